This is an optimization exercise on Yosys and OpenROAD, whose aim is small area, not a production implementation. RTL that was checked went through simulation tests only; none was proved equivalent to the original. Order is by start time. A run may have started before the one above it ended, and the first run may already hold edits. Some runs may be left out. An edit can pass the tests and still lose a function that they never use. No functional check of the RTL was part of runs 1, 4, 5 and 7.

==> design/flow/config.mk <==
export PLATFORM = sky130hd
export DESIGN_NAME = robotSenseTop
export DESIGN_NICKNAME = robotSenseTop
export VERILOG_FILES = /design/flow/design.v
export SDC_FILE = /design/flow/constraint.sdc
export NUM_CORES = 4
export LEC_CHECK = 0
export CAP_MARGIN = 20
export CORE_MARGIN = 2
export CORE_UTILIZATION = 40
export SLEW_MARGIN = 20
==> design/flow/design.v <==
package robotSensePkg;
	typedef enum logic [2:0] {
		AXIS_PROP_LEFT,
		AXIS_PROP_RIGHT,
		AXIS_ODO_LEFT,
		AXIS_ODO_RIGHT,
		AXIS_GRIPPER,
		AXIS_RAKE_LEFT,
		AXIS_RAKE_RIGHT
	} axisIdx_t;
	typedef enum logic [3:0] {
		REG_STATUS       = 4'd0,
		REG_SPEED0       = 4'd1,
		REG_SPEED1       = 4'd2,
		REG_SPEED2       = 4'd3,
		REG_SPEED3       = 4'd4,
		REG_SPEED4       = 4'd5,
		REG_SPEED5       = 4'd6,
		REG_SPEED6       = 4'd7,
		REG_BEACON_START = 4'd8,
		REG_BEACON_END   = 4'd9,
		REG_CONFIG       = 4'd10,
		REG_WINDOW       = 4'd11
	} regAddr_t;
	typedef enum logic [1:0] {
		WAIT,
		RECEPTION,
		GLITCH
	} beaconState_t;
	typedef struct packed {
		logic phaseA;
		logic phaseB;
	} encoderPins_t;
	typedef struct packed {
		logic [16-1:0] speed;
		logic                   forward;
	} speedSample_t;
	typedef struct packed {
		logic [16-1:0] startAngle;
		logic [16-1:0] endAngle;
		logic                   turn;
	} beaconResult_t;
	typedef struct packed {
		logic left;
		logic right;
		logic gripper;
		logic rakeLeft;
		logic rakeRight;
	} limitSwitches_t;
	typedef struct packed {
		logic                   strobe;
		regAddr_t               addr;
		logic [16-1:0] data;
	} regWrite_t;
	typedef struct packed {
		logic [1:0]             intEnable;
		logic [1:0]             auxOut;
		logic [16-1:0] windowUnits;
	} robotConfig_t;
endpackage
`timescale 1ns/1ps
module encoderChannel (
	input  logic         CLOCK_50,
	input  logic         reset,
	input  robotSensePkg::encoderPins_t pins,
	input  logic         invert,
	input  logic         windowEnd,
	output robotSensePkg::speedSample_t speed
);
	logic [1:0]                  syncPipe [2];
	robotSensePkg::encoderPins_t lastPins;
	robotSensePkg::encoderPins_t pinsNow;
	robotSensePkg::encoderPins_t rise;
	logic [16-1:0] edgeCount [2];
	logic [16:0]   countSum;
	assign pinsNow = syncPipe[2-1];
	assign rise = robotSensePkg::encoderPins_t'(pinsNow & ~lastPins);
	always_ff @(posedge CLOCK_50 or posedge reset) begin
		if (reset) begin
			for (int s = 0; s < 2; s++) begin
				syncPipe[s] <= '0;
			end
			lastPins <= '0;
		end else begin
			syncPipe[0] <= pins;
			for (int s = 1; s < 2; s++) begin
				syncPipe[s] <= syncPipe[s-1];
			end
			lastPins <= pinsNow;
		end
	end
	always_ff @(posedge CLOCK_50 or posedge reset) begin
		if (reset) begin
			for (int c = 0; c < 2; c++) begin
				edgeCount[c] <= '0;
			end
		end else begin
			for (int c = 0; c < 2; c++) begin
				if (windowEnd)
					edgeCount[c] <= {{(16-1){1'b0}}, rise[c]};
				else if (rise[c] && edgeCount[c] != '1)
					edgeCount[c] <= edgeCount[c] + 1'b1;
			end
		end
	end
	assign countSum = {1'b0, edgeCount[0]} + {1'b0, edgeCount[1]};
	always_ff @(posedge CLOCK_50 or posedge reset) begin
		if (reset) begin
			speed <= '0;
		end else begin
			if (windowEnd)
				speed.speed <= countSum[16:1];
			if (rise.phaseA)
				speed.forward <= pinsNow.phaseB ^ invert;
		end
	end
endmodule
`timescale 1ns/1ps
module speedMeter (
	input  logic                                  CLOCK_50,
	input  logic                                  reset,
	input  logic [2*7-1:0]               encoders,
	input  logic         [16-1:0]        windowUnits,
	input  logic                                  windowRestart,
	output logic [7*(16+1)-1:0] speeds
);
	localparam logic [7-1:0] invertMask = 7'b0000110;
	logic [16-1:0] unitsEff;
	logic [31:0]            windowLength;
	logic [31:0]            cycleCount;
	logic                   windowEnd;
	assign unitsEff = (windowUnits == '0) ? {{(16-1){1'b0}}, 1'b1} : windowUnits;
	assign windowLength = 32'(unitsEff) * 32'(100);
	assign windowEnd = (cycleCount >= windowLength - 32'd1);
	always_ff @(posedge CLOCK_50 or posedge reset) begin
		if (reset)
			cycleCount <= '0;
		else if (windowRestart || windowEnd)
			cycleCount <= '0;
		else
			cycleCount <= cycleCount + 32'd1;
	end
	for (genvar i = 0; i < 7; i++) begin : gAxis
		encoderChannel channel_i (
			.CLOCK_50  (CLOCK_50),
			.reset     (reset),
			.pins      (encoders[2*i +: 2]),
			.invert    (invertMask[i]),
			.windowEnd (windowEnd),
			.speed     (speeds[i*(16+1) +: 16+1])
		);
	end
endmodule
`timescale 1ns/1ps
module beaconCapture (
	input  logic          CLOCK_50,
	input  logic          reset,
	input  logic          sign,
	input  logic          sync,
	input  logic          turretTick,
	output robotSensePkg::beaconResult_t beacon
);
	localparam int holdWidth = $clog2(20 + 1);
	logic [2:0]             syncPipe [2];
	logic [2:0]             inNow;
	logic [1:0]             lastEdge;
	logic                   signNow;
	logic                   syncRise;
	logic                   tickRise;
	logic [16-1:0] angle;
	logic [16-1:0] pendStart;
	logic [16-1:0] pendEnd;
	logic [holdWidth-1:0]   holdCount;
	logic                   holdDone;
	robotSensePkg::beaconState_t           state;
	robotSensePkg::beaconState_t           nextState;
	assign inNow = syncPipe[2-1];
	assign signNow = inNow[2];
	assign syncRise = inNow[1] & ~lastEdge[1];
	assign tickRise = inNow[0] & ~lastEdge[0];
	always_ff @(posedge CLOCK_50 or posedge reset) begin
		if (reset) begin
			for (int s = 0; s < 2; s++) begin
				syncPipe[s] <= '0;
			end
			lastEdge <= '0;
		end else begin
			syncPipe[0] <= {sign, sync, turretTick};
			for (int s = 1; s < 2; s++) begin
				syncPipe[s] <= syncPipe[s-1];
			end
			lastEdge <= inNow[1:0];
		end
	end
	always_ff @(posedge CLOCK_50 or posedge reset) begin
		if (reset)
			angle <= '0;
		else if (syncRise)
			angle <= '0;
		else if (tickRise)
			angle <= angle + 1'b1;
	end
	assign holdDone = tickRise && (holdCount == holdWidth'(20 - 1));
	always_comb begin
		nextState = state;
		case (state)
			robotSensePkg::WAIT: begin
				if (signNow)
					nextState = robotSensePkg::RECEPTION;
			end
			robotSensePkg::RECEPTION: begin
				if (!signNow)
					nextState = robotSensePkg::GLITCH;
			end
			robotSensePkg::GLITCH: begin
				if (signNow)
					nextState = robotSensePkg::RECEPTION;
				else if (holdDone)
					nextState = robotSensePkg::WAIT;
			end
			default: nextState = robotSensePkg::WAIT;
		endcase
	end
	always_ff @(posedge CLOCK_50 or posedge reset) begin
		if (reset) begin
			state <= robotSensePkg::WAIT;
			holdCount <= '0;
			beacon <= '0;
		end else begin
			state <= nextState;
			if (state == robotSensePkg::RECEPTION && nextState == robotSensePkg::GLITCH)
				holdCount <= '0;
			else if (state == robotSensePkg::GLITCH && tickRise)
				holdCount <= holdCount + 1'b1;
			if (state == robotSensePkg::GLITCH && nextState == robotSensePkg::WAIT) begin
				beacon.startAngle <= pendStart;
				beacon.endAngle <= pendEnd;
			end
			if (syncRise)
				beacon.turn <= ~beacon.turn;
		end
	end
	always_ff @(posedge CLOCK_50) begin
		if (state == robotSensePkg::WAIT && nextState == robotSensePkg::RECEPTION)
			pendStart <= angle;
		if (state == robotSensePkg::RECEPTION && nextState == robotSensePkg::GLITCH)
			pendEnd <= angle;
	end
endmodule
`timescale 1ns/1ps
module sensorRegs (
	input  logic                           CLOCK_50,
	input  logic                           reset,
	input  robotSensePkg::regWrite_t                      regWrite,
	input  robotSensePkg::regAddr_t                       regReadAddr,
	input  logic [7*(16+1)-1:0]      speeds,
	input  robotSensePkg::beaconResult_t                  beacon,
	input  robotSensePkg::limitSwitches_t                 limits,
	input  logic                           startCord,
	input  logic         [1:0]             keys,
	input  logic                           id,
	output logic         [16-1:0] regReadData,
	output robotSensePkg::robotConfig_t                   robotConfig,
	output logic                           windowRestart,
	output logic                           int1,
	output logic                           int2
);
	logic [8:0]             syncPipe [2];
	logic [8:0]             pinsNow;
	robotSensePkg::limitSwitches_t         limitsSync;
	logic                   startSync;
	logic                   idSync;
	logic [1:0]             keysSync;
	logic [16-1:0] statusWord;
	logic [16-1:0] readWord;
	robotSensePkg::axisIdx_t               readAxis;
	always_ff @(posedge CLOCK_50 or posedge reset) begin
		if (reset) begin
			for (int s = 0; s < 2; s++) begin
				syncPipe[s] <= '0;
			end
		end else begin
			syncPipe[0] <= {keys, startCord, id, limits};
			for (int s = 1; s < 2; s++) begin
				syncPipe[s] <= syncPipe[s-1];
			end
		end
	end
	assign pinsNow = syncPipe[2-1];
	assign limitsSync = robotSensePkg::limitSwitches_t'(pinsNow[4:0]);
	assign idSync = pinsNow[5];
	assign startSync = pinsNow[6];
	assign keysSync = pinsNow[8:7];
	always_ff @(posedge CLOCK_50 or posedge reset) begin
		if (reset) begin
			robotConfig.intEnable <= '0;
			robotConfig.auxOut <= '0;
			robotConfig.windowUnits <= 16'(5000);
			windowRestart <= 1'b0;
		end else begin
			windowRestart <= regWrite.strobe && regWrite.addr == robotSensePkg::REG_WINDOW;
			if (regWrite.strobe && regWrite.addr == robotSensePkg::REG_CONFIG) begin
				robotConfig.intEnable <= regWrite.data[1:0];
				robotConfig.auxOut <= regWrite.data[5:4];
			end
			if (regWrite.strobe && regWrite.addr == robotSensePkg::REG_WINDOW)
				robotConfig.windowUnits <= regWrite.data;
		end
	end
	assign int1 = robotConfig.intEnable[0] ? keysSync[0] : 1'b1;
	assign int2 = robotConfig.intEnable[1] ? keysSync[1] : 1'b1;
	assign statusWord = {
		beacon.turn, 1'b0, startSync,
		limitsSync.rakeRight, limitsSync.rakeLeft, limitsSync.gripper,
		limitsSync.right, limitsSync.left,
		speeds[int'(robotSensePkg::AXIS_ODO_RIGHT)*(16+1)], speeds[int'(robotSensePkg::AXIS_ODO_LEFT)*(16+1)],
		speeds[int'(robotSensePkg::AXIS_GRIPPER)*(16+1)],
		speeds[int'(robotSensePkg::AXIS_RAKE_RIGHT)*(16+1)], speeds[int'(robotSensePkg::AXIS_RAKE_LEFT)*(16+1)],
		speeds[int'(robotSensePkg::AXIS_PROP_RIGHT)*(16+1)], speeds[int'(robotSensePkg::AXIS_PROP_LEFT)*(16+1)],
		idSync
	};
	assign readAxis = robotSensePkg::axisIdx_t'(regReadAddr - robotSensePkg::REG_SPEED0);
	always_comb begin
		readWord = '0;
		case (regReadAddr)
			robotSensePkg::REG_STATUS: readWord = statusWord;
			robotSensePkg::REG_SPEED0, robotSensePkg::REG_SPEED1, robotSensePkg::REG_SPEED2, robotSensePkg::REG_SPEED3,
			robotSensePkg::REG_SPEED4, robotSensePkg::REG_SPEED5, robotSensePkg::REG_SPEED6: readWord = speeds[int'(readAxis)*(16+1)+1 +: 16];
			robotSensePkg::REG_BEACON_START: readWord = beacon.startAngle;
			robotSensePkg::REG_BEACON_END: readWord = beacon.endAngle;
			robotSensePkg::REG_CONFIG: readWord = {10'b0, robotConfig.auxOut, 2'b0, robotConfig.intEnable};
			robotSensePkg::REG_WINDOW: readWord = robotConfig.windowUnits;
			default: readWord = '0;
		endcase
	end
	always_ff @(posedge CLOCK_50 or posedge reset) begin
		if (reset)
			regReadData <= '0;
		else
			regReadData <= readWord;
	end
endmodule
`timescale 1ns/1ps
module robotSenseTop (
	input  logic                     CLOCK_50,
	input  logic                     reset,
	input  logic [2*7-1:0] encoders,
	input  logic                     beaconSign,
	input  logic                     beaconSync,
	input  logic                     turretA,
	input  logic [4:0]               limits,
	input  logic                     startCord,
	input  logic [1:0]               keys,
	input  logic                     id,
	input  logic [20:0]              regWrite,
	input  logic [3:0]               regReadAddr,
	output logic [16-1:0]   regReadData,
	output logic                     int1,
	output logic                     int2,
	output logic [1:0]               auxOut
);
	logic [7*(16+1)-1:0]        speeds;
	robotSensePkg::beaconResult_t                  beacon;
	robotSensePkg::robotConfig_t                   robotConfig;
	logic                           windowRestart;
	assign auxOut = robotConfig.auxOut;
	speedMeter speedMeter_i (
		.CLOCK_50      (CLOCK_50),
		.reset         (reset),
		.encoders      (encoders),
		.windowUnits   (robotConfig.windowUnits),
		.windowRestart (windowRestart),
		.speeds        (speeds)
	);
	beaconCapture beaconCapture_i (
		.CLOCK_50   (CLOCK_50),
		.reset      (reset),
		.sign       (beaconSign),
		.sync       (beaconSync),
		.turretTick (turretA),
		.beacon     (beacon)
	);
	sensorRegs sensorRegs_i (
		.CLOCK_50      (CLOCK_50),
		.reset         (reset),
		.regWrite      (regWrite),
		.regReadAddr   (robotSensePkg::regAddr_t'(regReadAddr)),
		.speeds        (speeds),
		.beacon        (beacon),
		.limits        (limits),
		.startCord     (startCord),
		.keys          (keys),
		.id            (id),
		.regReadData   (regReadData),
		.robotConfig   (robotConfig),
		.windowRestart (windowRestart),
		.int1          (int1),
		.int2          (int2)
	);
endmodule
==> design/flow/run.sh <==
#!/bin/bash
# synth_recipe.tcl (not shown) runs the flow's synth.tcl, then flattens the netlist and writes it again
# the make line also repeats each setting of config.mk as NAME=value (left out here)
make -C /OpenROAD-flow-scripts/flow DESIGN_CONFIG=/design/flow/config.mk WORK_HOME=/design/flow/orfs CLKGATE_MAP_FILE= SYNTH_SCRIPT=/design/flow/synth_recipe.tcl finish
==> design/flow/constraint.sdc <==
create_clock -name core_clock -period 20.0 [get_ports {CLOCK_50}]
set_input_delay 4.0000 -clock core_clock [delete_from_list [all_inputs] [get_ports {CLOCK_50}]]
set_output_delay 4.0000 -clock core_clock [all_outputs]
set_load 0.01 [all_outputs]
==> metrics.md, run 1 <==
| Metric | Value |
|---|---|
| Hold Path Class | `reg2reg` |
| Drt first-iter violations | `1502` |
| First-pass GRT wire length | `131000 um` |
| Met3 Wirelength | `3340 um` |
| CP Class | `reg2reg` |
| Fin worst setup slack | `10410 ps` |
| Worst-path clk slew | `60 ps` |
| DRT Pass-1 Iters | `5` |
| CP Launch Type | `flip-flop` |
| Reg2reg start | `sensorRegs_i.robotConfig[15]` |
| Total Die Area | `0.0842 mm2` |
| Clock latency on the worst-skew pair | `620 ps` |
| Largest area contributor in the netlist | `dfrtp_1` |
| Netlist cell types | `97` |
| Critical Path AT | `10120 ps` |
| Synth area leaders | `dfrtp_1, ha_1, nor2_1, xor2_1, xnor2_1` |
| Minimum clock period | `9590 ps` |
| Worst slew pin tran | `1060 ps` |
| Vias | `24400` |
| Die width | `290 um` |
| Initial core utilization | `0.405` |
| Met1 wire length | `38500 um` |
| CP dominant cell by count | `ha_1` |
| Number of nets in the layout | `3719` |
| Multi-input gate area | `0.0173 mm2` |
| Max_cap viols | `0` |
| Clock Sinks | `568` |
| Worst slack at placement | `10440 ps` |
| Highest Signal Layer | `met4` |
| Final GP Congestion | `0.892` |
| Largest net degree at the start of global routing | `136` |
| GRT Total Usage | `0.192` |
| Critical Path End Type | `flip-flop` |
| Critical path fanouts, max | `104` |
| Ys async rst share | `0.944` |
| Initial antenna violation count | `1` |
| Cell row count | `104` |
| Hold_buf cts | `0` |
| Routed WL per cell | `17.7 um` |
| Top FF cell, synth | `dfrtp_1` |
| DR WL met2 | `36100 um` |
| Slew headroom | `0.292` |
| Outcome | `complete, no violations` |
| Number of synthesized register bits | `568` |
| CTS resizes | `0` |
| Syn_nets | `3674` |
| Crit path launch | `sensorRegs_i.robotConfig[15]` |
| PortBufs | `72` |
| H-tree Lvls | `3` |
| Beginning of the worst hold path | `speedMeter_i.gAxis[3].channel_i.syncPipe[0][0]` |
| Final Hold Fails | `0` |
| Yosys warns | `8` |
| Synthesized area per cell | `9.66 um2` |
| Post-route setup TNS | `0 ps` |
| RSZ-0062 raised after global routing | `false` |
| CORE AREA | `0.0808 mm2` |
| DRC viols | `0` |
| CP max stage cell | `buf_4` |
| Post-synth EDFFs | `32` |
| Final WL | `80600 um` |
| Mapped Area | `0.0328 mm2` |
| Tcrit/Tclk final | `0.480` |
| Top-area cell type share of the netlist area | `0.406` |
| Post-CTS Setup Bufs | `0` |
| Top post-synthesis cells by count | `nor2_1, dfrtp_1, nand2_1, ha_1, xor2_1` |
| CTS tree | `done` |
| Fin util | `0.455` |
| Height of the die | `290 um` |
| Drt via density | `5.36` |
| Fill cells | `7598` |
| Root Buffer | `clkbuf_16` |
| Total CTS buffers | `68` |
| Max Freq | `104 MHz` |
| Share of cells above drive strength 1 | `0.0751` |
| Global route overflow | `0` |
| Register area | `0.0144 mm2` |
| IO Count | `73` |
| Detailed placer's ending HPWL | `57900 um` |
| Pins over their slew limit | `0` |
| Syn Inst Count | `3391` |
| Most frequent cell after synthesis | `nor2_1` |
| Clock Path Buffers | `3` |
| Setup-failing EPs final | `0` |
| Vias in the first global route | `23400` |
| P&R area growth vs syn | `12.2%` |
| Final ANT Viol Nets | `0` |
| CP peak stage delay | `930 ps` |
| Worst Skew | `28.9 ps` |
| Worst Path Required | `20520 ps` |
| Register area share after synthesis | `0.439` |
metal layers:
metal | vias to the layer above | track usage
met1 | 11800 | 0.273
met2 | 485 | 0.299
met4 | 0 | 0.0666
met5 | - | 0
met3 | 130 | 0.0289
li1 | 12000 | -
stage by stage:
stage	instances	instance area, um2	hold slack, ps
floorplan	3391	32800	331
global placement	4426	34500	332
detailed placement	4426	34500	335
CTS	4548	36800	335
global route	4549	36800	343
finish	4549	36800	340
flip-flops by register name, summed over array words and instances (netlist names), 18 cells and up:
register and cells:
beaconCapture_i.beacon 33, speedMeter_i.gAxis.channel_i.edgeCount 224, speedMeter_i.gAxis.channel_i.syncPipe 28, sensorRegs_i.robotConfig 20, sensorRegs_i.syncPipe 18, speedMeter_i.gAxis.channel_i.speed 119
speedMeter_i.cycleCount 32
cells in the final DEF (no fill, tap or decap), types with 70 or more instances in the layout:
cell type / Yosys / routed
nand2_1: 258 / 258
xnor2_1: 149 / 149
a21oi_1: 205 / 205
nand3_1: 149 / 149
inv_1: 134 / 133
dfrtp_1: 531 / 531
o21ai_0: 118 / 118
xor2_1: 206 / 206
clkdlybuf4s50_1: 0 / 70
nor2_1: 534 / 534
ha_1: 212 / 211
worst max-delay path: cells and delay by family (launching register included):
kind | cells | cell delay (ps)
buffers and inverters | 7 | 2870
and+or+nand+nor | 11 | 2490
AOI/OAI and AO/OA | 9 | 1800
adders and majority gates | 6 | 1770
DFF | 1 | 430
cell families after synthesis:
logic type      after synthesis  synth area share
mux                         115            0.0463
buf+inv                     252            0.0320
fa+ha+maj                   230            0.0920
xor+xnor                    356            0.0954
flops                       568             0.439
simple gates               1282             0.180
compound gates              588             0.115
layout make-up:
class	count	area share
diodes	1	0.0000681
clock buffers	95	0.0526
clock inverters	27	0.0102
inverters	134	0.0139
multi-input cells	2571	0.472
flip-flops and latches	568	0.391
well taps	1060	0.0361
repair buffers	93	0.0243
final timing paths:
path,end,slack (ps),cells after the start
max in group asynchronous,speedMeter_i.gAxis[0].channel_i.edgeCount[1][3],13650,5
min reg2reg,speedMeter_i.gAxis[3].channel_i.syncPipe[1][0],340,0
max,speedMeter_i.gAxis[1].channel_i.edgeCount[1][0],10410,33
max reg2reg,speedMeter_i.gAxis[1].channel_i.edgeCount[1][0],10410,33
min in group asynchronous,speedMeter_i.cycleCount[20],3850,2
min,speedMeter_i.gAxis[3].channel_i.syncPipe[1][0],340,0
Power of run 1 is not shown: the default activity estimate is doubtful for this run.
==> inputs of run 2 (changes only) <==
--- a/design/flow/design.v
+++ b/design/flow/design.v
@@ -59,59 +59,71 @@
 	} robotConfig_t;
 endpackage
 `timescale 1ns/1ps
-module encoderChannel (
-	input  logic         CLOCK_50,
-	input  logic         reset,
-	input  robotSensePkg::encoderPins_t pins,
-	input  logic         invert,
-	input  logic         windowEnd,
-	output robotSensePkg::speedSample_t speed
+module encoderChannel #(
+	parameter bit INVERT = 1'b0
+) (
+	input  logic                   CLOCK_50,
+	input  logic                   reset,
+	input  logic [1:0]             pins,
+	input  logic                   windowEnd,
+	output logic [16-1:0] speed,
+	output logic                   forward
 );
-	logic [1:0]                  syncPipe [2];
-	robotSensePkg::encoderPins_t lastPins;
-	robotSensePkg::encoderPins_t pinsNow;
-	robotSensePkg::encoderPins_t rise;
-	logic [16-1:0] edgeCount [2];
-	logic [16:0]   countSum;
-	assign pinsNow = syncPipe[2-1];
-	assign rise = robotSensePkg::encoderPins_t'(pinsNow & ~lastPins);
-	always_ff @(posedge CLOCK_50 or posedge reset) begin
-		if (reset) begin
-			for (int s = 0; s < 2; s++) begin
-				syncPipe[s] <= '0;
-			end
-			lastPins <= '0;
-		end else begin
-			syncPipe[0] <= pins;
-			for (int s = 1; s < 2; s++) begin
-				syncPipe[s] <= syncPipe[s-1];
-			end
-			lastPins <= pinsNow;
+	logic [1:0]             sync0;
+	logic [1:0]             pinsNow;
+	logic [1:0]             lastPins;
+	logic [1:0]             rise;
+	logic [16-1:0] countA;
+	logic [16-1:0] countB;
+	logic [16:0]   carryA;
+	logic [16:0]   carryB;
+	logic [16:0]   sumCarry;
+	logic [16-1:0] sumBits;
+	logic [16-1:0] nextA;
+	logic [16-1:0] nextB;
+	assign rise = pinsNow & ~lastPins;
+	assign carryA[0] = rise[1] & ~(&countA);
+	assign carryB[0] = rise[0] & ~(&countB);
+	for (genvar i = 0; i < 16; i++) begin : gCount
+		assign carryA[i+1] = carryA[i] & countA[i];
+		assign carryB[i+1] = carryB[i] & countB[i];
+		if (i == 0) begin : gLow
+			assign nextA[i] = windowEnd ? rise[1] : countA[i] ^ carryA[i];
+			assign nextB[i] = windowEnd ? rise[0] : countB[i] ^ carryB[i];
+		end else begin : gHigh
+			assign nextA[i] = ~windowEnd & (countA[i] ^ carryA[i]);
+			assign nextB[i] = ~windowEnd & (countB[i] ^ carryB[i]);
 		end
 	end
-	always_ff @(posedge CLOCK_50 or posedge reset) begin
-		if (reset) begin
-			for (int c = 0; c < 2; c++) begin
-				edgeCount[c] <= '0;
-			end
-		end else begin
-			for (int c = 0; c < 2; c++) begin
-				if (windowEnd)
-					edgeCount[c] <= {{(16-1){1'b0}}, rise[c]};
-				else if (rise[c] && edgeCount[c] != '1)
-					edgeCount[c] <= edgeCount[c] + 1'b1;
-			end
+	assign sumCarry[0] = 1'b0;
+	for (genvar i = 0; i < 16; i++) begin : gSum
+		logic bitSum;
+		assign bitSum = countA[i] ^ countB[i] ^ sumCarry[i];
+		assign sumCarry[i+1] = (countA[i] & countB[i]) | (sumCarry[i] & (countA[i] ^ countB[i]));
+		if (i > 0) begin : gKeep
+			assign sumBits[i-1] = bitSum;
 		end
 	end
-	assign countSum = {1'b0, edgeCount[0]} + {1'b0, edgeCount[1]};
+	assign sumBits[16-1] = sumCarry[16];
 	always_ff @(posedge CLOCK_50 or posedge reset) begin
 		if (reset) begin
+			sync0 <= '0;
+			pinsNow <= '0;
+			lastPins <= '0;
+			countA <= '0;
+			countB <= '0;
 			speed <= '0;
+			forward <= 1'b0;
 		end else begin
+			sync0 <= pins;
+			pinsNow <= sync0;
+			lastPins <= pinsNow;
+			countA <= nextA;
+			countB <= nextB;
 			if (windowEnd)
-				speed.speed <= countSum[16:1];
-			if (rise.phaseA)
-				speed.forward <= pinsNow.phaseB ^ invert;
+				speed <= sumBits;
+			if (rise[1])
+				forward <= pinsNow[0] ^ INVERT;
 		end
 	end
 endmodule
@@ -125,29 +137,41 @@
 	output logic [7*(16+1)-1:0] speeds
 );
 	localparam logic [7-1:0] invertMask = 7'b0000110;
+	logic [6:0]             unitCycle;
+	logic [16-1:0] unitCount;
 	logic [16-1:0] unitsEff;
-	logic [31:0]            windowLength;
-	logic [31:0]            cycleCount;
+	logic                   unitLast;
 	logic                   windowEnd;
-	assign unitsEff = (windowUnits == '0) ? {{(16-1){1'b0}}, 1'b1} : windowUnits;
-	assign windowLength = 32'(unitsEff) * 32'(100);
-	assign windowEnd = (cycleCount >= windowLength - 32'd1);
+	assign unitsEff = {windowUnits[16-1:1], windowUnits[0] | (windowUnits == '0)};
+	assign unitLast = (unitCycle == 7'(100 - 1));
+	logic [16:0] borrow;
+	assign borrow[0] = unitLast;
+	for (genvar i = 0; i < 16; i++) begin : gCmp
+		assign borrow[i+1] = (unitCount[i] & ~unitsEff[i]) | (borrow[i] & (unitCount[i] | ~unitsEff[i]));
+	end
+	assign windowEnd = borrow[16];
 	always_ff @(posedge CLOCK_50 or posedge reset) begin
-		if (reset)
-			cycleCount <= '0;
-		else if (windowRestart || windowEnd)
-			cycleCount <= '0;
-		else
-			cycleCount <= cycleCount + 32'd1;
+		if (reset) begin
+			unitCycle <= '0;
+			unitCount <= 16'(1);
+		end else if (windowRestart || windowEnd) begin
+			unitCycle <= '0;
+			unitCount <= 16'(1);
+		end else if (unitLast) begin
+			unitCycle <= '0;
+			unitCount <= unitCount + 1'b1;
+		end else begin
+			unitCycle <= unitCycle + 1'b1;
+		end
 	end
 	for (genvar i = 0; i < 7; i++) begin : gAxis
-		encoderChannel channel_i (
+		encoderChannel #(.INVERT(invertMask[i])) channel_i (
 			.CLOCK_50  (CLOCK_50),
 			.reset     (reset),
 			.pins      (encoders[2*i +: 2]),
-			.invert    (invertMask[i]),
 			.windowEnd (windowEnd),
-			.speed     (speeds[i*(16+1) +: 16+1])
+			.speed     (speeds[i*(16+1)+1 +: 16]),
+			.forward   (speeds[i*(16+1)])
 		);
 	end
 endmodule
@@ -160,8 +184,8 @@
 	input  logic          turretTick,
 	output robotSensePkg::beaconResult_t beacon
 );
-	localparam int holdWidth = $clog2(20 + 1);
-	logic [2:0]             syncPipe [2];
+	localparam int holdWidth = $clog2(20);
+	logic [2:0]             sync0;
 	logic [2:0]             inNow;
 	logic [1:0]             lastEdge;
 	logic                   signNow;
@@ -172,67 +196,37 @@
 	logic [16-1:0] pendEnd;
 	logic [holdWidth-1:0]   holdCount;
 	logic                   holdDone;
-	robotSensePkg::beaconState_t           state;
-	robotSensePkg::beaconState_t           nextState;
-	assign inNow = syncPipe[2-1];
+	logic                   inReception;
+	logic                   inGlitch;
 	assign signNow = inNow[2];
 	assign syncRise = inNow[1] & ~lastEdge[1];
 	assign tickRise = inNow[0] & ~lastEdge[0];
+	assign holdDone = tickRise && (holdCount == holdWidth'(20 - 1));
 	always_ff @(posedge CLOCK_50 or posedge reset) begin
 		if (reset) begin
-			for (int s = 0; s < 2; s++) begin
-				syncPipe[s] <= '0;
-			end
+			sync0 <= '0;
+			inNow <= '0;
 			lastEdge <= '0;
-		end else begin
-			syncPipe[0] <= {sign, sync, turretTick};
-			for (int s = 1; s < 2; s++) begin
-				syncPipe[s] <= syncPipe[s-1];
-			end
-			lastEdge <= inNow[1:0];
-		end
-	end
-	always_ff @(posedge CLOCK_50 or posedge reset) begin
-		if (reset)
 			angle <= '0;
-		else if (syncRise)
-			angle <= '0;
-		else if (tickRise)
-			angle <= angle + 1'b1;
-	end
-	assign holdDone = tickRise && (holdCount == holdWidth'(20 - 1));
-	always_comb begin
-		nextState = state;
-		case (state)
-			robotSensePkg::WAIT: begin
-				if (signNow)
-					nextState = robotSensePkg::RECEPTION;
-			end
-			robotSensePkg::RECEPTION: begin
-				if (!signNow)
-					nextState = robotSensePkg::GLITCH;
-			end
-			robotSensePkg::GLITCH: begin
-				if (signNow)
-					nextState = robotSensePkg::RECEPTION;
-				else if (holdDone)
-					nextState = robotSensePkg::WAIT;
-			end
-			default: nextState = robotSensePkg::WAIT;
-		endcase
-	end
-	always_ff @(posedge CLOCK_50 or posedge reset) begin
-		if (reset) begin
-			state <= robotSensePkg::WAIT;
+			inReception <= 1'b0;
+			inGlitch <= 1'b0;
 			holdCount <= '0;
 			beacon <= '0;
 		end else begin
-			state <= nextState;
-			if (state == robotSensePkg::RECEPTION && nextState == robotSensePkg::GLITCH)
+			sync0 <= {sign, sync, turretTick};
+			inNow <= sync0;
+			lastEdge <= inNow[1:0];
+			if (syncRise)
+				angle <= '0;
+			else if (tickRise)
+				angle <= angle + 1'b1;
+			inReception <= signNow;
+			inGlitch <= ~signNow & (inReception | (inGlitch & ~holdDone));
+			if (inGlitch)
+				holdCount <= holdCount + tickRise;
+			else
 				holdCount <= '0;
-			else if (state == robotSensePkg::GLITCH && tickRise)
-				holdCount <= holdCount + 1'b1;
-			if (state == robotSensePkg::GLITCH && nextState == robotSensePkg::WAIT) begin
+			if (inGlitch && !signNow && holdDone) begin
 				beacon.startAngle <= pendStart;
 				beacon.endAngle <= pendEnd;
 			end
@@ -241,9 +235,9 @@
 		end
 	end
 	always_ff @(posedge CLOCK_50) begin
-		if (state == robotSensePkg::WAIT && nextState == robotSensePkg::RECEPTION)
+		if (!inReception && !inGlitch)
 			pendStart <= angle;
-		if (state == robotSensePkg::RECEPTION && nextState == robotSensePkg::GLITCH)
+		if (inReception)
 			pendEnd <= angle;
 	end
 endmodule
@@ -265,7 +259,7 @@
 	output logic                           int1,
 	output logic                           int2
 );
-	logic [8:0]             syncPipe [2];
+	logic [8:0]             sync0;
 	logic [8:0]             pinsNow;
 	robotSensePkg::limitSwitches_t         limitsSync;
 	logic                   startSync;
@@ -273,20 +267,15 @@
 	logic [1:0]             keysSync;
 	logic [16-1:0] statusWord;
 	logic [16-1:0] readWord;
-	robotSensePkg::axisIdx_t               readAxis;
 	always_ff @(posedge CLOCK_50 or posedge reset) begin
 		if (reset) begin
-			for (int s = 0; s < 2; s++) begin
-				syncPipe[s] <= '0;
-			end
+			sync0 <= '0;
+			pinsNow <= '0;
 		end else begin
-			syncPipe[0] <= {keys, startCord, id, limits};
-			for (int s = 1; s < 2; s++) begin
-				syncPipe[s] <= syncPipe[s-1];
-			end
+			sync0 <= {keys, startCord, id, limits};
+			pinsNow <= sync0;
 		end
 	end
-	assign pinsNow = syncPipe[2-1];
 	assign limitsSync = robotSensePkg::limitSwitches_t'(pinsNow[4:0]);
 	assign idSync = pinsNow[5];
 	assign startSync = pinsNow[6];
@@ -319,19 +308,19 @@
 		speeds[int'(robotSensePkg::AXIS_PROP_RIGHT)*(16+1)], speeds[int'(robotSensePkg::AXIS_PROP_LEFT)*(16+1)],
 		idSync
 	};
-	assign readAxis = robotSensePkg::axisIdx_t'(regReadAddr - robotSensePkg::REG_SPEED0);
+	logic [15:0] readSel;
+	assign readSel = 16'(1) << regReadAddr;
 	always_comb begin
-		readWord = '0;
-		case (regReadAddr)
-			robotSensePkg::REG_STATUS: readWord = statusWord;
-			robotSensePkg::REG_SPEED0, robotSensePkg::REG_SPEED1, robotSensePkg::REG_SPEED2, robotSensePkg::REG_SPEED3,
-			robotSensePkg::REG_SPEED4, robotSensePkg::REG_SPEED5, robotSensePkg::REG_SPEED6: readWord = speeds[int'(readAxis)*(16+1)+1 +: 16];
-			robotSensePkg::REG_BEACON_START: readWord = beacon.startAngle;
-			robotSensePkg::REG_BEACON_END: readWord = beacon.endAngle;
-			robotSensePkg::REG_CONFIG: readWord = {10'b0, robotConfig.auxOut, 2'b0, robotConfig.intEnable};
-			robotSensePkg::REG_WINDOW: readWord = robotConfig.windowUnits;
-			default: readWord = '0;
-		endcase
+		readWord = {16{readSel[robotSensePkg::REG_STATUS]}} & statusWord;
+		for (int a = 0; a < 7; a++) begin
+			readWord |= {16{readSel[int'(robotSensePkg::REG_SPEED0) + a]}}
+				& speeds[a*(16+1)+1 +: 16];
+		end
+		readWord |= {16{readSel[robotSensePkg::REG_BEACON_START]}} & beacon.startAngle;
+		readWord |= {16{readSel[robotSensePkg::REG_BEACON_END]}} & beacon.endAngle;
+		readWord |= {16{readSel[robotSensePkg::REG_CONFIG]}}
+			& {10'b0, robotConfig.auxOut, 2'b0, robotConfig.intEnable};
+		readWord |= {16{readSel[robotSensePkg::REG_WINDOW]}} & robotConfig.windowUnits;
 	end
 	always_ff @(posedge CLOCK_50 or posedge reset) begin
 		if (reset)
--- a/design/flow/config.mk
+++ b/design/flow/config.mk
@@ -9,3 +9,4 @@
 export CORE_MARGIN = 2
 export CORE_UTILIZATION = 40
 export SLEW_MARGIN = 20
+export SYNTH_HIERARCHICAL = 1
==> metrics.md, run 2 <==
| Metric | Value |
|---|---|
| Share of cells above drive strength 1 | `0.160 (+0.0846)` |
| Worst hold endpoint | `speedMeter_i.gAxis[2].channel_i.pinsNow[0]` |
| Final WL | `59000 um (-27%)` |
| Number of synthesized register bits | `559 (-1.6%)` |
| Mapped Area | `0.0267 mm2 (-19%)` |
| Fill cells | `5877 (-23%)` |
| Commonest non-fill, non-tap cell in the layout | `dfrtp_1` |
| CORE AREA | `0.0659 mm2 (-18%)` |
| Tcrit/Tclk final | `0.340 (-0.139)` |
| Crit path cell chain | `and2_1 > fa_1 > fa_1 > fa_1 > fa_1 > fa_1 > fa_1 > fa_1 > fa_1 > fa_1 > fa_1 > fa_1 > fa_1 > inv_1 > fa_1 > inv_1 > fa_1 > inv_1 > fa_1 > a21oi_1` |
| Yosys warns | `11 (+3)` |
| Initial antenna violation count | `5 (+4)` |
| Largest net degree at the start of global routing | `199 (+46%)` |
| Number of nets in the layout | `2388 (-36%)` |
| Drt via density | `5.22 (-2.7%)` |
| CP dominant cell by count | `fa_1` |
| Minimum clock period | `6810 ps (-2790 ps)` |
| Global route overflow | `0 (unchanged)` |
| CP max stage cell | `fa_1` |
| Max Freq | `147 MHz (+41%)` |
| CTS resizes | `0 (unchanged)` |
| Hold_buf cts | `0 (unchanged)` |
| Ant diodes | `0 (-1)` |
| Largest area contributor in the netlist | `dfrtp_1` |
| Top FF cell, synth | `dfrtp_1` |
| CP peak stage delay | `420 ps (-510 ps)` |
| Hold depth | `0 (unchanged)` |
| GRT Total Usage | `0.176 (-0.0166)` |
| Top-area cell type share of the netlist area | `0.489 (+0.0832)` |
| Reg2reg start | `speedMeter_i.gAxis[4].channel_i.countA[0]` |
| Ys async rst share | `0.943 (about the same)` |
| CP Launch Type | `flip-flop` |
| DRC viols | `0 (unchanged)` |
| P&R area growth vs syn | `13.5%` |
| Critical Path AT | `7340 ps (-2780 ps)` |
| Clock Sinks | `559 (-1.6%)` |
| Initial core utilization | `0.405 (about the same)` |
| First-pass GRT wire length | `95000 um (-27%)` |
| Post-CTS Setup Bufs | `0 (unchanged)` |
| Worst Skew | `37.4 ps (+8.55 ps)` |
| Clock Path Buffers | `3 (unchanged)` |
| Drt first-iter violations | `1000 (-33%)` |
| Total Die Area | `0.0688 mm2 (-18%)` |
| Cell row count | `94 (-9.6%)` |
| Height of the die | `262 um (-9.6%)` |
| Beginning of the worst hold path | `speedMeter_i.gAxis[2].channel_i.sync0[0]` |
| Pins over their slew limit | `0 (unchanged)` |
| Vias | `15300 (-37%)` |
| Worst-path clk slew | `60 ps (about the same)` |
| Most frequent cell after synthesis | `dfrtp_1` |
| Multi-input gate area | `0.0117 mm2 (-32%)` |
| RSZ-0062 raised after global routing | `false` |
| Register area | `0.0142 mm2 (-1.6%)` |
| R2R cell count | `20 (-39%)` |
| Setup-failing EPs final | `0 (unchanged)` |
| Syn_nets | `2302 (-37%)` |
| CP Class | `reg2reg` |
| Vias in the first global route | `16100 (-31%)` |
| Netlist cell types | `76 (-22%)` |
| CTS tree | `done` |
| Die width | `262 um (-9.6%)` |
| Routed WL per cell | `20.1 um (+14%)` |
| Register area share after synthesis | `0.531 (+0.0917)` |
| Slew headroom | `0.145 (-0.147)` |
| Top post-synthesis cells by count | `dfrtp_1, nor2b_1, ha_1, mux2_2, fa_1` |
| Worst Path Required | `20540 ps (+20 ps)` |
| DRT Pass-1 Iters | `5 (unchanged)` |
| Critical path fanouts, max | `3 (-97%)` |
| Commonest non-fill, non-tap cells in the layout | `dfrtp_1, nor2b_1, ha_1` |
| Detailed placer's ending HPWL | `42700 um (-26%)` |
| Post-route setup TNS | `0 ps (unchanged)` |
| Final ANT Viol Nets | `0 (unchanged)` |
| Post-synth EDFFs | `32 (unchanged)` |
| Final Hold Fails | `0 (unchanged)` |
| Final GP Congestion | `0.900 (+0.92%)` |
| IO Count | `73 (unchanged)` |
| Largest registers | `speedMeter_i.gAxis.channel_i.countA (112), speedMeter_i.gAxis.channel_i.countB (112), speedMeter_i.gAxis.channel_i.speed (112)` |
| Critical Path End Type | `flip-flop` |
| Synthesized area per cell | `13.8 um2 (+43%)` |
| Max_cap viols | `0 (unchanged)` |
| Worst slew pin tran | `1280 ps (+221 ps)` |
| Syn Inst Count | `1929 (-43%)` |
| H-tree Lvls | `2 (-1)` |
| Hold Path Class | `reg2reg` |
| Outcome | `complete, no violations` |
| R2r setup slk | `13190 ps (+2790 ps)` |
| Root Buffer | `clkbuf_16` |
| Clock latency on the worst-skew pair | `640 ps (+20 ps)` |
| PortBufs | `72 (unchanged)` |
| FF-to-FF End | `speedMeter_i.gAxis[4].channel_i.speed[14]` |
| Synth area leaders | `dfrtp_1, ha_1, fa_1, mux2_2, nor2b_1` |
| Total CTS buffers | `60 (-12%)` |
[run 2: cell count changes after synthesis, moves of 114 or more]
cell / change
a21oi_1: -183
nand2_1: -232
nand3_1: -132
nor2_1: -465
nor2b_1: +194
o21ai_0: -114
xor2_1: -195
[run 2: per-module statistics from Yosys, one instance, submodules excluded, excerpt]
module / cells inside / flops+latches / cell area, um2 / times used
sensorRegs: 271 / 55 / 3270 / 1
speedMeter: 168 / 23 / 1510 / 1
beaconCapture: 221 / 96 / 3540 / 1
[run 2: worst max-delay path by stage]
| stage | from | endpoint | depth (start not counted) |
|---|---|---|---|
| after floorplan | speedMeter_i.gAxis[1].channel_i.countA[0] | speedMeter_i.gAxis[1].channel_i.speed[14] | 20 |
| after detailed placement | speedMeter_i.gAxis[4].channel_i.countA[0] | speedMeter_i.gAxis[4].channel_i.speed[14] | 20 |
| after CTS | speedMeter_i.gAxis[4].channel_i.countA[0] | speedMeter_i.gAxis[4].channel_i.speed[14] | 20 |
| after global routing | speedMeter_i.gAxis[4].channel_i.countA[0] | speedMeter_i.gAxis[4].channel_i.speed[14] | 20 |
| after global placement | speedMeter_i.gAxis[6].channel_i.countA[0] | speedMeter_i.gAxis[6].channel_i.speed[14] | 20 |
| final | speedMeter_i.gAxis[4].channel_i.countA[0] | speedMeter_i.gAxis[4].channel_i.speed[14] | 20 |
[run 2: stage by stage]
| stage | utilization | setup slack, ps | cell area (um2) | hold WS, ps | std cells |
|---|---|---|---|---|---|
| global route | 0.460 | 13010 | 30300 | 337 | 2930 |
| CTS | 0.460 | 13270 | 30300 | 341 | 2930 |
| finish | 0.460 | 13190 | 30300 | 331 | 2930 |
| global placement | 0.428 | 13510 | 28200 | 332 | 2817 |
| detailed placement | 0.428 | 13280 | 28200 | 335 | 2817 |
| floorplan | - | 13680 | 26700 | 331 | 1929 |
[run 2: logic make-up (layout without fill, tap and decap cells)]
| group | count (synthesis) | after routing | share of synthesized area |
|---|---|---|---|
| AOI/OAI and AO/OA | 118 | 118 | 0.0344 |
| xor gates and xnor gates | 48 | 48 | 0.0158 |
| buffers and inverters | 154 | 291 | 0.0290 |
| and+or+nand+nor | 504 | 504 | 0.111 |
| muxes | 223 | 223 | 0.0981 |
| DFF | 559 | 559 | 0.531 |
| adders and majority gates | 323 | 323 | 0.181 |
[run 2: layout make-up]
cell class / count / area share
multi-input combinational: 1216 / 0.388
clock buffer: 81 / 0.0569
timing repair buffer: 90 / 0.0282
sequential: 559 / 0.468
clock inverter: 32 / 0.0126
tap: 864 / 0.0357
inverter: 88 / 0.0109
[run 2: worst max-delay path, delay by kind of cell (launching register included)]
kind                     cells  cell delay (ps)
flip-flops                   1              400
AO/OA/AOI/OAI                1              150
AND/OR/NAND/NOR              1              180
adder cells (fa/ha/maj)     15             5780
buffers and inverters        3              210
[run 2: layer usage]
metal,wire length [um],vias to the layer above,track usage
li1,-,6925,-
met1,26800,7914,0.248
met2,27400,331,0.273
met3,3120,108,0.0340
met4,1700,4,0.0568
met5,23,-,0
Power of run 2 is not shown: the default activity estimate is doubtful for this run.
==> inputs of run 3 (changes only) <==
--- a/design/flow/config.mk
+++ b/design/flow/config.mk
@@ -8,5 +8,7 @@
 export CAP_MARGIN = 20
 export CORE_MARGIN = 2
 export CORE_UTILIZATION = 40
+export CTS_BUF_LIST = sky130_fd_sc_hd__clkbuf_8
+export CTS_CLUSTER_SIZE = 30
 export SLEW_MARGIN = 20
 export SYNTH_HIERARCHICAL = 1
==> metrics.md, run 3 <==
| Metric | Value |
|---|---|
| Outcome | `complete, no violations` |
| Root Buffer | `clkbuf_8` |
| Worst slack at placement | `13280 ps (unchanged)` |
| Top post-synthesis cells by count | `dfrtp_1, nor2b_1, ha_1, mux2_2, fa_1` |
| Synth area leaders | `dfrtp_1, ha_1, fa_1, mux2_2, nor2b_1` |
| Final WL | `59400 um (+0.69%)` |
| Vias in the first global route | `16400 (+1.7%)` |
| Die width | `262 um (unchanged)` |
| CP Launch Type | `flip-flop` |
| Clock Path Buffers | `3 (unchanged)` |
| Height of the die | `262 um (unchanged)` |
| FF-to-FF End | `speedMeter_i.gAxis[4].channel_i.speed[14]` |
| IO Count | `73 (unchanged)` |
| CORE AREA | `0.0659 mm2 (unchanged)` |
| DRC viols | `0 (unchanged)` |
| Synthesized area per cell | `13.8 um2 (unchanged)` |
| Mapped Area | `0.0267 mm2 (unchanged)` |
| Syn Inst Count | `1929 (unchanged)` |
| Minimum clock period | `6790 ps (-16.5 ps)` |
| Top FF cell, synth | `dfrtp_1` |
| Cell row count | `94 (unchanged)` |
| DRT Pass-1 Iters | `5 (unchanged)` |
| Slew headroom | `0.144 (-0.00133)` |
| CTS tree | `done` |
| CP dominant cell by count | `fa_1` |
| CP Class | `reg2reg` |
| Critical Path End Type | `flip-flop` |
| Hold Path Class | `reg2reg` |
| GRT Total Usage | `0.178 (+0.00215)` |
| PortBufs | `72 (unchanged)` |
| Setup-failing EPs final | `0 (unchanged)` |
| Hold_buf cts | `0 (unchanged)` |
| Critical path buffers and inverters | `3 (unchanged)` |
| Number of synthesized register bits | `559 (unchanged)` |
| Hold depth | `0 (unchanged)` |
| Yosys warns | `11 (unchanged)` |
| Largest net degree at the start of global routing | `199 (unchanged)` |
| Total CTS buffers | `98 (+63%)` |
| Initial core utilization | `0.405 (unchanged)` |
| CP max stage cell | `fa_1` |
| R2r setup slk | `13210 ps (+20 ps)` |
| Pins over their slew limit | `0 (unchanged)` |
| Vias | `15400 (+0.79%)` |
| H-tree Lvls | `3 (+1)` |
| Total Die Area | `0.0688 mm2 (unchanged)` |
| Commonest non-fill, non-tap cells in the layout | `dfrtp_1, nor2b_1, ha_1` |
| Top-area cell type share of the netlist area | `0.489 (unchanged)` |
| Worst hold endpoint | `speedMeter_i.gAxis[2].channel_i.pinsNow[0]` |
| Post-CTS Setup Bufs | `0 (unchanged)` |
| Worst Skew | `36.5 ps (-0.907 ps)` |
| Syn_nets | `2302 (unchanged)` |
| Ys async rst share | `0.943 (unchanged)` |
| Fin util | `0.458 (-0.00182)` |
| Critical Path AT | `7370 ps (+30 ps)` |
| Netlist cell types | `76 (unchanged)` |
| Largest registers | `speedMeter_i.gAxis.channel_i.countA (112), speedMeter_i.gAxis.channel_i.countB (112), speedMeter_i.gAxis.channel_i.speed (112)` |
| Max Freq | `147 MHz (+0.24%)` |
| Drt first-iter violations | `1021 (+2.1%)` |
| P&R area growth vs syn | `13.0%` |
| R2R cell count | `20 (unchanged)` |
| Worst-path clk slew | `60 ps (about the same)` |
| CP peak stage delay | `420 ps (about the same)` |
| Final ANT Viol Nets | `0 (unchanged)` |
| Critical path fanouts, max | `3 (unchanged)` |
| Fin worst setup slack | `13210 ps (+16.5 ps)` |
| Final Hold Fails | `0 (unchanged)` |
| Global route overflow | `0 (unchanged)` |
| Register area share after synthesis | `0.531 (unchanged)` |
| Post-synth EDFFs | `32 (unchanged)` |
| WHS | `332 ps (+1.11 ps)` |
| First-pass GRT wire length | `96000 um (+1.0%)` |
| Crit path cell chain | `and2_1 > fa_1 > fa_1 > fa_1 > fa_1 > fa_1 > fa_1 > fa_1 > fa_1 > fa_1 > fa_1 > fa_1 > fa_1 > inv_1 > fa_1 > inv_1 > fa_1 > inv_1 > fa_1 > a21oi_1` |
| Initial antenna violation count | `4 (-1)` |
| Beginning of the worst hold path | `speedMeter_i.gAxis[2].channel_i.sync0[0]` |
| Max_cap viols | `0 (unchanged)` |
| Final GP Congestion | `0.900 (unchanged)` |
| CTS resizes | `0 (unchanged)` |
| RSZ-0062 raised after global routing | `false` |
| Commonest non-fill, non-tap cell in the layout | `dfrtp_1` |
| Ant diodes | `0 (unchanged)` |
| Clock latency on the worst-skew pair | `690 ps (+50 ps)` |
| Worst Path Required | `20580 ps (+40 ps)` |
| Crit path launch | `speedMeter_i.gAxis[4].channel_i.countA[0]` |
| Share of cells above drive strength 1 | `0.173 (+0.0132)` |
| Drt via density | `5.15 (-1.3%)` |
| Routed WL per cell | `19.9 um (-1.4%)` |
| Detailed placer's ending HPWL | `42700 um (unchanged)` |
| Clock Sinks | `559 (unchanged)` |
| Post-route setup TNS | `0 ps (unchanged)` |
| Cell family with most CP delay | `adder cells` |
| Worst slew pin tran | `1280 ps (+2.00 ps)` |
| Reg2reg start | `speedMeter_i.gAxis[4].channel_i.countA[0]` |
| Number of nets in the layout | `2426 (+1.6%)` |
| Most frequent cell after synthesis | `dfrtp_1` |
| Tcrit/Tclk final | `0.340 (-0.000825)` |
| Largest area contributor in the netlist | `dfrtp_1` |
-- run 3: cell counts after synthesis --
No cell type changed its count.
-- run 3: modules after synthesis (local to each module, per instance), a selection --
module         flops+latches  cells inside
sensorRegs                55           271
beaconCapture             96           221
speedMeter                23           168
-- run 3: worst max-delay path by stage --
stage | slack, ps | cells past startpoint | end
global placement | 13510 | 20 | speedMeter_i.gAxis[6].channel_i.speed[14]
CTS | 13270 | 20 | speedMeter_i.gAxis[4].channel_i.speed[14]
detailed placement | 13280 | 20 | speedMeter_i.gAxis[4].channel_i.speed[14]
floorplan | 13680 | 20 | speedMeter_i.gAxis[1].channel_i.speed[14]
global route | 13040 | 20 | speedMeter_i.gAxis[4].channel_i.speed[14]
finish | 13210 | 20 | speedMeter_i.gAxis[4].channel_i.speed[14]
-- run 3: metal layers --
layer / global-route usage / vias up / wire length [um]
li1: - / 6990 / -
met3: 0.0437 / 119 / 3610
met2: 0.274 / 376 / 27500
met4: 0.0582 / 2 / 1810
met1: 0.246 / 7915 / 26500
met5: 0 / - / 11
-- run 3: stage by stage --
stage          instances  instance area (um2)
4_1_cts             2992                30200
6_report            2992                30200
2_1_floorplan       1929                26700
3_5_place_dp        2817                28200
5_1_grt             2992                30200
3_3_place_gp        2817                28200
-- run 3: logic make-up after synthesis --
| family | after synthesis | share of synthesized area |
|---|---|---|
| AO/OA/AOI/OAI | 118 | 0.0344 |
| XOR/XNOR | 48 | 0.0158 |
| adder cells (fa/ha/maj) | 323 | 0.181 |
| buffers and inverters | 154 | 0.0290 |
| flip-flops | 559 | 0.531 |
| multiplexers | 223 | 0.0981 |
| AND/OR/NAND/NOR | 504 | 0.111 |
-- run 3: cell type report --
| type | count | area [um2] |
|---|---|---|
| Clock buffer | 121 | 1670 |
| Clock inverter | 54 | 319 |
| Fill cell | 5917 | 35700 |
| Inverter | 88 | 330 |
| Multi-Input combinational cell | 1216 | 11700 |
| Sequential cell | 559 | 14200 |
| Tap cell | 864 | 1080 |
| Timing Repair Buffer | 90 | 853 |
-- run 3: worst register-to-register path, delay by kind of cell, from the launching register on --
kind / cells / cell delay, ps
compound gates: 1 / 150
fa+ha+maj: 15 / 5790
buf+inv: 3 / 210
flops: 1 / 400
simple gates: 1 / 180
Power of run 3 is not shown: the default activity estimate is doubtful for this run.
==> inputs of run 4 (changes only) <==
--- a/design/flow/design.v
+++ b/design/flow/design.v
@@ -105,11 +105,13 @@
 		end
 	end
 	assign sumBits[16-1] = sumCarry[16];
+	always_ff @(posedge CLOCK_50) begin
+		lastPins <= pinsNow;
+	end
 	always_ff @(posedge CLOCK_50 or posedge reset) begin
 		if (reset) begin
 			sync0 <= '0;
 			pinsNow <= '0;
-			lastPins <= '0;
 			countA <= '0;
 			countB <= '0;
 			speed <= '0;
@@ -117,7 +119,6 @@
 		end else begin
 			sync0 <= pins;
 			pinsNow <= sync0;
-			lastPins <= pinsNow;
 			countA <= nextA;
 			countB <= nextB;
 			if (windowEnd)
@@ -206,26 +207,19 @@
 		if (reset) begin
 			sync0 <= '0;
 			inNow <= '0;
-			lastEdge <= '0;
 			angle <= '0;
 			inReception <= 1'b0;
 			inGlitch <= 1'b0;
-			holdCount <= '0;
 			beacon <= '0;
 		end else begin
 			sync0 <= {sign, sync, turretTick};
 			inNow <= sync0;
-			lastEdge <= inNow[1:0];
 			if (syncRise)
 				angle <= '0;
 			else if (tickRise)
 				angle <= angle + 1'b1;
 			inReception <= signNow;
 			inGlitch <= ~signNow & (inReception | (inGlitch & ~holdDone));
-			if (inGlitch)
-				holdCount <= holdCount + tickRise;
-			else
-				holdCount <= '0;
 			if (inGlitch && !signNow && holdDone) begin
 				beacon.startAngle <= pendStart;
 				beacon.endAngle <= pendEnd;
@@ -235,6 +229,11 @@
 		end
 	end
 	always_ff @(posedge CLOCK_50) begin
+		lastEdge <= inNow[1:0];
+		if (inGlitch)
+			holdCount <= holdCount + tickRise;
+		else
+			holdCount <= '0;
 		if (!inReception && !inGlitch)
 			pendStart <= angle;
 		if (inReception)
==> design/flow/flow/run.sh (new file) <==
#!/bin/bash
# Standard ORFS layout with three changes: an area-oriented ABC mapping script,
# a clock tree without dummy loads and with larger sink clusters, and the
# smallest buffer on each port.
set -euo pipefail
W=$(pwd)
rm -rf "$W/scripts_own"
cp -r "$FLOW_HOME/scripts" "$W/scripts_own"
cp "$W/flow/abc_area.script" "$W/scripts_own/abc_speed.script"
bash "$W/standard.sh" \
	SCRIPTS_DIR="$W/scripts_own" \
	"CTS_ARGS=-sink_clustering_enable -repair_clock_nets -dont_use_dummy_load -sink_clustering_size 30 -sink_clustering_max_diameter 100 -buf_list sky130_fd_sc_hd__clkbuf_16" \
	"BUFFER_PORTS_ARGS=-buffer_cell sky130_fd_sc_hd__buf_1" \
	finish > "$W/standard.log" 2>&1
==> design/flow/flow/abc_area.script (new file) <==
strash
dc2
dch
amap
==> design/flow/standard.sh (new file) <==
#!/bin/bash
# synth_recipe.tcl (not shown) runs the flow's synth.tcl, then flattens the netlist and writes it again
# the make line also repeats each setting of config.mk as NAME=value (left out here)
make -C /OpenROAD-flow-scripts/flow DESIGN_CONFIG=/design/flow/config.mk WORK_HOME=/design/flow/orfs CLKGATE_MAP_FILE= SYNTH_SCRIPT=/design/flow/synth_recipe.tcl "${@:-finish}"
--- a/design/flow/config.mk
+++ b/design/flow/config.mk
@@ -8,7 +8,5 @@
 export CAP_MARGIN = 20
 export CORE_MARGIN = 2
 export CORE_UTILIZATION = 40
-export CTS_BUF_LIST = sky130_fd_sc_hd__clkbuf_8
-export CTS_CLUSTER_SIZE = 30
 export SLEW_MARGIN = 20
 export SYNTH_HIERARCHICAL = 1
removed: design/flow/run.sh
==> metrics.md, run 4 <==
| Metric | Value |
|---|---|
| Netlist cell types | `43 (-43%)` |
| CP peak stage delay | `750 ps (+330 ps)` |
| Global route overflow | `0 (unchanged)` |
| First-pass GRT wire length | `90700 um (-5.5%)` |
| Total Die Area | `0.0639 mm2 (-7.1%)` |
| Syn Inst Count | `1826 (-5.3%)` |
| Vias in the first global route | `15700 (-4.2%)` |
| Minimum clock period | `7110 ps (+323 ps)` |
| Number of synthesized register bits | `559 (unchanged)` |
| Height of the die | `253 um (-3.6%)` |
| Share of cells above drive strength 1 | `0.0391 (-0.134)` |
| P&R area growth vs syn | `8.76%` |
| Top post-synthesis cells by count | `dfrtp_1, nor2b_1, ha_1, o22a_1, clkinv_1` |
| Hold Path Class | `reg2reg` |
| Total CTS buffers | `25 (-74%)` |
| Top FF cell, synth | `dfrtp_1` |
| Final WL | `56600 um (-4.7%)` |
| DRC viols | `0 (unchanged)` |
| Synth area leaders | `dfrtp_1, ha_1, fa_1, nor2b_1, o22a_1` |
| CP dominant cell by count | `nor2_1` |
| DRT Pass-1 Iters | `9 (+4)` |
| Fill cells | `5662 (-4.3%)` |
| Drt first-iter violations | `1241 (+22%)` |
| Worst Path Required | `20450 ps (-130 ps)` |
| Routed WL per cell | `20.7 um (+4.2%)` |
| Largest net degree at the start of global routing | `193 (-3.0%)` |
| Vias | `15000 (-2.7%)` |
| Register area share after synthesis | `0.567 (+0.0367)` |
| Initial core utilization | `0.403 (-0.00223)` |
| Mapped Area | `0.0248 mm2 (-7.2%)` |
| Initial antenna violation count | `2 (-2)` |
| H-tree Lvls | `1 (-2)` |
| Worst-path clk slew | `110 ps (+50 ps)` |
| Final ANT Viol Nets | `0 (unchanged)` |
| Ys async rst share | `0.905 (-0.0376)` |
| PortBufs | `72 (unchanged)` |
| Most frequent cell after synthesis | `dfrtp_1` |
| Design area | `0.0269 mm2 (-11%)` |
| Synthesized area per cell | `13.6 um2 (-1.9%)` |
| Critical Path End Type | `flip-flop` |
| GRT Total Usage | `0.183 (+0.00493)` |
| CP Launch Type | `flip-flop` |
| Clock Path Buffers | `3 (unchanged)` |
| Slew headroom | `0.216 (+0.0722)` |
| Yosys warns | `11 (unchanged)` |
| CP Class | `reg2reg` |
| Final Hold Fails | `0 (unchanged)` |
| Number of nets in the layout | `2321 (-4.3%)` |
| Hold_buf cts | `0 (unchanged)` |
| Post-CTS Setup Bufs | `0 (unchanged)` |
| Drt via density | `5.48 (+6.4%)` |
| Final GP Congestion | `0.827 (-8.1%)` |
| Max Freq | `141 MHz (-4.5%)` |
| Clock latency on the worst-skew pair | `610 ps (-80 ps)` |
| Clock Sinks | `559 (unchanged)` |
| Worst Skew | `51.0 ps (+14.5 ps)` |
| Largest registers | `speedMeter_i.gAxis.channel_i.countA (112), speedMeter_i.gAxis.channel_i.countB (112), speedMeter_i.gAxis.channel_i.speed (112)` |
| Pins over their slew limit | `0 (unchanged)` |
| Post-synth EDFFs | `32 (unchanged)` |
| Outcome | `complete, no violations` |
| Worst slew pin tran | `1150 ps (-138 ps)` |
| CP max stage cell | `buf_4` |
| CTS tree | `done` |
| IO Count | `73 (unchanged)` |
| RSZ-0062 raised after global routing | `false` |
| Root Buffer | `clkbuf_16` |
| Tcrit/Tclk final | `0.356 (+0.0162)` |
| Post-route setup TNS | `0 ps (unchanged)` |
| Detailed placer's ending HPWL | `41700 um (-2.3%)` |
| Cell row count | `91 (-3.2%)` |
| Critical Path AT | `7560 ps (+190 ps)` |
| Setup-failing EPs final | `0 (unchanged)` |
| CORE AREA | `0.0615 mm2 (-6.6%)` |
| Die width | `253 um (-3.6%)` |
| CTS resizes | `0 (unchanged)` |
| Post-DP Area | `0.0263 mm2 (-6.6%)` |
| Max_cap viols | `0 (unchanged)` |
| Commonest non-fill, non-tap cells in the layout | `dfrtp_1, nor2b_1, ha_1` |
| Critical path fanouts, max | `83 (+80)` |
| Commonest non-fill, non-tap cell in the layout | `dfrtp_1` |
| Top-area cell type share of the netlist area | `0.505 (+0.0165)` |
| Syn_nets | `2199 (-4.5%)` |
| Largest area contributor in the netlist | `dfrtp_1` |
[run 4: cell count changes in the layout (fill, tap and decap cells not counted), sizes merged, moves of 69 or more]
cell,delta
buf,+74
clkbuf,-96
clkdlybuf4s50,-69
clkinv,+103
inv,-118
mux2,-168
o22a,+149
[run 4: kinds of logic (layout without fill, tap and decap cells)]
kind of cell               Yosys count  in the layout  synth area share
adders and majority gates          320            320             0.194
and+or+nand+nor                    491            491             0.111
AOI/OAI and AO/OA                  336            336             0.110
other                                0              1                 0
DFF                                559            559             0.567
buffers and inverters              120            240            0.0182
[run 4: Yosys stat by module, one instance, submodules excluded, a selection]
module         area [um2]  flip-flops and latches  cells inside  times used
sensorRegs           2480                      55           201           1
beaconCapture        3280                      96           212           1
speedMeter           1270                      23           154           1
[run 4: final timing paths]
check | cells past startpoint | to | slack (ps) | start
min in group asynchronous | 3 | speedMeter_i.gAxis[3].channel_i.countA[10] | 3670 | reset
min reg2reg | 0 | speedMeter_i.gAxis[3].channel_i.pinsNow[1] | 350 | speedMeter_i.gAxis[3].channel_i.sync0[1]
min | 0 | speedMeter_i.gAxis[3].channel_i.pinsNow[1] | 350 | speedMeter_i.gAxis[3].channel_i.sync0[1]
max in group asynchronous | 4 | sensorRegs_i.sync0[6] | 15350 | reset
max reg2reg | 30 | speedMeter_i.gAxis[6].channel_i.speed[1] | 12890 | speedMeter_i.unitCycle[0]
max | 30 | speedMeter_i.gAxis[6].channel_i.speed[1] | 12890 | speedMeter_i.unitCycle[0]
[run 4: cell type report]
class	instances	area (um2)	area share
Antenna cell	1	2.50	0.0000929
Clock buffer	25	626	0.0232
Inverter	120	455	0.0169
Multi-Input combinational cell	1147	10300	0.384
Sequential cell	559	14100	0.522
Tap cell	790	988	0.0367
Timing Repair Buffer	95	468	0.0174
[run 4: per-stage QoR]
stage,hold slack [ps],util,setup slack [ps],std cells
floorplan,331,-,5580,1826
global placement,334,0.427,13120,2710
detailed placement,335,0.428,12920,2711
CTS,358,0.438,12850,2736
global route,365,0.438,11970,2736
finish,354,0.438,12890,2737
[run 4: critical path, delay by kind of cell, from the launching register on]
family                   cells  cell delay (ps)
AO/OA/AOI/OAI               17             3090
buffers and inverters        4             2200
AND/OR/NAND/NOR              8              990
flip-flops                   1              390
adder cells (fa/ha/maj)      1              190
[run 4: metal layers]
layer | wire (um) | up-vias | GRT usage
met3 | 2870 | 65 | 0.0214
met4 | 1220 | 2 | 0.0374
met1 | 26000 | 7720 | 0.263
li1 | - | 6880 | -
met5 | 15 | - | 0
met2 | 26600 | 320 | 0.299
Power of run 4 is not shown: the default activity estimate is doubtful for this run.
==> inputs of run 5 (changes only) <==
--- a/design/flow/flow/run.sh
+++ b/design/flow/flow/run.sh
@@ -9,6 +9,6 @@
 cp "$W/flow/abc_area.script" "$W/scripts_own/abc_speed.script"
 bash "$W/standard.sh" \
 	SCRIPTS_DIR="$W/scripts_own" \
-	"CTS_ARGS=-sink_clustering_enable -repair_clock_nets -dont_use_dummy_load -sink_clustering_size 30 -sink_clustering_max_diameter 100 -buf_list sky130_fd_sc_hd__clkbuf_16" \
+	"CTS_ARGS=-sink_clustering_enable -repair_clock_nets -dont_use_dummy_load -sink_clustering_size 20 -sink_clustering_max_diameter 80 -buf_list sky130_fd_sc_hd__clkbuf_16" \
 	"BUFFER_PORTS_ARGS=-buffer_cell sky130_fd_sc_hd__buf_1" \
 	finish > "$W/standard.log" 2>&1
==> metrics.md, run 5 <==
| Metric | Value |
|---|---|
| Outcome | `complete, no violations` |
| Critical Path AT | `7540 ps (-20 ps)` |
| Total CTS buffers | `36 (+44%)` |
| Cell row count | `91 (unchanged)` |
| CTS tree | `done` |
| Post-synth EDFFs | `32 (unchanged)` |
| Vias | `15000 (+0.29%)` |
| Vias in the first global route | `15700 (+0.36%)` |
| Final Hold Fails | `0 (unchanged)` |
| Ys async rst share | `0.905 (unchanged)` |
| Commonest non-fill, non-tap cell in the layout | `dfrtp_1` |
| CP Launch Type | `flip-flop` |
| Max Freq | `141 MHz (+0.17%)` |
| Synthesized area per cell | `13.6 um2 (unchanged)` |
| CP peak stage delay | `730 ps (-20 ps)` |
| Final ANT Viol Nets | `0 (unchanged)` |
| H-tree Lvls | `2 (+1)` |
| Share of cells above drive strength 1 | `0.0445 (+0.00540)` |
| IO Count | `73 (unchanged)` |
| Worst Skew | `58.1 ps (+7.05 ps)` |
| P&R area growth vs syn | `9.88%` |
| Routed WL per cell | `20.8 um (+0.49%)` |
| Clock Sinks | `559 (unchanged)` |
| Setup-failing EPs final | `0 (unchanged)` |
| Drt via density | `5.47 (-0.11%)` |
| Syn Inst Count | `1826 (unchanged)` |
| CP max stage cell | `buf_4` |
| Critical path fanouts, max | `83 (unchanged)` |
| Largest area contributor in the netlist | `dfrtp_1` |
| Worst Path Required | `20440 ps (about the same)` |
| Top FF cell, synth | `dfrtp_1` |
| Register area share after synthesis | `0.567 (unchanged)` |
| Initial antenna violation count | `2 (unchanged)` |
| Clock Path Buffers | `3 (unchanged)` |
| DRT Pass-1 Iters | `9 (unchanged)` |
| Mapped Area | `0.0248 mm2 (unchanged)` |
| Synth area leaders | `dfrtp_1, ha_1, fa_1, nor2b_1, o22a_1` |
| Top post-synthesis cells by count | `dfrtp_1, nor2b_1, ha_1, o22a_1, clkinv_1` |
| Initial core utilization | `0.403 (unchanged)` |
| Critical Path End Type | `flip-flop` |
| Worst-path clk slew | `80 ps (-30 ps)` |
| CTS resizes | `0 (unchanged)` |
| Max_cap viols | `0 (unchanged)` |
| Number of synthesized register bits | `559 (unchanged)` |
| CP Class | `reg2reg` |
| DRC viols | `0 (unchanged)` |
| Fin util | `0.443 (+0.00450)` |
| Root Buffer | `clkbuf_16` |
| CORE AREA | `0.0615 mm2 (unchanged)` |
| Pins over their slew limit | `0 (unchanged)` |
| Drt first-iter violations | `1202 (-3.1%)` |
| Commonest non-fill, non-tap cells in the layout | `dfrtp_1, nor2b_1, ha_1` |
| Number of nets in the layout | `2332 (+0.47%)` |
| Die width | `253 um (unchanged)` |
| Most frequent cell after synthesis | `dfrtp_1` |
| Top-area cell type share of the netlist area | `0.505 (unchanged)` |
| Total Die Area | `0.0639 mm2 (unchanged)` |
| Crit path launch | `speedMeter_i.unitCycle[0]` |
| Minimum clock period | `7100 ps (-12.1 ps)` |
| Hold_buf cts | `0 (unchanged)` |
| Fill cells | `5642 (-0.35%)` |
| Post-route setup TNS | `0 ps (unchanged)` |
| Largest net degree at the start of global routing | `193 (unchanged)` |
| Yosys warns | `11 (unchanged)` |
| Worst slew pin tran | `1000 ps (-142 ps)` |
| First-pass GRT wire length | `91400 um (+0.77%)` |
| GRT Total Usage | `0.186 (+0.00294)` |
| RSZ-0062 raised after global routing | `false` |
| Global route overflow | `0 (unchanged)` |
| CP dominant cell by count | `nor2_1` |
| Height of the die | `253 um (unchanged)` |
| Tcrit/Tclk final | `0.355 (-0.000605)` |
| Netlist cell types | `43 (unchanged)` |
| Syn_nets | `2199 (unchanged)` |
| Hold Path Class | `reg2reg` |
| Final GP Congestion | `0.827 (unchanged)` |
| Reg2reg start | `speedMeter_i.unitCycle[0]` |
| Final WL | `57100 um (+0.90%)` |
| PortBufs | `72 (unchanged)` |
| Slew headroom | `0.325 (+0.109)` |
| Post-CTS Setup Bufs | `0 (unchanged)` |
| Detailed placer's ending HPWL | `41700 um (unchanged)` |
| Largest registers | `speedMeter_i.gAxis.channel_i.countA (112), speedMeter_i.gAxis.channel_i.countB (112), speedMeter_i.gAxis.channel_i.speed (112)` |
| Clock latency on the worst-skew pair | `590 ps (-20 ps)` |
| Beginning of the worst hold path | `speedMeter_i.gAxis[6].channel_i.sync0[1]` |
==> run 5: modules after synthesis, one instance, submodules excluded, excerpt <==
module,area (um2),cells inside,flops+latches
beaconCapture,3280,212,96
sensorRegs,2480,201,55
speedMeter,1270,154,23
==> run 5: layout make-up <==
type                       count  area [um2]  share of cell area
antenna                        1        2.50           0.0000920
clock buffer                  36         901              0.0331
tap                          790         988              0.0363
timing repair buffer          95         468              0.0172
inverter                     120         455              0.0167
multi-input combinational   1147       10300               0.380
sequential                   559       14100               0.516
==> run 5: final timing paths <==
kind	end	slack, ps	depth (start not counted)
hold / removal	speedMeter_i.gAxis[6].channel_i.pinsNow[1]	320	0
max in group asynchronous	sensorRegs_i.robotConfig[9]	15330	4
setup reg to reg	speedMeter_i.gAxis[6].channel_i.speed[8]	12900	30
setup / recovery	speedMeter_i.gAxis[6].channel_i.speed[8]	12900	30
min in group asynchronous	sensorRegs_i.regReadData[5]	3710	3
hold reg to reg	speedMeter_i.gAxis[6].channel_i.pinsNow[1]	320	0
==> run 5: kinds of logic after synthesis <==
logic type                 Yosys count  synth area share
AOI/OAI and AO/OA                  336             0.110
buffers and inverters              120            0.0182
DFF                                559             0.567
and+or+nand+nor                    491             0.111
adders and majority gates          320             0.194
==> run 5: through the flow <==
stage,setup slack (ps),hold WS [ps],area [um2],instances
finish,12900,323,27200,2748
global route,12000,331,27200,2747
CTS,12860,325,27200,2747
detailed placement,12920,335,26300,2711
global placement,13120,334,26300,2710
floorplan,5580,331,24800,1826
==> run 5: metal layers <==
layer  wire length, um  global-route usage  vias to the layer above
met5                17                   0                        -
li1                  -                   -                     6918
met4              1240              0.0438                        2
met1             25600               0.263                     7720
met3              3440              0.0311                       66
met2             26900               0.299                      325
==> run 5: worst max-delay path, delay by kind of cell, from the launching register on <==
family                     cells  cell delay, ps
and+or+nand+nor                8            1000
adders and majority gates      1             190
DFF                            1             380
AOI/OAI and AO/OA             17            3110
buffers and inverters          4            2180
Power of run 5 is not shown: the default activity estimate is doubtful for this run.
==> inputs of run 6 (changes only) <==
--- a/design/flow/design.v
+++ b/design/flow/design.v
@@ -91,8 +91,8 @@
 			assign nextA[i] = windowEnd ? rise[1] : countA[i] ^ carryA[i];
 			assign nextB[i] = windowEnd ? rise[0] : countB[i] ^ carryB[i];
 		end else begin : gHigh
-			assign nextA[i] = ~windowEnd & (countA[i] ^ carryA[i]);
-			assign nextB[i] = ~windowEnd & (countB[i] ^ carryB[i]);
+			assign nextA[i] = countA[i] ? ~(carryA[i] | windowEnd) : (carryA[i] & ~windowEnd);
+			assign nextB[i] = countB[i] ? ~(carryB[i] | windowEnd) : (carryB[i] & ~windowEnd);
 		end
 	end
 	assign sumCarry[0] = 1'b0;
@@ -144,25 +144,43 @@
 	logic                   unitLast;
 	logic                   windowEnd;
 	assign unitsEff = {windowUnits[16-1:1], windowUnits[0] | (windowUnits == '0)};
-	assign unitLast = (unitCycle == 7'(100 - 1));
+	localparam logic [6:0] cycleLast = 100 - 1;
+	assign unitLast = &(unitCycle | ~cycleLast);
 	logic [16:0] borrow;
 	assign borrow[0] = unitLast;
 	for (genvar i = 0; i < 16; i++) begin : gCmp
 		assign borrow[i+1] = (unitCount[i] & ~unitsEff[i]) | (borrow[i] & (unitCount[i] | ~unitsEff[i]));
 	end
 	assign windowEnd = borrow[16];
+	logic                   windowClear;
+	logic                   cycleClear;
+	logic [7:0]             cycleCarry;
+	logic [6:0]             cycleNext;
+	logic [16:0]   unitCarry;
+	logic [16-1:0] unitNext;
+	assign windowClear = windowRestart | windowEnd;
+	assign cycleClear = windowClear | unitLast;
+	assign cycleCarry[0] = 1'b1;
+	for (genvar i = 0; i < 7; i++) begin : gCycle
+		assign cycleCarry[i+1] = cycleCarry[i] & unitCycle[i];
+		assign cycleNext[i] = unitCycle[i] ? ~(cycleCarry[i] | cycleClear) : (cycleCarry[i] & ~cycleClear);
+	end
+	assign unitCarry[0] = unitLast;
+	for (genvar i = 0; i < 16; i++) begin : gUnit
+		assign unitCarry[i+1] = unitCarry[i] & unitCount[i];
+		if (i == 0) begin : gLow
+			assign unitNext[i] = unitCount[i] ? (~unitCarry[i] | windowClear) : (unitCarry[i] | windowClear);
+		end else begin : gHigh
+			assign unitNext[i] = unitCount[i] ? ~(unitCarry[i] | windowClear) : (unitCarry[i] & ~windowClear);
+		end
+	end
 	always_ff @(posedge CLOCK_50 or posedge reset) begin
 		if (reset) begin
 			unitCycle <= '0;
 			unitCount <= 16'(1);
-		end else if (windowRestart || windowEnd) begin
-			unitCycle <= '0;
-			unitCount <= 16'(1);
-		end else if (unitLast) begin
-			unitCycle <= '0;
-			unitCount <= unitCount + 1'b1;
 		end else begin
-			unitCycle <= unitCycle + 1'b1;
+			unitCycle <= cycleNext;
+			unitCount <= unitNext;
 		end
 	end
 	for (genvar i = 0; i < 7; i++) begin : gAxis
@@ -203,6 +221,20 @@
 	assign syncRise = inNow[1] & ~lastEdge[1];
 	assign tickRise = inNow[0] & ~lastEdge[0];
 	assign holdDone = tickRise && (holdCount == holdWidth'(20 - 1));
+	logic [16:0]   angleCarry;
+	logic [16-1:0] angleNext;
+	logic [holdWidth:0]     holdCarry;
+	logic [holdWidth-1:0]   holdNext;
+	assign angleCarry[0] = tickRise;
+	for (genvar i = 0; i < 16; i++) begin : gAngle
+		assign angleCarry[i+1] = angleCarry[i] & angle[i];
+		assign angleNext[i] = angle[i] ? ~(angleCarry[i] | syncRise) : (angleCarry[i] & ~syncRise);
+	end
+	assign holdCarry[0] = tickRise;
+	for (genvar i = 0; i < holdWidth; i++) begin : gHold
+		assign holdCarry[i+1] = holdCarry[i] & holdCount[i];
+		assign holdNext[i] = holdCount[i] ? ~holdCarry[i] & inGlitch : holdCarry[i] & inGlitch;
+	end
 	always_ff @(posedge CLOCK_50 or posedge reset) begin
 		if (reset) begin
 			sync0 <= '0;
@@ -214,10 +246,7 @@
 		end else begin
 			sync0 <= {sign, sync, turretTick};
 			inNow <= sync0;
-			if (syncRise)
-				angle <= '0;
-			else if (tickRise)
-				angle <= angle + 1'b1;
+			angle <= angleNext;
 			inReception <= signNow;
 			inGlitch <= ~signNow & (inReception | (inGlitch & ~holdDone));
 			if (inGlitch && !signNow && holdDone) begin
@@ -230,10 +259,7 @@
 	end
 	always_ff @(posedge CLOCK_50) begin
 		lastEdge <= inNow[1:0];
-		if (inGlitch)
-			holdCount <= holdCount + tickRise;
-		else
-			holdCount <= '0;
+		holdCount <= holdNext;
 		if (!inReception && !inGlitch)
 			pendStart <= angle;
 		if (inReception)
--- a/design/flow/flow/run.sh
+++ b/design/flow/flow/run.sh
@@ -9,6 +9,6 @@
 cp "$W/flow/abc_area.script" "$W/scripts_own/abc_speed.script"
 bash "$W/standard.sh" \
 	SCRIPTS_DIR="$W/scripts_own" \
-	"CTS_ARGS=-sink_clustering_enable -repair_clock_nets -dont_use_dummy_load -sink_clustering_size 20 -sink_clustering_max_diameter 80 -buf_list sky130_fd_sc_hd__clkbuf_16" \
+	"CTS_ARGS=-sink_clustering_enable -repair_clock_nets -dont_use_dummy_load -sink_clustering_size 30 -sink_clustering_max_diameter 100 -buf_list sky130_fd_sc_hd__clkbuf_16" \
 	"BUFFER_PORTS_ARGS=-buffer_cell sky130_fd_sc_hd__buf_1" \
 	finish > "$W/standard.log" 2>&1
==> metrics.md, run 6 <==
| Metric | Value |
|---|---|
| Outcome | `complete, no violations` |
| Max Freq | `134 MHz (-5.1%)` |
| Slew headroom | `0.352 (+0.0270)` |
| Register area share after synthesis | `0.587 (+0.0200)` |
| Post-route setup TNS | `0 ps (unchanged)` |
| Vias in the first global route | `16600 (+5.3%)` |
| Post-synth EDFFs | `32 (unchanged)` |
| DRC viols | `0 (unchanged)` |
| Worst slew pin tran | `964 ps (-40.2 ps)` |
| Worst Path Required | `20500 ps (+60 ps)` |
| Total Die Area | `0.0618 mm2 (-3.3%)` |
| Met1 wire length | `26400 um (+3.1%)` |
| Initial antenna violation count | `2 (unchanged)` |
| Critical Path AT | `7990 ps (+450 ps)` |
| Netlist cell types | `41 (-4.7%)` |
| Ant diodes | `0 (-1)` |
| Ys async rst share | `0.905 (unchanged)` |
| Routed WL per cell | `19.7 um (-5.0%)` |
| Share of cells above drive strength 1 | `0.0366 (-0.00789)` |
| RSZ-0062 raised after global routing | `false` |
| Met3 Wirelength | `3490 um (+1.5%)` |
| Mapped Area | `0.0239 mm2 (-3.4%)` |
| Yosys warns | `11 (unchanged)` |
| CTS resizes | `0 (unchanged)` |
| CP Launch Type | `flip-flop` |
| PortBufs | `72 (unchanged)` |
| Top FF cell, synth | `dfrtp_1` |
| Design area | `0.0261 mm2 (-4.1%)` |
| IO Count | `73 (unchanged)` |
| Max_cap viols | `0 (unchanged)` |
| Hold_buf cts | `0 (unchanged)` |
| Syn_nets | `2241 (+1.9%)` |
| Global route overflow | `0 (unchanged)` |
| CORE AREA | `0.0590 mm2 (-4.0%)` |
| Vias | `16500 (+9.6%)` |
| Final ANT Viol Nets | `0 (unchanged)` |
| Worst Skew | `48.5 ps (-9.55 ps)` |
| Post-DP Area | `0.0255 mm2 (-3.1%)` |
| Synth area leaders | `dfrtp_1, fa_1, o22a_1, nor2_1, edfxtp_1` |
| Pins over their slew limit | `0 (unchanged)` |
| FF-to-FF End | `speedMeter_i.gAxis[1].channel_i.speed[14]` |
| Synthesized area per cell | `11.6 um2 (-15%)` |
| R2r setup slk | `12510 ps (-380 ps)` |
| GRT Total Usage | `0.191 (+0.00563)` |
| Largest registers | `speedMeter_i.gAxis.channel_i.countA (112), speedMeter_i.gAxis.channel_i.countB (112), speedMeter_i.gAxis.channel_i.speed (112)` |
| Commonest non-fill, non-tap cells in the layout | `dfrtp_1, nor2_1, clkinv_1` |
| Initial core utilization | `0.405 (+0.00255)` |
| Beginning of the worst hold path | `speedMeter_i.gAxis[1].channel_i.sync0[0]` |
| Reg2reg start | `speedMeter_i.gAxis[1].channel_i.countB[0]` |
| Drt first-iter violations | `1390 (+16%)` |
| Height of the die | `249 um (-1.7%)` |
| Most frequent cell after synthesis | `dfrtp_1` |
| Cell row count | `89 (-2.2%)` |
| Post-CTS Setup Bufs | `0 (unchanged)` |
| Tcrit/Tclk final | `0.374 (+0.0192)` |
| Hold Path Class | `reg2reg` |
| Number of synthesized register bits | `559 (unchanged)` |
| First-pass GRT wire length | `95000 um (+4.0%)` |
| Worst hold endpoint | `speedMeter_i.gAxis[1].channel_i.pinsNow[0]` |
| Commonest non-fill, non-tap cell in the layout | `dfrtp_1` |
| Syn Inst Count | `2065 (+13%)` |
| Final WL | `58500 um (+2.3%)` |
| Top-area cell type share of the netlist area | `0.523 (+0.0178)` |
| Minimum clock period | `7490 ps (+384 ps)` |
| Clock Path Buffers | `3 (unchanged)` |
| Die width | `249 um (-1.7%)` |
| DRT Pass-1 Iters | `6 (-3)` |
| CP Class | `reg2reg` |
| P&R area growth vs syn | `9.06%` |
| Worst-path clk slew | `110 ps (+30 ps)` |
| Largest area contributor in the netlist | `dfrtp_1` |
| Final GP Congestion | `0.897 (+8.5%)` |
| Critical Path End Type | `flip-flop` |
| Clock Sinks | `559 (unchanged)` |
| Critical path fanouts, max | `3 (-96%)` |
| Highest Signal Layer | `met5` |
| Hold depth | `0 (unchanged)` |
| H-tree Lvls | `1 (-1)` |
| CTS tree | `done` |
| Fill cells | `5481 (-2.9%)` |
| Number of nets in the layout | `2366 (+1.5%)` |
| Final Hold Fails | `0 (unchanged)` |
| DR WL met2 | `27200 um (+1.2%)` |
| Total CTS buffers | `24 (-33%)` |
| Setup-failing EPs final | `0 (unchanged)` |
| Drt via density | `5.56 (+1.7%)` |
| Root Buffer | `clkbuf_16` |
| Detailed placer's ending HPWL | `42600 um (+2.1%)` |
| R2R cell count | `20 (-33%)` |
| Largest net degree at the start of global routing | `90 (-53%)` |
| Top post-synthesis cells by count | `dfrtp_1, nor2_1, clkinv_1, nor3_1, o22a_1` |
| Clock latency on the worst-skew pair | `600 ps (about the same)` |
==> run 6: through the flow <==
stage,utilization,hold WS [ps],setup WS [ps],cells
2_1_floorplan,-,331,7120,2065
3_3_place_gp,0.431,333,12540,2935
4_1_cts,0.442,338,12450,2961
5_1_grt,0.442,349,12100,2961
3_5_place_dp,0.432,335,12470,2937
6_report,0.442,342,12510,2961
==> run 6: critical path, cell delays in order (launching register included) <==
cell      delay, ps
dfrtp_1         410
and2_0          180
fa_1            450
fa_1            460
fa_1            460
fa_1            460
fa_1            460
fa_1            460
fa_1            460
fa_1            460
fa_1            460
fa_1            460
fa_1            460
fa_1            430
clkinv_1         70
fa_1            170
clkinv_1         80
fa_1            420
clkinv_1         70
fa_1            390
a21oi_1         150
==> run 6: cell type report <==
class | count | area [um2] | share of cell area
Clock buffer | 24 | 601 | 0.0230
Inverter | 222 | 838 | 0.0321
Multi-Input combinational cell | 1284 | 9130 | 0.350
Sequential cell | 559 | 14100 | 0.539
Tap cell | 773 | 967 | 0.0371
Timing Repair Buffer | 99 | 505 | 0.0194
==> run 6: logic make-up after synthesis <==
| group | synth area share |
|---|---|
| buffers and inverters | 0.0348 |
| adders and majority gates | 0.0973 |
| and+or+nand+nor | 0.139 |
| AOI/OAI and AO/OA | 0.141 |
| DFF | 0.587 |
==> run 6: how the worst max path moves through the flow <==
stage                     slack [ps]                                         to                                      start  cells after the start
after floorplan                 7120   speedMeter_i.gAxis[0].channel_i.speed[2]                  speedMeter_i.unitCycle[0]                     25
after global placement         12540  speedMeter_i.gAxis[1].channel_i.speed[14]  speedMeter_i.gAxis[1].channel_i.countB[0]                     20
after detailed placement       12470  speedMeter_i.gAxis[1].channel_i.speed[14]  speedMeter_i.gAxis[1].channel_i.countB[0]                     20
after CTS                      12450  speedMeter_i.gAxis[1].channel_i.speed[14]  speedMeter_i.gAxis[1].channel_i.countB[0]                     20
after global routing           12100  speedMeter_i.gAxis[1].channel_i.speed[14]  speedMeter_i.gAxis[1].channel_i.countB[0]                     20
final                          12510  speedMeter_i.gAxis[1].channel_i.speed[14]  speedMeter_i.gAxis[1].channel_i.countB[0]                     20
==> run 6: per-module statistics from Yosys (local to each module, per instance), excerpt <==
module | flip-flops and latches | cell area [um2] | cells | times used
beaconCapture | 96 | 3200 | 199 | 1
sensorRegs | 55 | 2480 | 201 | 1
speedMeter | 23 | 1160 | 143 | 1
==> run 6: layer usage <==
metal  global-route usage  vias up
met3               0.0304       66
met2                0.305      394
met1                0.274     8336
met4               0.0476        2
li1                     -     7671
met5                    0        -
Power of run 6 is not shown: the default activity estimate is doubtful for this run.
==> inputs of run 7 (changes only) <==
--- a/design/flow/design.v
+++ b/design/flow/design.v
@@ -106,6 +106,10 @@
 	end
 	assign sumBits[16-1] = sumCarry[16];
 	always_ff @(posedge CLOCK_50) begin
+		if (windowEnd)
+			speed <= sumBits;
+	end
+	always_ff @(posedge CLOCK_50) begin
 		lastPins <= pinsNow;
 	end
 	always_ff @(posedge CLOCK_50 or posedge reset) begin
@@ -114,15 +118,12 @@
 			pinsNow <= '0;
 			countA <= '0;
 			countB <= '0;
-			speed <= '0;
 			forward <= 1'b0;
 		end else begin
 			sync0 <= pins;
 			pinsNow <= sync0;
 			countA <= nextA;
 			countB <= nextB;
-			if (windowEnd)
-				speed <= sumBits;
 			if (rise[1])
 				forward <= pinsNow[0] ^ INVERT;
 		end
@@ -135,7 +136,8 @@
 	input  logic [2*7-1:0]               encoders,
 	input  logic         [16-1:0]        windowUnits,
 	input  logic                                  windowRestart,
-	output logic [7*(16+1)-1:0] speeds
+	output logic [7*(16+1)-1:0] speeds,
+	output logic                                  speedValid
 );
 	localparam logic [7-1:0] invertMask = 7'b0000110;
 	logic [6:0]             unitCycle;
@@ -178,9 +180,12 @@
 		if (reset) begin
 			unitCycle <= '0;
 			unitCount <= 16'(1);
+			speedValid <= 1'b0;
 		end else begin
 			unitCycle <= cycleNext;
 			unitCount <= unitNext;
+			if (windowEnd)
+				speedValid <= 1'b1;
 		end
 	end
 	for (genvar i = 0; i < 7; i++) begin : gAxis
@@ -201,7 +206,8 @@
 	input  logic          sign,
 	input  logic          sync,
 	input  logic          turretTick,
-	output robotSensePkg::beaconResult_t beacon
+	output robotSensePkg::beaconResult_t beacon,
+	output logic          beaconValid
 );
 	localparam int holdWidth = $clog2(20);
 	logic [2:0]             sync0;
@@ -242,22 +248,27 @@
 			angle <= '0;
 			inReception <= 1'b0;
 			inGlitch <= 1'b0;
-			beacon <= '0;
+			beacon.turn <= 1'b0;
+			beaconValid <= 1'b0;
 		end else begin
 			sync0 <= {sign, sync, turretTick};
 			inNow <= sync0;
 			angle <= angleNext;
 			inReception <= signNow;
 			inGlitch <= ~signNow & (inReception | (inGlitch & ~holdDone));
-			if (inGlitch && !signNow && holdDone) begin
-				beacon.startAngle <= pendStart;
-				beacon.endAngle <= pendEnd;
-			end
+			if (inGlitch && !signNow && holdDone)
+				beaconValid <= 1'b1;
 			if (syncRise)
 				beacon.turn <= ~beacon.turn;
 		end
 	end
 	always_ff @(posedge CLOCK_50) begin
+		if (inGlitch && !signNow && holdDone) begin
+			beacon.startAngle <= pendStart;
+			beacon.endAngle <= pendEnd;
+		end
+	end
+	always_ff @(posedge CLOCK_50) begin
 		lastEdge <= inNow[1:0];
 		holdCount <= holdNext;
 		if (!inReception && !inGlitch)
@@ -273,7 +284,9 @@
 	input  robotSensePkg::regWrite_t                      regWrite,
 	input  robotSensePkg::regAddr_t                       regReadAddr,
 	input  logic [7*(16+1)-1:0]      speeds,
+	input  logic                           speedValid,
 	input  robotSensePkg::beaconResult_t                  beacon,
+	input  logic                           beaconValid,
 	input  robotSensePkg::limitSwitches_t                 limits,
 	input  logic                           startCord,
 	input  logic         [1:0]             keys,
@@ -338,11 +351,11 @@
 	always_comb begin
 		readWord = {16{readSel[robotSensePkg::REG_STATUS]}} & statusWord;
 		for (int a = 0; a < 7; a++) begin
-			readWord |= {16{readSel[int'(robotSensePkg::REG_SPEED0) + a]}}
+			readWord |= {16{readSel[int'(robotSensePkg::REG_SPEED0) + a] & speedValid}}
 				& speeds[a*(16+1)+1 +: 16];
 		end
-		readWord |= {16{readSel[robotSensePkg::REG_BEACON_START]}} & beacon.startAngle;
-		readWord |= {16{readSel[robotSensePkg::REG_BEACON_END]}} & beacon.endAngle;
+		readWord |= {16{readSel[robotSensePkg::REG_BEACON_START] & beaconValid}} & beacon.startAngle;
+		readWord |= {16{readSel[robotSensePkg::REG_BEACON_END] & beaconValid}} & beacon.endAngle;
 		readWord |= {16{readSel[robotSensePkg::REG_CONFIG]}}
 			& {10'b0, robotConfig.auxOut, 2'b0, robotConfig.intEnable};
 		readWord |= {16{readSel[robotSensePkg::REG_WINDOW]}} & robotConfig.windowUnits;
@@ -377,6 +390,8 @@
 	robotSensePkg::beaconResult_t                  beacon;
 	robotSensePkg::robotConfig_t                   robotConfig;
 	logic                           windowRestart;
+	logic                           speedValid;
+	logic                           beaconValid;
 	assign auxOut = robotConfig.auxOut;
 	speedMeter speedMeter_i (
 		.CLOCK_50      (CLOCK_50),
@@ -384,7 +399,8 @@
 		.encoders      (encoders),
 		.windowUnits   (robotConfig.windowUnits),
 		.windowRestart (windowRestart),
-		.speeds        (speeds)
+		.speeds        (speeds),
+		.speedValid    (speedValid)
 	);
 	beaconCapture beaconCapture_i (
 		.CLOCK_50   (CLOCK_50),
@@ -392,7 +408,8 @@
 		.sign       (beaconSign),
 		.sync       (beaconSync),
 		.turretTick (turretA),
-		.beacon     (beacon)
+		.beacon     (beacon),
+		.beaconValid (beaconValid)
 	);
 	sensorRegs sensorRegs_i (
 		.CLOCK_50      (CLOCK_50),
@@ -400,7 +417,9 @@
 		.regWrite      (regWrite),
 		.regReadAddr   (robotSensePkg::regAddr_t'(regReadAddr)),
 		.speeds        (speeds),
+		.speedValid    (speedValid),
 		.beacon        (beacon),
+		.beaconValid   (beaconValid),
 		.limits        (limits),
 		.startCord     (startCord),
 		.keys          (keys),
--- a/design/flow/flow/run.sh
+++ b/design/flow/flow/run.sh
@@ -9,6 +9,6 @@
 cp "$W/flow/abc_area.script" "$W/scripts_own/abc_speed.script"
 bash "$W/standard.sh" \
 	SCRIPTS_DIR="$W/scripts_own" \
-	"CTS_ARGS=-sink_clustering_enable -repair_clock_nets -dont_use_dummy_load -sink_clustering_size 30 -sink_clustering_max_diameter 100 -buf_list sky130_fd_sc_hd__clkbuf_16" \
+	"CTS_ARGS=-sink_clustering_enable -repair_clock_nets -dont_use_dummy_load -sink_clustering_size 16 -sink_clustering_max_diameter 80 -buf_list {sky130_fd_sc_hd__clkbuf_8 sky130_fd_sc_hd__clkbuf_16} -sink_clustering_buffer sky130_fd_sc_hd__clkbuf_8" \
 	"BUFFER_PORTS_ARGS=-buffer_cell sky130_fd_sc_hd__buf_1" \
 	finish > "$W/standard.log" 2>&1
==> metrics.md, run 7 <==
| Metric | Value |
|---|---|
| Die width | `247 um (-0.79%)` |
| CORE AREA | `0.0579 mm2 (-1.9%)` |
| Vias in the first global route | `15000 (-9.4%)` |
| Total Die Area | `0.0608 mm2 (-1.6%)` |
| Adder-cell share of the synthesized area | `0.0989 (+0.00158)` |
| Worst Skew | `43.6 ps (-4.95 ps)` |
| Worst Path Required | `20420 ps (-80 ps)` |
| Critical path fanouts, max | `3 (unchanged)` |
| CP Class | `reg2reg` |
| Synth area leaders | `dfrtp_1, edfxtp_1, fa_1, nor2_1, clkinv_1` |
| CP max stage cell | `fa_1` |
| M1 GR Usage | `0.265 (-0.00930)` |
| Largest registers | `speedMeter_i.gAxis.channel_i.countA (112), speedMeter_i.gAxis.channel_i.countB (112), speedMeter_i.gAxis.channel_i.speed (112)` |
| Most frequent cell after synthesis | `dfrtp_1` |
| Combinational family with the most area after synthesis | `simple AND/OR/NAND/NOR gates` |
| Outcome | `complete, no violations` |
| Mapped Area | `0.0235 mm2 (-1.6%)` |
| Global route overflow | `0 (unchanged)` |
| DRC viols | `0 (unchanged)` |
| Worst slew pin tran | `1070 ps (+103 ps)` |
| CTS tree | `done` |
| CP dominant cell by count | `fa_1` |
| P&R area growth vs syn | `9.03% (about the same)` |
| Number of synthesized register bits | `561 (+0.36%)` |
| Yosys warns | `11 (unchanged)` |
| Total CTS buffers | `41 (+71%)` |
| Setup-failing EPs final | `0 (unchanged)` |
| Critical path buffers and inverters | `4 (+1)` |
| H-tree Lvls | `2 (+1)` |
| Pins over their slew limit | `0 (unchanged)` |
| Post-CTS Setup Bufs | `0 (unchanged)` |
| Tcrit/Tclk final | `0.375 (+0.000715)` |
| Cell family with most CP delay | `adder cells` |
| Drt first-iter violations | `1356 (-2.4%)` |
| Cell row count | `88 (-1.1%)` |
| Top post-synthesis cells by count | `dfrtp_1, nor2_1, clkinv_1, edfxtp_1, nor3_1` |
| Synthesized area per cell | `12.2 um2 (+5.6%)` |
| Max_cap viols | `0 (unchanged)` |
| Top-area cell type share of the netlist area | `0.381 (-0.142)` |
| Syn Inst Count | `1924 (-6.8%)` |
| Final ANT Viol Nets | `0 (unchanged)` |
| Routed WL per cell | `19.3 um (-2.3%)` |
| Slew headroom | `0.289 (-0.0632)` |
| Post-route setup TNS | `0 ps (unchanged)` |
| Commonest non-fill, non-tap cells in the layout | `dfrtp_1, nor2_1, clkinv_1` |
| Simple-gate share of the synthesized area | `0.135 (-0.00411)` |
| Root Buffer | `clkbuf_16` |
| Initial core utilization | `0.406 (+0.00111)` |
| Hold Path Class | `reg2reg` |
| Number of nets in the layout | `2240 (-5.3%)` |
| Final GP Congestion | `0.889 (-0.88%)` |
| IO Count | `73 (unchanged)` |
| DRT Pass-1 Iters | `7 (+1)` |
| Worst-path clk slew | `110 ps (about the same)` |
| Minimum clock period | `7500 ps (+14.3 ps)` |
| Largest net degree at the start of global routing | `166 (+84%)` |
| Crit path cell chain | `and2_0 > fa_1 > fa_1 > fa_1 > fa_1 > fa_1 > fa_1 > fa_1 > fa_1 > fa_1 > fa_1 > fa_1 > fa_1 > clkinv_1 > fa_1 > clkinv_1 > fa_1 > clkinv_1 > fa_1 > clkinv_1` |
| Ys async rst share | `0.649 (-0.256)` |
| Fill cells | `5290 (-3.5%)` |
| Syn_nets | `2100 (-6.3%)` |
| Post-synth EDFFs | `176 (+450%)` |
| Clock Sinks | `561 (+0.36%)` |
| Share of cells above drive strength 1 | `0.0403 (+0.00369)` |
| GR Layer Usage met2 | `0.289 (-0.0164)` |
| CP peak stage delay | `470 ps (about the same)` |
| Xor and xnor area share after synthesis | `0 (unchanged)` |
| CP Launch Type | `flip-flop` |
| Detailed placer's ending HPWL | `39500 um (-7.3%)` |
| Final Hold Fails | `0 (unchanged)` |
| Met3 usage | `0.0286 (-0.00171)` |
| Critical Path End Type | `flip-flop` |
| Height of the die | `247 um (-0.79%)` |
| PortBufs | `72 (unchanged)` |
| Vias | `15100 (-8.2%)` |
| Mux share of post-synthesis cell area | `0 (unchanged)` |
| Largest area contributor in the netlist | `dfrtp_1` |
| Commonest non-fill, non-tap cell in the layout | `dfrtp_1` |
| Clock Path Buffers | `3 (unchanged)` |
| Hold_buf cts | `0 (unchanged)` |
| Final WL | `54600 um (-6.7%)` |
| CTS resizes | `0 (unchanged)` |
| Netlist cell types | `44 (+7.3%)` |
| Clock latency on the worst-skew pair | `560 ps (-40 ps)` |
| First-pass GRT wire length | `86600 um (-8.9%)` |
| Drt via density | `5.35 (-3.8%)` |
| Initial antenna violation count | `1 (-1)` |
| Max Freq | `133 MHz (-0.19%)` |
| Critical Path AT | `7920 ps (-70 ps)` |
| Register area share after synthesis | `0.630 (+0.0423)` |
| RSZ-0062 raised after global routing | `false` |
| Ant diodes | `0 (unchanged)` |
| Top FF cell, synth | `dfrtp_1` |
| Complex-gate fraction of the synthesized area | `0.0992 (-0.0419)` |
| GRT Total Usage | `0.185 (-0.00611)` |
| Busiest grt layer | `met2` |
-- run 7: changes by cell type after synthesis, moves of 15 or more --
cell,before,now
a21oi_1,90,66
a221oi_1,11,29
a222oi_1,43,17
a22o_1,5,21
dfrtp_1,500,358
edfxtp_1,32,176
nor2_1,287,259
nor3b_1,0,15
nor4_1,24,9
o22a_1,139,8
-- run 7: worst paths after layout --
check	startpoint	to	slack (ps)	depth (start not counted)
setup / recovery	speedMeter_i.gAxis[2].channel_i.countB[0]	speedMeter_i.gAxis[2].channel_i.speed[14]	12500	20
hold / removal	speedMeter_i.gAxis[5].channel_i.sync0[1]	speedMeter_i.gAxis[5].channel_i.pinsNow[1]	310	0
setup reg to reg	speedMeter_i.gAxis[2].channel_i.countB[0]	speedMeter_i.gAxis[2].channel_i.speed[14]	12500	20
hold reg to reg	speedMeter_i.gAxis[5].channel_i.sync0[1]	speedMeter_i.gAxis[5].channel_i.pinsNow[1]	310	0
max in group asynchronous	reset	sensorRegs_i.pinsNow[0]	15450	4
min in group asynchronous	reset	beaconCapture_i.sync0[1]	3620	3
-- run 7: routing by layer --
| layer | routed length [um] | share of wire | vias up |
|---|---|---|---|
| met4 | 1650 | 0.030 | 2 |
| met3 | 3240 | 0.059 | 80 |
| met1 | 24800 | 0.45 | 7585 |
| met5 | 12 | 0.00022 | - |
| met2 | 24800 | 0.46 | 376 |
| li1 | - | - | 7081 |
-- run 7: final cells by class --
type,count,area (um2),share of cell area
timing repair buffer,97,490,0.0191
clock buffer,41,621,0.0242
sequential,561,14800,0.578
multi-input combinational,1131,7900,0.308
inverter,232,871,0.0339
tap,765,957,0.0373
-- run 7: per-module statistics from Yosys, one instance, submodules excluded, a selection --
module,times used,cells,flip-flops and latches
speedMeter,1,143,24
beaconCapture,1,167,97
sensorRegs,1,236,55
-- run 7: through the flow --
stage,worst slack (ps),util,hold WS (ps),cells,area (um2)
2_1_floorplan,3600,-,331,1924,23500
5_1_grt,12170,0.443,314,2827,25700
3_5_place_dp,12500,0.432,335,2785,25000
3_3_place_gp,12550,0.432,331,2785,25000
4_1_cts,12460,0.443,315,2826,25600
6_report,12500,0.443,307,2827,25700
-- run 7: kinds of logic (layout without fill, tap and decap cells) --
family,count (synthesis),after routing
AOI/OAI and AO/OA,329,329
adders and majority gates,123,123
buffers and inverters,232,370
DFF,561,561
and+or+nand+nor,679,679
Power of run 7 is not shown: the default activity estimate is doubtful for this run.
==> inputs of run 8 (changes only) <==
--- a/design/flow/design.v
+++ b/design/flow/design.v
@@ -146,8 +146,8 @@
 	logic                   unitLast;
 	logic                   windowEnd;
 	assign unitsEff = {windowUnits[16-1:1], windowUnits[0] | (windowUnits == '0)};
-	localparam logic [6:0] cycleLast = 100 - 1;
-	assign unitLast = &(unitCycle | ~cycleLast);
+	localparam logic [6:0] cycleLast = 7'b1001011;
+	assign unitLast = (unitCycle == cycleLast);
 	logic [16:0] borrow;
 	assign borrow[0] = unitLast;
 	for (genvar i = 0; i < 16; i++) begin : gCmp
@@ -156,17 +156,12 @@
 	assign windowEnd = borrow[16];
 	logic                   windowClear;
 	logic                   cycleClear;
-	logic [7:0]             cycleCarry;
 	logic [6:0]             cycleNext;
 	logic [16:0]   unitCarry;
 	logic [16-1:0] unitNext;
 	assign windowClear = windowRestart | windowEnd;
 	assign cycleClear = windowClear | unitLast;
-	assign cycleCarry[0] = 1'b1;
-	for (genvar i = 0; i < 7; i++) begin : gCycle
-		assign cycleCarry[i+1] = cycleCarry[i] & unitCycle[i];
-		assign cycleNext[i] = unitCycle[i] ? ~(cycleCarry[i] | cycleClear) : (cycleCarry[i] & ~cycleClear);
-	end
+	assign cycleNext = cycleClear ? 7'd0 : {unitCycle[5:0], ~(unitCycle[6] ^ unitCycle[5])};
 	assign unitCarry[0] = unitLast;
 	for (genvar i = 0; i < 16; i++) begin : gUnit
 		assign unitCarry[i+1] = unitCarry[i] & unitCount[i];
@@ -347,15 +342,18 @@
 		idSync
 	};
 	logic [15:0] readSel;
-	assign readSel = 16'(1) << regReadAddr;
+	logic        readHidden;
+	assign readHidden = (regReadAddr >= robotSensePkg::REG_SPEED0 && regReadAddr <= robotSensePkg::REG_SPEED6 && !speedValid)
+		|| ((regReadAddr == robotSensePkg::REG_BEACON_START || regReadAddr == robotSensePkg::REG_BEACON_END) && !beaconValid);
+	assign readSel = readHidden ? 16'd0 : 16'(1) << regReadAddr;
 	always_comb begin
 		readWord = {16{readSel[robotSensePkg::REG_STATUS]}} & statusWord;
 		for (int a = 0; a < 7; a++) begin
-			readWord |= {16{readSel[int'(robotSensePkg::REG_SPEED0) + a] & speedValid}}
+			readWord |= {16{readSel[int'(robotSensePkg::REG_SPEED0) + a]}}
 				& speeds[a*(16+1)+1 +: 16];
 		end
-		readWord |= {16{readSel[robotSensePkg::REG_BEACON_START] & beaconValid}} & beacon.startAngle;
-		readWord |= {16{readSel[robotSensePkg::REG_BEACON_END] & beaconValid}} & beacon.endAngle;
+		readWord |= {16{readSel[robotSensePkg::REG_BEACON_START]}} & beacon.startAngle;
+		readWord |= {16{readSel[robotSensePkg::REG_BEACON_END]}} & beacon.endAngle;
 		readWord |= {16{readSel[robotSensePkg::REG_CONFIG]}}
 			& {10'b0, robotConfig.auxOut, 2'b0, robotConfig.intEnable};
 		readWord |= {16{readSel[robotSensePkg::REG_WINDOW]}} & robotConfig.windowUnits;
==> metrics.md, run 8 <==
| Metric | Value |
|---|---|
| Slew headroom | `0.329 (+0.0398)` |
| Number of nets in the layout | `2196 (-2.0%)` |
| Worst-path clk slew | `100 ps (about the same)` |
| First-pass GRT wire length | `86900 um (+0.30%)` |
| Commonest non-fill, non-tap cells in the layout | `dfrtp_1, nor2_1, clkinv_1` |
| Global route overflow | `0 (unchanged)` |
| Die width | `246 um (-0.35%)` |
| Vias | `15000 (-0.83%)` |
| Outcome | `complete, no violations` |
| Final WL | `54800 um (+0.44%)` |
| PortBufs | `72 (unchanged)` |
| Cell row count | `88 (unchanged)` |
| Top-area cell type share of the netlist area | `0.383 (+0.00277)` |
| Root Buffer | `clkbuf_16` |
| Clock Sinks | `561 (unchanged)` |
| Most frequent cell after synthesis | `dfrtp_1` |
| R2R cell count | `20 (unchanged)` |
| CORE AREA | `0.0577 mm2 (-0.38%)` |
| Clock latency on the worst-skew pair | `560 ps (about the same)` |
| Syn Inst Count | `1877 (-2.4%)` |
| Initial antenna violation count | `2 (+1)` |
| Ant diodes | `0 (unchanged)` |
| R2r setup slk | `12520 ps (+20 ps)` |
| P&R area growth vs syn | `9.02% (about the same)` |
| Multi-input gate area | `0.00774 mm2 (-2.0%)` |
| Final GP Congestion | `0.877 (-1.4%)` |
| Ys async rst share | `0.649 (unchanged)` |
| IO Count | `73 (unchanged)` |
| Yosys warns | `11 (unchanged)` |
| Worst hold endpoint | `beaconCapture_i.inNow[2]` |
| Largest area contributor in the netlist | `dfrtp_1` |
| Hold Path Class | `reg2reg` |
| GRT Total Usage | `0.187 (+0.00198)` |
| Detailed placer's ending HPWL | `39600 um (+0.36%)` |
| Post-CTS Setup Bufs | `0 (unchanged)` |
| Fill cells | `5343 (+1.0%)` |
| Vias in the first global route | `15000 (-0.25%)` |
| Post-route setup TNS | `0 ps (unchanged)` |
| Max Freq | `134 MHz (+0.30%)` |
| Syn_nets | `2053 (-2.2%)` |
| CP Launch Type | `flip-flop` |
| H-tree Lvls | `2 (unchanged)` |
| Drt first-iter violations | `1301 (-4.1%)` |
| Top post-synthesis cells by count | `dfrtp_1, nor2_1, clkinv_1, edfxtp_1` |
| Total Die Area | `0.0604 mm2 (-0.71%)` |
| Post-synth EDFFs | `176 (unchanged)` |
| Synthesized area per cell | `12.4 um2 (+1.8%)` |
| Critical Path AT | `7910 ps (about the same)` |
| Worst slew pin tran | `1010 ps (-59.7 ps)` |
| Pins over their slew limit | `0 (unchanged)` |
| DRT Pass-1 Iters | `7 (unchanged)` |
| Beginning of the worst hold path | `beaconCapture_i.sync0[2]` |
| CTS resizes | `0 (unchanged)` |
| Top FF cell, synth | `dfrtp_1` |
| DRC viols | `0 (unchanged)` |
| Commonest non-fill, non-tap cell in the layout | `dfrtp_1` |
| Worst Path Required | `20430 ps (about the same)` |
| CP Class | `reg2reg` |
| Tcrit/Tclk final | `0.374 (-0.00111)` |
| Final ANT Viol Nets | `0 (unchanged)` |
| Worst Skew | `59.5 ps (+16.0 ps)` |
| Max_cap viols | `0 (unchanged)` |
| Minimum clock period | `7480 ps (-22.2 ps)` |
| Register area share after synthesis | `0.634 (+0.00459)` |
| Share of cells above drive strength 1 | `0.0411 (+0.000878)` |
| Netlist cell types | `40 (-9.1%)` |
| Total CTS buffers | `41 (unchanged)` |
| Mapped Area | `0.0234 mm2 (-0.72%)` |
| Initial core utilization | `0.405 (-0.00140)` |
| Reg2reg start | `speedMeter_i.gAxis[1].channel_i.countB[0]` |
| CTS tree | `done` |
| Clock Path Buffers | `3 (unchanged)` |
| Largest net degree at the start of global routing | `174 (+4.8%)` |
| Height of the die | `246 um (-0.35%)` |
| RSZ-0062 raised after global routing | `false` |
| Setup-failing EPs final | `0 (unchanged)` |
| FF-to-FF End | `speedMeter_i.gAxis[1].channel_i.speed[14]` |
| Synth area leaders | `dfrtp_1, edfxtp_1, fa_1, nor2_1, clkinv_1` |
| Register area | `0.0148 mm2 (unchanged)` |
| Final Hold Fails | `0 (unchanged)` |
| Critical Path End Type | `flip-flop` |
| Largest registers | `speedMeter_i.gAxis.channel_i.countA (112), speedMeter_i.gAxis.channel_i.countB (112), speedMeter_i.gAxis.channel_i.speed (112)` |
| Routed WL per cell | `19.7 um (+2.0%)` |
| Critical path fanouts, max | `3 (unchanged)` |
| Hold_buf cts | `0 (unchanged)` |
| Number of synthesized register bits | `561 (unchanged)` |
| Drt via density | `5.39 (+0.73%)` |
| Hold depth | `0 (unchanged)` |
## run 8: cell types whose count changed after synthesis, sizes merged, moves of 5 or more
cell    previous run  this run
nor2             259       244
clkinv           232       223
nor3             133       108
a221oi            29        16
a211oi            82        89
a222oi            17        40
nand4             55        61
a21oi             66        61
o22a               8        16
a22o              21         2
nor3b             15        25
## run 8: final cells by class
| cell class | instances | share of cell area |
|---|---|---|
| flip-flops and latches | 561 | 0.582 |
| repair buffers | 100 | 0.0194 |
| well taps | 765 | 0.0376 |
| clock buffers | 41 | 0.0244 |
| multi-input cells | 1093 | 0.304 |
| inverters | 223 | 0.0329 |
## run 8: worst max-delay path by stage
stage | cells past startpoint | from | slack, ps | to
after floorplan | 30 | speedMeter_i.unitCycle[3] | 660 | speedMeter_i.gAxis[0].channel_i.countB[0]
after global placement | 20 | speedMeter_i.gAxis[2].channel_i.countB[0] | 12510 | speedMeter_i.gAxis[2].channel_i.speed[14]
after detailed placement | 20 | speedMeter_i.gAxis[2].channel_i.countB[0] | 12460 | speedMeter_i.gAxis[2].channel_i.speed[14]
after CTS | 20 | speedMeter_i.gAxis[2].channel_i.countA[0] | 12450 | speedMeter_i.gAxis[2].channel_i.speed[14]
after global routing | 20 | speedMeter_i.gAxis[2].channel_i.countA[0] | 12160 | speedMeter_i.gAxis[2].channel_i.speed[14]
final | 20 | speedMeter_i.gAxis[1].channel_i.countB[0] | 12520 | speedMeter_i.gAxis[1].channel_i.speed[14]
## run 8: logic make-up after synthesis
family	share of synthesized area
fa+ha+maj	0.0996
buf+inv	0.0358
flops	0.634
simple gates	0.131
compound gates	0.0990
## run 8: stage by stage
stage               worst slack (ps)  instances  hold slack [ps]  utilization  instance area, um2
finish                         12520       2783              318        0.442               25500
detailed placement             12460       2742              336        0.431               24900
CTS                            12450       2783              317        0.442               25500
global placement               12510       2742              332        0.431               24900
global route                   12160       2783              314        0.442               25500
floorplan                        655       1877              331            -               23400
## run 8: Yosys stat by module, one instance, submodules excluded, a selection
| module | cell area [um2] | times used |
|---|---|---|
| speedMeter | 1160 | 1 |
| beaconCapture | 3100 | 1 |
| sensorRegs | 2470 | 1 |
## run 8: critical path: stages, from the launching register on
cell and delay, ps:
dfrtp_1 410, and2_0 180, fa_1 470, fa_1 460, fa_1 460, fa_1 460
fa_1 460, fa_1 460, fa_1 470, fa_1 460, fa_1 460, fa_1 470
fa_1 460, fa_1 430, clkinv_1 80, fa_1 170, clkinv_1 80, fa_1 420
clkinv_1 70, fa_1 380, clkinv_1 50
## run 8: metal layers
| metal | vias up | part of all wire | global-route usage |
|---|---|---|---|
| li1 | 6963 | - | - |
| met1 | 7596 | 0.45 | 0.269 |
| met2 | 368 | 0.47 | 0.294 |
| met3 | 69 | 0.056 | 0.0272 |
| met4 | 2 | 0.026 | 0.0574 |
| met5 | - | 0.00024 | 0 |
Power of run 8 is not shown: the default activity estimate is doubtful for this run.
==> inputs of run 9 (changes only) <==
==> design/flow/config.mk (replaced) <==
export PLATFORM = sky130hd
export DESIGN_NAME = robotSenseTop
export DESIGN_NICKNAME = robotSenseTop
export VERILOG_FILES = /design/flow/design.v
export SDC_FILE = /design/flow/constraint.sdc
export NUM_CORES = 4
export LEC_CHECK = 0
export CAP_MARGIN = 5
export CORE_MARGIN = 2
export CORE_UTILIZATION = 60
export SLEW_MARGIN = 5
export SYNTH_HIERARCHICAL = 1
==> metrics.md, run 9 <==
| Metric | Value |
|---|---|
| Outcome | `complete, no violations` |
| Most frequent cell after synthesis | `dfrtp_1` |
| Slew headroom | `0.345 (+0.0163)` |
| Worst slack at placement | `12510 ps (+47.3 ps)` |
| Drt via density | `5.87 (+9.0%)` |
| GRT Total Usage | `0.267 (+0.0797)` |
| H-tree Lvls | `2 (unchanged)` |
| Xor and xnor area share after synthesis | `0 (unchanged)` |
| Synthesized area per cell | `12.4 um2 (unchanged)` |
| Fin util | `0.653 (+0.211)` |
| Critical path fanouts, max | `3 (unchanged)` |
| Post-route setup TNS | `0 ps (unchanged)` |
| CP Launch Type | `flip-flop` |
| RSZ-0062 raised after global routing | `false` |
| Reg2reg start | `speedMeter_i.gAxis[2].channel_i.countB[0]` |
| Largest area contributor in the netlist | `dfrtp_1` |
| Mapped Area | `0.0234 mm2 (unchanged)` |
| Mux share of post-synthesis cell area | `0 (unchanged)` |
| Critical Path AT | `7890 ps (-20 ps)` |
| Worst slew pin tran | `977 ps (-30.5 ps)` |
| Tcrit/Tclk final | `0.374 (about the same)` |
| Beginning of the worst hold path | `sensorRegs_i.sync0[2]` |
| Initial antenna violation count | `1 (-1)` |
| Final Hold Fails | `0 (unchanged)` |
| Combinational family with the most area after synthesis | `simple AND/OR/NAND/NOR gates` |
| CTS tree | `done` |
| Max_cap viols | `0 (unchanged)` |
| Yosys warns | `11 (unchanged)` |
| Hold Path Class | `reg2reg` |
| DRC viols | `0 (unchanged)` |
| Syn_nets | `2053 (unchanged)` |
| Setup-failing EPs final | `0 (unchanged)` |
| Number of nets in the layout | `2197 (+0.046%)` |
| Global route overflow | `0 (unchanged)` |
| Total CTS buffers | `41 (unchanged)` |
| Pins over their slew limit | `0 (unchanged)` |
| Height of the die | `201 um (-18%)` |
| Final ANT Viol Nets | `0 (unchanged)` |
| P&R area growth vs syn | `7.70%` |
| Clock latency on the worst-skew pair | `550 ps (about the same)` |
| Hold_buf cts | `0 (unchanged)` |
| Max Freq | `134 MHz (about the same)` |
| Root Buffer | `clkbuf_16` |
| Die width | `201 um (-18%)` |
| Worst-path clk slew | `100 ps (about the same)` |
| Worst Skew | `59.2 ps (-0.304 ps)` |
| Netlist cell types | `40 (unchanged)` |
| Clock Sinks | `561 (unchanged)` |
| Initial core utilization | `0.606 (+0.201)` |
| Post-synth EDFFs | `176 (unchanged)` |
| IO Count | `73 (unchanged)` |
| Register area share after synthesis | `0.634 (unchanged)` |
| Synth area leaders | `dfrtp_1, edfxtp_1, fa_1, nor2_1, clkinv_1` |
| Ant diodes | `0 (unchanged)` |
| Adder-cell share of the synthesized area | `0.0996 (unchanged)` |
| Final GP Congestion | `0.888 (+1.2%)` |
| WHS | `348 ps (+29.9 ps)` |
| CORE AREA | `0.0386 mm2 (-33%)` |
| Commonest non-fill, non-tap cells in the layout | `dfrtp_1, nor2_1, clkinv_1` |
| Final WL | `51800 um (-5.5%)` |
| Clock Path Buffers | `3 (unchanged)` |
| Critical Path End Type | `flip-flop` |
| Routed WL per cell | `20.4 um (+3.6%)` |
| First-pass GRT wire length | `82700 um (-4.8%)` |
| CP Class | `reg2reg` |
| DRT Pass-1 Iters | `8 (+1)` |
| Top FF cell, synth | `dfrtp_1` |
| Commonest non-fill, non-tap cell in the layout | `dfrtp_1` |
| Syn Inst Count | `1877 (unchanged)` |
| CTS resizes | `0 (unchanged)` |
| Detailed placer's ending HPWL | `37500 um (-5.5%)` |
| Largest net degree at the start of global routing | `70 (-60%)` |
| Worst Path Required | `20410 ps (-20 ps)` |
| Crit path launch | `speedMeter_i.gAxis[2].channel_i.countB[0]` |
| Minimum clock period | `7480 ps (-1.30 ps)` |
| Largest registers | `speedMeter_i.gAxis.channel_i.countA (112), speedMeter_i.gAxis.channel_i.countB (112), speedMeter_i.gAxis.channel_i.speed (112)` |
| Number of synthesized register bits | `561 (unchanged)` |
| Fill cells | `3070 (-43%)` |
| Share of cells above drive strength 1 | `0.0411 (about the same)` |
| Top post-synthesis cells by count | `dfrtp_1, nor2_1, clkinv_1, edfxtp_1` |
| Complex-gate fraction of the synthesized area | `0.0990 (unchanged)` |
| Ys async rst share | `0.649 (unchanged)` |
| Post-CTS Setup Bufs | `0 (unchanged)` |
| PortBufs | `72 (unchanged)` |
| Drt first-iter violations | `1376 (+5.8%)` |
| Simple-gate share of the synthesized area | `0.131 (unchanged)` |
| Vias | `14900 (-0.65%)` |
| Top-area cell type share of the netlist area | `0.383 (unchanged)` |
| Vias in the first global route | `14500 (-3.3%)` |
| Fin worst setup slack | `12520 ps (+1.30 ps)` |
| Total Die Area | `0.0405 mm2 (-33%)` |
| Cell row count | `72 (-18%)` |
[run 9: cell types whose count changed in the layout (fill, tap and decap cells not counted), sizes merged]
| cell | delta |
|---|---|
| inv | -1 |
| buf | +1 |
| clkinv | +1 |
[run 9: metrics by stage]
step                      cells  instance area, um2
after floorplan            1877               23400
after detailed placement   2496               24500
after global placement     2496               24500
after global routing       2537               25200
final                      2537               25200
after CTS                  2537               25200
[run 9: final cells by class]
class | instances | area (um2) | share of cell area
flip-flops and latches | 561 | 14800 | 0.589
multi-input cells | 1093 | 7750 | 0.308
inverters | 223 | 837 | 0.0333
well taps | 518 | 648 | 0.0258
clock buffers | 41 | 621 | 0.0247
repair buffers | 101 | 488 | 0.0194
[run 9: final timing paths]
| check | slack (ps) | depth (start not counted) | endpoint |
|---|---|---|---|
| max | 12520 | 20 | speedMeter_i.gAxis[2].channel_i.speed[14] |
| min | 350 | 0 | sensorRegs_i.pinsNow[2] |
| max reg2reg | 12520 | 20 | speedMeter_i.gAxis[2].channel_i.speed[14] |
| min reg2reg | 350 | 0 | sensorRegs_i.pinsNow[2] |
| max in group asynchronous | 15370 | 4 | sensorRegs_i.robotConfig[3] |
| min in group asynchronous | 3730 | 3 | sensorRegs_i.regReadData[11] |
[run 9: per-module statistics from Yosys (local to each module, per instance), a selection]
| module | cells inside | area, um2 | flip-flops and latches | times used |
|---|---|---|---|---|
| beaconCapture | 167 | 3100 | 97 | 1 |
| speedMeter | 136 | 1160 | 24 | 1 |
| sensorRegs | 204 | 2470 | 55 | 1 |
[run 9: logic make-up (layout without fill, tap and decap cells)]
family,Yosys count,count (layout)
adders and majority gates,123,123
AOI/OAI and AO/OA,321,321
and+or+nand+nor,649,649
buffers and inverters,223,365
DFF,561,561
[run 9: critical path: stages, from the launching register on]
cell      delay, ps
dfrtp_1         410
and2_0          180
fa_1            470
fa_1            470
fa_1            460
fa_1            460
fa_1            470
fa_1            460
fa_1            460
fa_1            450
fa_1            460
fa_1            470
fa_1            460
fa_1            430
clkinv_1         70
fa_1            160
clkinv_1         80
fa_1            420
clkinv_1         70
fa_1            380
clkinv_1         50
[run 9: per-layer routing]
layer  part of all wire  global-route usage  wire length (um)
met2               0.45               0.395             23400
met5                  0                   0                 0
met3              0.071              0.0534              3680
met1               0.46               0.413             23600
met4              0.021              0.0622              1070
Power of run 9 is not shown: the default activity estimate is doubtful for this run.
==> inputs of run 10 (changes only) <==
--- a/design/flow/design.v
+++ b/design/flow/design.v
@@ -66,6 +66,7 @@
 	input  logic                   reset,
 	input  logic [1:0]             pins,
 	input  logic                   windowEnd,
+	input  logic                   countClear,
 	output logic [16-1:0] speed,
 	output logic                   forward
 );
@@ -88,11 +89,11 @@
 		assign carryA[i+1] = carryA[i] & countA[i];
 		assign carryB[i+1] = carryB[i] & countB[i];
 		if (i == 0) begin : gLow
-			assign nextA[i] = windowEnd ? rise[1] : countA[i] ^ carryA[i];
-			assign nextB[i] = windowEnd ? rise[0] : countB[i] ^ carryB[i];
+			assign nextA[i] = countClear ? rise[1] : countA[i] ^ carryA[i];
+			assign nextB[i] = countClear ? rise[0] : countB[i] ^ carryB[i];
 		end else begin : gHigh
-			assign nextA[i] = countA[i] ? ~(carryA[i] | windowEnd) : (carryA[i] & ~windowEnd);
-			assign nextB[i] = countB[i] ? ~(carryB[i] | windowEnd) : (carryB[i] & ~windowEnd);
+			assign nextA[i] = countA[i] ? ~(carryA[i] | countClear) : (carryA[i] & ~countClear);
+			assign nextB[i] = countB[i] ? ~(carryB[i] | countClear) : (carryB[i] & ~countClear);
 		end
 	end
 	assign sumCarry[0] = 1'b0;
@@ -112,18 +113,18 @@
 	always_ff @(posedge CLOCK_50) begin
 		lastPins <= pinsNow;
 	end
+	always_ff @(posedge CLOCK_50) begin
+		countA <= nextA;
+		countB <= nextB;
+	end
 	always_ff @(posedge CLOCK_50 or posedge reset) begin
 		if (reset) begin
 			sync0 <= '0;
 			pinsNow <= '0;
-			countA <= '0;
-			countB <= '0;
 			forward <= 1'b0;
 		end else begin
 			sync0 <= pins;
 			pinsNow <= sync0;
-			countA <= nextA;
-			countB <= nextB;
 			if (rise[1])
 				forward <= pinsNow[0] ^ INVERT;
 		end
@@ -137,7 +138,8 @@
 	input  logic         [16-1:0]        windowUnits,
 	input  logic                                  windowRestart,
 	output logic [7*(16+1)-1:0] speeds,
-	output logic                                  speedValid
+	output logic                                  speedValid,
+	output logic                                  started
 );
 	localparam logic [7-1:0] invertMask = 7'b0000110;
 	logic [6:0]             unitCycle;
@@ -153,15 +155,15 @@
 	for (genvar i = 0; i < 16; i++) begin : gCmp
 		assign borrow[i+1] = (unitCount[i] & ~unitsEff[i]) | (borrow[i] & (unitCount[i] | ~unitsEff[i]));
 	end
-	assign windowEnd = borrow[16];
+	assign windowEnd = borrow[16] & started;
 	logic                   windowClear;
 	logic                   cycleClear;
 	logic [6:0]             cycleNext;
 	logic [16:0]   unitCarry;
 	logic [16-1:0] unitNext;
-	assign windowClear = windowRestart | windowEnd;
+	assign windowClear = windowRestart | windowEnd | ~started;
 	assign cycleClear = windowClear | unitLast;
-	assign cycleNext = cycleClear ? 7'd0 : {unitCycle[5:0], ~(unitCycle[6] ^ unitCycle[5])};
+	assign cycleNext = !started ? 7'd1 : cycleClear ? 7'd0 : {unitCycle[5:0], ~(unitCycle[6] ^ unitCycle[5])};
 	assign unitCarry[0] = unitLast;
 	for (genvar i = 0; i < 16; i++) begin : gUnit
 		assign unitCarry[i+1] = unitCarry[i] & unitCount[i];
@@ -171,24 +173,29 @@
 			assign unitNext[i] = unitCount[i] ? ~(unitCarry[i] | windowClear) : (unitCarry[i] & ~windowClear);
 		end
 	end
+	always_ff @(posedge CLOCK_50) begin
+		unitCycle <= cycleNext;
+		unitCount <= unitNext;
+	end
 	always_ff @(posedge CLOCK_50 or posedge reset) begin
 		if (reset) begin
-			unitCycle <= '0;
-			unitCount <= 16'(1);
 			speedValid <= 1'b0;
+			started <= 1'b0;
 		end else begin
-			unitCycle <= cycleNext;
-			unitCount <= unitNext;
+			started <= 1'b1;
 			if (windowEnd)
 				speedValid <= 1'b1;
 		end
 	end
+	logic windowClearCounts;
+	assign windowClearCounts = windowEnd | ~started;
 	for (genvar i = 0; i < 7; i++) begin : gAxis
 		encoderChannel #(.INVERT(invertMask[i])) channel_i (
 			.CLOCK_50  (CLOCK_50),
 			.reset     (reset),
 			.pins      (encoders[2*i +: 2]),
 			.windowEnd (windowEnd),
+			.countClear (windowClearCounts),
 			.speed     (speeds[i*(16+1)+1 +: 16]),
 			.forward   (speeds[i*(16+1)])
 		);
@@ -201,6 +208,7 @@
 	input  logic          sign,
 	input  logic          sync,
 	input  logic          turretTick,
+	input  logic          started,
 	output robotSensePkg::beaconResult_t beacon,
 	output logic          beaconValid
 );
@@ -226,10 +234,12 @@
 	logic [16-1:0] angleNext;
 	logic [holdWidth:0]     holdCarry;
 	logic [holdWidth-1:0]   holdNext;
+	logic                   angleClear;
+	assign angleClear = syncRise | ~started;
 	assign angleCarry[0] = tickRise;
 	for (genvar i = 0; i < 16; i++) begin : gAngle
 		assign angleCarry[i+1] = angleCarry[i] & angle[i];
-		assign angleNext[i] = angle[i] ? ~(angleCarry[i] | syncRise) : (angleCarry[i] & ~syncRise);
+		assign angleNext[i] = angle[i] ? ~(angleCarry[i] | angleClear) : (angleCarry[i] & ~angleClear);
 	end
 	assign holdCarry[0] = tickRise;
 	for (genvar i = 0; i < holdWidth; i++) begin : gHold
@@ -240,7 +250,6 @@
 		if (reset) begin
 			sync0 <= '0;
 			inNow <= '0;
-			angle <= '0;
 			inReception <= 1'b0;
 			inGlitch <= 1'b0;
 			beacon.turn <= 1'b0;
@@ -248,7 +257,6 @@
 		end else begin
 			sync0 <= {sign, sync, turretTick};
 			inNow <= sync0;
-			angle <= angleNext;
 			inReception <= signNow;
 			inGlitch <= ~signNow & (inReception | (inGlitch & ~holdDone));
 			if (inGlitch && !signNow && holdDone)
@@ -264,6 +272,7 @@
 		end
 	end
 	always_ff @(posedge CLOCK_50) begin
+		angle <= angleNext;
 		lastEdge <= inNow[1:0];
 		holdCount <= holdNext;
 		if (!inReception && !inGlitch)
@@ -390,6 +399,7 @@
 	logic                           windowRestart;
 	logic                           speedValid;
 	logic                           beaconValid;
+	logic                           started;
 	assign auxOut = robotConfig.auxOut;
 	speedMeter speedMeter_i (
 		.CLOCK_50      (CLOCK_50),
@@ -398,7 +408,8 @@
 		.windowUnits   (robotConfig.windowUnits),
 		.windowRestart (windowRestart),
 		.speeds        (speeds),
-		.speedValid    (speedValid)
+		.speedValid    (speedValid),
+		.started       (started)
 	);
 	beaconCapture beaconCapture_i (
 		.CLOCK_50   (CLOCK_50),
@@ -406,6 +417,7 @@
 		.sign       (beaconSign),
 		.sync       (beaconSync),
 		.turretTick (turretA),
+		.started    (started),
 		.beacon     (beacon),
 		.beaconValid (beaconValid)
 	);
==> design/flow/config.mk (replaced) <==
export PLATFORM = sky130hd
export DESIGN_NAME = robotSenseTop
export DESIGN_NICKNAME = robotSenseTop
export VERILOG_FILES = /design/flow/design.v
export SDC_FILE = /design/flow/constraint.sdc
export NUM_CORES = 4
export LEC_CHECK = 0
export CAP_MARGIN = 20
export CORE_MARGIN = 2
export CORE_UTILIZATION = 40
export SLEW_MARGIN = 20
export SYNTH_HIERARCHICAL = 1
==> metrics.md, run 10 <==
| Metric | Value |
|---|---|
| Height of the die | `239 um (+19%)` |
| RSZ-0062 raised after global routing | `false` |
| Top post-synthesis cells by count | `dfxtp_1, nor2_1, clkinv_1, edfxtp_1, nor3_1` |
| Final ANT Viol Nets | `0 (unchanged)` |
| Netlist cell types | `42 (+5.0%)` |
| Worst Skew | `86.0 ps (+26.8 ps)` |
| Reg2reg start | `speedMeter_i.gAxis[2].channel_i.countA[0]` |
| Hold Path Class | `reg2reg` |
| Final GP Congestion | `0.854 (-3.7%)` |
| GRT Total Usage | `0.182 (-0.0851)` |
| Mapped Area | `0.0221 mm2 (-5.5%)` |
| CP endpoint | `speedMeter_i.gAxis[2].channel_i.speed[14]` |
| PortBufs | `72 (unchanged)` |
| Number of nets in the layout | `2198 (+0.046%)` |
| R2r setup slk | `12590 ps (+60 ps)` |
| Worst slew pin tran | `1050 ps (+78.1 ps)` |
| Cell row count | `86 (+19%)` |
| Ant diodes | `0 (unchanged)` |
| Critical path depth | `20 (unchanged)` |
| Combinational family with the most area after synthesis | `simple AND/OR/NAND/NOR gates` |
| Adder-cell share of the synthesized area | `0.105 (+0.00574)` |
| IO Count | `73 (unchanged)` |
| R2R cell count | `20 (unchanged)` |
| Mux share of post-synthesis cell area | `0 (unchanged)` |
| First-pass GRT wire length | `80000 um (-3.3%)` |
| Top FF cell, synth | `dfxtp_1` |
| FF-to-FF End | `speedMeter_i.gAxis[2].channel_i.speed[14]` |
| Register area share after synthesis | `0.612 (-0.0219)` |
| Most frequent cell after synthesis | `dfxtp_1` |
| DRC viols | `0 (unchanged)` |
| Synth area leaders | `dfxtp_1, edfxtp_1, dfrtp_1, fa_1, nor2_1` |
| Clock Path Buffers | `3 (unchanged)` |
| Drt first-iter violations | `1292 (-6.1%)` |
| Number of synthesized register bits | `562 (+0.18%)` |
| Detailed placer's ending HPWL | `37500 um (+0.15%)` |
| Worst-path clk slew | `100 ps (about the same)` |
| Drt via density | `5.35 (-8.9%)` |
| Global route overflow | `0 (unchanged)` |
| Routed WL per cell | `18.7 um (-8.4%)` |
| Largest area contributor in the netlist | `dfxtp_1` |
| Largest registers | `speedMeter_i.gAxis.channel_i.countA (112), speedMeter_i.gAxis.channel_i.countB (112), speedMeter_i.gAxis.channel_i.speed (112)` |
| Critical path fanouts, max | `3 (unchanged)` |
| Share of cells above drive strength 1 | `0.0376 (-0.00349)` |
| CTS resizes | `0 (unchanged)` |
| Root Buffer | `clkbuf_16` |
| Max_cap viols | `0 (unchanged)` |
| Critical Path AT | `7820 ps (-70 ps)` |
| CP Launch Type | `flip-flop` |
| Commonest non-fill, non-tap cells in the layout | `dfxtp_1, nor2_1, clkinv_1` |
| Initial antenna violation count | `0 (-1)` |
| H-tree Lvls | `2 (unchanged)` |
| Critical path buffers and inverters | `4 (unchanged)` |
| Final WL | `50900 um (-1.6%)` |
| Xor and xnor area share after synthesis | `0 (unchanged)` |
| CORE AREA | `0.0549 mm2 (+42%)` |
| Post-CTS Setup Bufs | `0 (unchanged)` |
| Fill cells | `5051 (+65%)` |
| CP dominant cell by count | `fa_1` |
| Tcrit/Tclk final | `0.371 (-0.00318)` |
| Synthesized area per cell | `11.7 um2 (-6.0%)` |
| Critical Path End Type | `flip-flop` |
| Pins over their slew limit | `0 (unchanged)` |
| CTS tree | `done` |
| Simple-gate share of the synthesized area | `0.145 (+0.0141)` |
| Syn_nets | `2064 (+0.54%)` |
| Largest net degree at the start of global routing | `97 (+39%)` |
| Cell family with most CP delay | `adder cells` |
| Final Hold Fails | `0 (unchanged)` |
| Slew headroom | `0.297 (-0.0481)` |
| CP max stage cell | `fa_1` |
| Commonest non-fill, non-tap cell in the layout | `dfxtp_1` |
| Minimum clock period | `7410 ps (-63.5 ps)` |
| Crit path cell chain | `nor2b_1 > fa_1 > fa_1 > fa_1 > fa_1 > fa_1 > fa_1 > fa_1 > fa_1 > fa_1 > fa_1 > fa_1 > fa_1 > clkinv_1 > fa_1 > clkinv_1 > fa_1 > clkinv_1 > fa_1 > clkinv_1` |
| Initial core utilization | `0.403 (-0.203)` |
| Clock Sinks | `562 (+0.18%)` |
| Crit path launch | `speedMeter_i.gAxis[2].channel_i.countA[0]` |
| Vias | `14600 (-2.2%)` |
| Vias in the first global route | `14000 (-3.1%)` |
| Outcome | `complete, no violations` |
| Total Die Area | `0.0571 mm2 (+41%)` |
| Setup-failing EPs final | `0 (unchanged)` |
| Clock latency on the worst-skew pair | `560 ps (about the same)` |
| Complex-gate fraction of the synthesized area | `0.100 (+0.00118)` |
| Syn Inst Count | `1888 (+0.59%)` |
| DRT Pass-1 Iters | `8 (unchanged)` |
| P&R area growth vs syn | `8.91%` |
| Die width | `239 um (+19%)` |
| Post-synth EDFFs | `176 (unchanged)` |
| Max Freq | `135 MHz (+0.86%)` |
| Worst Path Required | `20410 ps (about the same)` |
| Post-route setup TNS | `0 ps (unchanged)` |
| Top-area cell type share of the netlist area | `0.257 (-0.126)` |
| Total CTS buffers | `42 (+2.4%)` |
| CP peak stage delay | `490 ps (+20 ps)` |
| Hold_buf cts | `0 (unchanged)` |
| Yosys warns | `11 (unchanged)` |
| CP Class | `reg2reg` |
| Ys async rst share | `0.181 (-0.467)` |
-- run 10: Yosys stat by module, one instance, submodules excluded, excerpt --
| module | times used | cells inside | cell area [um2] | flip-flops and latches |
|---|---|---|---|---|
| sensorRegs | 1 | 204 | 2470 | 55 |
| speedMeter | 1 | 140 | 1070 | 25 |
| beaconCapture | 1 | 168 | 3030 | 97 |
-- run 10: layout make-up --
| cell class | count | area [um2] | area share |
|---|---|---|---|
| timing repair buffer | 90 | 405 | 0.0168 |
| inverter | 215 | 807 | 0.0335 |
| tap | 704 | 881 | 0.0366 |
| sequential | 562 | 13500 | 0.562 |
| multi-input combinational | 1111 | 7800 | 0.324 |
| clock buffer | 42 | 634 | 0.0264 |
-- run 10: metal layers --
metal	global-route usage	vias up	wire, um
li1	-	6973	-
met5	0	-	0
met1	0.256	7152	23200
met2	0.291	382	23600
met4	0.0485	0	1160
met3	0.0296	63	2920
-- run 10: worst min path at each step --
| stage | start | endpoint | slack (ps) | cells after the start |
|---|---|---|---|---|
| global placement | speedMeter_i.gAxis[2].channel_i.sync0[1] | speedMeter_i.gAxis[2].channel_i.pinsNow[1] | 330 | 0 |
| CTS | beaconCapture_i.sync0[0] | beaconCapture_i.inNow[0] | 320 | 0 |
| detailed placement | beaconCapture_i.sync0[0] | beaconCapture_i.inNow[0] | 330 | 0 |
| finish | beaconCapture_i.sync0[0] | beaconCapture_i.inNow[0] | 320 | 0 |
| global route | beaconCapture_i.sync0[0] | beaconCapture_i.inNow[0] | 320 | 0 |
| floorplan | beaconCapture_i.sync0[0] | beaconCapture_i.inNow[0] | 330 | 0 |
-- run 10: stage by stage --
stage | hold slack, ps | instance area (um2) | instances | setup WS, ps | util
after floorplan | 331 | 22100 | 1888 | 11720 | -
after global placement | 331 | 23400 | 2682 | 12640 | 0.427
after detailed placement | 335 | 23400 | 2682 | 12550 | 0.427
after CTS | 320 | 24100 | 2724 | 12520 | 0.438
after global routing | 320 | 24100 | 2724 | 12280 | 0.438
final | 320 | 24100 | 2724 | 12590 | 0.438
-- run 10: kinds of logic (layout without fill, tap and decap cells) --
logic type,count (synthesis),in the layout
AOI/OAI and AO/OA,309,309
adders and majority gates,123,123
buffers and inverters,215,347
DFF,562,562
other,1,1
and+or+nand+nor,678,678
Power of run 10 is not shown: the default activity estimate is doubtful for this run.
==> inputs of run 11 (changes only) <==
==> design/flow/flow/run.sh (replaced) <==
#!/bin/bash
# Standard ORFS layout with three changes: an area-oriented ABC mapping script,
# a clock tree without dummy loads and with larger sink clusters, and the
# smallest buffer on each port.
set -euo pipefail
W=$(pwd)
rm -rf "$W/scripts_own"
cp -r "$FLOW_HOME/scripts" "$W/scripts_own"
cp "$W/flow/abc_area.script" "$W/scripts_own/abc_speed.script"
bash "$W/standard.sh" \
	SCRIPTS_DIR="$W/scripts_own" \
	"CTS_ARGS=-sink_clustering_enable -repair_clock_nets -dont_use_dummy_load -sink_clustering_size 18 -sink_clustering_max_diameter 60 -buf_list {sky130_fd_sc_hd__clkbuf_8 sky130_fd_sc_hd__clkbuf_16} -sink_clustering_buffer sky130_fd_sc_hd__clkbuf_8" \
	"BUFFER_PORTS_ARGS=-buffer_cell sky130_fd_sc_hd__buf_1" \
	finish > "$W/standard.log" 2>&1
==> metrics.md, run 11 <==
| Metric | Value |
|---|---|
| Outcome | `complete, no violations` |
| Top FF cell, synth | `dfxtp_1` |
| Commonest non-fill, non-tap cell in the layout | `dfxtp_1` |
| H-tree Lvls | `2 (unchanged)` |
| Max Freq | `135 MHz (about the same)` |
| Post-CTS Setup Bufs | `0 (unchanged)` |
| Synth area leaders | `dfxtp_1, edfxtp_1, dfrtp_1, fa_1, nor2_1` |
| Xor and xnor area share after synthesis | `0 (unchanged)` |
| Netlist cell types | `42 (unchanged)` |
| Simple-gate share of the synthesized area | `0.145 (unchanged)` |
| Height of the die | `239 um (unchanged)` |
| Top-area cell type share of the netlist area | `0.257 (unchanged)` |
| Syn_nets | `2064 (unchanged)` |
| Final Hold Fails | `0 (unchanged)` |
| Critical path buffers and inverters | `4 (unchanged)` |
| Setup-failing EPs final | `0 (unchanged)` |
| Vias | `14600 (+0.22%)` |
| Drt first-iter violations | `1246 (-3.6%)` |
| Root Buffer | `clkbuf_16` |
| Vias in the first global route | `14000 (unchanged)` |
| Pins over their slew limit | `0 (unchanged)` |
| Worst Skew | `102 ps (+16.4 ps)` |
| Post-route setup TNS | `0 ps (unchanged)` |
| Clock Path Buffers | `3 (unchanged)` |
| Max_cap viols | `0 (unchanged)` |
| CP Launch Type | `flip-flop` |
| Synthesized area per cell | `11.7 um2 (unchanged)` |
| Largest net degree at the start of global routing | `97 (unchanged)` |
| Hold Path Class | `reg2reg` |
| Final WL | `50900 um (about the same)` |
| Critical Path End Type | `flip-flop` |
| Global route overflow | `0 (unchanged)` |
| CP max stage cell | `fa_1` |
| Final ANT Viol Nets | `0 (unchanged)` |
| R2r setup slk | `12590 ps (about the same)` |
| Ys async rst share | `0.181 (unchanged)` |
| Top post-synthesis cells by count | `dfxtp_1, nor2_1, clkinv_1, edfxtp_1, nor3_1` |
| Die width | `239 um (unchanged)` |
| Critical path fanouts, max | `3 (unchanged)` |
| Number of synthesized register bits | `562 (unchanged)` |
| Mapped Area | `0.0221 mm2 (unchanged)` |
| Hold_buf cts | `0 (unchanged)` |
| Tcrit/Tclk final | `0.371 (about the same)` |
| Ant diodes | `0 (unchanged)` |
| First-pass GRT wire length | `79800 um (-0.14%)` |
| Mux share of post-synthesis cell area | `0 (unchanged)` |
| Combinational family with the most area after synthesis | `simple AND/OR/NAND/NOR gates` |
| Worst Path Required | `20400 ps (about the same)` |
| DRC viols | `0 (unchanged)` |
| CTS tree | `done` |
| Complex-gate fraction of the synthesized area | `0.100 (unchanged)` |
| Worst-path clk slew | `100 ps (about the same)` |
| DRT Pass-1 Iters | `6 (-2)` |
| Routed WL per cell | `18.7 um (-0.11%)` |
| CORE AREA | `0.0549 mm2 (unchanged)` |
| Number of nets in the layout | `2199 (+0.045%)` |
| Register area share after synthesis | `0.612 (unchanged)` |
| Worst slew pin tran | `1070 ps (+19.2 ps)` |
| Minimum clock period | `7410 ps (-1.10 ps)` |
| Initial antenna violation count | `0 (unchanged)` |
| Commonest non-fill, non-tap cells in the layout | `dfxtp_1, nor2_1, clkinv_1` |
| Critical Path AT | `7810 ps (about the same)` |
| Clock latency on the worst-skew pair | `580 ps (+20 ps)` |
| CP dominant cell by count | `fa_1` |
| Yosys warns | `11 (unchanged)` |
| Post-synth EDFFs | `176 (unchanged)` |
| CP peak stage delay | `490 ps (about the same)` |
| Clock Sinks | `562 (unchanged)` |
| Cell row count | `86 (unchanged)` |
| Adder-cell share of the synthesized area | `0.105 (unchanged)` |
| Cell family with most CP delay | `adder cells` |
| Share of cells above drive strength 1 | `0.0381 (+0.000476)` |
| Drt via density | `5.36 (+0.18%)` |
| DP Cell Count | `2682 (unchanged)` |
| CTS resizes | `0 (unchanged)` |
| Post-route insts no fill | `2725 (+0.037%)` |
| Final GP Congestion | `0.854 (unchanged)` |
| Total Die Area | `0.0571 mm2 (unchanged)` |
| CP Class | `reg2reg` |
| Most frequent cell after synthesis | `dfxtp_1` |
| Slew headroom | `0.284 (-0.0128)` |
| Largest area contributor in the netlist | `dfxtp_1` |
| Largest registers | `speedMeter_i.gAxis.channel_i.countA (112), speedMeter_i.gAxis.channel_i.countB (112), speedMeter_i.gAxis.channel_i.speed (112)` |
| Crit path cell chain | `nor2b_1 > fa_1 > fa_1 > fa_1 > fa_1 > fa_1 > fa_1 > fa_1 > fa_1 > fa_1 > fa_1 > fa_1 > fa_1 > clkinv_1 > fa_1 > clkinv_1 > fa_1 > clkinv_1 > fa_1 > clkinv_1` |
| Syn Inst Count | `1888 (unchanged)` |
| GRT Total Usage | `0.181 (-0.000344)` |
| Detailed placer's ending HPWL | `37500 um (unchanged)` |
| PortBufs | `72 (unchanged)` |
| P&R area growth vs syn | `8.97% (about the same)` |
| Total CTS buffers | `43 (+2.4%)` |
| Initial core utilization | `0.403 (unchanged)` |
| RSZ-0062 raised after global routing | `false` |
| IO Count | `73 (unchanged)` |
## run 11: cell types whose count changed in the layout (fill, tap and decap cells not counted)
cell and delta:
clkbuf_8 +1
## run 11: cell families after synthesis
family	Yosys count
other	1
buffers and inverters	215
flip-flops	562
adder cells (fa/ha/maj)	123
AND/OR/NAND/NOR	678
AO/OA/AOI/OAI	309
## run 11: metrics by stage
stage / utilization / area (um2) / worst slack (ps) / hold WS [ps]
detailed placement: 0.427 / 23400 / 12550 / 335
global placement: 0.427 / 23400 / 12640 / 331
global route: 0.439 / 24100 / 12290 / 290
CTS: 0.439 / 24100 / 12530 / 295
finish: 0.439 / 24100 / 12590 / 295
floorplan: - / 22100 / 11720 / 331
## run 11: worst paths after layout
check	from	end	cells after the start
max	speedMeter_i.gAxis[2].channel_i.countA[0]	speedMeter_i.gAxis[2].channel_i.speed[14]	20
min	beaconCapture_i.sync0[2]	beaconCapture_i.inNow[2]	0
max reg2reg	speedMeter_i.gAxis[2].channel_i.countA[0]	speedMeter_i.gAxis[2].channel_i.speed[14]	20
min reg2reg	beaconCapture_i.sync0[2]	beaconCapture_i.inNow[2]	0
max in group asynchronous	reset	sensorRegs_i.robotConfig[13]	4
min in group asynchronous	reset	speedMeter_i.speedValid	3
## run 11: per-module statistics from Yosys (local to each module, per instance), excerpt
module         flip-flops and latches  copies in the design  cells
sensorRegs                         55                     1    204
speedMeter                         25                     1    140
beaconCapture                      97                     1    168
## run 11: cell type report
type / count / area (um2)
clock buffer: 43 / 648
fill: 5056 / 30800
inverter: 215 / 807
multi-input combinational: 1111 / 7800
sequential: 562 / 13500
tap: 704 / 881
timing repair buffer: 90 / 405
## run 11: routing by layer
layer	GRT usage	wire, um
met1	0.256	22900
met2	0.291	23500
met3	0.0246	3070
met4	0.0566	1320
met5	0	0
Power of run 11 is not shown: the default activity estimate is doubtful for this run.
==> inputs of run 12 (changes only) <==
==> design/flow/flow/run.sh (replaced) <==
#!/bin/bash
# Standard ORFS layout with three changes: an area-oriented ABC mapping script,
# a clock tree without dummy loads and with larger sink clusters, and the
# smallest buffer on each port.
set -euo pipefail
W=$(pwd)
rm -rf "$W/scripts_own"
cp -r "$FLOW_HOME/scripts" "$W/scripts_own"
cp "$W/flow/abc_area.script" "$W/scripts_own/abc_speed.script"
bash "$W/standard.sh" \
	SCRIPTS_DIR="$W/scripts_own" \
	"CTS_ARGS=-sink_clustering_enable -repair_clock_nets -dont_use_dummy_load -sink_clustering_size 16 -sink_clustering_max_diameter 80 -buf_list {sky130_fd_sc_hd__clkbuf_8} -root_buf sky130_fd_sc_hd__clkbuf_8 -sink_clustering_buffer sky130_fd_sc_hd__clkbuf_8" \
	"BUFFER_PORTS_ARGS=-buffer_cell sky130_fd_sc_hd__buf_1" \
	finish > "$W/standard.log" 2>&1
==> metrics.md, run 12 <==
| Metric | Value |
|---|---|
| Register area share after synthesis | `0.612 (unchanged)` |
| Reg2reg start | `speedMeter_i.gAxis[2].channel_i.countA[0]` |
| Top-area cell type share of the netlist area | `0.257 (unchanged)` |
| Syn_nets | `2064 (unchanged)` |
| Crit path launch | `speedMeter_i.gAxis[2].channel_i.countA[0]` |
| Slew headroom | `0.289 (+0.00486)` |
| Worst Skew | `93.0 ps (-9.41 ps)` |
| Total Die Area | `0.0571 mm2 (unchanged)` |
| CTS resizes | `0 (unchanged)` |
| Final GP Congestion | `0.854 (unchanged)` |
| Critical Path AT | `7890 ps (+80 ps)` |
| Clock latency on the worst-skew pair | `630 ps (+50 ps)` |
| Worst-path clk slew | `100 ps (about the same)` |
| Worst Path Required | `20480 ps (+80 ps)` |
| Synthesized area per cell | `11.7 um2 (unchanged)` |
| Commonest non-fill, non-tap cells in the layout | `dfxtp_1, nor2_1, clkinv_1` |
| Die width | `239 um (unchanged)` |
| Post-route setup TNS | `0 ps (unchanged)` |
| Largest registers | `speedMeter_i.gAxis.channel_i.countA (112), speedMeter_i.gAxis.channel_i.countB (112), speedMeter_i.gAxis.channel_i.speed (112)` |
| Drt first-iter violations | `1196 (-4.0%)` |
| Worst slew pin tran | `1070 ps (-7.30 ps)` |
| CP dominant cell by count | `fa_1` |
| CP max stage cell | `fa_1` |
| DRC viols | `0 (unchanged)` |
| Largest net degree at the start of global routing | `97 (unchanged)` |
| Yosys warns | `11 (unchanged)` |
| Top FF cell, synth | `dfxtp_1` |
| Max_cap viols | `0 (unchanged)` |
| Netlist cell types | `42 (unchanged)` |
| Total CTS buffers | `42 (-2.3%)` |
| Critical path buffers and inverters | `4 (unchanged)` |
| Minimum clock period | `7410 ps (+0.800 ps)` |
| DRT Pass-1 Iters | `9 (+3)` |
| Crit path cell chain | `nor2b_1 > fa_1 > fa_1 > fa_1 > fa_1 > fa_1 > fa_1 > fa_1 > fa_1 > fa_1 > fa_1 > fa_1 > fa_1 > clkinv_1 > fa_1 > clkinv_1 > fa_1 > clkinv_1 > fa_1 > clkinv_1` |
| H-tree Lvls | `2 (unchanged)` |
| Routed WL per cell | `18.7 um (about the same)` |
| Hold_buf cts | `0 (unchanged)` |
| DP Cell Count | `2682 (unchanged)` |
| Share of cells above drive strength 1 | `0.0376 (-0.000476)` |
| Detailed placer's ending HPWL | `37500 um (unchanged)` |
| Largest area contributor in the netlist | `dfxtp_1` |
| Number of synthesized register bits | `562 (unchanged)` |
| Cell family with most CP delay | `adder cells` |
| Post-CTS Setup Bufs | `0 (unchanged)` |
| Tcrit/Tclk final | `0.371 (about the same)` |
| Final Hold Fails | `0 (unchanged)` |
| CTS tree | `done` |
| CORE AREA | `0.0549 mm2 (unchanged)` |
| Clock Sinks | `562 (unchanged)` |
| CP Class | `reg2reg` |
| Commonest non-fill, non-tap cell in the layout | `dfxtp_1` |
| Ys async rst share | `0.181 (unchanged)` |
| CP Launch Type | `flip-flop` |
| Hold Path Class | `reg2reg` |
| Number of nets in the layout | `2198 (-0.045%)` |
| IO Count | `73 (unchanged)` |
| Top post-synthesis cells by count | `dfxtp_1, nor2_1, clkinv_1, edfxtp_1, nor3_1` |
| Final WL | `50900 um (about the same)` |
| RSZ-0062 raised after global routing | `false` |
| Critical path fanouts, max | `3 (unchanged)` |
| Global route overflow | `0 (unchanged)` |
| Drt via density | `5.32 (-0.66%)` |
| Pins over their slew limit | `0 (unchanged)` |
| Mapped Area | `0.0221 mm2 (unchanged)` |
| Initial core utilization | `0.403 (unchanged)` |
| Setup-failing EPs final | `0 (unchanged)` |
| Max Freq | `135 MHz (about the same)` |
| Initial antenna violation count | `1 (+1)` |
| Post-route insts no fill | `2725 (unchanged)` |
| Vias | `14500 (-0.66%)` |
| Final ANT Viol Nets | `0 (unchanged)` |
| Syn Inst Count | `1888 (unchanged)` |
| GRT Total Usage | `0.181 (about the same)` |
| PortBufs | `72 (unchanged)` |
| Height of the die | `239 um (unchanged)` |
| P&R area growth vs syn | `8.66%` |
| Vias in the first global route | `14000 (-0.13%)` |
| CP peak stage delay | `480 ps (about the same)` |
| Most frequent cell after synthesis | `dfxtp_1` |
| Beginning of the worst hold path | `beaconCapture_i.sync0[0]` |
| Clock Path Buffers | `3 (unchanged)` |
| Outcome | `complete, no violations` |
| Root Buffer | `clkbuf_8` |
| Post-synth EDFFs | `176 (unchanged)` |
| Cell row count | `86 (unchanged)` |
| First-pass GRT wire length | `79900 um (about the same)` |
| Critical Path End Type | `flip-flop` |
| Synth area leaders | `dfxtp_1, edfxtp_1, dfrtp_1, fa_1, nor2_1` |
run 12: cell count changes in the layout (fill, tap and decap cells not counted):
cell       previous run  this run
clkbuf_16             5         0
diode_2               0         1
clkbuf_8             38        42
run 12: metal layers:
layer	vias up	part of all wire	wire (um)	GRT usage
li1	6975	-	-	-
met1	7090	0.46	23200	0.256
met4	0	0.025	1300	0.0559
met2	368	0.46	23500	0.291
met3	73	0.054	2770	0.0241
met5	-	0	0	0
run 12: layout make-up:
type                            count  area [um2]
Multi-Input combinational cell   1111        7800
Fill cell                        5059       30900
Antenna cell                        1        2.50
Timing Repair Buffer               90         405
Tap cell                          704         881
Inverter                          215         807
Clock buffer                       42         578
Sequential cell                   562       13500
run 12: metrics by stage:
stage	hold WS [ps]	utilization	setup WS [ps]	cell area [um2]
2_1_floorplan	331	-	11720	22100
3_3_place_gp	331	0.427	12640	23400
3_5_place_dp	335	0.427	12550	23400
4_1_cts	321	0.437	12520	24000
5_1_grt	320	0.437	12280	24000
6_report	321	0.437	12590	24000
run 12: path summary, 6_finish.rpt:
| kind | to | slack, ps | depth (start not counted) |
|---|---|---|---|
| min reg2reg | beaconCapture_i.inNow[0] | 320 | 0 |
| min in group asynchronous | speedMeter_i.started | 3470 | 3 |
| max | speedMeter_i.gAxis[2].channel_i.speed[14] | 12590 | 20 |
| max reg2reg | speedMeter_i.gAxis[2].channel_i.speed[14] | 12590 | 20 |
| max in group asynchronous | sensorRegs_i.sync0[7] | 15630 | 4 |
| min | beaconCapture_i.inNow[0] | 320 | 0 |
run 12: logic make-up (layout without fill, tap and decap cells):
group | after synthesis | after routing | share of synthesized area
AOI/OAI and AO/OA | 309 | 309 | 0.100
adders and majority gates | 123 | 123 | 0.105
buffers and inverters | 215 | 347 | 0.0365
DFF | 562 | 562 | 0.612
other | 1 | 2 | 0.000170
and+or+nand+nor | 678 | 678 | 0.145
run 12: modules after synthesis (local to each module, per instance), a selection:
module | copies in the design | cells
beaconCapture | 1 | 168
sensorRegs | 1 | 204
speedMeter | 1 | 140
Power of run 12 is not shown: the default activity estimate is doubtful for this run.
==> inputs of run 13 (changes only) <==
==> design/flow/flow/run.sh (replaced) <==
#!/bin/bash
# Standard ORFS layout with three changes: an area-oriented ABC mapping script,
# a clock tree without dummy loads and with larger sink clusters, and the
# smallest buffer on each port.
set -euo pipefail
W=$(pwd)
rm -rf "$W/scripts_own"
cp -r "$FLOW_HOME/scripts" "$W/scripts_own"
cp "$W/flow/abc_area.script" "$W/scripts_own/abc_speed.script"
bash "$W/standard.sh" \
	SCRIPTS_DIR="$W/scripts_own" \
	"CTS_ARGS=-sink_clustering_enable -repair_clock_nets -dont_use_dummy_load -sink_clustering_size 34 -sink_clustering_max_diameter 50 -buf_list {sky130_fd_sc_hd__clkbuf_8 sky130_fd_sc_hd__clkbuf_16} -root_buf sky130_fd_sc_hd__clkbuf_8 -sink_clustering_buffer sky130_fd_sc_hd__clkbuf_16" \
	"BUFFER_PORTS_ARGS=-buffer_cell sky130_fd_sc_hd__buf_1" \
	finish > "$W/standard.log" 2>&1
==> metrics.md, run 13 <==
| Metric | Value |
|---|---|
| Mapped Area | `0.0221 mm2 (unchanged)` |
| Multi-input gate area | `0.00780 mm2 (unchanged)` |
| Initial core utilization | `0.403 (unchanged)` |
| Total CTS buffers | `52 (+24%)` |
| Syn_nets | `2064 (unchanged)` |
| Netlist cell types | `42 (unchanged)` |
| Max Freq | `135 MHz (+0.11%)` |
| CP peak stage delay | `490 ps (about the same)` |
| Top FF cell, synth | `dfxtp_1` |
| Total Die Area | `0.0571 mm2 (unchanged)` |
| Max_cap viols | `0 (unchanged)` |
| Detailed placer's ending HPWL | `37500 um (unchanged)` |
| Crit path cell chain | `nor2b_1 > fa_1 > fa_1 > fa_1 > fa_1 > fa_1 > fa_1 > fa_1 > fa_1 > fa_1 > fa_1 > fa_1 > fa_1 > clkinv_1 > fa_1 > clkinv_1 > fa_1 > clkinv_1 > fa_1 > clkinv_1` |
| Setup-failing EPs final | `0 (unchanged)` |
| DRC viols | `0 (unchanged)` |
| Post-CTS Setup Bufs | `0 (unchanged)` |
| Number of synthesized register bits | `562 (unchanged)` |
| Final Hold Fails | `0 (unchanged)` |
| Worst Skew | `96.3 ps (+3.35 ps)` |
| CORE AREA | `0.0549 mm2 (unchanged)` |
| Hold_buf cts | `0 (unchanged)` |
| Slew headroom | `0.287 (-0.00159)` |
| Largest net degree at the start of global routing | `97 (unchanged)` |
| Largest area contributor in the netlist | `dfxtp_1` |
| Root Buffer | `clkbuf_8` |
| Register area share after synthesis | `0.612 (unchanged)` |
| H-tree Lvls | `2 (unchanged)` |
| Post-route setup TNS | `0 ps (unchanged)` |
| Routed WL per cell | `18.7 um (+0.20%)` |
| Synth area leaders | `dfxtp_1, edfxtp_1, dfrtp_1, fa_1, nor2_1` |
| GRT Total Usage | `0.182 (+0.000397)` |
| Cell row count | `86 (unchanged)` |
| Clock Path Buffers | `3 (unchanged)` |
| Critical path fanouts, max | `3 (unchanged)` |
| Most frequent cell after synthesis | `dfxtp_1` |
| Syn Inst Count | `1888 (unchanged)` |
| CP Launch Type | `flip-flop` |
| Tcrit/Tclk final | `0.370 (-0.000410)` |
| IO Count | `73 (unchanged)` |
| Final WL | `51200 um (+0.57%)` |
| Die width | `239 um (unchanged)` |
| P&R area growth vs syn | `11.7%` |
| Yosys warns | `11 (unchanged)` |
| Drt first-iter violations | `1295 (+8.3%)` |
| Worst slew pin tran | `1070 ps (+2.39 ps)` |
| Critical Path AT | `7930 ps (+40 ps)` |
| Largest registers | `speedMeter_i.gAxis.channel_i.countA (112), speedMeter_i.gAxis.channel_i.countB (112), speedMeter_i.gAxis.channel_i.speed (112)` |
| Vias in the first global route | `14100 (+0.58%)` |
| CP dominant cell by count | `fa_1` |
| Pins over their slew limit | `0 (unchanged)` |
| Critical Path End Type | `flip-flop` |
| CP max stage cell | `fa_1` |
| Clock latency on the worst-skew pair | `730 ps (+100 ps)` |
| Initial antenna violation count | `1 (unchanged)` |
| Height of the die | `239 um (unchanged)` |
| Hold Path Class | `reg2reg` |
| Commonest non-fill, non-tap cell in the layout | `dfxtp_1` |
| Top-area cell type share of the netlist area | `0.257 (unchanged)` |
| RSZ-0062 raised after global routing | `false` |
| Vias | `14600 (+0.76%)` |
| DRT Pass-1 Iters | `7 (-2)` |
| CP Class | `reg2reg` |
| Final ANT Viol Nets | `0 (unchanged)` |
| Register area | `0.0135 mm2 (unchanged)` |
| Worst Path Required | `20530 ps (+50 ps)` |
| Outcome | `complete, no violations` |
| Commonest non-fill, non-tap cells in the layout | `dfxtp_1, nor2_1, clkinv_1` |
| Number of nets in the layout | `2208 (+0.45%)` |
| Share of cells above drive strength 1 | `0.0424 (+0.00474)` |
| Worst-path clk slew | `60 ps (-40 ps)` |
| Minimum clock period | `7400 ps (-8.20 ps)` |
| Clock Sinks | `562 (unchanged)` |
| Post-synth EDFFs | `176 (unchanged)` |
| Ys async rst share | `0.181 (unchanged)` |
| PortBufs | `72 (unchanged)` |
| Top post-synthesis cells by count | `dfxtp_1, nor2_1, clkinv_1, edfxtp_1, nor3_1` |
| Synthesized area per cell | `11.7 um2 (unchanged)` |
| CTS resizes | `0 (unchanged)` |
| Drt via density | `5.34 (+0.39%)` |
| Global route overflow | `0 (unchanged)` |
| CTS tree | `done` |
| Fill cells | `5002 (-1.1%)` |
| First-pass GRT wire length | `80000 um (+0.11%)` |
| Final GP Congestion | `0.854 (unchanged)` |
[run 13: changes by cell type in the layout (fill, tap and decap cells not counted), sizes merged]
cell	change
clkbuf	+10
[run 13: final timing paths]
path                                                                start                                         end  slack [ps]  cells after the start
min in group asynchronous                                           reset                        speedMeter_i.started        3370                      3
worst max-delay path            speedMeter_i.gAxis[2].channel_i.countA[0]   speedMeter_i.gAxis[2].channel_i.speed[14]       12600                     20
worst min-delay path             speedMeter_i.gAxis[1].channel_i.sync0[1]  speedMeter_i.gAxis[1].channel_i.pinsNow[1]         310                      0
worst max register to register  speedMeter_i.gAxis[2].channel_i.countA[0]   speedMeter_i.gAxis[2].channel_i.speed[14]       12600                     20
worst min register to register   speedMeter_i.gAxis[1].channel_i.sync0[1]  speedMeter_i.gAxis[1].channel_i.pinsNow[1]         310                      0
max in group asynchronous                                           reset                sensorRegs_i.regReadData[11]       15700                      4
[run 13: layer usage]
layer / global-route usage / up-vias / wire [um]
met1: 0.257 / 7178 / 23300
met3: 0.0252 / 72 / 2830
li1: - / 7013 / -
met2: 0.291 / 353 / 23800
met5: 0 / - / 0
met4: 0.0561 / 0 / 1290
[run 13: through the flow]
step,area (um2),worst slack [ps],std cells,utilization,hold WS (ps)
global placement,23400,12640,2682,0.427,331
floorplan,22100,11720,1888,-,331
global route,24700,12300,2735,0.450,322
finish,24700,12600,2735,0.450,306
CTS,24700,12540,2734,0.449,309
detailed placement,23400,12550,2682,0.427,335
[run 13: kinds of logic (layout without fill, tap and decap cells)]
logic type | after synthesis | in the layout | share of synthesized area
buffers and inverters | 215 | 357 | 0.0365
other | 1 | 2 | 0.000170
and+or+nand+nor | 678 | 678 | 0.145
adders and majority gates | 123 | 123 | 0.105
AOI/OAI and AO/OA | 309 | 309 | 0.100
DFF | 562 | 562 | 0.612
[run 13: final cells by class]
class,count,area share
timing repair buffer,90,0.0164
antenna,1,0.000101
multi-input combinational,1111,0.316
inverter,215,0.0327
sequential,562,0.548
clock buffer,52,0.0505
tap,704,0.0357
[run 13: Yosys stat by module, one instance, submodules excluded, excerpt]
module	flops+latches	cells	cell area [um2]	times used
beaconCapture	97	168	3030	1
sensorRegs	55	204	2470	1
speedMeter	25	140	1070	1
[run 13: critical path: cells and delay by family, from the launching register on]
| family | cells | cell delay, ps |
|---|---|---|
| buf+inv | 4 | 280 |
| fa+ha+maj | 15 | 6530 |
| simple gates | 1 | 150 |
| flops | 1 | 320 |
Power of run 13 is not shown: the default activity estimate is doubtful for this run.
==> inputs of run 14 (changes only) <==
==> design/flow/flow/run.sh (replaced) <==
#!/bin/bash
# Standard ORFS layout with three changes: an area-oriented ABC mapping script,
# a clock tree without dummy loads and with larger sink clusters, and the
# smallest buffer on each port.
set -euo pipefail
W=$(pwd)
rm -rf "$W/scripts_own"
cp -r "$FLOW_HOME/scripts" "$W/scripts_own"
cp "$W/flow/abc_area.script" "$W/scripts_own/abc_speed.script"
bash "$W/standard.sh" \
	SCRIPTS_DIR="$W/scripts_own" \
	"CTS_ARGS=-sink_clustering_enable -repair_clock_nets -dont_use_dummy_load -sink_clustering_size 28 -sink_clustering_max_diameter 60 -buf_list {sky130_fd_sc_hd__clkbuf_8 sky130_fd_sc_hd__clkbuf_16} -root_buf sky130_fd_sc_hd__clkbuf_8 -sink_clustering_buffer sky130_fd_sc_hd__clkbuf_16" \
	"BUFFER_PORTS_ARGS=-buffer_cell sky130_fd_sc_hd__buf_1" \
	finish > "$W/standard.log" 2>&1
==> metrics.md, run 14 <==
| Metric | Value |
|---|---|
| Reg2reg start | `speedMeter_i.gAxis[2].channel_i.countA[0]` |
| CP dominant cell by count | `fa_1` |
| Crit path cell chain | `nor2b_1 > fa_1 > fa_1 > fa_1 > fa_1 > fa_1 > fa_1 > fa_1 > fa_1 > fa_1 > fa_1 > fa_1 > fa_1 > clkinv_1 > fa_1 > clkinv_1 > fa_1 > clkinv_1 > fa_1 > clkinv_1` |
| Hold Path Class | `reg2reg` |
| Top post-synthesis cells by count | `dfxtp_1, nor2_1, clkinv_1, edfxtp_1, nor3_1` |
| Max Freq | `135 MHz (about the same)` |
| Crit path launch | `speedMeter_i.gAxis[2].channel_i.countA[0]` |
| Largest net degree at the start of global routing | `97 (unchanged)` |
| Register area share after synthesis | `0.612 (unchanged)` |
| CORE AREA | `0.0549 mm2 (unchanged)` |
| Critical path fanouts, max | `3 (unchanged)` |
| Cell row count | `86 (unchanged)` |
| Worst slack at placement | `12550 ps (unchanged)` |
| P&R area growth vs syn | `10.1%` |
| Final ANT Viol Nets | `0 (unchanged)` |
| Detailed placer's ending HPWL | `37500 um (unchanged)` |
| CTS tree | `done` |
| RSZ-0062 raised after global routing | `false` |
| Commonest non-fill, non-tap cell in the layout | `dfxtp_1` |
| Clock latency on the worst-skew pair | `690 ps (-40 ps)` |
| Final GP Congestion | `0.854 (unchanged)` |
| Synthesized area per cell | `11.7 um2 (unchanged)` |
| CP max stage cell | `fa_1` |
| Most frequent cell after synthesis | `dfxtp_1` |
| Top-area cell type share of the netlist area | `0.257 (unchanged)` |
| DRC viols | `0 (unchanged)` |
| Share of cells above drive strength 1 | `0.0357 (-0.00665)` |
| Largest registers | `speedMeter_i.gAxis.channel_i.countA (112), speedMeter_i.gAxis.channel_i.countB (112), speedMeter_i.gAxis.channel_i.speed (112)` |
| Outcome | `complete, no violations` |
| Worst slew pin tran | `1070 ps (+4.59 ps)` |
| Netlist cell types | `42 (unchanged)` |
| Worst Path Required | `20480 ps (-50 ps)` |
| Fill cells | `5022 (+0.40%)` |
| Post-DP Area | `0.0234 mm2 (unchanged)` |
| Drt via density | `5.36 (+0.25%)` |
| Multi-input gate area | `0.00780 mm2 (unchanged)` |
| Routed WL per cell | `18.7 um (+0.20%)` |
| Yosys warns | `11 (unchanged)` |
| CTS resizes | `0 (unchanged)` |
| IO Count | `73 (unchanged)` |
| Initial core utilization | `0.403 (unchanged)` |
| CP Class | `reg2reg` |
| Synth area leaders | `dfxtp_1, edfxtp_1, dfrtp_1, fa_1, nor2_1` |
| Critical Path End Type | `flip-flop` |
| Commonest non-fill, non-tap cells in the layout | `dfxtp_1, nor2_1, clkinv_1` |
| First-pass GRT wire length | `79600 um (-0.45%)` |
| Fin util | `0.443 (-0.00638)` |
| Tcrit/Tclk final | `0.370 (about the same)` |
| Die width | `239 um (unchanged)` |
| Drt first-iter violations | `1316 (+1.6%)` |
| Minimum clock period | `7410 ps (+0.700 ps)` |
| Vias | `14600 (-0.26%)` |
| Final Hold Fails | `0 (unchanged)` |
| Top FF cell, synth | `dfxtp_1` |
| Final WL | `51000 um (-0.31%)` |
| Beginning of the worst hold path | `speedMeter_i.gAxis[1].channel_i.sync0[1]` |
| DRT Pass-1 Iters | `6 (-1)` |
| H-tree Lvls | `2 (unchanged)` |
| Largest area contributor in the netlist | `dfxtp_1` |
| Mapped Area | `0.0221 mm2 (unchanged)` |
| CP Launch Type | `flip-flop` |
| Initial antenna violation count | `1 (unchanged)` |
| Number of synthesized register bits | `562 (unchanged)` |
| Design area | `0.0243 mm2 (-1.4%)` |
| GRT Total Usage | `0.181 (-0.000744)` |
| Fin worst setup slack | `12590 ps (-0.700 ps)` |
| Post-synth EDFFs | `176 (unchanged)` |
| Setup-failing EPs final | `0 (unchanged)` |
| Post-CTS Setup Bufs | `0 (unchanged)` |
| Ys async rst share | `0.181 (unchanged)` |
| Hold_buf cts | `0 (unchanged)` |
| Slew headroom | `0.284 (-0.00306)` |
| Syn Inst Count | `1888 (unchanged)` |
| Max_cap viols | `0 (unchanged)` |
| CP peak stage delay | `490 ps (about the same)` |
| Worst Skew | `95.2 ps (-1.11 ps)` |
| Vias in the first global route | `14000 (-0.69%)` |
| PortBufs | `72 (unchanged)` |
| Total CTS buffers | `38 (-27%)` |
| Root Buffer | `clkbuf_8` |
| Syn_nets | `2064 (unchanged)` |
| Global route overflow | `0 (unchanged)` |
| Clock Sinks | `562 (unchanged)` |
| Worst-path clk slew | `80 ps (+20 ps)` |
| Number of nets in the layout | `2194 (-0.63%)` |
| Register area | `0.0135 mm2 (unchanged)` |
| Pins over their slew limit | `0 (unchanged)` |
| Critical Path AT | `7890 ps (-40 ps)` |
| Height of the die | `239 um (unchanged)` |
| Total Die Area | `0.0571 mm2 (unchanged)` |
| Post-route setup TNS | `0 ps (unchanged)` |
| Clock Path Buffers | `3 (unchanged)` |
run 14: cell counts after synthesis:
No cell type changed its count.
run 14: worst paths after layout:
| check | end | slack [ps] | depth (start not counted) |
|---|---|---|---|
| max | speedMeter_i.gAxis[2].channel_i.speed[14] | 12590 | 20 |
| min | speedMeter_i.gAxis[1].channel_i.pinsNow[1] | 270 | 0 |
| max reg2reg | speedMeter_i.gAxis[2].channel_i.speed[14] | 12590 | 20 |
| min reg2reg | speedMeter_i.gAxis[1].channel_i.pinsNow[1] | 270 | 0 |
| max in group asynchronous | sensorRegs_i.robotConfig[11] | 15660 | 4 |
| min in group asynchronous | speedMeter_i.speedValid | 3440 | 3 |
run 14: layer usage:
layer | wire length, um | up-vias | track usage
li1 | - | 6979 | -
met4 | 1110 | 0 | 0.0466
met5 | 0 | - | 0
met3 | 2760 | 64 | 0.0294
met2 | 23600 | 350 | 0.292
met1 | 23500 | 7185 | 0.254
run 14: metrics by stage:
step	hold WS, ps	instances
after detailed placement	335	2682
final	270	2721
after CTS	269	2720
after global placement	331	2682
after global routing	272	2721
after floorplan	331	1888
run 14: final cells by class:
| class | count | area share |
|---|---|---|
| antenna | 1 | 0.000103 |
| clock buffer | 38 | 0.0368 |
| inverter | 215 | 0.0332 |
| multi-input combinational | 1111 | 0.321 |
| sequential | 562 | 0.556 |
| tap | 704 | 0.0362 |
| timing repair buffer | 90 | 0.0167 |
run 14: modules after synthesis, one instance, submodules excluded, excerpt:
module,cells,copies in the design,cell area (um2)
beaconCapture,168,1,3030
sensorRegs,204,1,2470
speedMeter,140,1,1070
run 14: kinds of logic (layout without fill, tap and decap cells):
logic type	count (synthesis)	in the layout	synth area share
other cells	1	2	0.000170
simple gates	678	678	0.145
buf+inv	215	343	0.0365
flops	562	562	0.612
compound gates	309	309	0.100
fa+ha+maj	123	123	0.105
run 14: worst max-delay path, delay by kind of cell, from the launching register on:
| family | cells | cell delay, ps |
|---|---|---|
| DFF | 1 | 320 |
| buffers and inverters | 4 | 280 |
| and+or+nand+nor | 1 | 150 |
| adders and majority gates | 15 | 6530 |
Power of run 14 is not shown: the default activity estimate is doubtful for this run.

what the ideal ports hide:
Ports are ideal in the flow. The routed layouts listed here were re-timed in OpenROAD. Step 1 sets driving cells, clkbuf_16 on the clock port and buf_2 on the other inputs (assumed; they add their load-dependent delay and slew). Step 2 times the ports against the registers' clock, not the clock port: input delays grow and output delays shrink by t, the midpoint of the rising clock arrivals with the driver on. Three values: no drivers, after step 1, after step 2; two values: the first two.
| run | t (ns) | setup slack, ns | latest minus earliest clock arrival (ns) | worst slew at a driven data input, ns | cell pins on the clock port's net |
|---|---|---|---|---|---|
| run 1 | 0.668 | 10.408 / 10.408 / 10.408 | 0.033 / 0.034 | 0.08 | 1 |
| run 2 | 0.681 | 13.193 / 13.193 / 13.193 | 0.038 / 0.037 | 0.07 | 1 |
| run 3 | 0.730 | 13.210 / 13.210 / 13.210 | 0.036 / 0.037 | 0.08 | 1 |
| run 4 | 0.638 | 12.886 / 12.886 / 12.886 | 0.052 / 0.052 | 0.08 | 1 |
| run 5 | 0.616 | 12.898 / 12.898 / 12.898 | 0.060 / 0.060 | 0.08 | 1 |
| run 6 | 0.633 | 12.514 / 12.514 / 12.514 | 0.050 / 0.051 | 0.08 | 1 |
| run 7 | 0.597 | 12.500 / 12.500 / 12.500 | 0.049 / 0.049 | 0.07 | 1 |
| run 8 | 0.593 | 12.522 / 12.522 / 12.522 | 0.060 / 0.059 | 0.06 | 1 |
| run 9 | 0.580 | 12.523 / 12.523 / 12.523 | 0.068 / 0.068 | 0.05 | 1 |
| run 10 | 0.572 | 12.587 / 12.587 / 12.587 | 0.086 / 0.086 | 0.06 | 1 |
| run 11 | 0.585 | 12.588 / 12.588 / 12.588 | 0.102 / 0.103 | 0.06 | 1 |
| run 12 | 0.641 | 12.587 / 12.587 / 12.587 | 0.093 / 0.093 | 0.06 | 1 |
| run 13 | 0.740 | 12.595 / 12.595 / 12.595 | 0.097 / 0.096 | 0.06 | 1 |
| run 14 | 0.686 | 12.595 / 12.595 / 12.595 | 0.118 / 0.118 | 0.06 | 1 |
After both steps every run listed still meets setup and hold.
